This is an optimization exercise on Yosys and OpenROAD, whose aim is small area and a short achievable clock period, not a production implementation. Where RTL was checked, it was by simulation tests only, not by an equivalence proof against the original. The runs stand in the order in which they began. Some may have run side by side, so a run need not build on the results above it, and the first need not be the original design. The series may have gaps, and a smaller design here may also do less where the tests do not look. Function not checked in run 8: the RTL went through the layout flow alone. Power and IR drop assume default switching activity.

--- run.sh ---
#!/bin/bash
# synth_recipe.tcl (not shown) runs the flow's synth.tcl, then flattens the netlist and writes it again
# the make line also repeats each setting of config.mk as NAME=value (left out here)
make -C /OpenROAD-flow-scripts/flow DESIGN_CONFIG=/design/flow/config.mk WORK_HOME=/design/flow/orfs CLKGATE_MAP_FILE= SYNTH_SCRIPT=/design/flow/synth_recipe.tcl finish
--- config.mk ---
export PLATFORM = sky130hd
export DESIGN_NAME = reg_file_32x32
export DESIGN_NICKNAME = reg_file_32x32
export VERILOG_FILES = /design/flow/design.v
export SDC_FILE = /design/flow/constraint.sdc
export NUM_CORES = 4
export LEC_CHECK = 0
export CAP_MARGIN = 20
export CORE_MARGIN = 2
export CORE_UTILIZATION = 40
export SLEW_MARGIN = 20
--- constraint.sdc ---
create_clock -name core_clock -period 5.5 [get_ports {clk}]
set_input_delay 1.1000 -clock core_clock [delete_from_list [all_inputs] [get_ports {clk}]]
set_output_delay 1.1000 -clock core_clock [all_outputs]
set_load 0.01 [all_outputs]
--- design.v ---
package mips_pkg;
  localparam int REG_ADDR_W = 5;
  localparam int REG_DATA_W = 32;
  typedef logic [REG_ADDR_W-1:0] reg_addr_t;
  typedef logic [REG_DATA_W-1:0] word_t;
  localparam reg_addr_t REG_ZERO = 5'd0;
  function automatic word_t word_mux2(input logic sel, input word_t a, input word_t b);
    word_mux2 = sel ? b : a;
  endfunction
endpackage
module reg_word
#(
  parameter int DATA_W = mips_pkg::REG_DATA_W
) (
  input  logic              clk,
  input  logic              reset_n,
  input  logic              en,
  input  logic [DATA_W-1:0] d,
  output logic [DATA_W-1:0] q
);
  logic [DATA_W-1:0] q_q;
  logic [DATA_W-1:0] q_d;
  always_comb begin
    q_d = q_q;
    if (en) begin
      q_d = d;
    end
  end
  always_ff @(posedge clk or negedge reset_n) begin
    if (!reset_n) begin
      q_q <= '0;
    end else begin
      q_q <= q_d;
    end
  end
  assign q = q_q;
endmodule
module reg_file_32x32
#(
  parameter int DATA_W = mips_pkg::REG_DATA_W,
  parameter int ADDR_W = mips_pkg::REG_ADDR_W
) (
  input  logic              clk,
  input  logic              reset_n,
  input  logic              we,
  input  logic [ADDR_W-1:0] waddr,
  input  logic [DATA_W-1:0] wdata,
  input  logic [ADDR_W-1:0] raddr1,
  input  logic [ADDR_W-1:0] raddr2,
  output logic [DATA_W-1:0] rdata1,
  output logic [DATA_W-1:0] rdata2
);
  mips_pkg::word_t rf [32];
  logic [31:1] wen;
  always_comb begin
    wen = '0;
    for (int i = 1; i < 32; i++) begin
      wen[i] = we && (waddr == mips_pkg::reg_addr_t'(i));
    end
  end
  assign rf[0] = '0;
  for (genvar r = 1; r < 32; r++) begin : g_reg
    reg_word #(.DATA_W(DATA_W)) u_reg_word (
      .clk     (clk),
      .reset_n (reset_n),
      .en      (wen[r]),
      .d       (wdata),
      .q       (rf[r])
    );
  end
  mips_pkg::reg_addr_t ra [2];
  mips_pkg::word_t     rd [2];
  assign ra[0] = raddr1;
  assign ra[1] = raddr2;
  for (genvar p = 0; p < 2; p++) begin : g_port
    mips_pkg::word_t m16 [16];
    mips_pkg::word_t m8  [8];
    mips_pkg::word_t m4  [4];
    mips_pkg::word_t m2  [2];
    mips_pkg::word_t sel;
    logic  bypass;
    for (genvar i = 0; i < 16; i++) begin : g_l1
      assign m16[i] = mips_pkg::word_mux2(ra[p][0], rf[2*i], rf[2*i+1]);
    end
    for (genvar i = 0; i < 8; i++) begin : g_l2
      assign m8[i] = mips_pkg::word_mux2(ra[p][1], m16[2*i], m16[2*i+1]);
    end
    for (genvar i = 0; i < 4; i++) begin : g_l3
      assign m4[i] = mips_pkg::word_mux2(ra[p][2], m8[2*i], m8[2*i+1]);
    end
    for (genvar i = 0; i < 2; i++) begin : g_l4
      assign m2[i] = mips_pkg::word_mux2(ra[p][3], m4[2*i], m4[2*i+1]);
    end
    assign sel = mips_pkg::word_mux2(ra[p][4], m2[0], m2[1]);
    assign bypass = we && (waddr == ra[p]) && (ra[p] != mips_pkg::REG_ZERO);
    assign rd[p] = !reset_n          ? '0    :
                   bypass            ? wdata :
                   (ra[p] == mips_pkg::REG_ZERO) ? '0  : sel;
  end
  assign rdata1 = rd[0];
  assign rdata2 = rd[1];
endmodule
==> results.txt, run 1 <==
min-delay worst type=primary input to asynchronous set/reset pin; global-route wire length before repair=283000 µm; cell with the largest stage delay on the worst path=sky130_fd_sc_hd__o41ai_1; Die X=371 µm; met3 track demand over resource in global routing=7.34%; depth of the worst register-to-register path=1; launching point of the worst reg2reg path=g_reg[18].u_reg_word.q_q[30]$_DFFE_PN0P_; maximum number of pins on one net before global-route repair=168; total congestion overflow after global routing=0; number of search-and-repair iterations in the first detailed-routing pass=6; final hold vios=0; Syn Area/Cell=14.4 µm²; final worst path period need=5.39 ns; post-cts hold buffer count=0; initial core utilization=40.3%; min setup slack post-route=0.110 ns; number of sinks handled by clock tree synthesis=992; drt first-iter violations=3993; buffer depth of the longest clock path=3; proportion of layout cells with a drive suffix above 1=50.6%; Layout Skew=0 ns; Setup violations, final=0; syn_nets=3784; total number of H-tree levels=3; global placement routability congestion=0.911; Vias per Instance=6.58; Worst IR Drop VDD=0.000216 V; GR Util met1=39.0%; unrepaired setup endpoints after global routing=no; total setup buffers inserted after CTS=0; antenna violations before repair=9; maximum fanout along the worst path=20; Pleak=26.3 nW; commonest non-fill, non-tap cells in the layout=sky130_fd_sc_hd__mux2_2 (1056), sky130_fd_sc_hd__dfrtp_1 (992), sky130_fd_sc_hd__mux4_2 (404); Distinct cells, synth=63; minimum setup slack among reg-to-reg paths=4.68 ns; gate count after technology mapping=3734; global-route track usage on met2=43.3%; cell with the most instances on the worst path=sky130_fd_sc_hd__buf_4; worst-case headroom to the max-slew limit=19.0%; Post-synth EDFFs=0; number of CTS-inserted buffers=108; worst reg2reg endpoint=g_reg[18].u_reg_word.q_q[30]$_DFFE_PN0P_; total of buffers placed on input and output ports=113; global-route total usage across every layer=28.7%; floorplan die area=137000 µm²; pin slew with the least headroom to its limit=1.21 ns; maximum frequency from static timing analysis=186 MHz; cell row count=134; cells traversed along the worst timing path=buf_4, nor2_1, a211o_1, o21ai_4, buf_4, o41ai_1, buf_4, clkdlybuf4s50_1; share of async-settable or async-resettable flops after synthesis=100%; count of final max-slew check failures=0; total of warnings raised by yosys=24; number of design rule violations left after detail routing=0; leading cell type in the layout, fill and taps excluded=sky130_fd_sc_hd__mux2_2; via count of the first global-routing pass=37800; peak per-stage delay on the critical path=0.77 ns; Critical Path Start=raddr1[2]; maximum capacitance violations=0; sort of element at the start of the critical path=primary input; required time of the critical path=4.40 ns; top flip-flop cell by instance count after synthesis=sky130_fd_sc_hd__dfrtp_1; sum of negative setup slack=0 ns; most crowded layer after global routing=met2; result of the run=no timing/DRC/antenna violations; sequential area share after synthesis=46.2%; final worst path period share=98.0%; worst path arrival time=4.29 ns; Boundary Pins=114; startpoint-to-endpoint class of the critical path=primary input to primary output; clock tree from TritonCTS=built; Power Dens Cells=361 nW/µm²; half-perimeter wire length of the detailed placement result=126000 µm; average routed wire per standard cell=34.8 µm; Biggest register=g.u_reg_word.q_q; Die Height=371 µm; Cell Area, Synth=53700 µm²; relative area change from synthesis to final layout=14.7%; clock root cell=sky130_fd_sc_hd__clkbuf_16; clock latency reported for the late side of the worst-skew pair=0.72 ns; largest registers in the final layout=g.u_reg_word.q_q: 992 flops; register clock-pin slew on the reported worst setup and hold paths=0.06 ns; Floorplan Core Area=133000 µm²; count of nets after finishing=3877; final antenna-violating net count=0; crit end category=primary output; max FFs per register=992; pre-CTS setup slack=0.121 ns; FF+latch count, synth=992; routed wire length=198000 µm; via count of the routed design=37500
## synth_stat cells (13+ instances only)
cell type / count / share of area [%]
sky130_fd_sc_hd__mux2_2: 1056 / 22
sky130_fd_sc_hd__dfrtp_1: 992 / 46
sky130_fd_sc_hd__mux4_2: 404 / 17
sky130_fd_sc_hd__clkbuf_1: 189 / 1.3
sky130_fd_sc_hd__nand2_1: 116 / 0.81
sky130_fd_sc_hd__buf_2: 105 / 0.98
sky130_fd_sc_hd__mux2i_1: 89 / 1.7
sky130_fd_sc_hd__nor2_1: 71 / 0.50
sky130_fd_sc_hd__a221oi_1: 68 / 1.1
sky130_fd_sc_hd__o22ai_1: 67 / 0.78
sky130_fd_sc_hd__buf_1: 55 / 0.38
sky130_fd_sc_hd__a22oi_1: 51 / 0.71
sky130_fd_sc_hd__nor3_1: 44 / 0.41
sky130_fd_sc_hd__o21ai_0: 33 / 0.31
sky130_fd_sc_hd__nand3_1: 31 / 0.29
sky130_fd_sc_hd__buf_4: 29 / 0.41
sky130_fd_sc_hd__a221o_1: 22 / 0.41
sky130_fd_sc_hd__buf_6: 21 / 0.44
sky130_fd_sc_hd__and3_1: 20 / 0.23
sky130_fd_sc_hd__a211oi_1: 19 / 0.27
sky130_fd_sc_hd__a32o_1: 19 / 0.35
sky130_fd_sc_hd__nor2b_1: 18 / 0.21
sky130_fd_sc_hd__o211ai_1: 18 / 0.25
sky130_fd_sc_hd__o31ai_1: 18 / 0.25
sky130_fd_sc_hd__a22o_1: 15 / 0.24
sky130_fd_sc_hd__a211o_1: 14 / 0.23
sky130_fd_sc_hd__nand2b_1: 13 / 0.15
## routing by layer
metal,vias to the layer above,routed length (µm)
li1,14800,-
met1,20400,80300
met2,1926,89400
met3,428,18600
met4,10,9430
met5,-,194
## power breakdown
part           switching, mW  internal, mW
combinational           1.96          2.72
sequential              1.04          8.73
clock                   3.18          4.61
total                   6.18          16.1
## critical path: cells and delay by family
family,cells,cell delay [ns]
buf+inv,4,1.24
compound gates,3,1.20
simple gates,1,0.69
## worst max-delay path by stage
stage	endpoint	slack [ns]	depth (start not counted)
after global routing	rdata2[16]	0.07	9
after detailed placement	rdata1[15]	0.12	9
after CTS	rdata1[15]	0.11	9
after global placement	rdata1[15]	0.05	9
final	rdata1[15]	0.11	8
after floorplan	rdata2[20]	1.61	8
## cell families (layout without fill, tap and decap cells)
family	Yosys count	after routing	synth area share, %
flops	992	992	46.2
xor+xnor	10	10	0.163
simple gates	351	351	3.08
compound gates	409	409	5.89
mux	1560	1560	40.9
buf+inv	412	596	3.73
other cells	0	8	0
## what timing repair did
action,CTS,global route
endpoints found under the setup margin,0,1
hold endpoints to repair,0,0
gates resized for setup,0,1
## layout make-up
class / instances / area, µm²
Fill cell: 11800 / 71800
Multi-Input combinational cell: 2330 / 27200
Sequential cell: 992 / 24800
Timing Repair Buffer: 387 / 3640
Clock buffer: 160 / 3270
Tap cell: 1768 / 2210
Clock inverter: 41 / 504
Inverter: 8 / 30.0
Antenna cell: 8 / 20.0
## metrics by stage
| stage | utilization (%) | hold slack, ns | cells | power (mW) | cell area, µm² |
|---|---|---|---|---|---|
| 6_report | 46.2 | 0.223 | 5694 | 22.2 | 61700 |
| 5_1_grt | 46.2 | 0.221 | 5688 | 23.1 | 61700 |
| 4_1_cts | 46.2 | 0.190 | 5686 | 22.3 | 61600 |
| 3_5_place_dp | 43.4 | 0.500 | 5485 | 14.5 | 57900 |
| 3_3_place_gp | 43.4 | 0.486 | 5485 | 14.3 | 57900 |
| 2_1_floorplan | - | 0.470 | 3734 | 12.9 | 53700 |
==> run 2, diff against run 1 <==
==> design.v (replaced) <==
package mips_pkg;
  localparam int REG_ADDR_W = 5;
  localparam int REG_DATA_W = 32;
  typedef logic [REG_ADDR_W-1:0] reg_addr_t;
  typedef logic [REG_DATA_W-1:0] word_t;
  localparam reg_addr_t REG_ZERO = 5'd0;
  function automatic word_t word_mux2(input logic sel, input word_t a, input word_t b);
    word_mux2 = sel ? b : a;
  endfunction
endpackage
module reg_word
#(
  parameter int DATA_W = mips_pkg::REG_DATA_W
) (
  input  logic              clk,
  input  logic              en,
  input  logic [DATA_W-1:0] d,
  output logic [DATA_W-1:0] q
);
  logic [DATA_W-1:0] q_q;
  always_ff @(posedge clk) begin
    if (en) begin
      q_q <= d;
    end
  end
  assign q = q_q;
endmodule
module rf_read_decode (
  input  logic        reset_n,
  input  logic        we,
  input  logic [4:0]  waddr,
  input  logic [4:0]  raddr,
  input  logic [31:1] valid,
  input  logic [31:1] wen,
  output logic [31:0] sel
);
  always_comb begin
    sel[0] = reset_n && we && (waddr == raddr) && (raddr != 5'd0);
    for (int i = 1; i < 32; i++) begin
      sel[i] = valid[i] && !wen[i] && (raddr == 5'(i));
    end
  end
endmodule
module rf_read_bit (
  input  logic [31:0] sel,
  input  logic [31:0] d,
  output logic        q
);
  assign q = |(sel & d);
endmodule
module reg_file_32x32
#(
  parameter int DATA_W = mips_pkg::REG_DATA_W,
  parameter int ADDR_W = mips_pkg::REG_ADDR_W
) (
  input  logic              clk,
  input  logic              reset_n,
  input  logic              we,
  input  logic [ADDR_W-1:0] waddr,
  input  logic [DATA_W-1:0] wdata,
  input  logic [ADDR_W-1:0] raddr1,
  input  logic [ADDR_W-1:0] raddr2,
  output logic [DATA_W-1:0] rdata1,
  output logic [DATA_W-1:0] rdata2
);
  mips_pkg::word_t rf [32];
  logic [31:1] wen;
  always_comb begin
    wen = '0;
    for (int i = 1; i < 32; i++) begin
      wen[i] = we && (waddr == mips_pkg::reg_addr_t'(i));
    end
  end
  logic [31:1] valid_q;
  always_ff @(posedge clk or negedge reset_n) begin
    if (!reset_n) begin
      valid_q <= '0;
    end else begin
      valid_q <= valid_q | wen;
    end
  end
  assign rf[0] = wdata;
  for (genvar r = 1; r < 32; r++) begin : g_reg
    reg_word #(.DATA_W(DATA_W)) u_reg_word (
      .clk (clk),
      .en  (wen[r]),
      .d   (wdata),
      .q   (rf[r])
    );
  end
  mips_pkg::reg_addr_t ra [2];
  mips_pkg::word_t     rd [2];
  assign ra[0] = raddr1;
  assign ra[1] = raddr2;
  for (genvar p = 0; p < 2; p++) begin : g_port
    logic [31:0] sel;
    rf_read_decode u_dec (
      .reset_n (reset_n),
      .we      (we),
      .waddr   (waddr),
      .raddr   (ra[p]),
      .valid   (valid_q),
      .wen     (wen),
      .sel     (sel)
    );
    for (genvar b = 0; b < DATA_W; b++) begin : g_bit
      logic [31:0] col;
      for (genvar r = 0; r < 32; r++) begin : g_col
        assign col[r] = rf[r][b];
      end
      rf_read_bit u_bit (
        .sel (sel),
        .d   (col),
        .q   (rd[p][b])
      );
    end
  end
  assign rdata1 = rd[0];
  assign rdata2 = rd[1];
endmodule
--- a/config.mk
+++ b/config.mk
@@ -9,3 +9,4 @@
 export CORE_MARGIN = 2
 export CORE_UTILIZATION = 40
 export SLEW_MARGIN = 20
+export SYNTH_HIERARCHICAL = 1
==> results.txt, run 2 <==
Comb power frac=7.7% (-13 points); Distinct cells, synth=30 (-52%); power spent charging and discharging nets=3.82 mW (-38%); count of nets after finishing=3318 (-14%); Hold WS=0.519 ns (+0.296 ns); min setup slack post-route=-0.0309 ns (-0.141 ns); via count of the routed design=33600 (-10%); SO Faults=negative setup slack; proportion of layout cells with a drive suffix above 1=24.9% (-26 points); total congestion overflow after global routing=0 (unchanged); max FFs per register=992 (unchanged); average routed wire per standard cell=36.0 µm (+3.7%); Worst IR Drop VDD=0.000248 V (+15%); startpoint-to-endpoint class of the critical path=primary input to primary output; final hold vios=0 (unchanged); number of design rule violations left after detail routing=0 (unchanged); number of CTS-inserted buffers=103 (-4.6%); floorplan die area=108000 µm² (-21%); worst path arrival time=4.43 ns (+0.14 ns); Boundary Pins=114 (unchanged); number of sinks handled by clock tree synthesis=1023 (+3.1%); crit end category=primary output; count of buffer and inverter cells on the critical path=4 (unchanged); pin slew with the least headroom to its limit=1.04 ns (-0.174 ns); worst-case headroom to the max-slew limit=30.6% (+12 points); fraction of power spent switching nets=22.3% (-5.5 points); antenna violations before repair=7 (-2); most used standard cell by instance count after synthesis=sky130_fd_sc_hd__edfxtp_1; total of warnings raised by yosys=14 (-42%); leading cell type in the layout, fill and taps excluded=sky130_fd_sc_hd__edfxtp_1; Post-synth EDFFs=992 (+992); maximum number of pins on one net before global-route repair=34 (-80%); Syn Area/Cell=16.4 µm² (+14%); via count of the first global-routing pass=32900 (-13%); cell type with the highest aggregate area in the netlist=sky130_fd_sc_hd__edfxtp_1; post-detailed-placement cell area=50200 µm² (-13%); final worst path period share=101% (+2.6 points); Area contributors post-synth=sky130_fd_sc_hd__edfxtp_1 (71%), sky130_fd_sc_hd__a22oi_1 (17%), sky130_fd_sc_hd__nand4_1 (3.8%); routed wire length=171000 µm (-14%); min-delay worst type=flip-flop to flip-flop; final worst path period need=5.53 ns (+0.141 ns); most numerous cell types in the synthesized netlist=sky130_fd_sc_hd__edfxtp_1 (992), sky130_fd_sc_hd__a22oi_1 (960), sky130_fd_sc_hd__nand4_1 (257), sky130_fd_sc_hd__a22oi_2 (64), sky130_fd_sc_hd__or4_1 (64); unrepaired setup endpoints after global routing=no; Cell Int Power=13.3 mW (-17%); post-cts hold buffer count=0 (unchanged); cell class contributing the biggest share of worst-path delay=simple AND/OR/NAND/NOR gates; clock network power share=41.1% (+6.1 points); initial core utilization=40.2% (-0.099 points); clock latency reported for the late side of the worst-skew pair=0.69 ns (-0.03 ns); Layout Skew=0 ns (unchanged); maximum fanout along the worst path=6 (-70%); sequential area share after synthesis=72.5% (+26 points); post-route design area=54400 µm² (-12%); Floorplan Core Area=105000 µm² (-21%); relative area change from synthesis to final layout=28.9%; global-route total usage across every layer=30.7% (+2.0 points); Power Dens Cells=316 nW/µm² (-12%); sort of element at the start of the critical path=primary input; share of async-settable or async-resettable flops after synthesis=3.03% (-97 points); drt first-iter violations=6926 (+73%); maximum frequency from static timing analysis=181 MHz (-2.6%); cell with the largest stage delay on the worst path=sky130_fd_sc_hd__nor4b_4; pre-CTS setup slack=-0.386 ns (-0.507 ns); peak per-stage delay on the critical path=0.83 ns (+0.06 ns); clock root cell=sky130_fd_sc_hd__clkbuf_16; cells traversed along the worst timing path=clkdlybuf4s50_1, nand2b_4, or2_2, nor4b_4, buf_6, buf_4, a22oi_1, nand4_1, or4_4, clkdlybuf4s50_1; Biggest register=g.u_reg_word.q_q; final antenna-violating net count=0 (unchanged); cell with the most instances on the worst path=sky130_fd_sc_hd__clkdlybuf4s50_1; result of the run=complete, but fails checks; Die X=329 µm (-11%); maximum capacitance violations=0 (unchanged); count of final max-slew check failures=0 (unchanged); total number of H-tree levels=3 (unchanged); global placement routability congestion=0.930 (+2.1%); gate count after technology mapping=2572 (-31%); global-route wire length before repair=236000 µm (-16%); Pleak=17.4 nW (-34%); Die Height=329 µm (-11%); FF+latch count, synth=1023 (+3.1%); cell row count=119 (-11%); largest registers in the final layout=g.u_reg_word.q_q: 992 flops, valid_q: 31 flops; required time of the critical path=4.40 ns (about the same); Sequential Power Share=51.2% (+7.3 points); fraction of post-synthesis cell area in the top cell type by area=70.6% (+24 points); Setup violations, final=1 (+1); top flip-flop cell by instance count after synthesis=sky130_fd_sc_hd__edfxtp_1; half-perimeter wire length of the detailed placement result=111000 µm (-12%); clock tree from TritonCTS=built; Vias per Instance=7.09 (+7.6%); Cell Area, Synth=42200 µm² (-22%); syn_nets=2622 (-31%); buffer depth of the longest clock path=3 (unchanged); register clock-pin slew on the reported worst setup and hold paths=0.06 ns (about the same); number of search-and-repair iterations in the first detailed-routing pass=9 (+3); total of buffers placed on input and output ports=113 (unchanged); commonest non-fill, non-tap cells in the layout=sky130_fd_sc_hd__edfxtp_1 (992), sky130_fd_sc_hd__a22oi_1 (957), sky130_fd_sc_hd__buf_4 (390)
run 2: cell count changes after synthesis, moves of 179 or more:
cell	delta
sky130_fd_sc_hd__mux2_2	-1056
sky130_fd_sc_hd__nand4_1	+252
sky130_fd_sc_hd__a22oi_1	+909
sky130_fd_sc_hd__edfxtp_1	+992
sky130_fd_sc_hd__mux4_2	-404
sky130_fd_sc_hd__clkbuf_1	-179
sky130_fd_sc_hd__dfrtp_1	-961
run 2: final timing paths:
path,startpoint,endpoint,slack [ns],cells past startpoint
max,raddr1[3],rdata1[1],-0.03,10
min,valid_q[29]$_DFF_PN0_,valid_q[29]$_DFF_PN0_,0.52,1
max reg2reg,valid_q[9]$_DFF_PN0_,valid_q[9]$_DFF_PN0_,4.75,1
min reg2reg,valid_q[29]$_DFF_PN0_,valid_q[29]$_DFF_PN0_,0.52,1
max in group asynchronous,reset_n,valid_q[18]$_DFF_PN0_,4.26,2
min in group asynchronous,reset_n,valid_q[8]$_DFF_PN0_,0.88,2
run 2: per-module statistics from Yosys (local to each module, per instance), a selection:
module / times used / area (µm²) / flops+latches / cells
reg_file_32x32: 1 / 1300 / 31 / 120
rf_read_decode: 2 / 493 / 0 / 58
rf_read_bit: 64 / 158 / 0 / 21
run 2: logic make-up after synthesis:
group,count (synthesis),share of synthesized area [%]
AND/OR/NAND/NOR,461,7.47
AO/OA/AOI/OAI,1061,19.7
XOR/XNOR,8,0.166
buffers and inverters,19,0.205
flip-flops,1023,72.5
run 2: cell type report:
class                   instances  area, µm²
fillers                      8446      50600
flip-flops and latches       1023      30600
multi-input cells            1530      12700
repair buffers                608       5970
clock buffers                 122       2690
well taps                    1391       1740
clock inverters                66        658
diodes                          5       12.5
inverters                       2       7.51
run 2: power groups by stage:
stage	Combinational (mW)	Sequential (mW)	Clock [mW]
finish	1.32	8.79	7.06
global route	1.36	8.79	7.39
CTS	1.30	8.78	7.09
detailed placement	1.30	8.94	0
global placement	1.27	8.93	0
floorplan	0.460	8.91	0
run 2: routing by layer:
metal	global-route usage [%]	vias up	wire, µm
met3	9.84	628	25200
met2	45.9	3118	74900
li1	-	13100	-
met1	40.7	16800	61800
met5	0	-	13
met4	14.6	2	9060
run 2: repair_timing:
action	4_1_cts	5_1_grt
pin swaps	41	13
endpoints found under the setup margin	64	17
cloned	0	0
setup buffers	57	15
gates resized for setup	68	10
run 2: metrics by stage:
stage	utilization (%)	power, mW	TNS (ns)	instances
after floorplan	-	9.37	0	2572
after global placement	47.6	10.2	-23.68	4459
after detailed placement	47.9	10.2	-15.17	4482
after CTS	51.6	17.2	0	4727
after global routing	51.8	17.5	0	4743
final	51.8	17.2	-0.0309	4747
==> run 3, diff against run 2 <==
--- a/config.mk
+++ b/config.mk
@@ -7,6 +7,7 @@
 export LEC_CHECK = 0
 export CAP_MARGIN = 20
 export CORE_MARGIN = 2
-export CORE_UTILIZATION = 40
+export CORE_UTILIZATION = 60
+export SETUP_SLACK_MARGIN = 1.5
 export SLEW_MARGIN = 20
 export SYNTH_HIERARCHICAL = 1
==> results.txt, run 3 <==
result of the run=no timing/DRC/antenna violations; leading cell type in the layout, fill and taps excluded=sky130_fd_sc_hd__edfxtp_1; Cell Area, Synth=42200 µm² (unchanged); Distinct cells, synth=30 (unchanged); total of warnings raised by yosys=14 (unchanged); buffer depth of the longest clock path=3 (unchanged); final core area utilization=80.4% (+29 points); Syn Area/Cell=16.4 µm² (unchanged); unrepaired setup endpoints after global routing=yes; cell class contributing the biggest share of worst-path delay=simple AND/OR/NAND/NOR gates; Hold WS=0.518 ns (-0.000767 ns); minimum setup slack among reg-to-reg paths=4.65 ns (-0.10 ns); via count of the routed design=36100 (+7.3%); proportion of layout cells with a drive suffix above 1=34.3% (+9.4 points); half-perimeter wire length of the detailed placement result=105000 µm (-5.6%); Vias per Instance=8.37 (+18%); most used standard cell by instance count after synthesis=sky130_fd_sc_hd__edfxtp_1; count of nets after finishing=3332 (+0.42%); register clock-pin slew on the reported worst setup and hold paths=0.06 ns (about the same); Area contributors post-synth=sky130_fd_sc_hd__edfxtp_1 (71%), sky130_fd_sc_hd__a22oi_1 (17%), sky130_fd_sc_hd__nand4_1 (3.8%); number of CTS-inserted buffers=103 (unchanged); worst-case headroom to the max-slew limit=31.8% (+1.2 points); via count of the first global-routing pass=34000 (+3.5%); final hold vios=0 (unchanged); Post-synth EDFFs=992 (unchanged); final worst path period share=89.8% (-11 points); startpoint-to-endpoint class of the critical path=primary input to primary output; min setup slack post-route=0.562 ns (+0.593 ns); total congestion overflow after global routing=0 (unchanged); maximum frequency from static timing analysis=203 MHz (+12%); clock latency reported for the late side of the worst-skew pair=0.68 ns (about the same); Boundary Pins=114 (unchanged); Worst IR Drop VDD=0.000263 V (+5.9%); min-delay worst type=flip-flop to flip-flop; global placement routability congestion=0.996 (+7.1%); post-cts hold buffer count=0 (unchanged); cell with the largest stage delay on the worst path=sky130_fd_sc_hd__or4_4; final worst path period need=4.94 ns (-0.593 ns); count of buffer and inverter cells on the critical path=5 (+1); cells traversed along the worst timing path=buf_8, or4b_4, buf_6, nor2_4, nor4b_4, buf_12, buf_12, a22oi_2, nand4_1, or4_4, buf_6; total of buffers placed on input and output ports=113 (unchanged); Crit. path cell count=11 (+1); cell type with the highest aggregate area in the netlist=sky130_fd_sc_hd__edfxtp_1; top flip-flop cell by instance count after synthesis=sky130_fd_sc_hd__edfxtp_1; initial core utilization=60.4% (+20 points); number of design rule violations left after detail routing=0 (unchanged); antenna violations before repair=10 (+3); required time of the critical path=4.40 ns (about the same); launching point of the worst reg2reg path=valid_q[29]$_DFF_PN0_; largest registers in the final layout=g.u_reg_word.q_q: 992 flops, valid_q: 31 flops; worst reg2reg endpoint=valid_q[29]$_DFF_PN0_; Pleak=17.8 nW (+2.5%); global-route wire length before repair=252000 µm (+6.7%); Die Height=269 µm (-18%); pin slew with the least headroom to its limit=1.02 ns (-0.0180 ns); most numerous cell types in the synthesized netlist=sky130_fd_sc_hd__edfxtp_1 (992), sky130_fd_sc_hd__a22oi_1 (960), sky130_fd_sc_hd__nand4_1 (257), sky130_fd_sc_hd__a22oi_2 (64), sky130_fd_sc_hd__or4_1 (64); depth of the worst register-to-register path=1 (unchanged); number of search-and-repair iterations in the first detailed-routing pass=12 (+3); count of final max-slew check failures=0 (unchanged); Setup crit end=rdata1[2]; peak per-stage delay on the critical path=0.68 ns (-0.15 ns); Setup violations, final=0 (-1); worst path arrival time=3.84 ns (-0.59 ns); Biggest register=g.u_reg_word.q_q; relative area change from synthesis to final layout=33.0%; maximum fanout along the worst path=8 (+2); maximum number of pins on one net before global-route repair=34 (unchanged); gate count after technology mapping=2572 (unchanged); routed wire length=190000 µm (+11%); share of async-settable or async-resettable flops after synthesis=3.03% (unchanged); Power Dens Cells=309 nW/µm² (-2.1%); max FFs per register=992 (unchanged); FF+latch count, synth=1023 (unchanged); final antenna-violating net count=0 (unchanged); commonest non-fill, non-tap cells in the layout=sky130_fd_sc_hd__edfxtp_1 (992), sky130_fd_sc_hd__a22oi_1 (768), sky130_fd_sc_hd__buf_4 (304); number of sinks handled by clock tree synthesis=1023 (unchanged); global-route total usage across every layer=49.9% (+19 points); clock tree from TritonCTS=built; Floorplan Core Area=69800 µm² (-34%); final cell count without fillers=4313 (-9.1%); cell row count=97 (-18%); Die X=269 µm (-18%); fraction of post-synthesis cell area in the top cell type by area=70.6% (unchanged); sequential area share after synthesis=72.5% (unchanged); Layout Skew=0 ns (unchanged); floorplan die area=72400 µm² (-33%); crit end category=primary output; maximum capacitance violations=0 (unchanged); Critical Path Start=waddr[1]; total number of H-tree levels=3 (unchanged); average routed wire per standard cell=44.0 µm (+22%); clock root cell=sky130_fd_sc_hd__clkbuf_16; pre-CTS setup slack=-0.225 ns (+0.161 ns); syn_nets=2622 (unchanged); placed cell count=3942 (-12%); drt first-iter violations=8501 (+23%); sort of element at the start of the critical path=primary input
-- run 3: cell counts after synthesis --
No cell type changed its count.
-- run 3: metal layers --
layer  share of wire [%]  wire (µm)  GRT usage, %
met1                  32      59900          63.4
met4                 9.2      17400          33.3
met5                0.12        233         0.461
met2                  41      77900          69.8
met3                  18      34400          21.5
-- run 3: worst min path at each step --
stage,from,end,slack [ns],depth (start not counted)
floorplan,valid_q[10]$_DFF_PN0_,valid_q[10]$_DFF_PN0_,0.47,1
global placement,valid_q[19]$_DFF_PN0_,valid_q[19]$_DFF_PN0_,0.49,1
detailed placement,valid_q[27]$_DFF_PN0_,valid_q[27]$_DFF_PN0_,0.50,1
CTS,valid_q[14]$_DFF_PN0_,valid_q[14]$_DFF_PN0_,0.52,1
global route,valid_q[14]$_DFF_PN0_,valid_q[14]$_DFF_PN0_,0.53,1
finish,valid_q[14]$_DFF_PN0_,valid_q[14]$_DFF_PN0_,0.52,1
-- run 3: timing repair --
item                                    4_1_cts  5_1_grt
hold endpoints to repair                      0        0
gates resized for setup                     522      179
cloned                                       15       10
endpoints found under the setup margin       64       64
pin swaps                                   192      155
setup buffers                               105       45
-- run 3: area by class of cell --
cell class | instances | area [µm²]
Tap cell | 940 | 1180
Multi-Input combinational cell | 1530 | 13900
Inverter | 2 | 7.51
Clock buffer | 132 | 2730
Clock inverter | 56 | 606
Timing Repair Buffer | 622 | 7110
Fill cell | 3636 | 13700
Sequential cell | 1023 | 30600
Antenna cell | 8 | 20.0
-- run 3: power breakdown --
group	leakage, nW	switching [mW]	internal (mW)
registers	9.29	0.119	8.69
logic	6.93	0.812	0.644
clock network	1.62	3.05	4.02
total	17.8	3.98	13.4
-- run 3: cell families after synthesis --
logic type      synth area share, %
compound gates                 19.7
buf+inv                       0.205
simple gates                   7.47
flops                          72.5
xor+xnor                      0.166
-- run 3: metrics by stage --
step                      total power, mW  setup TNS (ns)  cell area (µm²)
after CTS                            17.1               0            54800
after global routing                 17.6               0            56100
final                                17.3               0            56100
after floorplan                      9.43               0            43300
after detailed placement             10.2           -4.88            49000
after global placement               10.1          -14.47            48900
-- run 3: modules after synthesis (local to each module, per instance), excerpt --
module          flops+latches  cells inside
rf_read_bit                 0            21
rf_read_decode              0            58
reg_file_32x32             31           120
==> run 4, diff against run 3 <==
==> flow/run.sh (new file) <==
#!/bin/bash
# Layout flow: the standard flow, run unchanged for synthesis, then with
# the port buffers given an explicit cell (instead of the resizer's pick of a
# delay cell) and sizing free to change a cell's footprint.
set -euo pipefail
bash standard.sh synth > synth.log 2>&1
bash standard.sh MATCH_CELL_FOOTPRINT=0 \
  "BUFFER_PORTS_ARGS=-buffer_cell sky130_fd_sc_hd__buf_2" \
  finish > layout.log 2>&1
==> standard.sh (new file) <==
#!/bin/bash
# synth_recipe.tcl (not shown) runs the flow's synth.tcl, then flattens the netlist and writes it again
# the make line also repeats each setting of config.mk as NAME=value (left out here)
make -C /OpenROAD-flow-scripts/flow DESIGN_CONFIG=/design/flow/config.mk WORK_HOME=/design/flow/orfs CLKGATE_MAP_FILE= SYNTH_SCRIPT=/design/flow/synth_recipe.tcl "${@:-finish}"
removed: run.sh
==> results.txt, run 4 <==
sort of element at the start of the critical path=primary input; Boundary Pins=114 (unchanged); clock tree from TritonCTS=built; pin slew with the least headroom to its limit=1.11 ns (+0.0877 ns); Syn Area/Cell=16.4 µm² (unchanged); Distinct cells, synth=30 (unchanged); share of async-settable or async-resettable flops after synthesis=3.03% (unchanged); Worst IR Drop VDD=0.000404 V (+54%); Critical Path Start=waddr[1]; startpoint-to-endpoint class of the critical path=primary input to primary output; via count of the first global-routing pass=33000 (-3.0%); cell class contributing the biggest share of worst-path delay=simple AND/OR/NAND/NOR gates; most numerous cell types in the synthesized netlist=sky130_fd_sc_hd__edfxtp_1 (992), sky130_fd_sc_hd__a22oi_1 (960), sky130_fd_sc_hd__nand4_1 (257), sky130_fd_sc_hd__a22oi_2 (64), sky130_fd_sc_hd__or4_1 (64); result of the run=no timing/DRC/antenna violations; count of nets after finishing=3084 (-7.4%); register clock-pin slew on the reported worst setup and hold paths=0.06 ns (about the same); maximum frequency from static timing analysis=211 MHz (+4.4%); post-detailed-placement cell area=46500 µm² (-5.2%); Cell Area, Synth=42200 µm² (unchanged); top flip-flop cell by instance count after synthesis=sky130_fd_sc_hd__edfxtp_1; worst path arrival time=3.63 ns (-0.21 ns); min setup slack post-route=0.769 ns (+0.207 ns); Die X=269 µm (unchanged); fraction of post-synthesis cell area in the top cell type by area=70.6% (unchanged); max FFs per register=992 (unchanged); min-delay worst type=flip-flop to flip-flop; Power Dens Cells=325 nW/µm² (+5.2%); total of buffers placed on input and output ports=113 (unchanged); maximum capacitance violations=0 (unchanged); total congestion overflow after global routing=0 (unchanged); critical hold path startpoint=valid_q[3]$_DFF_PN0_; global-route total usage across every layer=47.8% (-2.1 points); Hold WS=0.511 ns (-0.00720 ns); required time of the critical path=4.40 ns (about the same); proportion of layout cells with a drive suffix above 1=28.8% (-5.5 points); Biggest register=g.u_reg_word.q_q; leading cell type in the layout, fill and taps excluded=sky130_fd_sc_hd__edfxtp_1; cell row count=97 (unchanged); buffer depth of the longest clock path=3 (unchanged); cell with the largest stage delay on the worst path=sky130_fd_sc_hd__or4_4; number of design rule violations left after detail routing=0 (unchanged); unrepaired setup endpoints after global routing=yes; number of CTS-inserted buffers=103 (unchanged); final hold vios=0 (unchanged); commonest non-fill, non-tap cells in the layout=sky130_fd_sc_hd__edfxtp_1 (992), sky130_fd_sc_hd__a22oi_1 (838), sky130_fd_sc_hd__nand4_1 (257); relative area change from synthesis to final layout=25.0%; global-route wire length before repair=242000 µm (-4.1%); initial core utilization=60.4% (unchanged); sequential area share after synthesis=72.5% (unchanged); peak per-stage delay on the critical path=0.61 ns (-0.07 ns); final cell count without fillers=4063 (-5.8%); Post-synth EDFFs=992 (unchanged); number of sinks handled by clock tree synthesis=1023 (unchanged); crit end category=primary output; Die Height=269 µm (unchanged); count of buffer and inverter cells on the critical path=6 (+1); clock latency reported for the late side of the worst-skew pair=0.68 ns (about the same); Vias per Instance=8.50 (+1.5%); average routed wire per standard cell=44.4 µm (+0.98%); routed wire length=181000 µm (-4.9%); cell type with the highest aggregate area in the netlist=sky130_fd_sc_hd__edfxtp_1; final worst path period share=86.0% (-3.8 points); Power Total=17.1 mW (-1.2%); pre-CTS setup slack=0.424 ns (+0.649 ns); Layout Skew=0 ns (unchanged); global placement routability congestion=0.932 (-6.4%); clock root cell=sky130_fd_sc_hd__clkbuf_16; total of warnings raised by yosys=14 (unchanged); placed cell count=3765 (-4.5%); maximum fanout along the worst path=7 (-1); final antenna-violating net count=0 (unchanged); maximum number of pins on one net before global-route repair=34 (unchanged); number of search-and-repair iterations in the first detailed-routing pass=11 (-1); worst-case headroom to the max-slew limit=25.9% (-5.9 points); Area contributors post-synth=sky130_fd_sc_hd__edfxtp_1 (71%), sky130_fd_sc_hd__a22oi_1 (17%), sky130_fd_sc_hd__nand4_1 (3.8%); sum of negative setup slack=0 ns (unchanged); antenna violations before repair=8 (-2); gate count after technology mapping=2572 (unchanged); total number of H-tree levels=3 (unchanged); drt first-iter violations=7556 (-11%); Pleak=16.3 nW (-8.8%); FF+latch count, synth=1023 (unchanged); Floorplan Core Area=69800 µm² (unchanged); Setup violations, final=0 (unchanged); post-route design area=52700 µm² (-6.1%); final core area utilization=75.5% (-4.9 points); half-perimeter wire length of the detailed placement result=93900 µm (-10%); syn_nets=2622 (unchanged); launching point of the worst reg2reg path=valid_q[4]$_DFF_PN0_; count of final max-slew check failures=0 (unchanged); most used standard cell by instance count after synthesis=sky130_fd_sc_hd__edfxtp_1; cells traversed along the worst timing path=buf_12, nand4b_1, buf_4, buf_6, nor2_4, nor4b_4, buf_6, buf_4, a22oi_1, nand4_1, or4_4, buf_2; floorplan die area=72400 µm² (unchanged); final worst path period need=4.73 ns (-0.207 ns); largest registers in the final layout=g.u_reg_word.q_q: 992 flops, valid_q: 31 flops; via count of the routed design=34500 (-4.4%)
==> run 4: cell counts after synthesis <==
Identical to the previous run, type by type.
==> run 4: cells by family after synthesis <==
family,count (synthesis),synth area share [%]
simple gates,461,7.47
buf+inv,19,0.205
flops,1023,72.5
xor+xnor,8,0.166
compound gates,1061,19.7
==> run 4: timing repair <==
action / in CTS / in global routing
setup buffers: 48 / 35
gates cloned: 12 / 9
gates resized for setup: 252 / 137
hold buffers: 0 / 0
pin swaps: 110 / 104
setup endpoints to repair: 64 / 64
==> run 4: layout make-up <==
cell class                 instances  area, µm²
antenna                            5       12.5
clock buffer                     121       2690
clock inverter                    68        663
fill                            4175      17100
inverter                           2       11.3
multi-input combinational       1530      13600
sequential                      1023      30600
tap                              940       1180
timing repair buffer             374       4000
==> run 4: path summary, 6_finish.rpt <==
check	endpoint	slack [ns]	depth (start not counted)
max in group asynchronous	valid_q[14]$_DFF_PN0_	4.64	2
min reg2reg	valid_q[3]$_DFF_PN0_	0.51	1
max	rdata2[3]	0.77	12
min in group asynchronous	valid_q[17]$_DFF_PN0_	0.52	2
min	valid_q[3]$_DFF_PN0_	0.51	1
max reg2reg	valid_q[4]$_DFF_PN0_	4.73	1
==> run 4: metal layers <==
layer / global-route usage (%) / vias to the layer above / wire length, µm
li1: - / 12700 / -
met1: 62.8 / 16800 / 58300
met2: 66.8 / 4112 / 74600
met3: 19.4 / 978 / 33300
met4: 29.0 / 16 / 14100
met5: 0.526 / - / 231
==> run 4: report_power, final <==
group / internal (mW) / total [mW] / leakage [nW] / switching (mW)
clock: 4.01 / 7.01 / 1.64 / 3.00
sequential: 8.69 / 8.79 / 9.29 / 0.101
combinational: 0.567 / 1.33 / 5.33 / 0.766
==> run 4: per-module statistics from Yosys, one instance, submodules excluded, a selection <==
module / cells inside / flip-flops and latches
rf_read_bit: 21 / 0
rf_read_decode: 58 / 0
reg_file_32x32: 120 / 31
==> run 5, diff against run 4 <==
--- a/design.v
+++ b/design.v
@@ -25,19 +25,59 @@
   end
   assign q = q_q;
 endmodule
+module rf_or8 (
+  input  logic [7:0] sel,
+  input  logic [7:0] d,
+  output logic       y
+);
+  assign y = |(sel & d);
+endmodule
+module rf_nor2 (
+  input  logic a, b,
+  output logic y
+);
+  assign y = ~(a | b);
+endmodule
+module rf_nand2 (
+  input  logic a, b,
+  output logic y
+);
+  assign y = ~(a & b);
+endmodule
+module rf_write_decode (
+  input  logic        we,
+  input  logic [4:0]  waddr,
+  output logic [31:1] wen,
+  output logic [31:1] wen_n
+);
+  logic [3:0] lo;
+  logic [7:0] hi;
+  always_comb begin
+    for (int j = 0; j < 4; j++) lo[j] = we && (waddr[1:0] == 2'(j));
+    for (int j = 0; j < 8; j++) hi[j] = (waddr[4:2] == 3'(j));
+    for (int i = 1; i < 32; i++) begin
+      wen[i]   = lo[i % 4] && hi[i / 4];
+      wen_n[i] = !(lo[i % 4] && hi[i / 4]);
+    end
+  end
+endmodule
 module rf_read_decode (
   input  logic        reset_n,
   input  logic        we,
   input  logic [4:0]  waddr,
   input  logic [4:0]  raddr,
   input  logic [31:1] valid,
-  input  logic [31:1] wen,
+  input  logic [31:1] wen_n,
   output logic [31:0] sel
 );
+  logic [3:0] lo;
+  logic [7:0] hi;
   always_comb begin
     sel[0] = reset_n && we && (waddr == raddr) && (raddr != 5'd0);
+    for (int j = 0; j < 4; j++) lo[j] = (raddr[1:0] == 2'(j));
+    for (int j = 0; j < 8; j++) hi[j] = (raddr[4:2] == 3'(j));
     for (int i = 1; i < 32; i++) begin
-      sel[i] = valid[i] && !wen[i] && (raddr == 5'(i));
+      sel[i] = lo[i % 4] && hi[i / 4] && valid[i] && wen_n[i];
     end
   end
 endmodule
@@ -46,7 +86,15 @@
   input  logic [31:0] d,
   output logic        q
 );
-  assign q = |(sel & d);
+  logic [3:0]  u;
+  logic [1:0]  v;
+  for (genvar k = 0; k < 4; k++) begin : g_u
+    rf_or8 u_u (.sel(sel[8*k+7:8*k]), .d(d[8*k+7:8*k]), .y(u[k]));
+  end
+  for (genvar k = 0; k < 2; k++) begin : g_v
+    rf_nor2 u_v (.a(u[2*k]), .b(u[2*k+1]), .y(v[k]));
+  end
+  rf_nand2 u_q (.a(v[0]), .b(v[1]), .y(q));
 endmodule
 module reg_file_32x32
 #(
@@ -65,12 +113,13 @@
 );
   mips_pkg::word_t rf [32];
   logic [31:1] wen;
-  always_comb begin
-    wen = '0;
-    for (int i = 1; i < 32; i++) begin
-      wen[i] = we && (waddr == mips_pkg::reg_addr_t'(i));
-    end
-  end
+  logic [31:1] wen_n;
+  rf_write_decode u_wdec (
+    .we    (we),
+    .waddr (waddr),
+    .wen   (wen),
+    .wen_n (wen_n)
+  );
   logic [31:1] valid_q;
   always_ff @(posedge clk or negedge reset_n) begin
     if (!reset_n) begin
@@ -100,7 +149,7 @@
       .waddr   (waddr),
       .raddr   (ra[p]),
       .valid   (valid_q),
-      .wen     (wen),
+      .wen_n   (wen_n),
       .sel     (sel)
     );
     for (genvar b = 0; b < DATA_W; b++) begin : g_bit
==> run.sh (new file) <==
#!/bin/bash
# synth_recipe.tcl (not shown) runs the flow's synth.tcl, then flattens the netlist and writes it again
# the make line also repeats each setting of config.mk as NAME=value (left out here)
make -C /OpenROAD-flow-scripts/flow DESIGN_CONFIG=/design/flow/config.mk WORK_HOME=/design/flow/orfs CLKGATE_MAP_FILE= SYNTH_SCRIPT=/design/flow/synth_recipe.tcl finish
removed: flow/run.sh
removed: standard.sh
==> results.txt, run 5 <==
Power Dens Cells=311 nW/µm² (-4.3%); initial core utilization=60.4% (about the same); Worst IR Drop VDD=0.000290 V (-28%); Layout Skew=0 ns (unchanged); cell type with the highest aggregate area in the netlist=sky130_fd_sc_hd__edfxtp_1; Multi-input gate area=14100 µm² (+4.2%); Boundary Pins=114 (unchanged); min setup slack post-route=0.786 ns (+0.0170 ns); worst path arrival time=3.61 ns (-0.02 ns); clock latency reported for the late side of the worst-skew pair=0.70 ns (+0.02 ns); Biggest register=g.u_reg_word.q_q; relative area change from synthesis to final layout=34.2%; Area contributors post-synth=sky130_fd_sc_hd__edfxtp_1 (71%), sky130_fd_sc_hd__a22oi_1 (18%), sky130_fd_sc_hd__nand4_1 (3.8%); total of buffers placed on input and output ports=113 (unchanged); min-delay worst type=flip-flop to flip-flop; required time of the critical path=4.40 ns (about the same); Hold WS=0.491 ns (-0.0197 ns); Cell Area, Synth=42200 µm² (about the same); via count of the first global-routing pass=34300 (+4.0%); Post-synth EDFFs=992 (unchanged); Die X=269 µm (about the same); final worst path period need=4.71 ns (-0.0170 ns); final worst path period share=85.7% (-0.31 points); total of warnings raised by yosys=15 (+1); drt first-iter violations=8607 (+14%); most used standard cell by instance count after synthesis=sky130_fd_sc_hd__a22oi_1; Die Height=269 µm (about the same); antenna violations before repair=6 (-2); buffer depth of the longest clock path=3 (unchanged); largest registers in the final layout=g.u_reg_word.q_q: 992 flops, valid_q: 31 flops; result of the run=no timing/DRC/antenna violations; proportion of layout cells with a drive suffix above 1=33.7% (+4.9 points); syn_nets=2814 (+7.3%); clock root cell=sky130_fd_sc_hd__clkbuf_16; FF+latch count, synth=1023 (unchanged); gate count after technology mapping=2764 (+7.5%); via count of the routed design=37300 (+8.0%); clock tree from TritonCTS=built; top flip-flop cell by instance count after synthesis=sky130_fd_sc_hd__edfxtp_1; final antenna-violating net count=0 (unchanged); number of search-and-repair iterations in the first detailed-routing pass=8 (-3); share of async-settable or async-resettable flops after synthesis=3.03% (unchanged); fill count=3518 (-16%); crit end category=primary output; Syn Area/Cell=15.3 µm² (-6.9%); fraction of post-synthesis cell area in the top cell type by area=70.6% (about the same); leading cell type in the layout, fill and taps excluded=sky130_fd_sc_hd__edfxtp_1; unrepaired setup endpoints after global routing=yes; max FFs per register=992 (unchanged); Pleak=18.2 nW (+12%); sequential standard cell area=30600 µm² (unchanged); depth of the worst register-to-register path=1 (unchanged); commonest non-fill, non-tap cells in the layout=sky130_fd_sc_hd__edfxtp_1 (992), sky130_fd_sc_hd__a22oi_1 (822), sky130_fd_sc_hd__buf_4 (260); Vias per Instance=8.31 (-2.2%); final hold vios=0 (unchanged); sum of negative setup slack=0 ns (unchanged); Setup violations, final=0 (unchanged); average routed wire per standard cell=44.1 µm (-0.84%); pre-CTS setup slack=-0.0128 ns (-0.437 ns); most numerous cell types in the synthesized netlist=sky130_fd_sc_hd__a22oi_1 (1024), sky130_fd_sc_hd__edfxtp_1 (992), sky130_fd_sc_hd__nand4_1 (259), sky130_fd_sc_hd__nor2_1 (184), sky130_fd_sc_hd__nand2_1 (106); maximum capacitance violations=0 (unchanged); count of final max-slew check failures=0 (unchanged); worst-case headroom to the max-slew limit=19.4% (-6.6 points); Distinct cells, synth=30 (unchanged); register clock-pin slew on the reported worst setup and hold paths=0.06 ns (about the same); number of sinks handled by clock tree synthesis=1023 (unchanged); total number of H-tree levels=3 (unchanged); cell row count=97 (unchanged); startpoint-to-endpoint class of the critical path=primary input to primary output; count of nets after finishing=3514 (+14%); maximum frequency from static timing analysis=212 MHz (+0.36%); pin slew with the least headroom to its limit=1.21 ns (+0.0993 ns); sequential area share after synthesis=72.5% (about the same); half-perimeter wire length of the detailed placement result=89100 µm (-5.1%); Floorplan Core Area=69800 µm² (unchanged); sort of element at the start of the critical path=primary input; number of CTS-inserted buffers=102 (-0.97%); routed wire length=198000 µm (+9.5%); number of design rule violations left after detail routing=0 (unchanged); floorplan die area=72400 µm² (about the same); maximum number of pins on one net before global-route repair=34 (unchanged); total congestion overflow after global routing=0 (unchanged); global-route wire length before repair=256000 µm (+5.8%); global-route total usage across every layer=50.7% (+2.9 points); instance count along the most critical hold path=1 (unchanged); maximum fanout along the worst path=8 (+1); global placement routability congestion=0.995 (+6.7%)
==> run 5: cell types whose count changed after synthesis, sizes merged, moves of 10 or more <==
cell and delta:
nor4b -61, o21bai -33, nor3 +10, nand2 +99
or4 -64, and4 +31, nand2b -10, nor2 +153
or2 +21, nand3 +22
==> run 5: final timing paths <==
kind	to	slack, ns	from
min in group asynchronous	valid_q[3]$_DFF_PN0_	0.58	reset_n
worst min register to register	valid_q[10]$_DFF_PN0_	0.49	valid_q[10]$_DFF_PN0_
max in group asynchronous	valid_q[30]$_DFF_PN0_	4.68	reset_n
worst min-delay path	valid_q[10]$_DFF_PN0_	0.49	valid_q[10]$_DFF_PN0_
worst max register to register	valid_q[28]$_DFF_PN0_	4.65	valid_q[28]$_DFF_PN0_
worst max-delay path	rdata2[12]	0.79	waddr[3]
==> run 5: timing repair <==
item,4_1_cts,5_1_grt
cloned,54,13
pin swaps,240,288
setup buffers,141,82
hold buffers,0,0
setup endpoints to repair,64,64
resized for setup,641,325
==> run 5: kinds of logic after synthesis <==
logic type                count (synthesis)  share of synthesized area [%]
xor gates and xnor gates                 10                          0.208
AOI/OAI and AO/OA                      1026                           18.3
DFF                                    1023                           72.5
buffers and inverters                    16                          0.208
and+or+nand+nor                         689                           8.87
==> run 5: critical path: stages <==
cell,delay (ns)
sky130_fd_sc_hd__buf_8,0.10
sky130_fd_sc_hd__buf_6,0.12
sky130_fd_sc_hd__buf_6,0.12
sky130_fd_sc_hd__nor4b_4,0.37
sky130_fd_sc_hd__buf_4,0.20
sky130_fd_sc_hd__nand2_4,0.04
sky130_fd_sc_hd__and4_4,0.25
sky130_fd_sc_hd__buf_12,0.16
sky130_fd_sc_hd__clkbuf_16,0.17
sky130_fd_sc_hd__a22oi_2,0.15
sky130_fd_sc_hd__nand4_1,0.26
sky130_fd_sc_hd__nor2_2,0.30
sky130_fd_sc_hd__nand2_1,0.09
sky130_fd_sc_hd__buf_2,0.14
==> run 5: where the power goes <==
| group | leakage [nW] | switching (mW) | internal (mW) | total, mW |
|---|---|---|---|---|
| registers | 9.29 | 0.112 | 8.69 | 8.80 |
| clock network | 1.65 | 3.09 | 4.15 | 7.23 |
| logic | 7.23 | 1.03 | 0.558 | 1.59 |
| total | 18.2 | 4.23 | 13.4 | 17.6 |
==> run 5: layout make-up <==
class | count | area share [%]
clock buffer | 122 | 4.68
timing repair buffer | 598 | 12.9
clock inverter | 63 | 1.33
tap | 940 | 2.08
sequential | 1023 | 54.0
antenna | 3 | 0.0133
multi-input combinational | 1739 | 25.0
==> run 5: per-stage QoR <==
step	instances	power, mW	util [%]	instance area [µm²]
after detailed placement	4010	10.1	67.6	47200
after global routing	4485	17.9	81.1	56600
after global placement	4010	10.1	67.6	47200
final	4488	17.6	81.1	56600
after CTS	4390	17.3	78.2	54600
after floorplan	2764	9.34	-	42400
==> run 5: modules after synthesis, one instance, submodules excluded, a selection <==
module / cells inside / copies in the design / area [µm²]
reg_file_32x32: 62 / 1 / 970
rf_write_decode: 96 / 1 / 488
rf_read_decode: 71 / 2 / 463
rf_or8: 5 / 256 / 36.3
rf_nand2: 1 / 64 / 3.75
rf_nor2: 1 / 128 / 3.75
==> run 5: layer usage <==
metal / wire length, µm / part of all wire, % / GRT usage, % / up-vias
met3: 37000 / 19 / 20.2 / 1213
met5: 69 / 0.035 / 0.263 / -
li1: - / - / - / 13600
met2: 81900 / 41 / 73.2 / 4600
met1: 58200 / 29 / 62.9 / 17900
met4: 20500 / 10 / 35.4 / 6
==> run 6, diff against run 5 <==
==> flow/run.sh (new file) <==
#!/bin/bash
# Layout flow: the standard flow, run unchanged for synthesis, then with
# the port buffers given an explicit cell (instead of the resizer's pick of a
# delay cell) and sizing free to change a cell's footprint.
set -euo pipefail
bash standard.sh synth > synth.log 2>&1
bash standard.sh MATCH_CELL_FOOTPRINT=0 \
  "BUFFER_PORTS_ARGS=-buffer_cell sky130_fd_sc_hd__buf_2" \
  finish > layout.log 2>&1
==> standard.sh (new file) <==
#!/bin/bash
# synth_recipe.tcl (not shown) runs the flow's synth.tcl, then flattens the netlist and writes it again
# the make line also repeats each setting of config.mk as NAME=value (left out here)
make -C /OpenROAD-flow-scripts/flow DESIGN_CONFIG=/design/flow/config.mk WORK_HOME=/design/flow/orfs CLKGATE_MAP_FILE= SYNTH_SCRIPT=/design/flow/synth_recipe.tcl "${@:-finish}"
--- a/config.mk
+++ b/config.mk
@@ -7,7 +7,8 @@
 export LEC_CHECK = 0
 export CAP_MARGIN = 20
 export CORE_MARGIN = 2
-export CORE_UTILIZATION = 60
+export CORE_UTILIZATION = 50
+export CTS_BUF_LIST = sky130_fd_sc_hd__clkbuf_8
 export SETUP_SLACK_MARGIN = 1.5
 export SLEW_MARGIN = 20
 export SYNTH_HIERARCHICAL = 1
removed: run.sh
==> results.txt, run 6 <==
result of the run=no timing/DRC/antenna violations; initial core utilization=50.5% (-10 points); Layout Skew=0 ns (unchanged); leading cell type in the layout, fill and taps excluded=sky130_fd_sc_hd__edfxtp_1; cell type with the highest aggregate area in the netlist=sky130_fd_sc_hd__edfxtp_1; post-route design area=55000 µm² (-2.9%); number of CTS-inserted buffers=169 (+66%); clock latency reported for the late side of the worst-skew pair=0.86 ns (+0.16 ns); sum of negative setup slack=0 ns (unchanged); final hold vios=0 (unchanged); required time of the critical path=4.40 ns (about the same); Vias per Instance=7.74 (-6.9%); number of sinks handled by clock tree synthesis=1023 (unchanged); via count of the routed design=36100 (-3.3%); total of buffers placed on input and output ports=113 (unchanged); global-route wire length before repair=249000 µm (-2.9%); total of warnings raised by yosys=15 (unchanged); sort of element at the start of the critical path=primary input; count of nets after finishing=3487 (-0.77%); Cell Area, Synth=42200 µm² (unchanged); relative area change from synthesis to final layout=30.4%; largest registers in the final layout=g.u_reg_word.q_q: 992 flops, valid_q: 31 flops; share of async-settable or async-resettable flops after synthesis=3.03% (unchanged); count of final max-slew check failures=0 (unchanged); post-cts hold buffer count=0 (unchanged); number of search-and-repair iterations in the first detailed-routing pass=9 (+1); via count of the first global-routing pass=33500 (-2.6%); most used standard cell by instance count after synthesis=sky130_fd_sc_hd__a22oi_1; Distinct cells, synth=30 (unchanged); commonest non-fill, non-tap cells in the layout=sky130_fd_sc_hd__edfxtp_1 (992), sky130_fd_sc_hd__a22oi_1 (832), sky130_fd_sc_hd__nand4_1 (259); final core area utilization=65.8% (-15 points); antenna violations before repair=14 (+8); drt first-iter violations=7055 (-18%); maximum number of pins on one net before global-route repair=34 (unchanged); average routed wire per standard cell=41.0 µm (-7.1%); global-route total usage across every layer=41.4% (-9.3 points); register clock-pin slew on the reported worst setup and hold paths=0.06 ns (about the same); Setup violations, final=0 (unchanged); Floorplan Core Area=83600 µm² (+20%); proportion of layout cells with a drive suffix above 1=34.1% (+0.38 points); Die X=294 µm (+9.4%); startpoint-to-endpoint class of the critical path=primary input to primary output; syn_nets=2814 (unchanged); sequential area share after synthesis=72.5% (unchanged); worst-case headroom to the max-slew limit=25.2% (+5.8 points); fraction of post-synthesis cell area in the top cell type by area=70.6% (unchanged); Boundary Pins=114 (unchanged); maximum capacitance violations=0 (unchanged); maximum fanout along the worst path=6 (-2); Die Height=294 µm (+9.4%); gate count after technology mapping=2764 (unchanged); top flip-flop cell by instance count after synthesis=sky130_fd_sc_hd__edfxtp_1; Worst IR Drop VDD=0.000245 V (-16%); routed wire length=191000 µm (-3.5%); buffer depth of the longest clock path=3 (unchanged); cell row count=106 (+9.3%); Pleak=17.7 nW (-2.8%); floorplan die area=86700 µm² (+20%); Syn Area/Cell=15.3 µm² (unchanged); clock tree from TritonCTS=built; most numerous cell types in the synthesized netlist=sky130_fd_sc_hd__a22oi_1 (1024), sky130_fd_sc_hd__edfxtp_1 (992), sky130_fd_sc_hd__nand4_1 (259), sky130_fd_sc_hd__nor2_1 (184), sky130_fd_sc_hd__nand2_1 (106); placed cell count=4064 (+1.3%); final worst path period share=79.4% (-6.3 points); Area contributors post-synth=sky130_fd_sc_hd__edfxtp_1 (71%), sky130_fd_sc_hd__a22oi_1 (18%), sky130_fd_sc_hd__nand4_1 (3.8%); max FFs per register=992 (unchanged); pin slew with the least headroom to its limit=1.12 ns (-0.0862 ns); min-delay worst type=primary input to asynchronous set/reset pin; total number of H-tree levels=4 (+1); FF+latch count, synth=1023 (unchanged); crit end category=primary output; unrepaired setup endpoints after global routing=yes; clock root cell=sky130_fd_sc_hd__clkbuf_8; Power Dens Cells=303 nW/µm² (-2.7%); post-detailed-placement cell area=45600 µm² (-3.3%); final antenna-violating net count=0 (unchanged); half-perimeter wire length of the detailed placement result=92700 µm (+4.0%); Biggest register=g.u_reg_word.q_q; final cell count without fillers=4660 (+3.8%); maximum frequency from static timing analysis=229 MHz (+7.9%); total congestion overflow after global routing=0 (unchanged); global placement routability congestion=0.928 (-6.7%); final worst path period need=4.37 ns (-0.345 ns); number of design rule violations left after detail routing=0 (unchanged); worst path arrival time=3.27 ns (-0.34 ns); Post-synth EDFFs=992 (unchanged); Power Total=16.7 mW (-5.4%)
-- run 6: changes by cell type in the layout (fill, tap and decap cells not counted), sizes merged, moves of 7 or more --
cell | before | now
and4 | 31 | 68
buf | 539 | 447
bufinv | 15 | 4
clkbuf | 140 | 196
clkdlybuf4s50 | 32 | 0
clkinv | 37 | 57
diode | 3 | 10
inv | 4 | 64
-- run 6: layer usage --
layer / part of all wire [%] / global-route usage (%) / vias to the layer above
met5: 0.042 / 0 / -
met4: 9.4 / 27.2 / 8
met3: 16 / 13.9 / 1017
met2: 43 / 61.7 / 3688
met1: 32 / 51.7 / 17700
li1: - / - / 13700
-- run 6: final timing paths --
check	start	endpoint	slack, ns	cells after the start
max	waddr[4]	rdata1[17]	1.13	10
min	reset_n	valid_q[31]$_DFF_PN0_	0.13	1
max in group asynchronous	reset_n	valid_q[21]$_DFF_PN0_	4.73	2
min in group core_clock	valid_q[28]$_DFF_PN0_	valid_q[28]$_DFF_PN0_	0.51	1
max reg2reg	valid_q[19]$_DFF_PN0_	valid_q[19]$_DFF_PN0_	4.44	1
min reg2reg	valid_q[28]$_DFF_PN0_	valid_q[28]$_DFF_PN0_	0.51	1
-- run 6: modules after synthesis, one instance, submodules excluded, excerpt --
module | cells | cell area [µm²]
rf_nand2 | 1 | 3.75
rf_read_decode | 71 | 463
reg_file_32x32 | 62 | 970
rf_write_decode | 96 | 488
rf_or8 | 5 | 36.3
rf_nor2 | 1 | 3.75
-- run 6: cell families (layout without fill, tap and decap cells) --
logic type,count (synthesis),in the layout,synth area share (%)
flip-flops,1023,1023,72.5
buffers and inverters,16,774,0.208
other,0,10,0
AND/OR/NAND/NOR,689,737,8.87
XOR/XNOR,10,10,0.208
AO/OA/AOI/OAI,1026,1026,18.3
-- run 6: layout make-up --
type,count,area [µm²]
Clock buffer,173,2380
Clock inverter,131,697
Timing Repair Buffer,470,5340
Sequential cell,1023,30600
Multi-Input combinational cell,1773,14700
Fill cell,5828,28500
Tap cell,1080,1350
Antenna cell,10,25.0
-- run 6: through the flow --
stage / setup WS (ns) / hold WS, ns
2_1_floorplan: 1.65 / 0.438
3_3_place_gp: 0.586 / 0.453
3_5_place_dp: 0.633 / 0.470
4_1_cts: 1.24 / 0.0888
5_1_grt: 1.15 / 0.123
6_report: 1.13 / 0.134
-- run 6: worst max-delay path, stage by stage --
cell and delay, ns:
sky130_fd_sc_hd__buf_12 0.11, sky130_fd_sc_hd__and4bb_4 0.43, sky130_fd_sc_hd__nand2_4 0.13, sky130_fd_sc_hd__and4_4 0.27, sky130_fd_sc_hd__buf_8 0.19, sky130_fd_sc_hd__a22oi_2 0.15
sky130_fd_sc_hd__nand4_1 0.32, sky130_fd_sc_hd__nor2_2 0.27, sky130_fd_sc_hd__nand2_2 0.13, sky130_fd_sc_hd__buf_6 0.15
-- run 6: power by group --
part / switching [mW] / internal [mW]
Combinational: 0.986 / 0.515
Sequential: 0.169 / 8.70
Clock: 3.17 / 3.12
Total: 4.33 / 12.3
-- run 6: timing repair --
action                     CTS  global route
resized for setup          471           279
setup endpoints to repair   64            64
pin swaps                  200           270
setup buffers              159            56
cloned                      47            20
==> run 7, diff against run 6 <==
--- a/config.mk
+++ b/config.mk
@@ -8,7 +8,9 @@
 export CAP_MARGIN = 20
 export CORE_MARGIN = 2
 export CORE_UTILIZATION = 50
-export CTS_BUF_LIST = sky130_fd_sc_hd__clkbuf_8
+export CTS_BUF_LIST = sky130_fd_sc_hd__clkbuf_16
+export CTS_CLUSTER_DIAMETER = 100
+export CTS_CLUSTER_SIZE = 30
 export SETUP_SLACK_MARGIN = 1.5
 export SLEW_MARGIN = 20
 export SYNTH_HIERARCHICAL = 1
==> results.txt, run 7 <==
GR Util met1=51.4% (-0.31 points); Biggest register=g.u_reg_word.q_q; count of nets after finishing=3393 (-2.7%); initial core utilization=50.5% (unchanged); commonest non-fill, non-tap cells in the layout=sky130_fd_sc_hd__edfxtp_1 (992), sky130_fd_sc_hd__a22oi_1 (830), sky130_fd_sc_hd__nand4_1 (259); buffer depth of the longest clock path=3 (unchanged); share of async-settable or async-resettable flops after synthesis=3.03% (unchanged); clock latency reported for the late side of the worst-skew pair=0.65 ns (-0.21 ns); Power Dens Cells=268 nW/µm² (-12%); via count of the routed design=35100 (-2.7%); fraction of the mapped netlist area in compound gates=18.3% (unchanged); sequential area share after synthesis=72.5% (unchanged); count of final max-slew check failures=0 (unchanged); Distinct cells, synth=30 (unchanged); global placement routability congestion=0.928 (unchanged); cell type with the highest aggregate area in the netlist=sky130_fd_sc_hd__edfxtp_1; number of CTS-inserted buffers=42 (-75%); final antenna-violating net count=0 (unchanged); top flip-flop cell by instance count after synthesis=sky130_fd_sc_hd__edfxtp_1; final core area utilization=64.0% (-1.9 points); cell row count=106 (unchanged); total congestion overflow after global routing=0 (unchanged); adder and majority cell fraction of the synthesized area=0% (unchanged); xor-xnor portion of the synthesized cell area=0.208% (unchanged); met3 track demand over resource in global routing=15.2% (+1.3 points); clock tree from TritonCTS=built; floorplan die area=86700 µm² (unchanged); Boundary Pins=114 (unchanged); fraction of power spent switching nets=25.2% (-0.82 points); maximum capacitance violations=0 (unchanged); fraction of post-synthesis cell area in the top cell type by area=70.6% (unchanged); result of the run=no timing/DRC/antenna violations; worst reg2reg endpoint=valid_q[16]$_DFF_PN0_; Sequential Power Share=61.7% (+8.5 points); depth of the worst register-to-register path=1 (unchanged); launching point of the worst reg2reg path=valid_q[16]$_DFF_PN0_; Cell Area, Synth=42200 µm² (unchanged); routed wire length=188000 µm (-1.4%); cell with the largest stage delay on the worst path=sky130_fd_sc_hd__and4bb_4; syn_nets=2814 (unchanged); final cell count without fillers=4450 (-4.5%); cells traversed along the worst timing path=buf_12, and4bb_4, buf_6, nand2_4, and4_4, buf_12, clkbuf_16, a22oi_1, nand4_1, nor2_4, nand2_2, buf_2; most crowded layer after global routing=met2; Power Total=14.3 mW (-14%); register clock-pin slew on the reported worst setup and hold paths=0.12 ns (+0.06 ns); FF+latch count, synth=1023 (unchanged); Cell Int Power=10.7 mW (-13%); max FFs per register=992 (unchanged); pin slew with the least headroom to its limit=1.09 ns (-0.0244 ns); Die Height=294 µm (unchanged); relative area change from synthesis to final layout=26.7%; most used standard cell by instance count after synthesis=sky130_fd_sc_hd__a22oi_1; most numerous cell types in the synthesized netlist=sky130_fd_sc_hd__a22oi_1 (1024), sky130_fd_sc_hd__edfxtp_1 (992), sky130_fd_sc_hd__nand4_1 (259), sky130_fd_sc_hd__nor2_1 (184), sky130_fd_sc_hd__nand2_1 (106); placed cell count=4064 (unchanged); final worst path period share=80.5% (+1.1 points); maximum fanout along the worst path=7 (+1); Post-synth EDFFs=992 (unchanged); sort of element at the start of the critical path=primary input; unrepaired setup endpoints after global routing=yes; Layout Skew=0 ns (unchanged); clock network power share=27.7% (-10 points); number of search-and-repair iterations in the first detailed-routing pass=9 (unchanged); worst path arrival time=3.33 ns (+0.06 ns); total number of H-tree levels=2 (-2); power spent charging and discharging nets=3.60 mW (-17%); maximum frequency from static timing analysis=226 MHz (-1.4%); sum of negative setup slack=0 ns (unchanged); global-route total usage across every layer=42.1% (+0.64 points); gate count after technology mapping=2764 (unchanged); worst-case headroom to the max-slew limit=26.8% (+1.6 points); leading cell type in the layout, fill and taps excluded=sky130_fd_sc_hd__edfxtp_1; global-route track usage on met2=62.3% (+0.62 points); Syn Area/Cell=15.3 µm² (unchanged); final worst path period need=4.43 ns (+0.0618 ns); global-route wire length before repair=253000 µm (+1.6%); number of design rule violations left after detail routing=0 (unchanged); Vias per Instance=7.89 (+1.9%); min-delay worst type=primary input to asynchronous set/reset pin; Floorplan Core Area=83600 µm² (unchanged); post-synthesis share of cell area spent on and, or, nand and nor gates=8.87% (unchanged); peak per-stage delay on the critical path=0.46 ns (+0.03 ns); crit end category=primary output; multiplexer share of the synthesized area=0% (unchanged); number of sinks handled by clock tree synthesis=1023 (unchanged); half-perimeter wire length of the detailed placement result=92700 µm (unchanged); total of warnings raised by yosys=15 (unchanged); maximum number of pins on one net before global-route repair=34 (unchanged); minimum setup slack among reg-to-reg paths=4.46 ns (+0.02 ns); total of buffers placed on input and output ports=113 (unchanged); cell with the most instances on the worst path=sky130_fd_sc_hd__buf_12; Pleak=16.7 nW (-5.5%); startpoint-to-endpoint class of the critical path=primary input to primary output; via count of the first global-routing pass=33000 (-1.4%); antenna violations before repair=10 (-4); Setup violations, final=0 (unchanged); clock root cell=sky130_fd_sc_hd__clkbuf_16; drt first-iter violations=6741 (-4.5%); Area contributors post-synth=sky130_fd_sc_hd__edfxtp_1 (71%), sky130_fd_sc_hd__a22oi_1 (18%), sky130_fd_sc_hd__nand4_1 (3.8%); required time of the critical path=4.40 ns (about the same); Worst IR Drop VDD=0.000240 V (-2.1%); largest registers in the final layout=g.u_reg_word.q_q: 992 flops, valid_q: 31 flops; proportion of layout cells with a drive suffix above 1=32.2% (-1.8 points); final hold vios=0 (unchanged); main combinational cell family by area after synthesis=compound AO/OA/AOI/OAI gates; Die X=294 µm (unchanged); Comb power frac=10.6% (+1.6 points); average routed wire per standard cell=42.3 µm (+3.3%)
==> run 7: cell type report <==
class | count | area [µm²]
clock inverters | 20 | 185
clock buffers | 43 | 1080
flip-flops and latches | 1023 | 30600
well taps | 1080 | 1350
repair buffers | 506 | 5600
multi-input cells | 1770 | 14600
fillers | 5932 | 30100
diodes | 8 | 20.0
==> run 7: layer usage <==
metal	routed length, µm	vias up
li1	-	13400
met1	61000	17300
met2	80400	3544
met3	29400	918
met4	17400	10
met5	102	-
==> run 7: cells by family (layout without fill, tap and decap cells) <==
group | count (synthesis) | in the layout
compound gates | 1026 | 1026
buf+inv | 16 | 569
flops | 1023 | 1023
simple gates | 689 | 734
xor+xnor | 10 | 10
other cells | 0 | 8
==> run 7: worst max-delay path by stage <==
stage / depth (start not counted) / slack (ns) / to / startpoint
after floorplan: 9 / 1.65 / rdata1[0] / waddr[2]
after global placement: 9 / 0.59 / rdata2[17] / raddr2[2]
after detailed placement: 11 / 0.63 / rdata2[17] / waddr[4]
after CTS: 10 / 1.21 / rdata2[1] / waddr[2]
after global routing: 11 / 1.09 / rdata1[12] / waddr[4]
final: 12 / 1.07 / rdata1[14] / waddr[4]
==> run 7: what timing repair did <==
action / 4_1_cts / 5_1_grt
resized for setup: 584 / 181
endpoints found under the setup margin: 64 / 64
setup buffers: 220 / 34
hold buffers: 0 / 0
cloned: 57 / 4
endpoints found under the hold margin: 0 / 0
pin swaps: 286 / 214
==> run 7: critical path: cells and delay by family <==
| kind | cells | cell delay [ns] |
|---|---|---|
| buffers and inverters | 5 | 0.71 |
| AOI/OAI and AO/OA | 1 | 0.18 |
| and+or+nand+nor | 6 | 1.33 |
==> run 7: per-module statistics from Yosys (local to each module, per instance), excerpt <==
module / flip-flops and latches / cells inside
rf_read_decode: 0 / 71
rf_write_decode: 0 / 96
rf_nor2: 0 / 1
rf_nand2: 0 / 1
reg_file_32x32: 31 / 62
rf_or8: 0 / 5
==> run 7: power groups by stage <==
stage	Clock (mW)	Sequential, mW	Combinational [mW]
6_report	3.97	8.84	1.51
5_1_grt	4.18	8.84	1.53
4_1_cts	3.94	8.82	1.35
3_5_place_dp	0	8.93	1.00
3_3_place_gp	0	8.93	0.987
2_1_floorplan	0	8.91	0.430
==> run 7: stage by stage <==
stage / hold slack (ns) / cell area (µm²) / worst slack, ns
4_1_cts: 0.320 / 52200 / 1.21
3_5_place_dp: 0.470 / 45600 / 0.633
5_1_grt: 0.333 / 53400 / 1.09
2_1_floorplan: 0.438 / 42400 / 1.65
3_3_place_gp: 0.453 / 45600 / 0.586
6_report: 0.324 / 53400 / 1.07
==> run 8, diff against run 7 <==
--- a/design.v
+++ b/design.v
@@ -47,19 +47,23 @@
 module rf_write_decode (
   input  logic        we,
   input  logic [4:0]  waddr,
-  output logic [31:1] wen,
-  output logic [31:1] wen_n
+  output logic [3:0]  lo_n,
+  output logic [7:0]  hi_n,
+  output logic [31:1] wen
 );
-  logic [3:0] lo;
-  logic [7:0] hi;
   always_comb begin
-    for (int j = 0; j < 4; j++) lo[j] = we && (waddr[1:0] == 2'(j));
-    for (int j = 0; j < 8; j++) hi[j] = (waddr[4:2] == 3'(j));
+    for (int j = 0; j < 4; j++) lo_n[j] = !(we && (waddr[1:0] == 2'(j)));
+    for (int j = 0; j < 8; j++) hi_n[j] = !(waddr[4:2] == 3'(j));
     for (int i = 1; i < 32; i++) begin
-      wen[i]   = lo[i % 4] && hi[i / 4];
-      wen_n[i] = !(lo[i % 4] && hi[i / 4]);
+      wen[i] = !lo_n[i % 4] && !hi_n[i / 4];
     end
   end
+endmodule
+module rf_read_sel (
+  input  logic w_lo_n, w_hi_n, lo, hi, valid,
+  output logic y
+);
+  assign y = (w_lo_n | w_hi_n) & lo & hi & valid;
 endmodule
 module rf_read_decode (
   input  logic        reset_n,
@@ -67,18 +71,26 @@
   input  logic [4:0]  waddr,
   input  logic [4:0]  raddr,
   input  logic [31:1] valid,
-  input  logic [31:1] wen_n,
+  input  logic [3:0]  w_lo_n,
+  input  logic [7:0]  w_hi_n,
   output logic [31:0] sel
 );
   logic [3:0] lo;
   logic [7:0] hi;
   always_comb begin
-    sel[0] = reset_n && we && (waddr == raddr) && (raddr != 5'd0);
     for (int j = 0; j < 4; j++) lo[j] = (raddr[1:0] == 2'(j));
     for (int j = 0; j < 8; j++) hi[j] = (raddr[4:2] == 3'(j));
-    for (int i = 1; i < 32; i++) begin
-      sel[i] = lo[i % 4] && hi[i / 4] && valid[i] && wen_n[i];
-    end
+  end
+  assign sel[0] = reset_n && we && (waddr == raddr) && (raddr != 5'd0);
+  for (genvar i = 1; i < 32; i++) begin : g_sel
+    rf_read_sel u_sel (
+      .w_lo_n (w_lo_n[i % 4]),
+      .w_hi_n (w_hi_n[i / 4]),
+      .lo     (lo[i % 4]),
+      .hi     (hi[i / 4]),
+      .valid  (valid[i]),
+      .y      (sel[i])
+    );
   end
 endmodule
 module rf_read_bit (
@@ -113,12 +125,14 @@
 );
   mips_pkg::word_t rf [32];
   logic [31:1] wen;
-  logic [31:1] wen_n;
+  logic [3:0]  w_lo_n;
+  logic [7:0]  w_hi_n;
   rf_write_decode u_wdec (
     .we    (we),
     .waddr (waddr),
-    .wen   (wen),
-    .wen_n (wen_n)
+    .lo_n  (w_lo_n),
+    .hi_n  (w_hi_n),
+    .wen   (wen)
   );
   logic [31:1] valid_q;
   always_ff @(posedge clk or negedge reset_n) begin
@@ -149,7 +163,8 @@
       .waddr   (waddr),
       .raddr   (ra[p]),
       .valid   (valid_q),
-      .wen_n   (wen_n),
+      .w_lo_n  (w_lo_n),
+      .w_hi_n  (w_hi_n),
       .sel     (sel)
     );
     for (genvar b = 0; b < DATA_W; b++) begin : g_bit
--- a/config.mk
+++ b/config.mk
@@ -8,9 +8,7 @@
 export CAP_MARGIN = 20
 export CORE_MARGIN = 2
 export CORE_UTILIZATION = 50
-export CTS_BUF_LIST = sky130_fd_sc_hd__clkbuf_16
-export CTS_CLUSTER_DIAMETER = 100
-export CTS_CLUSTER_SIZE = 30
+export CTS_BUF_LIST = sky130_fd_sc_hd__clkbuf_8
 export SETUP_SLACK_MARGIN = 1.5
 export SLEW_MARGIN = 20
 export SYNTH_HIERARCHICAL = 1
==> results.txt, run 8 <==
final cell count without fillers=4587 (+3.1%); most numerous cell types in the synthesized netlist=sky130_fd_sc_hd__a22oi_1 (1024), sky130_fd_sc_hd__edfxtp_1 (992), sky130_fd_sc_hd__nand4_1 (259), sky130_fd_sc_hd__nor2_1 (165), sky130_fd_sc_hd__nand2_1 (69); clock tree from TritonCTS=built; Cell Area, Synth=42200 µm² (about the same); Setup violations, final=0 (unchanged); cell with the most instances on the worst path=sky130_fd_sc_hd__buf_2; Area contributors post-synth=sky130_fd_sc_hd__edfxtp_1 (71%), sky130_fd_sc_hd__a22oi_1 (18%), sky130_fd_sc_hd__nand4_1 (3.8%); worst path arrival time=3.32 ns (about the same); min setup slack post-route=1.08 ns (+0.0142 ns); final antenna-violating net count=0 (unchanged); floorplan die area=86700 µm² (about the same); Pleak=17.3 nW (+3.9%); number of sinks handled by clock tree synthesis=1023 (unchanged); top flip-flop cell by instance count after synthesis=sky130_fd_sc_hd__edfxtp_1; cell with the largest stage delay on the worst path=sky130_fd_sc_hd__and3_2; Boundary Pins=114 (unchanged); largest registers in the final layout=g.u_reg_word.q_q: 992 flops, valid_q: 31 flops; maximum fanout along the worst path=11 (+4); post-cts hold buffer count=0 (unchanged); placed cell count=4016 (-1.2%); clock latency reported for the late side of the worst-skew pair=0.85 ns (+0.20 ns); register clock-pin slew on the reported worst setup and hold paths=0.07 ns (-0.05 ns); half-perimeter wire length of the detailed placement result=91900 µm (-0.78%); final hold vios=0 (unchanged); unrepaired setup endpoints after global routing=yes; startpoint-to-endpoint class of the critical path=primary input to primary output; most used standard cell by instance count after synthesis=sky130_fd_sc_hd__a22oi_1; drt first-iter violations=6678 (-0.93%); Post-synth EDFFs=992 (unchanged); clock root cell=sky130_fd_sc_hd__clkbuf_8; Die Height=294 µm (about the same); number of CTS-inserted buffers=168 (+300%); cells traversed along the worst timing path=buf_2, and3_2, o2111a_2, buf_12, a22oi_1, nand4_1, nor2_2, nand2_1, buf_2; relative area change from synthesis to final layout=28.2%; total of warnings raised by yosys=15 (unchanged); number of design rule violations left after detail routing=0 (unchanged); Biggest register=g.u_reg_word.q_q; sort of element at the start of the critical path=primary input; final worst path period need=4.42 ns (-0.0142 ns); fraction of post-synthesis cell area in the top cell type by area=70.6% (about the same); average routed wire per standard cell=39.8 µm (-6.0%); count of nets after finishing=3420 (+0.80%); pin slew with the least headroom to its limit=1.24 ns (+0.150 ns); Syn Area/Cell=15.6 µm² (+2.3%); sequential standard cell area=30600 µm² (unchanged); routed wire length=182000 µm (-3.1%); sum of negative setup slack=0 ns (unchanged); commonest non-fill, non-tap cells in the layout=sky130_fd_sc_hd__edfxtp_1 (992), sky130_fd_sc_hd__a22oi_1 (864), sky130_fd_sc_hd__nand4_1 (259); maximum capacitance violations=0 (unchanged); Multi-input gate area=14000 µm² (-4.5%); cell type with the highest aggregate area in the netlist=sky130_fd_sc_hd__edfxtp_1; count of final max-slew check failures=0 (unchanged); sequential area share after synthesis=72.4% (about the same); Die X=294 µm (about the same); maximum frequency from static timing analysis=226 MHz (+0.32%); fill count=5827 (-1.8%); Layout Skew=0 ns (unchanged); global-route wire length before repair=247000 µm (-2.2%); Worst IR Drop VDD=0.000230 V (-4.4%); worst-case headroom to the max-slew limit=16.8% (-10 points); gate count after technology mapping=2702 (-2.2%); global-route total usage across every layer=40.9% (-1.2 points); global placement routability congestion=0.927 (-0.16%); maximum number of pins on one net before global-route repair=34 (unchanged); total number of H-tree levels=4 (+2); leading cell type in the layout, fill and taps excluded=sky130_fd_sc_hd__edfxtp_1; Power Dens Cells=309 nW/µm² (+15%); required time of the critical path=4.40 ns (about the same); max FFs per register=992 (unchanged); final worst path period share=80.3% (-0.26 points); Floorplan Core Area=83600 µm² (unchanged); min-delay worst type=primary input to asynchronous set/reset pin; result of the run=no timing/DRC/antenna violations; Distinct cells, synth=29 (-3.3%); syn_nets=2752 (-2.2%); buffer depth of the longest clock path=3 (unchanged); FF+latch count, synth=1023 (unchanged); via count of the first global-routing pass=34000 (+3.2%); pre-CTS setup slack=0.615 ns (-0.0174 ns); via count of the routed design=35600 (+1.4%); cell row count=106 (unchanged); total of buffers placed on input and output ports=113 (unchanged); share of async-settable or async-resettable flops after synthesis=3.03% (unchanged); total congestion overflow after global routing=0 (unchanged); antenna violations before repair=12 (+2); peak per-stage delay on the critical path=0.41 ns (-0.05 ns); crit end category=primary output; initial core utilization=50.5% (about the same); proportion of layout cells with a drive suffix above 1=31.6% (-0.65 points); Vias per Instance=7.76 (-1.6%); number of search-and-repair iterations in the first detailed-routing pass=10 (+1)
## run 8: cell types whose count changed after synthesis, sizes merged, moves of 3 or more
cell    delta
or2        +3
and2b      -4
and4bb     -3
and4b      -3
clkbuf     -3
nand3     -24
and4      -31
and3b      +4
nor3       -8
nor2      -21
o2111a    +62
nand2     -37
## run 8: kinds of logic (layout without fill, tap and decap cells)
group	Yosys count	count (layout)	synth area share, %
compound gates	1088	1135	19.9
flops	1023	1023	72.4
simple gates	566	570	7.13
buf+inv	15	763	0.255
xor+xnor	10	10	0.243
other cells	0	6	0
## run 8: worst paths after layout
| kind | from | endpoint | slack [ns] | cells past startpoint |
|---|---|---|---|---|
| setup / recovery | raddr1[2] | rdata1[21] | 1.08 | 9 |
| hold / removal | reset_n | valid_q[21]$_DFF_PN0_ | 0.16 | 1 |
| setup reg to reg | valid_q[26]$_DFF_PN0_ | valid_q[26]$_DFF_PN0_ | 4.40 | 1 |
| hold reg to reg | valid_q[2]$_DFF_PN0_ | valid_q[2]$_DFF_PN0_ | 0.51 | 1 |
| max in group asynchronous | reset_n | valid_q[8]$_DFF_PN0_ | 4.81 | 2 |
| min in group core_clock | valid_q[2]$_DFF_PN0_ | valid_q[2]$_DFF_PN0_ | 0.51 | 1 |
## run 8: modules after synthesis (local to each module, per instance), a selection
module | flops+latches | area, µm² | copies in the design | cells
rf_nand2 | 0 | 3.75 | 64 | 1
rf_read_decode | 0 | 190 | 2 | 24
rf_nor2 | 0 | 3.75 | 128 | 1
reg_file_32x32 | 31 | 970 | 1 | 62
rf_or8 | 0 | 36.3 | 256 | 5
rf_read_sel | 0 | 11.3 | 62 | 1
rf_write_decode | 0 | 347 | 1 | 66
## run 8: cell type report
type | count | area share, %
flip-flops and latches | 1023 | 56.5
repair buffers | 462 | 9.25
diodes | 6 | 0.0278
clock inverters | 131 | 1.53
multi-input cells | 1715 | 25.8
well taps | 1080 | 2.50
clock buffers | 170 | 4.33
## run 8: worst max-delay path: cells and delay by family
kind	cells	cell delay (ns)
buffers and inverters	3	0.53
AOI/OAI and AO/OA	2	0.52
and+or+nand+nor	4	1.15
## run 8: layer usage
layer / track usage (%) / part of all wire [%]
met5: 0 / 0.069
met1: 49.3 / 33
met3: 16.6 / 16
met2: 61.0 / 44
met4: 25.9 / 7.9
## run 8: stage by stage
step | hold WS, ns | cell area, µm² | power [mW] | util (%)
6_report | 0.156 | 54100 | 16.7 | 64.7
5_1_grt | 0.161 | 54100 | 17.1 | 64.7
3_5_place_dp | 0.477 | 45500 | 9.93 | 54.4
4_1_cts | 0.159 | 52800 | 16.5 | 63.2
3_3_place_gp | 0.472 | 45400 | 9.91 | 54.4
2_1_floorplan | 0.455 | 42200 | 9.33 | -
## run 8: power by group
part | internal [mW] | switching, mW
clock network | 3.31 | 3.11
registers | 8.70 | 0.181
logic | 0.466 | 0.934
## run 8: repair_timing
item,4_1_cts,5_1_grt
setup buffers,159,34
cloned,56,14
endpoints found under the setup margin,64,64
pin swaps,266,193
resized for setup,442,156
==> run 9, diff against run 8 <==
--- a/design.v
+++ b/design.v
@@ -44,26 +44,40 @@
 );
   assign y = ~(a & b);
 endmodule
+module rf_and3 (
+  input  logic a, b, c,
+  output logic y
+);
+  assign y = a & b & c;
+endmodule
+module rf_nand3 (
+  input  logic a, b, c,
+  output logic y
+);
+  assign y = ~(a & b & c);
+endmodule
 module rf_write_decode (
   input  logic        we,
   input  logic [4:0]  waddr,
-  output logic [3:0]  lo_n,
-  output logic [7:0]  hi_n,
-  output logic [31:1] wen
+  output logic [31:1] wen,
+  output logic [31:1] wen_n
 );
+  logic [3:0] lo;
+  logic [7:0] hi;
   always_comb begin
-    for (int j = 0; j < 4; j++) lo_n[j] = !(we && (waddr[1:0] == 2'(j)));
-    for (int j = 0; j < 8; j++) hi_n[j] = !(waddr[4:2] == 3'(j));
-    for (int i = 1; i < 32; i++) begin
-      wen[i] = !lo_n[i % 4] && !hi_n[i / 4];
-    end
+    for (int j = 0; j < 4; j++) lo[j] = (waddr[1:0] == 2'(j));
+    for (int j = 0; j < 8; j++) hi[j] = (waddr[4:2] == 3'(j));
+  end
+  for (genvar i = 1; i < 32; i++) begin : g_wen
+    rf_and3  u_wen   (.a(we), .b(lo[i % 4]), .c(hi[i / 4]), .y(wen[i]));
+    rf_nand3 u_wen_n (.a(we), .b(lo[i % 4]), .c(hi[i / 4]), .y(wen_n[i]));
   end
 endmodule
-module rf_read_sel (
-  input  logic w_lo_n, w_hi_n, lo, hi, valid,
+module rf_and4 (
+  input  logic a, b, c, d,
   output logic y
 );
-  assign y = (w_lo_n | w_hi_n) & lo & hi & valid;
+  assign y = a & b & c & d;
 endmodule
 module rf_read_decode (
   input  logic        reset_n,
@@ -71,8 +85,7 @@
   input  logic [4:0]  waddr,
   input  logic [4:0]  raddr,
   input  logic [31:1] valid,
-  input  logic [3:0]  w_lo_n,
-  input  logic [7:0]  w_hi_n,
+  input  logic [31:1] wen_n,
   output logic [31:0] sel
 );
   logic [3:0] lo;
@@ -83,13 +96,12 @@
   end
   assign sel[0] = reset_n && we && (waddr == raddr) && (raddr != 5'd0);
   for (genvar i = 1; i < 32; i++) begin : g_sel
-    rf_read_sel u_sel (
-      .w_lo_n (w_lo_n[i % 4]),
-      .w_hi_n (w_hi_n[i / 4]),
-      .lo     (lo[i % 4]),
-      .hi     (hi[i / 4]),
-      .valid  (valid[i]),
-      .y      (sel[i])
+    rf_and4 u_sel (
+      .a (lo[i % 4]),
+      .b (hi[i / 4]),
+      .c (valid[i]),
+      .d (wen_n[i]),
+      .y (sel[i])
     );
   end
 endmodule
@@ -125,14 +137,12 @@
 );
   mips_pkg::word_t rf [32];
   logic [31:1] wen;
-  logic [3:0]  w_lo_n;
-  logic [7:0]  w_hi_n;
+  logic [31:1] wen_n;
   rf_write_decode u_wdec (
     .we    (we),
     .waddr (waddr),
-    .lo_n  (w_lo_n),
-    .hi_n  (w_hi_n),
-    .wen   (wen)
+    .wen   (wen),
+    .wen_n (wen_n)
   );
   logic [31:1] valid_q;
   always_ff @(posedge clk or negedge reset_n) begin
@@ -156,27 +166,28 @@
   assign ra[0] = raddr1;
   assign ra[1] = raddr2;
   for (genvar p = 0; p < 2; p++) begin : g_port
-    logic [31:0] sel;
-    rf_read_decode u_dec (
-      .reset_n (reset_n),
-      .we      (we),
-      .waddr   (waddr),
-      .raddr   (ra[p]),
-      .valid   (valid_q),
-      .w_lo_n  (w_lo_n),
-      .w_hi_n  (w_hi_n),
-      .sel     (sel)
-    );
-    for (genvar b = 0; b < DATA_W; b++) begin : g_bit
-      logic [31:0] col;
-      for (genvar r = 0; r < 32; r++) begin : g_col
-        assign col[r] = rf[r][b];
+    for (genvar h = 0; h < 2; h++) begin : g_half
+      logic [31:0] sel;
+      rf_read_decode u_dec (
+        .reset_n (reset_n),
+        .we      (we),
+        .waddr   (waddr),
+        .raddr   (ra[p]),
+        .valid   (valid_q),
+        .wen_n   (wen_n),
+        .sel     (sel)
+      );
+      for (genvar b = 16*h; b < 16*h + 16; b++) begin : g_bit
+        logic [31:0] col;
+        for (genvar r = 0; r < 32; r++) begin : g_col
+          assign col[r] = rf[r][b];
+        end
+        rf_read_bit u_bit (
+          .sel (sel),
+          .d   (col),
+          .q   (rd[p][b])
+        );
       end
-      rf_read_bit u_bit (
-        .sel (sel),
-        .d   (col),
-        .q   (rd[p][b])
-      );
     end
   end
   assign rdata1 = rd[0];
--- a/config.mk
+++ b/config.mk
@@ -8,7 +8,10 @@
 export CAP_MARGIN = 20
 export CORE_MARGIN = 2
 export CORE_UTILIZATION = 50
-export CTS_BUF_LIST = sky130_fd_sc_hd__clkbuf_8
+export CTS_BUF_LIST = sky130_fd_sc_hd__clkbuf_16
+export CTS_CLUSTER_DIAMETER = 80
+export CTS_CLUSTER_SIZE = 24
+export PLACE_DENSITY = 0.75
 export SETUP_SLACK_MARGIN = 1.5
 export SLEW_MARGIN = 20
 export SYNTH_HIERARCHICAL = 1
==> results.txt, run 9 <==
Layout Skew=0 ns (unchanged); number of search-and-repair iterations in the first detailed-routing pass=14 (+4); buffer depth of the longest clock path=3 (unchanged); relative area change from synthesis to final layout=23.1%; leading cell type in the layout, fill and taps excluded=sky130_fd_sc_hd__edfxtp_1; met3 track demand over resource in global routing=13.2% (-3.4 points); worst path arrival time=3.28 ns (-0.04 ns); Distinct cells, synth=21 (-28%); number of design rule violations left after detail routing=0 (unchanged); Setup violations, final=0 (unchanged); post-route design area=53000 µm² (-2.0%); total of buffers placed on input and output ports=113 (unchanged); fraction of post-synthesis cell area in the top cell type by area=69.2% (-1.4 points); Die X=297 µm (+1.0%); via count of the first global-routing pass=35200 (+3.4%); result of the run=no timing/DRC/antenna violations; maximum number of pins on one net before global-route repair=48 (+41%); commonest non-fill, non-tap cells in the layout=sky130_fd_sc_hd__edfxtp_1 (992), sky130_fd_sc_hd__a22oi_1 (800), sky130_fd_sc_hd__nand4_1 (260); global-route wire length before repair=237000 µm (-4.2%); half-perimeter wire length of the detailed placement result=91200 µm (-0.85%); routed wire length=169000 µm (-7.1%); clock latency reported for the late side of the worst-skew pair=0.64 ns (-0.21 ns); proportion of layout cells with a drive suffix above 1=33.4% (+1.8 points); most crowded layer after global routing=met2; global placement routability congestion=0.937 (+1.2%); min-delay worst type=primary input to asynchronous set/reset pin; Worst IR Drop VDD=0.000264 V (+15%); peak per-stage delay on the critical path=0.39 ns (-0.02 ns); final hold vios=0 (unchanged); cell with the most instances on the worst path=sky130_fd_sc_hd__buf_12; sequential area share after synthesis=71.0% (-1.4 points); worst-case headroom to the max-slew limit=17.2% (+0.39 points); cell class contributing the biggest share of worst-path delay=simple AND/OR/NAND/NOR gates; final antenna-violating net count=0 (unchanged); max FFs per register=992 (unchanged); most numerous cell types in the synthesized netlist=sky130_fd_sc_hd__a22oi_1 (1024), sky130_fd_sc_hd__edfxtp_1 (992), sky130_fd_sc_hd__nand4_1 (260), sky130_fd_sc_hd__nor2_1 (137), sky130_fd_sc_hd__and4_1 (124); count of buffer and inverter cells on the critical path=4 (+1); register clock-pin slew on the reported worst setup and hold paths=0.10 ns (+0.03 ns); maximum capacitance violations=0 (unchanged); largest registers in the final layout=g.u_reg_word.q_q: 992 flops, valid_q: 31 flops; crit end category=primary output; via count of the routed design=36800 (+3.5%); Area contributors post-synth=sky130_fd_sc_hd__edfxtp_1 (69%), sky130_fd_sc_hd__a22oi_1 (18%), sky130_fd_sc_hd__nand4_1 (3.8%); total of warnings raised by yosys=15 (unchanged); sum of negative setup slack=0 ns (unchanged); share of async-settable or async-resettable flops after synthesis=3.03% (unchanged); FF+latch count, synth=1023 (unchanged); most used standard cell by instance count after synthesis=sky130_fd_sc_hd__a22oi_1; gate count after technology mapping=2820 (+4.4%); worst reg2reg endpoint=valid_q[6]$_DFF_PN0_; Floorplan Core Area=85300 µm² (+2.1%); Post-synth EDFFs=992 (unchanged); cells traversed along the worst timing path=buf_12, nor3b_4, buf_6, nand3_4, buf_12, and4_4, a22oi_2, nand4_1, nor2_4, nand2_2, buf_4; Syn Area/Cell=15.3 µm² (-2.2%); average routed wire per standard cell=37.4 µm (-6.0%); total congestion overflow after global routing=0 (unchanged); depth of the worst register-to-register path=1 (unchanged); top flip-flop cell by instance count after synthesis=sky130_fd_sc_hd__edfxtp_1; Cell Area, Synth=43100 µm² (+2.0%); cell type with the highest aggregate area in the netlist=sky130_fd_sc_hd__edfxtp_1; post-detailed-placement cell area=45500 µm² (about the same); count of final max-slew check failures=0 (unchanged); syn_nets=2870 (+4.3%); pin slew with the least headroom to its limit=1.24 ns (-0.00289 ns); clock tree from TritonCTS=built; Boundary Pins=114 (unchanged); maximum frequency from static timing analysis=228 MHz (+0.84%); sort of element at the start of the critical path=primary input; Critical Path Start=waddr[3]; number of sinks handled by clock tree synthesis=1023 (unchanged); Power Dens Cells=273 nW/µm² (-12%); global-route track usage on met2=54.7% (-6.3 points); Biggest register=g.u_reg_word.q_q; count of nets after finishing=3394 (-0.76%); Pleak=16.8 nW (-3.2%); clock root cell=sky130_fd_sc_hd__clkbuf_16; floorplan die area=88500 µm² (+2.0%); unrepaired setup endpoints after global routing=yes; global-route total usage across every layer=36.1% (-4.7 points); final worst path period need=4.38 ns (-0.0370 ns); cell with the largest stage delay on the worst path=sky130_fd_sc_hd__nand4_1; Die Height=297 µm (+1.0%); Vias per Instance=8.12 (+4.7%); required time of the critical path=4.40 ns (about the same); number of CTS-inserted buffers=49 (-71%); drt first-iter violations=7980 (+19%); maximum fanout along the worst path=7 (-4); post-cts hold buffer count=0 (unchanged); cell row count=107 (+0.94%); total number of H-tree levels=2 (-2); final worst path period share=79.6% (-0.67 points); antenna violations before repair=7 (-5); startpoint-to-endpoint class of the critical path=primary input to primary output; initial core utilization=50.5% (about the same); GR Util met1=44.8% (-4.5 points); minimum setup slack among reg-to-reg paths=4.39 ns (about the same); launching point of the worst reg2reg path=valid_q[6]$_DFF_PN0_
[run 9: changes by cell type after synthesis, sizes merged, moves of 4 or more]
cell    delta
xnor2     +10
and3      +34
and4     +124
nor3b      +9
o2111a    -62
nand3     +31
and3b      +7
nor2      -28
nand3b     -4
nor2b      +6
or2        -4
[run 9: worst max path at each step]
stage / end / slack, ns / cells past startpoint
after floorplan: rdata1[0] / 1.77 / 7
after global placement: rdata2[5] / 0.67 / 10
after detailed placement: rdata2[5] / 0.61 / 9
after CTS: rdata1[12] / 1.33 / 10
after global routing: rdata1[0] / 1.11 / 10
final: rdata2[11] / 1.12 / 11
[run 9: kinds of logic after synthesis]
| kind of cell | Yosys count | share of synthesized area [%] |
|---|---|---|
| and+or+nand+nor | 737 | 10.3 |
| AOI/OAI and AO/OA | 1028 | 18.0 |
| xor gates and xnor gates | 20 | 0.477 |
| DFF | 1023 | 71.0 |
| buffers and inverters | 12 | 0.279 |
[run 9: Yosys stat by module, one instance, submodules excluded, excerpt]
module / times used / flip-flops and latches / cells inside / cell area, µm²
reg_file_32x32: 1 / 31 / 62 / 970
rf_and3: 31 / 0 / 1 / 6.26
rf_and4: 124 / 0 / 1 / 8.76
rf_nand2: 64 / 0 / 1 / 3.75
rf_nand3: 31 / 0 / 1 / 5.00
rf_nor2: 128 / 0 / 1 / 3.75
rf_or8: 256 / 0 / 5 / 36.3
rf_read_decode: 4 / 0 / 24 / 190
rf_write_decode: 1 / 0 / 12 / 87.6
[run 9: report_power, final]
part / leakage, nW / internal, mW / switching [mW]
Combinational: 6.66 / 0.473 / 0.920
Clock: 0.836 / 1.75 / 2.44
Sequential: 9.29 / 8.68 / 0.194
Total: 16.8 / 10.9 / 3.56
[run 9: final cells by class]
class	count	area [µm²]
fill	5702	32300
sequential	1023	30600
clock inverter	40	195
clock buffer	51	1280
multi-input combinational	1814	15200
antenna	7	17.5
timing repair buffer	456	4320
tap	1144	1430
[run 9: repair_timing]
| action | in CTS | in global routing |
|---|---|---|
| setup buffers | 203 | 56 |
| pin swaps | 329 | 243 |
| resized for setup | 800 | 136 |
| gates cloned | 35 | 2 |
| setup endpoints to repair | 64 | 64 |
[run 9: metal layers]
metal	wire, µm	part of all wire [%]	vias to the layer above
met5	122	0.072	-
met1	52800	31	17500
met3	30100	18	1222
met2	72900	43	4520
li1	-	-	13600
met4	13600	8.0	4
[run 9: metrics by stage]
| stage | hold slack (ns) | power (mW) | cells | util, % | setup slack (ns) |
|---|---|---|---|---|---|
| after floorplan | 0.470 | 9.35 | 2820 | - | 1.77 |
| final | 0.540 | 14.5 | 4535 | 62.1 | 1.12 |
| after global routing | 0.582 | 14.7 | 4533 | 62.1 | 1.11 |
| after detailed placement | 0.519 | 9.94 | 4140 | 53.4 | 0.607 |
| after CTS | 0.536 | 14.2 | 4469 | 60.7 | 1.33 |
| after global placement | 0.507 | 9.90 | 4140 | 53.4 | 0.674 |
==> run 10, diff against run 9 <==
--- a/config.mk
+++ b/config.mk
@@ -11,7 +11,6 @@
 export CTS_BUF_LIST = sky130_fd_sc_hd__clkbuf_16
 export CTS_CLUSTER_DIAMETER = 80
 export CTS_CLUSTER_SIZE = 24
-export PLACE_DENSITY = 0.75
 export SETUP_SLACK_MARGIN = 1.5
 export SLEW_MARGIN = 20
 export SYNTH_HIERARCHICAL = 1
==> results.txt, run 10 <==
syn_nets=2870 (unchanged); fraction of the mapped netlist area in compound gates=18.0% (unchanged); number of sinks handled by clock tree synthesis=1023 (unchanged); share of async-settable or async-resettable flops after synthesis=3.03% (unchanged); maximum number of pins on one net before global-route repair=34 (-29%); via count of the first global-routing pass=31900 (-9.2%); routed wire length=174000 µm (+2.5%); buffer depth of the longest clock path=3 (unchanged); pin slew with the least headroom to its limit=1.24 ns (+0.000356 ns); final hold vios=0 (unchanged); Pleak=16.5 nW (-1.5%); maximum capacitance violations=0 (unchanged); minimum setup slack among reg-to-reg paths=4.44 ns (+0.05 ns); fraction of power spent switching nets=24.6% (about the same); Comb power frac=9.3% (-0.3 points); maximum fanout along the worst path=8 (+1); result of the run=no timing/DRC/antenna violations; adder and majority cell fraction of the synthesized area=0% (unchanged); initial core utilization=50.5% (unchanged); power spent charging and discharging nets=3.64 mW (+2.4%); half-perimeter wire length of the detailed placement result=97400 µm (+6.8%); sequential area share after synthesis=71.0% (unchanged); final worst path period share=78.6% (-0.98 points); antenna violations before repair=5 (-2); Setup violations, final=0 (unchanged); startpoint-to-endpoint class of the critical path=primary input to primary output; Die X=297 µm (unchanged); Distinct cells, synth=21 (unchanged); min-delay worst type=flip-flop to flip-flop; post-synthesis share of cell area spent on and, or, nand and nor gates=10.3% (unchanged); via count of the routed design=35100 (-4.6%); cells traversed along the worst timing path=buf_12, nor2b_4, buf_8, buf_4, nand3_4, and4_4, buf_4, a22oi_1, nand4_1, nor2_2, nand2_1, buf_2; worst path arrival time=3.23 ns (-0.05 ns); number of design rule violations left after detail routing=0 (unchanged); floorplan die area=88500 µm² (unchanged); cell row count=107 (unchanged); Floorplan Core Area=85300 µm² (unchanged); Sequential Power Share=59.9% (-1.5 points); final worst path period need=4.33 ns (-0.0538 ns); Hold WS=0.571 ns (+0.0310 ns); total number of H-tree levels=2 (unchanged); fraction of post-synthesis cell area in the top cell type by area=69.2% (unchanged); Boundary Pins=114 (unchanged); clock tree from TritonCTS=built; number of CTS-inserted buffers=52 (+6.1%); Worst IR Drop VDD=0.000308 V (+17%); global-route wire length before repair=233000 µm (-1.6%); most used standard cell by instance count after synthesis=sky130_fd_sc_hd__a22oi_1; leading cell type in the layout, fill and taps excluded=sky130_fd_sc_hd__edfxtp_1; main combinational cell family by area after synthesis=compound AO/OA/AOI/OAI gates; cell with the largest stage delay on the worst path=sky130_fd_sc_hd__nor2_2; most numerous cell types in the synthesized netlist=sky130_fd_sc_hd__a22oi_1 (1024), sky130_fd_sc_hd__edfxtp_1 (992), sky130_fd_sc_hd__nand4_1 (260), sky130_fd_sc_hd__nor2_1 (137), sky130_fd_sc_hd__and4_1 (124); gate count after technology mapping=2820 (unchanged); Layout Skew=0 ns (unchanged); largest registers in the final layout=g.u_reg_word.q_q: 992 flops, valid_q: 31 flops; top flip-flop cell by instance count after synthesis=sky130_fd_sc_hd__edfxtp_1; total of buffers placed on input and output ports=113 (unchanged); total of warnings raised by yosys=15 (unchanged); global-route total usage across every layer=36.4% (+0.22 points); multiplexer share of the synthesized area=0% (unchanged); Cell Int Power=11.1 mW (+2.3%); register clock-pin slew on the reported worst setup and hold paths=0.09 ns (about the same); Vias per Instance=7.82 (-3.8%); clock root cell=sky130_fd_sc_hd__clkbuf_16; maximum frequency from static timing analysis=231 MHz (+1.2%); commonest non-fill, non-tap cells in the layout=sky130_fd_sc_hd__edfxtp_1 (992), sky130_fd_sc_hd__a22oi_1 (892), sky130_fd_sc_hd__nand4_1 (260); worst-case headroom to the max-slew limit=17.2% (-0.024 points); sort of element at the start of the critical path=primary input; count of final max-slew check failures=0 (unchanged); fill count=6289 (+10%); average routed wire per standard cell=38.7 µm (+3.4%); cell type with the highest aggregate area in the netlist=sky130_fd_sc_hd__edfxtp_1; count of nets after finishing=3363 (-0.91%); drt first-iter violations=7536 (-5.6%); crit end category=primary output; cell with the most instances on the worst path=sky130_fd_sc_hd__buf_4; relative area change from synthesis to final layout=21.1%; Cell Area, Synth=43100 µm² (unchanged); Area contributors post-synth=sky130_fd_sc_hd__edfxtp_1 (69%), sky130_fd_sc_hd__a22oi_1 (18%), sky130_fd_sc_hd__nand4_1 (3.8%); Power Dens Cells=284 nW/µm² (+4.0%); peak per-stage delay on the critical path=0.31 ns (-0.08 ns); final antenna-violating net count=0 (unchanged); Biggest register=g.u_reg_word.q_q; required time of the critical path=4.40 ns (about the same); Die Height=297 µm (unchanged); global placement routability congestion=0.942 (+0.49%); clock network power share=30.9% (+1.9 points); total congestion overflow after global routing=0 (unchanged); number of search-and-repair iterations in the first detailed-routing pass=7 (-7); max FFs per register=992 (unchanged); FF+latch count, synth=1023 (unchanged); xor-xnor portion of the synthesized cell area=0.477% (unchanged); sum of negative setup slack=0 ns (unchanged); clock latency reported for the late side of the worst-skew pair=0.63 ns (about the same); unrepaired setup endpoints after global routing=yes; proportion of layout cells with a drive suffix above 1=29.9% (-3.5 points); Syn Area/Cell=15.3 µm² (unchanged); Post-synth EDFFs=992 (unchanged)
[run 10: cell types whose count changed in the layout (fill, tap and decap cells not counted), moves of 16 or more]
cell and delta:
sky130_fd_sc_hd__a22oi_1 +92, sky130_fd_sc_hd__buf_6 -26, sky130_fd_sc_hd__and4_4 -16, sky130_fd_sc_hd__a22oi_2 -92
[run 10: cell families (layout without fill, tap and decap cells)]
group | count (synthesis) | count (layout)
AO/OA/AOI/OAI | 1028 | 1028
flip-flops | 1023 | 1023
AND/OR/NAND/NOR | 737 | 761
XOR/XNOR | 20 | 20
buffers and inverters | 12 | 517
other | 0 | 2
[run 10: what timing repair did]
| action | CTS | global route |
|---|---|---|
| pin swaps | 216 | 167 |
| setup endpoints to repair | 64 | 64 |
| setup buffers | 112 | 73 |
| hold buffers | 0 | 0 |
| resized for setup | 619 | 161 |
| gates cloned | 24 | 12 |
[run 10: critical path: cells and delay by family]
kind | cells | cell delay [ns]
AOI/OAI and AO/OA | 1 | 0.17
and+or+nand+nor | 6 | 1.23
buffers and inverters | 5 | 0.71
[run 10: power by group through the flow]
stage	Clock, mW	Combinational (mW)	Sequential [mW]
2_1_floorplan	0	0.430	8.92
3_3_place_gp	0	1.01	8.95
3_5_place_dp	0	1.03	8.96
4_1_cts	4.58	1.22	8.81
5_1_grt	4.85	1.40	8.86
6_report	4.56	1.37	8.86
[run 10: metal layers]
metal,vias up,track usage (%),share of wire [%]
li1,13500,-,-
met1,17600,51.6,36
met2,3468,54.8,44
met3,547,10.9,16
met4,6,9.56,4.1
met5,-,0,0.15
[run 10: metrics by stage]
stage / power [mW] / std cells / setup WS, ns / cell area [µm²] / util [%]
floorplan: 9.35 / 2820 / 1.77 / 43100 / -
global placement: 9.97 / 4182 / 0.623 / 45900 / 53.8
detailed placement: 9.99 / 4182 / 0.581 / 45900 / 53.8
CTS: 14.6 / 4408 / 1.33 / 50700 / 59.4
global route: 15.1 / 4494 / 1.23 / 52100 / 61.1
finish: 14.8 / 4495 / 1.17 / 52200 / 61.2
[run 10: per-module statistics from Yosys, one instance, submodules excluded, excerpt]
module / flops+latches / cell area, µm²
reg_file_32x32: 31 / 970
rf_read_decode: 0 / 190
rf_write_decode: 0 / 87.6
rf_or8: 0 / 36.3
rf_and4: 0 / 8.76
rf_and3: 0 / 6.26
rf_nand3: 0 / 5.00
rf_nand2: 0 / 3.75
rf_nor2: 0 / 3.75
[run 10: final cells by class]
type | count | area (µm²) | area share (%)
Antenna cell | 2 | 5.00 | 0.00960
Clock buffer | 53 | 1330 | 2.54
Clock inverter | 37 | 334 | 0.641
Timing Repair Buffer | 427 | 3920 | 7.51
Sequential cell | 1023 | 30600 | 58.6
Tap cell | 1144 | 1430 | 2.74
Multi-Input combinational cell | 1809 | 14600 | 27.9
[run 10: worst paths after layout]
check,from,to,depth (start not counted)
max,waddr[1],rdata2[14],12
min,valid_q[8]$_DFF_PN0_,valid_q[8]$_DFF_PN0_,1
max reg2reg,valid_q[20]$_DFF_PN0_,valid_q[20]$_DFF_PN0_,1
min reg2reg,valid_q[8]$_DFF_PN0_,valid_q[8]$_DFF_PN0_,1
max in group asynchronous,reset_n,valid_q[15]$_DFF_PN0_,2
min in group asynchronous,reset_n,valid_q[3]$_DFF_PN0_,2
==> run 11, diff against run 10 <==
--- a/config.mk
+++ b/config.mk
@@ -11,6 +11,6 @@
 export CTS_BUF_LIST = sky130_fd_sc_hd__clkbuf_16
 export CTS_CLUSTER_DIAMETER = 80
 export CTS_CLUSTER_SIZE = 24
-export SETUP_SLACK_MARGIN = 1.5
+export SETUP_SLACK_MARGIN = 1.0
 export SLEW_MARGIN = 20
 export SYNTH_HIERARCHICAL = 1
==> results.txt, run 11 <==
sort of element at the start of the critical path=primary input; Vias per Instance=7.66 (-2.0%); via count of the first global-routing pass=30900 (-3.3%); number of CTS-inserted buffers=52 (unchanged); Syn Area/Cell=15.3 µm² (unchanged); sequential area share after synthesis=71.0% (unchanged); buffer depth of the longest clock path=3 (unchanged); most crowded layer after global routing=met2; total number of H-tree levels=2 (unchanged); count of nets after finishing=3152 (-6.3%); sum of negative setup slack=0 ns (unchanged); final worst path period share=82.7% (+4.0 points); top flip-flop cell by instance count after synthesis=sky130_fd_sc_hd__edfxtp_1; average routed wire per standard cell=36.7 µm (-5.0%); clock latency reported for the late side of the worst-skew pair=0.64 ns (about the same); global placement routability congestion=0.942 (unchanged); FF+latch count, synth=1023 (unchanged); Die Height=297 µm (unchanged); crit end category=primary output; cell type with the highest aggregate area in the netlist=sky130_fd_sc_hd__edfxtp_1; required time of the critical path=4.40 ns (about the same); leading cell type in the layout, fill and taps excluded=sky130_fd_sc_hd__a22oi_1; global-route track usage on met2=51.5% (-3.3 points); Die X=297 µm (unchanged); maximum capacitance violations=0 (unchanged); Worst IR Drop VDD=0.000289 V (-6.3%); post-detailed-placement cell area=45900 µm² (unchanged); final hold vios=0 (unchanged); launching point of the worst reg2reg path=valid_q[5]$_DFF_PN0_; most used standard cell by instance count after synthesis=sky130_fd_sc_hd__a22oi_1; floorplan die area=88500 µm² (unchanged); largest registers in the final layout=g.u_reg_word.q_q: 992 flops, valid_q: 31 flops; total of buffers placed on input and output ports=113 (unchanged); count of final max-slew check failures=0 (unchanged); min-delay worst type=flip-flop to flip-flop; fraction of post-synthesis cell area in the top cell type by area=69.2% (unchanged); Floorplan Core Area=85300 µm² (unchanged); share of async-settable or async-resettable flops after synthesis=3.03% (unchanged); Area contributors post-synth=sky130_fd_sc_hd__edfxtp_1 (69%), sky130_fd_sc_hd__a22oi_1 (18%), sky130_fd_sc_hd__nand4_1 (3.8%); initial core utilization=50.5% (unchanged); commonest non-fill, non-tap cells in the layout=sky130_fd_sc_hd__a22oi_1 (1023), sky130_fd_sc_hd__edfxtp_1 (992), sky130_fd_sc_hd__nand4_1 (260); Biggest register=g.u_reg_word.q_q; Critical Path Start=raddr1[1]; worst path arrival time=3.45 ns (+0.22 ns); post-cts hold buffer count=0 (unchanged); clock root cell=sky130_fd_sc_hd__clkbuf_16; drt first-iter violations=6448 (-14%); critical hold path startpoint=valid_q[13]$_DFF_PN0_; max FFs per register=992 (unchanged); Pleak=15.0 nW (-9.6%); syn_nets=2870 (unchanged); fill count=6685 (+6.3%); Hold WS=0.551 ns (-0.0201 ns); via count of the routed design=32800 (-6.6%); result of the run=no timing/DRC/antenna violations; maximum number of pins on one net before global-route repair=67 (+97%); antenna violations before repair=9 (+4); proportion of layout cells with a drive suffix above 1=17.0% (-13 points); global-route wire length before repair=221000 µm (-5.1%); Distinct cells, synth=21 (unchanged); relative area change from synthesis to final layout=11.8%; Boundary Pins=114 (unchanged); startpoint-to-endpoint class of the critical path=primary input to primary output; Power Dens Cells=300 nW/µm² (+5.9%); pin slew with the least headroom to its limit=1.17 ns (-0.0688 ns); number of sinks handled by clock tree synthesis=1023 (unchanged); total of warnings raised by yosys=15 (unchanged); maximum fanout along the worst path=10 (+2); number of design rule violations left after detail routing=0 (unchanged); routed wire length=157000 µm (-9.4%); final worst path period need=4.55 ns (+0.223 ns); final antenna-violating net count=0 (unchanged); most numerous cell types in the synthesized netlist=sky130_fd_sc_hd__a22oi_1 (1024), sky130_fd_sc_hd__edfxtp_1 (992), sky130_fd_sc_hd__nand4_1 (260), sky130_fd_sc_hd__nor2_1 (137), sky130_fd_sc_hd__and4_1 (124); min setup slack post-route=0.952 ns (-0.223 ns); global-route total usage across every layer=34.3% (-2.0 points); number of search-and-repair iterations in the first detailed-routing pass=9 (+2); gate count after technology mapping=2820 (unchanged); post-route design area=48100 µm² (-7.7%); Cell Area, Synth=43100 µm² (unchanged); worst-case headroom to the max-slew limit=21.8% (+4.6 points); GR Util met1=49.0% (-2.6 points); pre-CTS setup slack=0.581 ns (unchanged); Post-synth EDFFs=992 (unchanged); Layout Skew=0 ns (unchanged); clock tree from TritonCTS=built; met3 track demand over resource in global routing=10.2% (-0.72 points); maximum frequency from static timing analysis=220 MHz (-4.9%); unrepaired setup endpoints after global routing=yes; register clock-pin slew on the reported worst setup and hold paths=0.09 ns (about the same); Setup violations, final=0 (unchanged); cell row count=107 (unchanged); half-perimeter wire length of the detailed placement result=97400 µm (unchanged); total congestion overflow after global routing=0 (unchanged)
run 11: cell counts after synthesis:
No cell type changed its count.
run 11: area by class of cell:
cell class	count	area, µm²	area share [%]
diodes	3	7.51	0.0156
flip-flops and latches	1023	30600	63.5
well taps	1144	1430	2.97
repair buffers	240	1590	3.29
multi-input cells	1785	12900	26.8
clock inverters	37	334	0.694
clock buffers	53	1330	2.76
run 11: cells by family (layout without fill, tap and decap cells):
group	after synthesis	after routing	synth area share (%)
AOI/OAI and AO/OA	1028	1028	18.0
DFF	1023	1023	71.0
and+or+nand+nor	737	737	10.3
xor gates and xnor gates	20	20	0.477
buffers and inverters	12	330	0.279
other	0	3	0
run 11: worst max-delay path, stage by stage:
cell and delay (ns):
sky130_fd_sc_hd__buf_2 0.30, sky130_fd_sc_hd__and2_1 0.59, sky130_fd_sc_hd__and4_4 0.47, sky130_fd_sc_hd__buf_4 0.23, sky130_fd_sc_hd__a22oi_1 0.11, sky130_fd_sc_hd__nand4_1 0.21
sky130_fd_sc_hd__nor2_1 0.08, sky130_fd_sc_hd__nand2_1 0.17, sky130_fd_sc_hd__buf_2 0.17
run 11: final timing paths:
kind / to / slack [ns] / depth (start not counted)
worst max-delay path: rdata1[23] / 0.95 / 9
worst min register to register: valid_q[13]$_DFF_PN0_ / 0.55 / 1
worst min-delay path: valid_q[13]$_DFF_PN0_ / 0.55 / 1
worst max register to register: valid_q[5]$_DFF_PN0_ / 4.69 / 1
max in group asynchronous: valid_q[29]$_DFF_PN0_ / 4.56 / 2
min in group asynchronous: valid_q[3]$_DFF_PN0_ / 0.56 / 2
run 11: layer usage:
layer	up-vias	share of wire [%]
li1	13000	-
met1	16500	38
met2	2882	44
met3	388	15
met4	12	2.9
met5	-	0.047
run 11: power by group:
| part | switching [mW] | internal, mW | leakage [nW] |
|---|---|---|---|
| logic | 0.805 | 0.314 | 4.78 |
| registers | 0.121 | 8.68 | 9.29 |
| clock network | 2.51 | 2.02 | 0.881 |
| total | 3.44 | 11.0 | 15.0 |
run 11: what timing repair did:
| item | CTS | global route |
|---|---|---|
| endpoints found under the hold margin | 0 | 0 |
| setup buffers | 0 | 8 |
| setup endpoints to repair | 64 | 63 |
| pin swaps | 4 | 21 |
| cloned | 0 | 2 |
| resized for setup | 145 | 118 |
run 11: per-stage QoR:
stage	util, %	cells	power, mW
after floorplan	-	2820	9.35
after global placement	53.8	4182	9.97
after detailed placement	53.8	4182	9.99
after CTS	56.0	4272	14.4
after global routing	56.4	4282	14.8
final	56.4	4285	14.5
run 11: modules after synthesis, one instance, submodules excluded, excerpt:
module / copies in the design / cell area [µm²] / flip-flops and latches / cells inside
reg_file_32x32: 1 / 970 / 31 / 62
rf_read_decode: 4 / 190 / 0 / 24
rf_write_decode: 1 / 87.6 / 0 / 12
rf_or8: 256 / 36.3 / 0 / 5
rf_and4: 124 / 8.76 / 0 / 1
rf_and3: 31 / 6.26 / 0 / 1
rf_nand3: 31 / 5.00 / 0 / 1
rf_nand2: 64 / 3.75 / 0 / 1
rf_nor2: 128 / 3.75 / 0 / 1
==> run 12, diff against run 11 <==
--- a/config.mk
+++ b/config.mk
@@ -7,10 +7,10 @@
 export LEC_CHECK = 0
 export CAP_MARGIN = 20
 export CORE_MARGIN = 2
-export CORE_UTILIZATION = 50
+export CORE_UTILIZATION = 55
 export CTS_BUF_LIST = sky130_fd_sc_hd__clkbuf_16
 export CTS_CLUSTER_DIAMETER = 80
 export CTS_CLUSTER_SIZE = 24
-export SETUP_SLACK_MARGIN = 1.0
+export SETUP_SLACK_MARGIN = 1.5
 export SLEW_MARGIN = 20
 export SYNTH_HIERARCHICAL = 1
==> results.txt, run 12 <==
result of the run=no timing/DRC/antenna violations; maximum frequency from static timing analysis=231 MHz (+5.2%); total of buffers placed on input and output ports=113 (unchanged); via count of the first global-routing pass=32800 (+6.2%); final antenna-violating net count=0 (unchanged); sequential area share after synthesis=71.0% (unchanged); proportion of layout cells with a drive suffix above 1=32.3% (+15 points); global placement routability congestion=0.959 (+1.8%); Biggest register=g.u_reg_word.q_q; relative area change from synthesis to final layout=22.7%; number of design rule violations left after detail routing=0 (unchanged); final hold vios=0 (unchanged); average routed wire per standard cell=40.0 µm (+8.9%); clock latency reported for the late side of the worst-skew pair=0.66 ns (+0.02 ns); max FFs per register=992 (unchanged); Floorplan Core Area=77500 µm² (-9.2%); antenna violations before repair=7 (-2); maximum capacitance violations=0 (unchanged); initial core utilization=55.6% (+5.1 points); Die X=284 µm (-4.6%); Power Total=14.5 mW (about the same); post-detailed-placement cell area=45800 µm² (-0.13%); FF+latch count, synth=1023 (unchanged); gate count after technology mapping=2820 (unchanged); sort of element at the start of the critical path=primary input; fraction of post-synthesis cell area in the top cell type by area=69.2% (unchanged); post-route design area=52800 µm² (+9.7%); most used standard cell by instance count after synthesis=sky130_fd_sc_hd__a22oi_1; half-perimeter wire length of the detailed placement result=96700 µm (-0.69%); pre-CTS setup slack=0.484 ns (-0.0969 ns); leading cell type in the layout, fill and taps excluded=sky130_fd_sc_hd__edfxtp_1; Area contributors post-synth=sky130_fd_sc_hd__edfxtp_1 (69%), sky130_fd_sc_hd__a22oi_1 (18%), sky130_fd_sc_hd__nand4_1 (3.8%); clock root cell=sky130_fd_sc_hd__clkbuf_16; sum of negative setup slack=0 ns (unchanged); total congestion overflow after global routing=0 (unchanged); total of warnings raised by yosys=15 (unchanged); largest registers in the final layout=g.u_reg_word.q_q: 992 flops, valid_q: 31 flops; count of nets after finishing=3378 (+7.2%); clock network power share=29.0% (-2.4 points); Syn Area/Cell=15.3 µm² (unchanged); register clock-pin slew on the reported worst setup and hold paths=0.10 ns (about the same); clock tree from TritonCTS=built; final cell count without fillers=4398 (+2.6%); Vias per Instance=8.10 (+5.8%); startpoint-to-endpoint class of the critical path=primary input to primary output; Die Height=284 µm (-4.6%); most numerous cell types in the synthesized netlist=sky130_fd_sc_hd__a22oi_1 (1024), sky130_fd_sc_hd__edfxtp_1 (992), sky130_fd_sc_hd__nand4_1 (260), sky130_fd_sc_hd__nor2_1 (137), sky130_fd_sc_hd__and4_1 (124); maximum fanout along the worst path=8 (-2); Boundary Pins=114 (unchanged); global-route total usage across every layer=40.9% (+6.5 points); fill count=5315 (-20%); min setup slack post-route=1.18 ns (+0.225 ns); power spent charging and discharging nets=3.61 mW (+5.0%); global-route wire length before repair=236000 µm (+6.7%); min-delay worst type=primary input to asynchronous set/reset pin; final core area utilization=68.2% (+12 points); Power Dens Cells=274 nW/µm² (-8.8%); buffer depth of the longest clock path=3 (unchanged); total number of H-tree levels=2 (unchanged); routed wire length=176000 µm (+12%); number of search-and-repair iterations in the first detailed-routing pass=10 (+1); Cell Int Power=10.8 mW (-1.5%); unrepaired setup endpoints after global routing=yes; pin slew with the least headroom to its limit=1.19 ns (+0.0123 ns); required time of the critical path=4.40 ns (about the same); cell type with the highest aggregate area in the netlist=sky130_fd_sc_hd__edfxtp_1; Layout Skew=0 ns (unchanged); syn_nets=2870 (unchanged); Distinct cells, synth=21 (unchanged); via count of the routed design=35600 (+8.6%); worst path arrival time=3.22 ns (-0.23 ns); commonest non-fill, non-tap cells in the layout=sky130_fd_sc_hd__edfxtp_1 (992), sky130_fd_sc_hd__a22oi_1 (826), sky130_fd_sc_hd__nand4_1 (260); Setup violations, final=0 (unchanged); Comb power frac=9.7% (+2.0 points); top flip-flop cell by instance count after synthesis=sky130_fd_sc_hd__edfxtp_1; Hold WS=0.498 ns (-0.0529 ns); cell row count=102 (-4.7%); Sequential Power Share=61.3% (+0.4 points); Post-synth EDFFs=992 (unchanged); crit end category=primary output; Cell Area, Synth=43100 µm² (unchanged); number of sinks handled by clock tree synthesis=1023 (unchanged); share of async-settable or async-resettable flops after synthesis=3.03% (unchanged); worst-case headroom to the max-slew limit=20.9% (-0.82 points); floorplan die area=80500 µm² (-9.0%); drt first-iter violations=8164 (+27%); final worst path period share=78.6% (-4.1 points); Pleak=16.7 nW (+11%); fraction of power spent switching nets=25.0% (+1.2 points); final worst path period need=4.32 ns (-0.225 ns); count of final max-slew check failures=0 (unchanged); placed cell count=4085 (-2.3%); number of CTS-inserted buffers=50 (-3.8%); maximum number of pins on one net before global-route repair=36 (-46%); post-cts hold buffer count=0 (unchanged); minimum setup slack among reg-to-reg paths=4.46 ns (-0.23 ns); Worst IR Drop VDD=0.000331 V (+15%)
==> run 12: cell counts after synthesis <==
No cell type changed its count.
==> run 12: path summary, 6_finish.rpt <==
kind	startpoint	to	cells after the start
max	waddr[4]	rdata1[3]	12
min	reset_n	valid_q[4]$_DFF_PN0_	2
max reg2reg	valid_q[17]$_DFF_PN0_	valid_q[17]$_DFF_PN0_	1
min reg2reg	valid_q[21]$_DFF_PN0_	valid_q[21]$_DFF_PN0_	1
max in group asynchronous	reset_n	valid_q[24]$_DFF_PN0_	2
min in group core_clock	valid_q[21]$_DFF_PN0_	valid_q[21]$_DFF_PN0_	1
==> run 12: final cells by class <==
cell class / instances / area, µm² / share of cell area (%)
sequential: 1023 / 30600 / 57.9
clock inverter: 29 / 149 / 0.282
tap: 1040 / 1300 / 2.46
multi-input combinational: 1813 / 15100 / 28.6
clock buffer: 51 / 1280 / 2.42
timing repair buffer: 440 / 4410 / 8.35
antenna: 2 / 5.00 / 0.00948
==> run 12: repair_timing <==
item / CTS / global route
pin swaps: 275 / 237
endpoints found under the hold margin: 0 / 0
resized for setup: 708 / 204
setup buffers: 143 / 51
setup endpoints to repair: 64 / 64
cloned: 19 / 18
==> run 12: logic make-up (layout without fill, tap and decap cells) <==
group	after synthesis	count (layout)	synth area share (%)
AO/OA/AOI/OAI	1028	1028	18.0
flip-flops	1023	1023	71.0
AND/OR/NAND/NOR	737	765	10.3
XOR/XNOR	20	20	0.477
buffers and inverters	12	520	0.279
other	0	2	0
==> run 12: worst max-delay path, stage by stage <==
cell	delay, ns
sky130_fd_sc_hd__buf_12	0.12
sky130_fd_sc_hd__buf_12	0.12
sky130_fd_sc_hd__and3b_2	0.35
sky130_fd_sc_hd__buf_6	0.13
sky130_fd_sc_hd__nand3_4	0.11
sky130_fd_sc_hd__buf_6	0.16
sky130_fd_sc_hd__and4_4	0.25
sky130_fd_sc_hd__a22oi_2	0.18
sky130_fd_sc_hd__nand4_1	0.23
sky130_fd_sc_hd__nor2_2	0.23
sky130_fd_sc_hd__nand2_1	0.08
sky130_fd_sc_hd__buf_2	0.14
==> run 12: power by group through the flow <==
stage / clock (mW) / sequential (mW) / combinational, mW
CTS: 4.18 / 8.82 / 1.25
global route: 4.45 / 8.87 / 1.42
global placement: 0 / 8.96 / 1.01
detailed placement: 0 / 8.96 / 1.03
floorplan: 0 / 8.92 / 0.430
finish: 4.19 / 8.87 / 1.40
==> run 12: per-layer routing <==
| layer | vias up | global-route usage [%] | wire length, µm |
|---|---|---|---|
| met5 | - | 0.238 | 47 |
| met3 | 695 | 14.5 | 30000 |
| li1 | 13600 | - | - |
| met1 | 17600 | 56.5 | 61000 |
| met4 | 6 | 16.2 | 9420 |
| met2 | 3690 | 59.4 | 75500 |
==> run 12: Yosys stat by module (local to each module, per instance), a selection <==
module           cells inside  area, µm²  copies in the design  flip-flops and latches
rf_and3                     1       6.26                    31                       0
rf_nand3                    1       5.00                    31                       0
rf_read_decode             24        190                     4                       0
rf_write_decode            12       87.6                     1                       0
rf_and4                     1       8.76                   124                       0
rf_or8                      5       36.3                   256                       0
rf_nand2                    1       3.75                    64                       0
rf_nor2                     1       3.75                   128                       0
reg_file_32x32             62        970                     1                      31
==> run 13, diff against run 12 <==
--- a/config.mk
+++ b/config.mk
@@ -7,10 +7,10 @@
 export LEC_CHECK = 0
 export CAP_MARGIN = 20
 export CORE_MARGIN = 2
-export CORE_UTILIZATION = 55
+export CORE_UTILIZATION = 50
 export CTS_BUF_LIST = sky130_fd_sc_hd__clkbuf_16
 export CTS_CLUSTER_DIAMETER = 80
 export CTS_CLUSTER_SIZE = 24
-export SETUP_SLACK_MARGIN = 1.5
+export SETUP_SLACK_MARGIN = 0.75
 export SLEW_MARGIN = 20
 export SYNTH_HIERARCHICAL = 1
==> results.txt, run 13 <==
result of the run=no timing/DRC/antenna violations; final worst path period need=4.80 ns (+0.476 ns); sort of element at the start of the critical path=primary input; launching point of the worst reg2reg path=valid_q[25]$_DFF_PN0_; number of design rule violations left after detail routing=0 (unchanged); routed wire length=157000 µm (-11%); buffer depth of the longest clock path=3 (unchanged); worst-case headroom to the max-slew limit=22.8% (+1.8 points); startpoint-to-endpoint class of the critical path=primary input to primary output; Power Total=14.4 mW (-0.24%); most used standard cell by instance count after synthesis=sky130_fd_sc_hd__a22oi_1; minimum setup slack among reg-to-reg paths=4.69 ns (+0.23 ns); syn_nets=2870 (unchanged); global-route total usage across every layer=34.2% (-6.6 points); Area contributors post-synth=sky130_fd_sc_hd__edfxtp_1 (69%), sky130_fd_sc_hd__a22oi_1 (18%), sky130_fd_sc_hd__nand4_1 (3.8%); count of nets after finishing=3142 (-7.0%); Hold WS=0.541 ns (+0.0436 ns); gate count after technology mapping=2820 (unchanged); initial core utilization=50.5% (-5.1 points); half-perimeter wire length of the detailed placement result=97400 µm (+0.70%); floorplan die area=88500 µm² (+9.9%); worst reg2reg endpoint=valid_q[25]$_DFF_PN0_; Die X=297 µm (+4.8%); share of async-settable or async-resettable flops after synthesis=3.03% (unchanged); total of warnings raised by yosys=15 (unchanged); total number of H-tree levels=2 (unchanged); FF+latch count, synth=1023 (unchanged); post-cts hold buffer count=0 (unchanged); cell class contributing the biggest share of worst-path delay=simple AND/OR/NAND/NOR gates; cell type with the highest aggregate area in the netlist=sky130_fd_sc_hd__edfxtp_1; antenna violations before repair=8 (+1); clock tree from TritonCTS=built; commonest non-fill, non-tap cells in the layout=sky130_fd_sc_hd__a22oi_1 (1024), sky130_fd_sc_hd__edfxtp_1 (992), sky130_fd_sc_hd__nand4_1 (260); Power Dens Cells=302 nW/µm² (+10%); maximum frequency from static timing analysis=208 MHz (-9.9%); peak per-stage delay on the critical path=0.36 ns (about the same); total setup buffers inserted after CTS=0 (-100%); pin slew with the least headroom to its limit=1.16 ns (-0.0275 ns); Pleak=14.8 nW (-11%); Die Height=297 µm (+4.8%); maximum capacitance violations=0 (unchanged); Hold Path End=valid_q[8]$_DFF_PN0_; global placement routability congestion=0.942 (-1.7%); Distinct cells, synth=21 (unchanged); via count of the first global-routing pass=30700 (-6.4%); critical hold path startpoint=valid_q[8]$_DFF_PN0_; crit end category=primary output; instance count along the most critical hold path=1; top flip-flop cell by instance count after synthesis=sky130_fd_sc_hd__edfxtp_1; Floorplan Core Area=85300 µm² (+10%); Layout Skew=0 ns (unchanged); clock root cell=sky130_fd_sc_hd__clkbuf_16; relative area change from synthesis to final layout=10.8%; Boundary Pins=114 (unchanged); sequential area share after synthesis=71.0% (unchanged); Biggest register=g.u_reg_word.q_q; most numerous cell types in the synthesized netlist=sky130_fd_sc_hd__a22oi_1 (1024), sky130_fd_sc_hd__edfxtp_1 (992), sky130_fd_sc_hd__nand4_1 (260), sky130_fd_sc_hd__nor2_1 (137), sky130_fd_sc_hd__and4_1 (124); average routed wire per standard cell=36.6 µm (-8.5%); maximum fanout along the worst path=12 (+4); cell with the most instances on the worst path=sky130_fd_sc_hd__buf_4; sum of negative setup slack=0 ns (unchanged); clock latency reported for the late side of the worst-skew pair=0.64 ns (-0.02 ns); maximum number of pins on one net before global-route repair=67 (+86%); count of final max-slew check failures=0 (unchanged); count of buffer and inverter cells on the critical path=4 (-1); final antenna-violating net count=0 (unchanged); number of sinks handled by clock tree synthesis=1023 (unchanged); max FFs per register=992 (unchanged); final worst path period share=87.3% (+8.7 points); final hold vios=0 (unchanged); cell row count=107 (+4.9%); cell with the largest stage delay on the worst path=sky130_fd_sc_hd__and4_1; cells traversed along the worst timing path=clkbuf_4, nor3b_1, buf_4, nand3_1, and4_1, buf_4, a22oi_1, nand4_1, nor2_1, nand2_1, buf_2; depth of the worst register-to-register path=1 (unchanged); register clock-pin slew on the reported worst setup and hold paths=0.09 ns (about the same); worst path arrival time=3.70 ns (+0.48 ns); largest registers in the final layout=g.u_reg_word.q_q: 992 flops, valid_q: 31 flops; Syn Area/Cell=15.3 µm² (unchanged); Cell Area, Synth=43100 µm² (unchanged); fraction of post-synthesis cell area in the top cell type by area=69.2% (unchanged); final core area utilization=55.9% (-12 points); Setup violations, final=0 (unchanged); Post-synth EDFFs=992 (unchanged); fill count=6742 (+27%); Vias per Instance=7.61 (-6.1%); Worst IR Drop VDD=0.000293 V (-12%); required time of the critical path=4.40 ns (about the same); min-delay worst type=flip-flop to flip-flop; via count of the routed design=32500 (-8.7%); global-route wire length before repair=220000 µm (-6.5%); number of search-and-repair iterations in the first detailed-routing pass=9 (-1); drt first-iter violations=6656 (-18%); number of CTS-inserted buffers=52 (+4.0%); proportion of layout cells with a drive suffix above 1=14.5% (-18 points); leading cell type in the layout, fill and taps excluded=sky130_fd_sc_hd__a22oi_1; total congestion overflow after global routing=0 (unchanged); total of buffers placed on input and output ports=113 (unchanged); unrepaired setup endpoints after global routing=yes
==> run 13: cell types whose count changed in the layout (fill, tap and decap cells not counted), sizes merged, moves of 4 or more <==
cell	previous run	this run
buf	432	228
inv	21	26
clkbuf	59	55
bufinv	0	5
and4	151	124
==> run 13: repair_timing <==
action                     4_1_cts  5_1_grt
gates resized for setup         22       88
setup endpoints to repair       54       63
cloned                           0        0
==> run 13: logic make-up (layout without fill, tap and decap cells) <==
kind of cell,after synthesis,count (layout),share of synthesized area [%]
buffers and inverters,12,320,0.279
AOI/OAI and AO/OA,1028,1028,18.0
and+or+nand+nor,737,737,10.3
xor gates and xnor gates,20,20,0.477
other,0,4,0
DFF,1023,1023,71.0
==> run 13: worst max-delay path by stage <==
stage	cells past startpoint	startpoint	endpoint
2_1_floorplan	7	waddr[0]	rdata1[0]
3_3_place_gp	9	waddr[1]	rdata2[0]
3_5_place_dp	9	waddr[0]	rdata2[20]
4_1_cts	10	waddr[2]	rdata2[20]
5_1_grt	9	raddr1[0]	rdata1[17]
6_report	11	waddr[4]	rdata2[22]
==> run 13: per-module statistics from Yosys, one instance, submodules excluded, a selection <==
| module | flops+latches | area [µm²] | cells | times used |
|---|---|---|---|---|
| rf_write_decode | 0 | 87.6 | 12 | 1 |
| rf_nand3 | 0 | 5.00 | 1 | 31 |
| rf_nor2 | 0 | 3.75 | 1 | 128 |
| rf_nand2 | 0 | 3.75 | 1 | 64 |
| rf_or8 | 0 | 36.3 | 5 | 256 |
| rf_and4 | 0 | 8.76 | 1 | 124 |
==> run 13: routing by layer <==
layer	global-route usage (%)	routed length (µm)	up-vias
met5	0	100	-
met4	8.53	4370	8
met3	10.1	23800	352
met2	51.6	69400	2770
met1	48.9	58800	16400
li1	-	-	13000
==> run 13: cell type report <==
cell class	instances	area (µm²)	area share (%)
Sequential cell	1023	30600	64.1
Multi-Input combinational cell	1785	12600	26.4
Tap cell	1144	1430	3.00
Timing Repair Buffer	230	1460	3.06
Clock buffer	53	1330	2.78
Antenna cell	4	10.0	0.0210
Clock inverter	37	334	0.700
==> run 13: through the flow <==
| stage | std cells | cell area (µm²) | worst slack, ns |
|---|---|---|---|
| 2_1_floorplan | 2820 | 43100 | 1.77 |
| 3_3_place_gp | 4182 | 45900 | 0.623 |
| 3_5_place_dp | 4182 | 45900 | 0.581 |
| 4_1_cts | 4272 | 47600 | 0.719 |
| 5_1_grt | 4272 | 47700 | 0.657 |
| 6_report | 4276 | 47700 | 0.700 |
==> run 13: where the power goes <==
group	total, mW	switching [mW]	leakage (nW)	internal, mW
Combinational	1.08	0.787	4.60	0.293
Clock	4.55	2.53	0.881	2.02
Sequential	8.80	0.115	9.29	8.68
Total	14.4	3.43	14.8	11.0
==> run 14, diff against run 13 <==
--- a/config.mk
+++ b/config.mk
@@ -11,6 +11,6 @@
 export CTS_BUF_LIST = sky130_fd_sc_hd__clkbuf_16
 export CTS_CLUSTER_DIAMETER = 80
 export CTS_CLUSTER_SIZE = 24
-export SETUP_SLACK_MARGIN = 0.75
+export SETUP_SLACK_MARGIN = 0.5
 export SLEW_MARGIN = 20
 export SYNTH_HIERARCHICAL = 1
==> results.txt, run 14 <==
result of the run=no timing/DRC/antenna violations; worst-case headroom to the max-slew limit=18.1% (-4.7 points); buffer depth of the longest clock path=3 (unchanged); cells traversed along the worst timing path=buf_2, nor3b_1, buf_4, nand3_1, and4_1, a22oi_1, nand4_1, nor2_1, nand2_1, buf_2; Die Height=297 µm (unchanged); total setup buffers inserted after CTS=0 (unchanged); number of search-and-repair iterations in the first detailed-routing pass=7 (-2); half-perimeter wire length of the detailed placement result=97400 µm (unchanged); Distinct cells, synth=21 (unchanged); post-cts hold buffer count=0 (unchanged); initial core utilization=50.5% (unchanged); cell class contributing the biggest share of worst-path delay=simple AND/OR/NAND/NOR gates; post-detailed-placement cell area=45900 µm² (unchanged); cell type with the highest aggregate area in the netlist=sky130_fd_sc_hd__edfxtp_1; total of warnings raised by yosys=15 (unchanged); Setup violations, final=0 (unchanged); startpoint-to-endpoint class of the critical path=primary input to primary output; sequential standard cell area=30600 µm² (unchanged); final core area utilization=55.8% (-0.17 points); clock root cell=sky130_fd_sc_hd__clkbuf_16; global placement routability congestion=0.942 (unchanged); proportion of layout cells with a drive suffix above 1=11.5% (-3.0 points); largest registers in the final layout=g.u_reg_word.q_q: 992 flops, valid_q: 31 flops; FF+latch count, synth=1023 (unchanged); pin slew with the least headroom to its limit=1.23 ns (+0.0698 ns); most used standard cell by instance count after synthesis=sky130_fd_sc_hd__a22oi_1; Pleak=14.8 nW (-0.13%); gate count after technology mapping=2820 (unchanged); sequential area share after synthesis=71.0% (unchanged); global-route wire length before repair=221000 µm (+0.10%); min-delay worst type=flip-flop to flip-flop; Post-synth EDFFs=992 (unchanged); final worst path period share=92.3% (+5.1 points); sum of negative setup slack=0 ns (unchanged); total of buffers placed on input and output ports=113 (unchanged); most numerous cell types in the synthesized netlist=sky130_fd_sc_hd__a22oi_1 (1024), sky130_fd_sc_hd__edfxtp_1 (992), sky130_fd_sc_hd__nand4_1 (260), sky130_fd_sc_hd__nor2_1 (137), sky130_fd_sc_hd__and4_1 (124); clock latency reported for the late side of the worst-skew pair=0.64 ns (about the same); drt first-iter violations=6740 (+1.3%); Die X=297 µm (unchanged); Worst IR Drop VDD=0.000294 V (+0.40%); via count of the routed design=32500 (-0.17%); Floorplan Core Area=85300 µm² (unchanged); maximum fanout along the worst path=13 (+1); Syn Area/Cell=15.3 µm² (unchanged); crit end category=primary output; via count of the first global-routing pass=30700 (-0.0098%); clock tree from TritonCTS=built; Cell Area, Synth=43100 µm² (unchanged); Power Dens Cells=303 nW/µm² (+0.15%); relative area change from synthesis to final layout=10.5%; count of buffer and inverter cells on the critical path=3 (-1); global-route total usage across every layer=34.3% (about the same); fraction of post-synthesis cell area in the top cell type by area=69.2% (unchanged); post-route design area=47600 µm² (-0.31%); commonest non-fill, non-tap cells in the layout=sky130_fd_sc_hd__a22oi_1 (1024), sky130_fd_sc_hd__edfxtp_1 (992), sky130_fd_sc_hd__nand4_1 (260); sort of element at the start of the critical path=primary input; fill count=6729 (-0.19%); number of CTS-inserted buffers=52 (unchanged); worst path arrival time=3.98 ns (+0.28 ns); average routed wire per standard cell=36.6 µm (about the same); routed wire length=157000 µm (about the same); count of nets after finishing=3142 (unchanged); cell with the most instances on the worst path=sky130_fd_sc_hd__buf_2; Power Total=14.4 mW (-0.16%); count of final max-slew check failures=0 (unchanged); Vias per Instance=7.60 (-0.14%); Multi-input gate area=12400 µm² (-1.1%); cell row count=107 (unchanged); total congestion overflow after global routing=0 (unchanged); final hold vios=0 (unchanged); total number of H-tree levels=2 (unchanged); max FFs per register=992 (unchanged); antenna violations before repair=8 (unchanged); number of sinks handled by clock tree synthesis=1023 (unchanged); cell with the largest stage delay on the worst path=sky130_fd_sc_hd__and4_1; peak per-stage delay on the critical path=0.58 ns (+0.22 ns); maximum capacitance violations=0 (unchanged); Area contributors post-synth=sky130_fd_sc_hd__edfxtp_1 (69%), sky130_fd_sc_hd__a22oi_1 (18%), sky130_fd_sc_hd__nand4_1 (3.8%); syn_nets=2870 (unchanged); Biggest register=g.u_reg_word.q_q; floorplan die area=88500 µm² (unchanged); final antenna-violating net count=0 (unchanged); final worst path period need=5.08 ns (+0.279 ns); Boundary Pins=114 (unchanged); Layout Skew=0 ns (unchanged); required time of the critical path=4.40 ns (about the same); maximum frequency from static timing analysis=197 MHz (-5.5%); unrepaired setup endpoints after global routing=yes; register clock-pin slew on the reported worst setup and hold paths=0.09 ns (about the same); number of design rule violations left after detail routing=0 (unchanged); maximum number of pins on one net before global-route repair=67 (unchanged); leading cell type in the layout, fill and taps excluded=sky130_fd_sc_hd__a22oi_1; Hold WS=0.542 ns (+0.000609 ns); top flip-flop cell by instance count after synthesis=sky130_fd_sc_hd__edfxtp_1; share of async-settable or async-resettable flops after synthesis=3.03% (unchanged)
==> run 14: cell counts after synthesis <==
No cell type changed its count.
==> run 14: cells by family (layout without fill, tap and decap cells) <==
logic type | Yosys count | in the layout | synth area share (%)
XOR/XNOR | 20 | 20 | 0.477
AO/OA/AOI/OAI | 1028 | 1028 | 18.0
buffers and inverters | 12 | 320 | 0.279
AND/OR/NAND/NOR | 737 | 737 | 10.3
flip-flops | 1023 | 1023 | 71.0
other | 0 | 3 | 0
==> run 14: through the flow <==
step | setup slack [ns] | cells
floorplan | 1.77 | 2820
global placement | 0.623 | 4182
detailed placement | 0.581 | 4182
CTS | 0.561 | 4272
global route | 0.446 | 4272
finish | 0.422 | 4275
==> run 14: timing repair <==
action,4_1_cts,5_1_grt
setup endpoints to repair,0,23
hold endpoints to repair,0,0
gates resized for setup,0,7
==> run 14: layer usage <==
layer / wire (µm) / up-vias / part of all wire [%] / GRT usage (%)
met5: 58 / - / 0.037 / 0
met4: 4100 / 8 / 2.6 / 8.79
met3: 23400 / 332 / 15 / 10.1
met2: 69300 / 2776 / 44 / 51.4
met1: 59700 / 16300 / 38 / 49.1
li1: - / 13000 / - / -
==> run 14: worst paths after layout <==
path	depth (start not counted)	start	slack [ns]	to
worst max-delay path	10	waddr[4]	0.42	rdata1[0]
worst max register to register	1	valid_q[7]$_DFF_PN0_	4.71	valid_q[7]$_DFF_PN0_
max in group asynchronous	2	reset_n	4.56	valid_q[29]$_DFF_PN0_
worst min-delay path	1	valid_q[8]$_DFF_PN0_	0.54	valid_q[8]$_DFF_PN0_
worst min register to register	1	valid_q[8]$_DFF_PN0_	0.54	valid_q[8]$_DFF_PN0_
min in group asynchronous	2	reset_n	0.57	valid_q[3]$_DFF_PN0_
==> run 14: modules after synthesis (local to each module, per instance), excerpt <==
module	cell area, µm²	flops+latches
rf_read_decode	190	0
rf_write_decode	87.6	0
rf_nand3	5.00	0
rf_or8	36.3	0
reg_file_32x32	970	31
rf_nor2	3.75	0
rf_and3	6.26	0
rf_nand2	3.75	0
rf_and4	8.76	0
==> run 14: where the power goes <==
group	switching (mW)	internal, mW	total [mW]
clock	2.51	2.02	4.53
combinational	0.783	0.289	1.07
sequential	0.113	8.68	8.79
total	3.41	11.0	14.4
==> run 14: layout make-up <==
| class | count | area share [%] |
|---|---|---|
| Tap cell | 1144 | 3.01 |
| Clock buffer | 53 | 2.79 |
| Clock inverter | 37 | 0.703 |
| Timing Repair Buffer | 230 | 3.06 |
| Sequential cell | 1023 | 64.3 |
| Multi-Input combinational cell | 1785 | 26.1 |
| Antenna cell | 3 | 0.0158 |
==> run 15, diff against run 14 <==
--- a/config.mk
+++ b/config.mk
@@ -11,6 +11,6 @@
 export CTS_BUF_LIST = sky130_fd_sc_hd__clkbuf_16
 export CTS_CLUSTER_DIAMETER = 80
 export CTS_CLUSTER_SIZE = 24
-export SETUP_SLACK_MARGIN = 0.5
+export SETUP_SLACK_MARGIN = 1.2
 export SLEW_MARGIN = 20
 export SYNTH_HIERARCHICAL = 1
==> results.txt, run 15 <==
Die Height=297 µm (unchanged); Setup violations, final=0 (unchanged); Layout Skew=0 ns (unchanged); antenna violations before repair=8 (unchanged); adder and majority cell fraction of the synthesized area=0% (unchanged); maximum frequency from static timing analysis=230 MHz (+17%); clock root cell=sky130_fd_sc_hd__clkbuf_16; Cell Area, Synth=43100 µm² (unchanged); multiplexer share of the synthesized area=0% (unchanged); pin slew with the least headroom to its limit=1.15 ns (-0.0814 ns); via count of the first global-routing pass=31000 (+0.94%); min setup slack post-route=1.15 ns (+0.729 ns); Pleak=15.5 nW (+5.2%); Multi-input gate area=13400 µm² (+8.0%); register clock-pin slew on the reported worst setup and hold paths=0.09 ns (about the same); depth of the worst register-to-register path=1 (unchanged); global placement routability congestion=0.942 (unchanged); final worst path period share=79.1% (-13 points); instance count along the most critical hold path=1 (unchanged); number of sinks handled by clock tree synthesis=1023 (unchanged); worst reg2reg endpoint=valid_q[19]$_DFF_PN0_; total of warnings raised by yosys=15 (unchanged); most numerous cell types in the synthesized netlist=sky130_fd_sc_hd__a22oi_1 (1024), sky130_fd_sc_hd__edfxtp_1 (992), sky130_fd_sc_hd__nand4_1 (260), sky130_fd_sc_hd__nor2_1 (137), sky130_fd_sc_hd__and4_1 (124); relative area change from synthesis to final layout=14.9%; Biggest register=g.u_reg_word.q_q; Power Dens Cells=294 nW/µm² (-2.8%); total of buffers placed on input and output ports=113 (unchanged); required time of the critical path=4.40 ns (about the same); FF+latch count, synth=1023 (unchanged); final hold vios=0 (unchanged); global-route total usage across every layer=34.5% (+0.18 points); initial core utilization=50.5% (unchanged); xor-xnor portion of the synthesized cell area=0.477% (unchanged); max FFs per register=992 (unchanged); fraction of power spent switching nets=24.1% (+0.40 points); fill count=6581 (-2.2%); gate count after technology mapping=2820 (unchanged); clock tree from TritonCTS=built; drt first-iter violations=6553 (-2.8%); Vias per Instance=7.64 (+0.63%); launching point of the worst reg2reg path=valid_q[19]$_DFF_PN0_; peak per-stage delay on the critical path=0.30 ns (-0.28 ns); critical hold path startpoint=valid_q[13]$_DFF_PN0_; number of CTS-inserted buffers=52 (unchanged); sequential standard cell area=30600 µm² (unchanged); Post-synth EDFFs=992 (unchanged); post-cts hold buffer count=0 (unchanged); average routed wire per standard cell=37.1 µm (+1.3%); buffer depth of the longest clock path=3 (unchanged); final worst path period need=4.35 ns (-0.729 ns); post-detailed-placement cell area=45900 µm² (unchanged); global-route wire length before repair=222000 µm (+0.48%); half-perimeter wire length of the detailed placement result=97400 µm (unchanged); syn_nets=2870 (unchanged); cell type with the highest aggregate area in the netlist=sky130_fd_sc_hd__edfxtp_1; Area contributors post-synth=sky130_fd_sc_hd__edfxtp_1 (69%), sky130_fd_sc_hd__a22oi_1 (18%), sky130_fd_sc_hd__nand4_1 (3.8%); count of final max-slew check failures=0 (unchanged); unrepaired setup endpoints after global routing=yes; cell class contributing the biggest share of worst-path delay=simple AND/OR/NAND/NOR gates; number of search-and-repair iterations in the first detailed-routing pass=19 (+12); fraction of post-synthesis cell area in the top cell type by area=69.2% (unchanged); worst path arrival time=3.25 ns (-0.73 ns); number of design rule violations left after detail routing=0 (unchanged); most used standard cell by instance count after synthesis=sky130_fd_sc_hd__a22oi_1; cell row count=107 (unchanged); total congestion overflow after global routing=0 (unchanged); cells traversed along the worst timing path=buf_6, nor2_1, buf_6, nand3_1, and4_4, a22oi_1, nand4_1, nor2_4, nand2_1, buf_2; Comb power frac=8.3% (+0.9 points); Boundary Pins=114 (unchanged); sum of negative setup slack=0 ns (unchanged); post-route design area=49500 µm² (+4.0%); startpoint-to-endpoint class of the critical path=primary input to primary output; Distinct cells, synth=21 (unchanged); maximum fanout along the worst path=16 (+3); worst-case headroom to the max-slew limit=23.6% (+5.4 points); count of buffer and inverter cells on the critical path=3 (unchanged); Hold Path End=valid_q[13]$_DFF_PN0_; Floorplan Core Area=85300 µm² (unchanged); fraction of the mapped netlist area in compound gates=18.0% (unchanged); minimum setup slack among reg-to-reg paths=4.50 ns (-0.21 ns); Cell Int Power=11.1 mW (+0.63%); clock latency reported for the late side of the worst-skew pair=0.64 ns (about the same); total number of H-tree levels=2 (unchanged); Worst IR Drop VDD=0.000295 V (+0.32%); main combinational cell family by area after synthesis=compound AO/OA/AOI/OAI gates; maximum number of pins on one net before global-route repair=67 (unchanged); clock network power share=31.2% (-0.3 points); sequential area share after synthesis=71.0% (unchanged); via count of the routed design=33300 (+2.5%); top flip-flop cell by instance count after synthesis=sky130_fd_sc_hd__edfxtp_1; sort of element at the start of the critical path=primary input; largest registers in the final layout=g.u_reg_word.q_q: 992 flops, valid_q: 31 flops; Die X=297 µm (unchanged); count of nets after finishing=3223 (+2.6%); cell with the largest stage delay on the worst path=sky130_fd_sc_hd__and4_4; Sequential Power Share=60.5% (-0.6 points); post-synthesis share of cell area spent on and, or, nand and nor gates=10.3% (unchanged); routed wire length=162000 µm (+3.2%); power spent charging and discharging nets=3.51 mW (+2.9%); cell with the most instances on the worst path=sky130_fd_sc_hd__buf_6; result of the run=no timing/DRC/antenna violations; share of async-settable or async-resettable flops after synthesis=3.03% (unchanged); proportion of layout cells with a drive suffix above 1=21.3% (+9.8 points); min-delay worst type=flip-flop to flip-flop; crit end category=primary output; leading cell type in the layout, fill and taps excluded=sky130_fd_sc_hd__a22oi_1; final antenna-violating net count=0 (unchanged); maximum capacitance violations=0 (unchanged); floorplan die area=88500 µm² (unchanged); Syn Area/Cell=15.3 µm² (unchanged); commonest non-fill, non-tap cells in the layout=sky130_fd_sc_hd__a22oi_1 (1007), sky130_fd_sc_hd__edfxtp_1 (992), sky130_fd_sc_hd__nand4_1 (260); pre-CTS setup slack=0.581 ns (unchanged)
==> run 15: changes by cell type in the layout (fill, tap and decap cells not counted), moves of 15 or more <==
| cell | previous run | this run |
|---|---|---|
| sky130_fd_sc_hd__buf_4 | 116 | 157 |
| sky130_fd_sc_hd__nor2_2 | 2 | 52 |
| sky130_fd_sc_hd__nor2_1 | 135 | 67 |
| sky130_fd_sc_hd__a22oi_1 | 1024 | 1007 |
| sky130_fd_sc_hd__buf_6 | 0 | 19 |
| sky130_fd_sc_hd__nor2_4 | 0 | 18 |
| sky130_fd_sc_hd__buf_12 | 1 | 16 |
| sky130_fd_sc_hd__nand3_1 | 35 | 17 |
| sky130_fd_sc_hd__a22oi_2 | 0 | 17 |
| sky130_fd_sc_hd__and4_4 | 0 | 111 |
| sky130_fd_sc_hd__and4_1 | 121 | 13 |
==> run 15: logic make-up after synthesis <==
family          Yosys count
buf+inv                  12
compound gates         1028
flops                  1023
xor+xnor                 20
simple gates            737
==> run 15: repair_timing <==
action | 4_1_cts | 5_1_grt
gates cloned | 1 | 7
setup buffers | 6 | 67
endpoints found under the setup margin | 64 | 63
pin swaps | 21 | 95
gates resized for setup | 288 | 164
==> run 15: cell type report <==
cell class	count	share of cell area (%)
well taps	1144	2.89
flip-flops and latches	1023	61.8
clock inverters	37	0.675
repair buffers	306	4.81
diodes	1	0.00506
multi-input cells	1790	27.2
clock buffers	53	2.68
==> run 15: metal layers <==
metal	track usage, %	vias up	wire length (µm)
met5	0	-	104
met4	9.13	8	4690
met3	10.7	391	24300
met2	51.6	2987	71700
met1	49.0	16700	60700
li1	-	13200	-
==> run 15: through the flow <==
step	total power, mW	hold WS [ns]	utilization, %	std cells
6_report	14.6	0.562	58.0	4354
5_1_grt	14.9	0.588	58.0	4353
4_1_cts	14.5	0.546	56.4	4279
3_5_place_dp	9.99	0.518	53.8	4182
3_3_place_gp	9.97	0.516	53.8	4182
2_1_floorplan	9.35	0.470	-	2820
==> run 15: worst max-delay path by stage <==
| stage | cells after the start | to | start |
|---|---|---|---|
| 4_1_cts | 12 | rdata1[28] | waddr[1] |
| 3_3_place_gp | 9 | rdata2[0] | waddr[1] |
| 2_1_floorplan | 7 | rdata1[0] | waddr[0] |
| 5_1_grt | 11 | rdata1[16] | waddr[3] |
| 3_5_place_dp | 9 | rdata2[20] | waddr[0] |
| 6_report | 10 | rdata2[0] | waddr[1] |
==> run 15: power groups by stage <==
stage	clock [mW]	combinational (mW)	sequential (mW)
6_report	4.55	1.20	8.81
5_1_grt	4.85	1.24	8.83
4_1_cts	4.58	1.07	8.79
3_5_place_dp	0	1.03	8.96
3_3_place_gp	0	1.01	8.95
2_1_floorplan	0	0.430	8.92
==> run 15: modules after synthesis, one instance, submodules excluded, a selection <==
module / cells / flip-flops and latches / times used
reg_file_32x32: 62 / 31 / 1
rf_read_decode: 24 / 0 / 4
rf_write_decode: 12 / 0 / 1
rf_or8: 5 / 0 / 256
rf_and4: 1 / 0 / 124
rf_and3: 1 / 0 / 31
rf_nand3: 1 / 0 / 31
rf_nand2: 1 / 0 / 64
rf_nor2: 1 / 0 / 128

## what the ideal ports hide
Ports are ideal in the flow. The routed layouts listed here were re-timed in OpenROAD. Step 1: set_driving_cell puts a clkbuf_16 on clk and a buf_2 on each other input, an assumption about the parent block. Step 2 moves the port delays by t, midway between the first and last clock arrival at a register: inputs arrive t later, outputs are due t later. That takes back most of the time a late clock gives input paths. a / b / c = no drivers / after step 1 / after step 2; a / b = the first two.
| run | t (ns) | setup WS [ns] | clock arrival spread, ns | pins driven straight from the clock port |
|---|---|---|---|---|
| run 1 | 0.792 | 0.110 / 0.025 / 0.025 | 0.033 / 0.033 | 1 |
| run 2 | 0.745 | -0.031 / -0.054 / -0.054 | 0.050 / 0.050 | 1 |
| run 3 | 0.756 | 0.562 / 0.510 / 0.510 | 0.030 / 0.031 | 1 |
| run 4 | 0.737 | 0.769 / 0.685 / 0.685 | 0.038 / 0.038 | 1 |
| run 5 | 0.769 | 0.786 / 0.742 / 0.742 | 0.030 / 0.030 | 1 |
| run 6 | 0.929 | 1.132 / 1.011 / 1.011 | 0.062 / 0.062 | 1 |
| run 7 | 0.706 | 1.070 / 0.978 / 0.978 | 0.042 / 0.042 | 1 |
| run 8 | 0.898 | 1.084 / 0.984 / 0.984 | 0.040 / 0.040 | 1 |
| run 9 | 0.705 | 1.121 / 0.998 / 0.998 | 0.038 / 0.038 | 1 |
| run 10 | 0.712 | 1.175 / 1.021 / 1.021 | 0.030 / 0.031 | 1 |
| run 11 | 0.708 | 0.952 / 0.889 / 0.889 | 0.031 / 0.031 | 1 |
| run 12 | 0.731 | 1.177 / 1.016 / 1.016 | 0.041 / 0.042 | 1 |
| run 13 | 0.706 | 0.700 / 0.663 / 0.663 | 0.033 / 0.033 | 1 |
| run 14 | 0.708 | 0.422 / 0.378 / 0.378 | 0.035 / 0.035 | 1 |
| run 15 | 0.709 | 1.151 / 1.081 / 1.081 | 0.032 / 0.032 | 1 |
For run 12, which loses most, drivers alone change the setup slack by -0.161 ns; drivers and shift together by -0.161 ns.
